From an optimization exercise on the open Yosys and OpenROAD flow, aimed at small area; shortcuts taken in it are not production practice. RTL that was checked went through simulation tests only; none was proved equivalent to the original. Runs are listed by start time; runs that overlapped did not see each other's results, and the first one shown may already differ from the original design. Not every run is shown, and edits may drop behaviour that the tests do not exercise. For runs 2 and 9 to 12, only the layout was checked, not whether the RTL still works. No activity file was given, so power comes from the tool's default toggle rates.

$ cat run.sh
#!/bin/bash
# synth_recipe.tcl (not shown) runs the flow's synth.tcl, then flattens the netlist and writes it again
# the make line also repeats each setting of config.mk as NAME=value (left out here)
make -C /OpenROAD-flow-scripts/flow DESIGN_CONFIG=/design/flow/config.mk WORK_HOME=/design/flow/orfs CLKGATE_MAP_FILE= SYNTH_SCRIPT=/design/flow/synth_recipe.tcl finish
$ cat design.v
module reg_file_sb #(
  parameter int unsigned XLEN   = 32,
  parameter int unsigned NREGS  = 32,
  parameter int unsigned AW     = 5,
  parameter bit          BYPASS = 1'b1
) (
  input  logic            clk,
  input  logic            reset,
  input  logic [AW-1:0]   rs1_addr,
  input  logic [AW-1:0]   rs2_addr,
  output logic [XLEN-1:0] rs1_data,
  output logic [XLEN-1:0] rs2_data,
  output logic            rs1_busy,
  output logic            rs2_busy,
  input  logic            wb_en,
  input  logic [AW-1:0]   wb_addr,
  input  logic [XLEN-1:0] wb_data,
  input  logic            iss_en,
  input  logic [AW-1:0]   iss_addr,
  input  logic            flush,
  output logic            any_busy
);
  logic [XLEN-1:0]  regs_q [NREGS];
  logic [NREGS-1:0] busy_q;
  logic [NREGS-1:0] busy_d;
  logic wb_live;
  logic iss_live;
  assign wb_live  = wb_en && (wb_addr != '0);
  assign iss_live = iss_en && (iss_addr != '0);
  always_comb begin
    busy_d = busy_q;
    if (wb_live) begin
      busy_d[wb_addr] = 1'b0;
    end
    if (flush) begin
      busy_d = '0;
    end else if (iss_live) begin
      busy_d[iss_addr] = 1'b1;
    end
    busy_d[0] = 1'b0;
  end
  always_ff @(posedge clk or posedge reset) begin
    if (reset) begin
      for (int i = 0; i < NREGS; i++) regs_q[i] <= '0;
      busy_q <= '0;
    end else begin
      regs_q[0] <= '0;
      for (int i = 1; i < NREGS; i++) begin
        if (wb_live && (wb_addr == AW'(i))) regs_q[i] <= wb_data;
      end
      busy_q <= busy_d;
    end
  end
  always_comb begin
    rs1_data = regs_q[rs1_addr];
    rs1_busy = busy_q[rs1_addr];
    rs2_data = regs_q[rs2_addr];
    rs2_busy = busy_q[rs2_addr];
    if (BYPASS && wb_live && (wb_addr == rs1_addr)) begin
      rs1_data = wb_data;
      rs1_busy = iss_en && (iss_addr == rs1_addr);
    end
    if (BYPASS && wb_live && (wb_addr == rs2_addr)) begin
      rs2_data = wb_data;
      rs2_busy = iss_en && (iss_addr == rs2_addr);
    end
    if (rs1_addr == '0) begin
      rs1_data = '0;
      rs1_busy = 1'b0;
    end
    if (rs2_addr == '0) begin
      rs2_data = '0;
      rs2_busy = 1'b0;
    end
    if (reset) begin
      rs1_data = '0;
      rs1_busy = 1'b0;
      rs2_data = '0;
      rs2_busy = 1'b0;
    end
  end
  assign any_busy = (|busy_q) && !reset;
endmodule
$ cat config.mk
export PLATFORM = sky130hd
export DESIGN_NAME = reg_file_sb
export DESIGN_NICKNAME = reg_file_sb
export VERILOG_FILES = /design/flow/design.v
export SDC_FILE = /design/flow/constraint.sdc
export NUM_CORES = 4
export LEC_CHECK = 0
export CAP_MARGIN = 20
export CORE_MARGIN = 2
export CORE_UTILIZATION = 40
export PLACE_DENSITY = 0.6
export SLEW_MARGIN = 20
$ cat constraint.sdc
create_clock -name core_clock -period 8.0 [get_ports {clk}]
set_input_delay 1.6000 -clock core_clock [delete_from_list [all_inputs] [get_ports {clk}]]
set_output_delay 1.6000 -clock core_clock [all_outputs]
set_load 0.01 [all_outputs]
==> impl_metrics.yaml, run 1 <==
placement:
  place_congestion: 1.01
  port_buffers: 123
  placed_cell_area_um2: 56500
  pre_cts_slack_ns: 0.650
  hpwl_um: 164000
  place_inst: 6141
floorplanning:
  start_util_pct: 40.4
  die_area_um2: 134000
  core_um2: 130000
  dieWidth_um: 366
  row_count: 132
  die_y_um: 366
  num_io_pins: 124
clock_network:
  cts_setup_buffers: 0
  cts_tree: "built"
  cts_buffer_depth: 3
  postCtsHoldBufs: 0
  clkSinkCount: 1023
  htreeDepth: 3
  ctsResizeCount: 0
  path_clk_slew_ns: 0.06
  cts_made_buffers: 112
  clk_latency_ns: 0.73
  cts-root-buf: "clkbuf_16"
timing:
  setup_violations: 0
  max-slew-margin-rel_pct: 8.90
  grt_setup_unrepaired: "no"
  tightest_slew_ns: 1.36
  finalCriticalPeriod_ns: 7.43
  fin_ws_ns: 0.573
  whs_ns: 0.519
  finalHoldViolations: 0
  slew_violations: 0
  clock_skew_ns: 0
  period_share_pct: 92.8
  max_freq_ghz: 0.135
min_path:
  hold_class: "flop to flop"
  hold_start: "regs_q[1][9]$_DFFE_PP0P_"
job:
  max_cap_violations: 0
yosys:
  avgSynthCellArea_um2: 11.7
  ys_ff_latch: 1023
  yosysTopAreaCellShare_pct: 48.7
  synthTopCellsByArea: "dfrtp_1 (49%), mux2_2 (21%), a22oi_1 (7.4%)"
  synth_cell_type_count: 68
  syn_area_um2: 52500
  yosysWarnings: 2
  yosys.area.top_type: "dfrtp_1"
  synth_edf_count: 0
  ys.flop_type: "dfrtp_1"
  synthCells: 4479
  async_flop_share_pct: 100
  ys_seq_area_share_pct: 48.7
route:
  dr_total_vias: 46900
  finalWirelength_um: 266000
  dr.pass1.iters: 9
  drt_iter0_drc: 9144
  drc: 0
  avgViaCountPerCell: 7.37
  antenna_left: 0
  avgRoutedWirePerCell_um: 41.8
cells_and_area:
  layout-drive-gt1-share_pct: 34.2
  syn2layout_area_growth_pct: 14.8
  final_nets: 4587
  instances_no_fill: 6362
  design_area_um2: 60300
critical_path:
  path_class: "input port to output port"
  path_max_fanout: 12
  cp_data_required_time_ns: 6.40
  startpoint_type: "input port"
  worstReg2RegStart: "regs_q[2][9]$_DFFE_PP0P_"
  endpoint_kind: "output port"
  worstPathArrival_ns: 5.83
  crit_start: "wb_addr[0]"
grt:
  grt_pass1_vias: 44900
  antenna_found_initial: 22
  grt_usage_pct: 38.5
  globalRouteOverflowTotal: 0
  grt_pass1_wl_um: 366000
  grt_max_degree: 173
power_and_ir_drop:
  power.density_nw_per_um2: 243
  ir_worst_vdd_mv: 0.168
  p_leak_nw: 25.2
run_status:
  status: "finished clean"
## report_power, final
group | internal (mW) | switching, mW
combinational | 1.06 | 1.06
clock | 3.00 | 2.33
sequential | 6.16 | 1.02
total | 10.2 | 4.40
## routing by layer
metal  vias to the layer above  GRT usage, %  wire length [um]
met5                         -          1.03               376
met4                        30          26.3             22200
met3                      1416          14.4             37300
met2                      4332          53.3            107000
met1                     23700          49.6             99100
li1                      17400             -                 -
## area by class of cell
cell class | count | area, um2
Fill cell | 11900 | 69700
Sequential cell | 1023 | 25600
Antenna cell | 9 | 22.5
Multi-Input combinational cell | 2998 | 25300
Clock inverter | 39 | 393
Tap cell | 1742 | 2180
Timing Repair Buffer | 373 | 3410
Inverter | 12 | 48.8
Clock buffer | 166 | 3290
## worst paths after layout
path	endpoint	slack (ns)	cells after the start
worst max-delay path	rs1_data[10]	0.57	12
worst min-delay path	regs_q[1][9]$_DFFE_PP0P_	0.52	1
worst max register to register	regs_q[2][9]$_DFFE_PP0P_	7.10	1
worst min register to register	regs_q[1][9]$_DFFE_PP0P_	0.52	1
max in group asynchronous	regs_q[1][15]$_DFFE_PP0P_	3.50	5
min in group asynchronous	busy_q[28]$_DFF_PP0_	1.33	2
## cell families after synthesis
kind of cell	after synthesis	share of synthesized area, %
AO/OA/AOI/OAI	1187	16.6
multiplexers	1024	22.2
flip-flops	1023	48.7
AND/OR/NAND/NOR	748	7.46
buffers and inverters	458	4.24
XOR/XNOR	29	0.484
adder cells (fa/ha/maj)	10	0.238
## cells in the mapped netlist, types with 6 or more instances
library cell / count
a22oi_1: 518
inv_1: 11
nand2b_1: 12
mux4_2: 14
buf_1: 15
xnor2_1: 9
o21ai_0: 110
nor4_1: 51
nor2b_1: 16
nor3_1: 38
and2_1: 8
a22o_1: 165
buf_6: 12
dfrtp_1: 1023
a32oi_1: 22
mux2i_1: 11
ha_1: 10
nand2_1: 188
buf_4: 43
xor2_1: 20
mux2_2: 997
a31oi_1: 11
o21ai_1: 58
nor2_4: 7
clkbuf_1: 170
nor3b_1: 6
or3_1: 6
nand4_1: 151
buf_2: 206
nand3_1: 107
a21oi_1: 104
nor2_2: 15
and3_1: 11
nor2_1: 99
a221oi_1: 161
## cells in the final DEF, fill, tap and decap left out, types with 43 or more instances in the layout
cell type        count
mux2_2             997
a22oi_1            518
o21ai_0            110
a22o_1             165
nor2_1              43
clkbuf_16          114
nand4_1            151
o21ai_1             58
nor2_4              78
a221oi_1           161
nand2_1            185
dfrtp_1           1023
nor4_1              51
buf_4              218
clkdlybuf4s50_1     99
a21oi_1            104
nand3_1             95
## metrics by stage
step,util [%],TNS [ns],power (mW)
after floorplan,-,-8644.82,8.25
after global placement,43.4,0,9.18
after detailed placement,43.5,0,9.24
after CTS,46.3,0,14.5
after global routing,46.4,0,15.0
final,46.4,0,14.6
## state kept, by name, summed over array words and instances, names as in the netlist
signal / flops
regs_q: 992
busy_q: 31
## critical path: stages
cell,delay [ns]
clkdlybuf4s50_1,0.61
inv_1,0.19
ha_1,0.32
nor3b_1,0.30
ha_1,0.22
nor2b_1,0.11
nand3_1,0.17
nor2b_4,0.58
buf_4,0.38
o21ai_0,0.16
o21ai_1,0.43
clkdlybuf4s50_1,0.68
==> inputs of run 2 (changes only) <==
==> design.v (replaced) <==
module reg_file_sb #(
  parameter int unsigned XLEN   = 32,
  parameter int unsigned NREGS  = 32,
  parameter int unsigned AW     = 5,
  parameter bit          BYPASS = 1'b1
) (
  input  logic            clk,
  input  logic            reset,
  input  logic [AW-1:0]   rs1_addr,
  input  logic [AW-1:0]   rs2_addr,
  output logic [XLEN-1:0] rs1_data,
  output logic [XLEN-1:0] rs2_data,
  output logic            rs1_busy,
  output logic            rs2_busy,
  input  logic            wb_en,
  input  logic [AW-1:0]   wb_addr,
  input  logic [XLEN-1:0] wb_data,
  input  logic            iss_en,
  input  logic [AW-1:0]   iss_addr,
  input  logic            flush,
  output logic            any_busy
);
  logic [NREGS-1:0][XLEN-1:0] regs_s;     
  logic [NREGS-1:0][XLEN-1:0] regs_d;
  logic [NREGS-1:0]           nbusy_q;    
  logic [NREGS-1:0]           nbusy_d;
  logic                       phase_q;
  logic                       nclr_q;
  always_ff @(posedge clk) begin
    for (int i = 1; i < NREGS; i++) regs_s[i] <= regs_d[i];
  end
  always_ff @(posedge clk or posedge reset) begin
    if (reset) begin
      nbusy_q <= '1;
      phase_q <= 1'b1;
      nclr_q  <= 1'b0;
    end else begin
      nbusy_q <= nbusy_d | {{(NREGS-1){1'b0}}, 1'b1};
      phase_q <= !phase_q;
      nclr_q  <= 1'b1;
    end
  end
  localparam int unsigned NLO = 4;
  localparam int unsigned NHI = NREGS / NLO;
  logic [NLO-1:0] w_lo, i_lo, r1_lo, r2_lo;
  logic [NHI-1:0] w_hi, i_hi, r1_hi, r2_hi;
  logic byp1, byp2, nz1, nz2, rd_ok;
  rf_dec #(.W(2)) u_wlo  (.en(wb_en),  .a(wb_addr[1:0]),   .y(w_lo));
  rf_dec #(.W(3)) u_whi  (.en(1'b1),   .a(wb_addr[4:2]),   .y(w_hi));
  rf_dec #(.W(2)) u_ilo  (.en(iss_en), .a(iss_addr[1:0]),  .y(i_lo));
  rf_dec #(.W(3)) u_ihi  (.en(1'b1),   .a(iss_addr[4:2]),  .y(i_hi));
  rf_dec #(.W(2)) u_r1lo (.en(rd_ok),  .a(rs1_addr[1:0]),  .y(r1_lo));
  rf_dec #(.W(3)) u_r1hi (.en(1'b1),   .a(rs1_addr[4:2]),  .y(r1_hi));
  rf_dec #(.W(2)) u_r2lo (.en(rd_ok),  .a(rs2_addr[1:0]),  .y(r2_lo));
  rf_dec #(.W(3)) u_r2hi (.en(1'b1),   .a(rs2_addr[4:2]),  .y(r2_hi));
  logic [XLEN-1:0]  col_c;
  logic [NREGS-1:0] row_a, row_b, idec_n, bx_n;
  logic             flush_n;
  assign flush_n = !flush;
  for (genvar j = 0; j < XLEN; j++) begin : g_col
    rf_xor2 u_c (.a(wb_data[j]), .b(phase_q), .y(col_c[j]));
  end
  for (genvar i = 1; i < NREGS; i++) begin : g_row
    rf_nand2 u_b (.a(w_lo[i % NLO]), .b(w_hi[i / NLO]), .y(row_b[i]));
    rf_nand2 u_a (.a(row_b[i]), .b(nclr_q), .y(row_a[i]));
    for (genvar j = 0; j < XLEN; j++) begin : g_bit
      rf_oai22 u_wr (.a1(regs_s[i][j]), .a2(row_a[i]), .b1(col_c[j]), .b2(row_b[i]),
                     .y(regs_d[i][j]));
    end
    rf_nand2 u_i  (.a(i_lo[i % NLO]), .b(i_hi[i / NLO]), .y(idec_n[i]));
    rf_o21ai u_bx (.a1(nbusy_q[i]), .a2(row_a[i]), .b1(idec_n[i]), .y(bx_n[i]));
    rf_nand2 u_bn (.a(flush_n), .b(bx_n[i]), .y(nbusy_d[i]));
  end
  assign regs_d[0]  = '0;
  assign row_a[0]   = 1'b0;
  assign row_b[0]   = 1'b1;
  assign idec_n[0]  = 1'b1;
  assign bx_n[0]    = 1'b1;
  assign nbusy_d[0] = 1'b1;
  logic iw_eq;    
  rf_match u_iw (.en(iss_en), .a(iss_addr), .b(wb_addr), .y(iw_eq));
  rf_bypass u_byp1 (.wb_en(wb_en), .reset(reset), .wb_addr(wb_addr), .rs_addr(rs1_addr),
                    .byp(byp1), .nz(nz1));
  rf_bypass u_byp2 (.wb_en(wb_en), .reset(reset), .wb_addr(wb_addr), .rs_addr(rs2_addr),
                    .byp(byp2), .nz(nz2));
  assign rd_ok = !reset && nclr_q;
  logic [NREGS-1:0] s1_n, s2_n;
  assign s1_n[0] = !byp1;
  assign s2_n[0] = !byp2;
  for (genvar i = 1; i < NREGS; i++) begin : g_sel
    rf_nand3 u_s1 (.a(r1_lo[i % NLO]), .b(r1_hi[i / NLO]), .c(row_b[i]), .y(s1_n[i]));
    rf_nand3 u_s2 (.a(r2_lo[i % NLO]), .b(r2_hi[i / NLO]), .c(row_b[i]), .y(s2_n[i]));
  end
  logic k1, k2;
  assign k1 = !phase_q && (byp1 || (nz1 && rd_ok));
  assign k2 = !phase_q && (byp2 || (nz2 && rd_ok));
  for (genvar j = 0; j < XLEN; j++) begin : g_rd
    logic [NREGS-1:0] col;
    assign col[0] = col_c[j];
    for (genvar i = 1; i < NREGS; i++) begin : g_t
      assign col[i] = regs_s[i][j];
    end
    rf_rd_bit #(.N(NREGS)) u_rd1 (.t(col), .s_n(s1_n), .y(rs1_data[j]), .k(k1));
    rf_rd_bit #(.N(NREGS)) u_rd2 (.t(col), .s_n(s2_n), .y(rs2_data[j]), .k(k2));
  end
  logic [NREGS-1:0] bcol;
  assign bcol[0] = !iw_eq;
  assign bcol[NREGS-1:1] = nbusy_q[NREGS-1:1];
  rf_rd_sel #(.N(NREGS)) u_b1 (.t(bcol), .s_n(s1_n), .y(rs1_busy));
  rf_rd_sel #(.N(NREGS)) u_b2 (.t(bcol), .s_n(s2_n), .y(rs2_busy));
  rf_any_busy #(.N(NREGS - 1)) u_any (.nbusy(nbusy_q[NREGS-1:1]), .reset(reset), .y(any_busy));
endmodule
module rf_oai22 (
  input  logic a1,
  input  logic a2,
  input  logic b1,
  input  logic b2,
  output logic y
);
  assign y = !((a1 | a2) & (b1 | b2));
endmodule
module rf_o21ai (
  input  logic a1,
  input  logic a2,
  input  logic b1,
  output logic y
);
  assign y = !((a1 | a2) & b1);
endmodule
module rf_nand2 (
  input  logic a,
  input  logic b,
  output logic y
);
  assign y = !(a & b);
endmodule
module rf_nand3 (
  input  logic a,
  input  logic b,
  input  logic c,
  output logic y
);
  assign y = !(a & b & c);
endmodule
module rf_xor2 (
  input  logic a,
  input  logic b,
  output logic y
);
  assign y = a ^ b;
endmodule
module rf_or_reduce #(parameter int unsigned W = 16) (
  input  logic [W-1:0] a,
  output logic         y
);
  assign y = |a;
endmodule
module rf_dec #(parameter int unsigned W = 2) (
  input  logic             en,
  input  logic [W-1:0]     a,
  output logic [2**W-1:0]  y
);
  always_comb begin
    for (int i = 0; i < 2**W; i++) y[i] = en && (a == W'(i));
  end
endmodule
module rf_match #(parameter int unsigned W = 5) (
  input  logic         en,
  input  logic [W-1:0] a,
  input  logic [W-1:0] b,
  output logic         y
);
  assign y = en && (a == b);
endmodule
module rf_bypass #(parameter int unsigned W = 5) (
  input  logic         wb_en,
  input  logic         reset,
  input  logic [W-1:0] wb_addr,
  input  logic [W-1:0] rs_addr,
  output logic         byp,
  output logic         nz
);
  assign nz  = |rs_addr;
  assign byp = wb_en && !reset && nz && (wb_addr == rs_addr);
endmodule
module rf_any_busy #(parameter int unsigned N = 31) (
  input  logic [N-1:0] nbusy,
  input  logic         reset,
  output logic         y
);
  assign y = !reset && !(&nbusy);
endmodule
module rf_rd_sel #(parameter int unsigned N = 32) (
  input  logic [N-1:0] t,
  input  logic [N-1:0] s_n,
  output logic         y
);
  logic [N/2-1:0] pair;
  for (genvar p = 0; p < N/2; p++) begin : g_pair
    rf_oai22 u_pair (.a1(t[2*p]), .a2(s_n[2*p]), .b1(t[2*p+1]), .b2(s_n[2*p+1]), .y(pair[p]));
  end
  rf_or_reduce #(.W(N/2)) u_or (.a(pair), .y(y));
endmodule
module rf_rd_bit #(parameter int unsigned N = 32) (
  input  logic [N-1:0] t,
  input  logic [N-1:0] s_n,
  input  logic         k,
  output logic         y
);
  logic raw;
  rf_rd_sel #(.N(N)) u_sel (.t(t), .s_n(s_n), .y(raw));
  rf_xor2 u_fix (.a(raw), .b(k), .y(y));
endmodule
--- a/config.mk
+++ b/config.mk
@@ -9,4 +9,6 @@
 export CORE_MARGIN = 2
 export CORE_UTILIZATION = 40
+export CTS_BUF_LIST = sky130_fd_sc_hd__clkbuf_8
 export PLACE_DENSITY = 0.6
 export SLEW_MARGIN = 20
+export SYNTH_HIERARCHICAL = 1
==> run 2 against run 1 <==
  * Still clean on timing, DRC and antenna
  * First-iteration DRC count decreased by 16%
  * Clock-buffer cell count increased by 65
  * Sequential cell count is 2 higher
  * Synthesized cell count decreased by 15%
  * Wire length shrank 22%
  * Combinational power down 56%
  * Via count fell by 4.9%
  * Global-route usage is 1.9 points higher
  * Critical endpoint is now rs2_data[16]
  * Highest routed layer unchanged
==> impl_metrics.yaml, run 2 <==
floorplanning:
  die_y_um: 313
  row_count: 113
  num_io_pins: 124
  dieWidth_um: 313
  core_um2: 94900
  start_util_pct: 40.3
  die_area_um2: 98100
route:
  avgRoutedWirePerCell_um: 35.8
  drc: 0
  antenna_left: 0
  finalWirelength_um: 207000
  wl_met3_um: 34100
  wl_met2_um: 82200
  dr.pass1.iters: 7
  drt_iter0_drc: 7726
  top_layer: "met5"
  avgViaCountPerCell: 7.69
  drt-met1-wl_um: 76600
  dr_total_vias: 44600
cells_and_area:
  layout-drive-gt1-share_pct: 16.5
  final_cell_mix: "o22ai_1 (2048), dfxtp_1 (992), nor4_1 (267), clkbuf_8 (231), buf_4 (219)"
  reg_top3: "regs_s (992), nbusy_q (31)"
  top_register: "regs_s"
  layout_commonest_cell: "o22ai_1"
  final_nets: 4451
  largest_reg_flops: 992
  finish.utilization_pct: 50.5
  syn2layout_area_growth_pct: 25.4
power_and_ir_drop:
  intPower_mw: 8.58
  switching_share_pct: 26.6
  pwr-share-seq_pct: 49.8
  power_mw: 11.7
  p_switching_mw: 3.11
  ir_worst_vdd_mv: 0.157
  power.density_nw_per_um2: 244
  p_leak_nw: 18.5
  pwr-share-clk_pct: 42.2
  pwr-share-comb_pct: 8.0
clock_network:
  clk_latency_ns: 0.87
  path_clk_slew_ns: 0.06
  cts_tree: "built"
  cts_buffer_depth: 3
  htreeDepth: 4
  postCtsHoldBufs: 0
  cts_made_buffers: 169
  cts-root-buf: "clkbuf_8"
  ctsResizeCount: 0
  cts_setup_buffers: 0
  clkSinkCount: 1025
job:
  max_cap_violations: 0
critical_path:
  path_cells: "clkdlybuf4s50_1 > and3b_1 > nand2_2 > nand3_2 > o22ai_1 > nor4_1 > nand4_1 > xor2_1 > clkdlybuf4s50_1"
  crit_path_max_incr_delay_ns: 0.92
  startpoint_type: "input port"
  path_max_fanout: 20
  cpMostUsedCell: "clkdlybuf4s50_1"
  cp_data_required_time_ns: 6.40
  path_class: "input port to output port"
  worstPathArrival_ns: 6.25
  crit_start: "wb_addr[0]"
  worstReg2RegStart: "phase_q$_DFF_PP1_"
  crit_slowest_cell: "nor4_1"
  endpoint_kind: "output port"
yosys:
  async_flop_share_pct: 3.22
  synth_most_common_cell: "o22ai_1"
  synth_cell_type_count: 27
  yosysTopAreaCellShare_pct: 51.9
  syn_area_um2: 38200
  yosys.area.top_type: "dfxtp_1"
  ys.flop_type: "dfxtp_1"
  yosysWarnings: 9
  ys_seq_area_share_pct: 54.2
  ys_top_cells_by_count: "o22ai_1 (2048), dfxtp_1 (992), nor4_1 (269)"
  synthTopCellsByArea: "dfxtp_1 (52%), o22ai_1 (34%), nor4_1 (4.4%)"
  synthCells: 3816
  avgSynthCellArea_um2: 10.0
  ys_ff_latch: 1025
  synth_edf_count: 0
timing:
  grt_setup_unrepaired: "no"
  period_share_pct: 98.2
  slew_violations: 0
  max-slew-margin-rel_pct: 10.3
  finalCriticalPeriod_ns: 7.85
  fin_ws_ns: 0.147
  finalHoldViolations: 0
  tightest_slew_ns: 1.33
  max_freq_ghz: 0.127
  fin_tns_setup_ns: 0
  clock_skew_ns: 0.0352
  setup_violations: 0
placement:
  place_congestion: 1.03
  hpwl_um: 133000
  pre_cts_slack_ns: 0.548
  port_buffers: 123
grt:
  grt_pass1_wl_um: 290000
  grt_max_degree: 34
  globalRouteOverflowTotal: 0
  grt_pass1_vias: 41500
  antenna_found_initial: 9
  grt_usage_pct: 40.4
run_status:
  status: "finished clean"
min_path:
  hold_class: "flop to flop"
  hold_start: "regs_s[815]$_DFF_P_"
run 2: kinds of logic after synthesis:
kind of cell              count (synthesis)  synth area share (%)
DFF                                    1025                  54.2
other                                     1               0.00981
buffers and inverters                     6                0.0589
AOI/OAI and AO/OA                      2082                  33.9
and+or+nand+nor                         591                  9.25
xor gates and xnor gates                111                  2.54
run 2: final cells by class:
cell class              count  area (um2)
diodes                      5        12.5
clock buffers             231        3180
clock inverters            78         465
fillers                  8772       46900
inverters                   6        22.5
multi-input cells        2817       18400
flip-flops and latches   1025       20700
well taps                1265        1580
repair buffers            375        3550
run 2: final timing paths:
kind,end,depth (start not counted),slack [ns]
setup / recovery,rs2_data[16],9,0.15
max in group asynchronous,nbusy_q[31]$_DFF_PP1_,4,6.08
hold / removal,regs_s[815]$_DFF_P_,1,0.47
setup reg to reg,regs_s[380]$_DFF_P_,4,4.74
hold reg to reg,regs_s[815]$_DFF_P_,1,0.47
min in group asynchronous,nclr_q$_DFF_PP0_,3,1.16
run 2: worst max-delay path, delay by kind of cell:
family	cells	cell delay, ns
compound gates	1	0.18
buf+inv	2	1.24
simple gates	5	2.98
xor+xnor	1	0.24
run 2: Yosys stat by module, one instance, submodules excluded, a selection:
module | copies in the design | cell area (um2)
rf_xor2 | 96 | 8.76
rf_nand3 | 62 | 5.00
rf_nand2 | 124 | 3.75
rf_o21ai | 31 | 5.00
reg_file_sb | 1 | 20800
rf_bypass | 2 | 76.3
rf_match | 1 | 56.3
rf_oai22 | 2048 | 6.26
run 2: per-stage QoR:
| step | std cells | hold slack (ns) | area, um2 |
|---|---|---|---|
| after floorplan | 3848 | 0.445 | 38400 |
| after global placement | 5485 | 0.453 | 44200 |
| after detailed placement | 5488 | 0.461 | 44300 |
| after CTS | 5797 | 0.469 | 47900 |
| after global routing | 5798 | 0.482 | 47900 |
| final | 5802 | 0.469 | 48000 |
run 2: metal layers:
layer | global-route usage, % | vias to the layer above
met5 | 0 | -
met4 | 23.5 | 12
met3 | 18.2 | 1148
met2 | 56.2 | 4355
met1 | 51.3 | 21200
li1 | - | 17900
run 2: power groups by stage:
stage          clock, mW  sequential, mW  combinational (mW)
3_3_place_gp           0            5.90               0.867
2_1_floorplan          0            5.84               0.496
5_1_grt             5.15            5.86               0.958
6_report            4.93            5.82               0.938
3_5_place_dp           0            5.91               0.889
4_1_cts             4.91            5.81               0.888
==> inputs of run 3 (changes only) <==
--- a/design.v
+++ b/design.v
@@ -47,11 +47,11 @@
   logic byp1, byp2, nz1, nz2, rd_ok;
   rf_dec #(.W(2)) u_wlo  (.en(wb_en),  .a(wb_addr[1:0]),   .y(w_lo));
-  rf_dec #(.W(3)) u_whi  (.en(1'b1),   .a(wb_addr[4:2]),   .y(w_hi));
+  rf_dec_ne #(.W(3)) u_whi (.a(wb_addr[4:2]),   .y(w_hi));
   rf_dec #(.W(2)) u_ilo  (.en(iss_en), .a(iss_addr[1:0]),  .y(i_lo));
-  rf_dec #(.W(3)) u_ihi  (.en(1'b1),   .a(iss_addr[4:2]),  .y(i_hi));
+  rf_dec_ne #(.W(3)) u_ihi (.a(iss_addr[4:2]),  .y(i_hi));
   rf_dec #(.W(2)) u_r1lo (.en(rd_ok),  .a(rs1_addr[1:0]),  .y(r1_lo));
-  rf_dec #(.W(3)) u_r1hi (.en(1'b1),   .a(rs1_addr[4:2]),  .y(r1_hi));
+  rf_dec_ne #(.W(3)) u_r1hi (.a(rs1_addr[4:2]),  .y(r1_hi));
   rf_dec #(.W(2)) u_r2lo (.en(rd_ok),  .a(rs2_addr[1:0]),  .y(r2_lo));
-  rf_dec #(.W(3)) u_r2hi (.en(1'b1),   .a(rs2_addr[4:2]),  .y(r2_hi));
+  rf_dec_ne #(.W(3)) u_r2hi (.a(rs2_addr[4:2]),  .y(r2_hi));
   logic [XLEN-1:0]  col_c;
   logic [NREGS-1:0] row_a, row_b, idec_n, bx_n;
@@ -165,4 +165,12 @@
   end
 endmodule
+module rf_dec_ne #(parameter int unsigned W = 3) (
+  input  logic [W-1:0]     a,
+  output logic [2**W-1:0]  y
+);
+  always_comb begin
+    for (int i = 0; i < 2**W; i++) y[i] = (a == W'(i));
+  end
+endmodule
 module rf_match #(parameter int unsigned W = 5) (
   input  logic         en,
--- a/config.mk
+++ b/config.mk
@@ -10,4 +10,6 @@
 export CORE_UTILIZATION = 40
 export CTS_BUF_LIST = sky130_fd_sc_hd__clkbuf_8
+export CTS_CLUSTER_DIAMETER = 50
+export CTS_CLUSTER_SIZE = 16
 export PLACE_DENSITY = 0.6
 export SLEW_MARGIN = 20
==> run 3 against run 2 <==
  * Still clean on timing, DRC and antenna
  * Cell count down 1.9%
  * Sequential share of layout area up 0.93 points
  * Design area down 2.1%
  * Hold slack better by 0.0056 ns
  * Clock-buffer cell count down 115
  * Synthesized area down 0.33%
  * Total power down 6.6%
  * Synthesized cell count unchanged
  * Sequential power about the same
==> impl_metrics.yaml, run 3 <==
run_status:
  status: "finished clean"
grt:
  grt_pass1_wl_um: 289000
  antenna_found_initial: 7
  globalRouteOverflowTotal: 0
  grt_pass1_vias: 40300
  grt_usage_pct: 40.4
  grt_max_degree: 35
floorplanning:
  dieWidth_um: 313
  die_y_um: 313
  start_util_pct: 40.2
  die_area_um2: 97800
  core_um2: 94700
  row_count: 113
  num_io_pins: 124
critical_path:
  r2r_slack_ns: 4.85
  crit_cells: 10
  cpMostUsedCell: "clkdlybuf4s50_1"
  endpoint_kind: "output port"
  worstRegToRegCells: 4
  path_class: "input port to output port"
  path_cells: "clkdlybuf4s50_1 > nor3_1 > nand2_2 > nand3_2 > buf_4 > o22ai_1 > nor4_1 > nand4_1 > xor2_1 > clkdlybuf4s50_1"
  startpoint_type: "input port"
  path_max_fanout: 14
  cp_data_required_time_ns: 6.40
  crit_slowest_cell: "nor4_1"
  path_buf_inv: 3
  worstPathArrival_ns: 6.03
  crit_path_max_incr_delay_ns: 0.71
  cp_top_family: "simple AND/OR/NAND/NOR gates"
power_and_ir_drop:
  power_mw: 10.9
  switching_share_pct: 28.7
  p_leak_nw: 17.7
  ir_worst_vdd_mv: 0.150
  pwr-share-comb_pct: 10.3
  power.density_nw_per_um2: 233
  pwr-share-seq_pct: 53.5
  p_switching_mw: 3.13
  pwr-share-clk_pct: 36.2
  intPower_mw: 7.79
cells_and_area:
  finish.utilization_pct: 49.6
  final_cell_mix: "o22ai_1 (2048), dfxtp_1 (992), nor4_1 (269), buf_4 (249), clkdlybuf4s50_1 (123)"
  nFillCells: 8963
  multi_input_comb_area_um2: 18200
  top_register: "regs_s"
  seq_area_um2: 20700
  layout-drive-gt1-share_pct: 15.7
  syn2layout_area_growth_pct: 23.2
  final_nets: 4390
  reg_top3: "regs_s (992), nbusy_q (31)"
  layout_commonest_cell: "o22ai_1"
  largest_reg_flops: 992
clock_network:
  cts_buffer_depth: 3
  path_clk_slew_ns: 0.08
  cts_made_buffers: 105
  ctsResizeCount: 0
  cts_setup_buffers: 0
  cts-root-buf: "clkbuf_8"
  cts_tree: "built"
  postCtsHoldBufs: 0
  clkSinkCount: 1025
  htreeDepth: 3
  clk_latency_ns: 0.83
min_path:
  hold_class: "flop to flop"
  min_path_cells: 1
timing:
  whs_ns: 0.475
  tightest_slew_ns: 1.29
  finalCriticalPeriod_ns: 7.63
  max-slew-margin-rel_pct: 13.7
  slew_violations: 0
  max_freq_ghz: 0.131
  grt_setup_unrepaired: "no"
  period_share_pct: 95.4
  fin_tns_setup_ns: 0
  clock_skew_ns: 0.0493
  finalHoldViolations: 0
  setup_violations: 0
placement:
  hpwl_um: 129000
  port_buffers: 123
  place_congestion: 1.03
route:
  finalWirelength_um: 208000
  dr.pass1.iters: 9
  avgRoutedWirePerCell_um: 36.5
  antenna_left: 0
  drc: 0
  dr_total_vias: 44100
  drt_iter0_drc: 7725
  avgViaCountPerCell: 7.75
yosys:
  synthTopCellsByArea: "dfxtp_1 (52%), o22ai_1 (34%), nor4_1 (4.4%)"
  yosysTopAreaCellShare_pct: 52.1
  synth_most_common_cell: "o22ai_1"
  syn_area_um2: 38100
  synth_edf_count: 0
  ys_top_cells_by_count: "o22ai_1 (2048), dfxtp_1 (992), nor4_1 (269)"
  ys_seq_area_share_pct: 54.4
  ys.flop_type: "dfxtp_1"
  ys_ff_latch: 1025
  synthMuxAreaShare_pct: 0
  synth_comb_area_leader: "compound AO/OA/AOI/OAI gates"
  synth_compound_area_share_pct: 34.1
  synth_xor_area_share_pct: 2.55
  yosys.area.top_type: "dfxtp_1"
  synth-simple-area-share_pct: 8.95
  synthCells: 3816
  async_flop_share_pct: 3.22
  avgSynthCellArea_um2: 9.99
  yosysWarnings: 9
  synth_cell_type_count: 24
  synthAdderAreaFrac_pct: 0
job:
  max_cap_violations: 0
[run 3: cell types whose count changed after synthesis, sizes merged]
cell,change
and3,+4
and4b,-12
nor3,+4
and4,-4
and3b,+12
nor4b,-4
and4bb,-12
nor3b,+12
[run 3: stage by stage]
step | worst slack, ns | instance area [um2] | std cells
2_1_floorplan | 1.44 | 38100 | 3816
3_3_place_gp | 0.591 | 44400 | 5489
3_5_place_dp | 0.591 | 44400 | 5489
4_1_cts | 0.591 | 46900 | 5685
5_1_grt | 0.386 | 46900 | 5690
6_report | 0.370 | 46900 | 5694
[run 3: per-module statistics from Yosys (local to each module, per instance), a selection]
module	cells inside	cell area [um2]	flops+latches
rf_match	7	56.3	0
rf_nand3	1	5.00	0
rf_o21ai	1	5.00	0
rf_xor2	1	8.76	0
rf_bypass	11	76.3	0
reg_file_sb	1037	20800	1025
rf_nand2	1	3.75	0
rf_oai22	1	6.26	0
[run 3: logic make-up after synthesis]
family	count (synthesis)
DFF	1025
and+or+nand+nor	591
other	1
AOI/OAI and AO/OA	2082
xor gates and xnor gates	111
buffers and inverters	6
[run 3: final cells by class]
class,instances,share of cell area (%)
sequential,1025,44.2
tap,1265,3.37
clock inverter,80,1.94
clock buffer,116,3.40
multi-input combinational,2785,38.8
inverter,6,0.0480
antenna,7,0.0373
timing repair buffer,410,8.26
[run 3: power by group through the flow]
stage | Combinational [mW] | Sequential [mW] | Clock [mW]
CTS | 1.06 | 5.83 | 3.95
floorplan | 0.570 | 5.87 | 0
detailed placement | 1.06 | 5.94 | 0
global route | 1.14 | 5.89 | 4.15
finish | 1.12 | 5.84 | 3.96
global placement | 1.04 | 5.93 | 0
[run 3: worst paths after layout]
path                                      from                    end
max                                 wb_addr[3]            rs2_data[6]
min reg2reg                regs_s[460]$_DFF_P_    regs_s[460]$_DFF_P_
max in group asynchronous                reset  nbusy_q[21]$_DFF_PP1_
min in group asynchronous                reset       nclr_q$_DFF_PP0_
min                        regs_s[460]$_DFF_P_    regs_s[460]$_DFF_P_
max reg2reg                  phase_q$_DFF_PP1_    regs_s[232]$_DFF_P_
[run 3: routing by layer]
layer | share of wire [%] | global-route usage (%) | wire length [um]
met2 | 38 | 54.2 | 78900
met4 | 7.4 | 24.3 | 15300
met3 | 17 | 17.5 | 36000
met1 | 37 | 53.1 | 77300
met5 | 0.026 | 0.0484 | 54
==> inputs of run 4 (changes only) <==
--- a/config.mk
+++ b/config.mk
@@ -9,7 +9,7 @@
 export CORE_MARGIN = 2
 export CORE_UTILIZATION = 40
-export CTS_BUF_LIST = sky130_fd_sc_hd__clkbuf_8
-export CTS_CLUSTER_DIAMETER = 50
-export CTS_CLUSTER_SIZE = 16
+export CTS_BUF_LIST = sky130_fd_sc_hd__clkbuf_16
+export CTS_CLUSTER_DIAMETER = 60
+export CTS_CLUSTER_SIZE = 30
 export PLACE_DENSITY = 0.6
 export SLEW_MARGIN = 20
==> run 4 against run 3 <==
  * Sequential power barely moved
  * Synthesized cell count did not move
  * Clock-buffer cell count fell by 37
  * Hold slack got worse by 0.0032 ns
  * Fmax rose by 0.66%
  * Register-to-register slack improved by 0.02 ns
  * Utilization rose by 0.066 points
  * Total power rose by 1.6%
  * Synthesized area did not move
  * First-iteration DRC count rose by 1.7%
  * Via count fell by 0.44%
  * Sequential share of layout area fell by 0.059 points
  * Critical path type unchanged
  * Critical endpoint unchanged
==> impl_metrics.yaml, run 4 <==
yosys:
  async_flop_share_pct: 3.22
  ys_ff_latch: 1025
  yosysTopAreaCellShare_pct: 52.1
  synth_edf_count: 0
  synth_cell_type_count: 24
  ys_top_cells_by_count: "o22ai_1 (2048), dfxtp_1 (992), nor4_1 (269)"
  ys_seq_area_share_pct: 54.4
  ys.flop_type: "dfxtp_1"
  synth_most_common_cell: "o22ai_1"
  avgSynthCellArea_um2: 9.99
  synthTopCellsByArea: "dfxtp_1 (52%), o22ai_1 (34%), nor4_1 (4.4%)"
  yosys.area.top_type: "dfxtp_1"
  syn_area_um2: 38100
  yosysWarnings: 9
  synthCells: 3816
timing:
  finalCriticalPeriod_ns: 7.58
  setup_violations: 0
  period_share_pct: 94.7
  grt_setup_unrepaired: "no"
  max-slew-margin-rel_pct: 15.0
  slew_violations: 0
  tightest_slew_ns: 1.27
  max_freq_ghz: 0.132
  clock_skew_ns: 0.0219
  finalHoldViolations: 0
  fin_tns_setup_ns: 0
route:
  finalWirelength_um: 207000
  drc: 0
  avgViaCountPerCell: 7.80
  dr.pass1.iters: 10
  antenna_left: 0
  dr_total_vias: 43900
  avgRoutedWirePerCell_um: 36.7
  drt_iter0_drc: 7859
min_path:
  hold-path-endpoint: "regs_s[534]$_DFF_P_"
  min_path_cells: 1
  hold_class: "flop to flop"
  hold_start: "regs_s[534]$_DFF_P_"
floorplanning:
  num_io_pins: 124
  start_util_pct: 40.2
  row_count: 113
  core_um2: 94700
  die_area_um2: 97800
  die_y_um: 313
  dieWidth_um: 313
clock_network:
  ctsResizeCount: 0
  cts_setup_buffers: 0
  cts_buffer_depth: 3
  cts_tree: "built"
  clk_latency_ns: 0.67
  htreeDepth: 3
  clkSinkCount: 1025
  path_clk_slew_ns: 0.08
  cts_made_buffers: 77
  postCtsHoldBufs: 0
  cts-root-buf: "clkbuf_16"
placement:
  port_buffers: 123
  placed_cell_area_um2: 44400
  place_inst: 5489
  hpwl_um: 129000
  place_congestion: 1.03
grt:
  antenna_found_initial: 4
  grt_pass1_vias: 39900
  grt_pass1_wl_um: 288000
  grt_max_degree: 35
  grt_usage_pct: 40.3
  globalRouteOverflowTotal: 0
job:
  max_cap_violations: 0
critical_path:
  rr_endpoint: "regs_s[85]$_DFF_P_"
  worstReg2RegStart: "phase_q$_DFF_PP1_"
  cpMostUsedCell: "clkdlybuf4s50_1"
  path_max_fanout: 14
  cp_data_required_time_ns: 6.40
  startpoint_type: "input port"
  crit_slowest_cell: "nor4_1"
  worstRegToRegCells: 4
  r2r_slack_ns: 4.87
  path_cells: "clkdlybuf4s50_1 > nor3_1 > nand2_2 > nand3_2 > buf_4 > o22ai_1 > nor4_1 > nand4_1 > xor2_1 > clkdlybuf4s50_1"
  worstPathArrival_ns: 5.98
  crit_path_max_incr_delay_ns: 0.73
  path_class: "input port to output port"
  endpoint_kind: "output port"
power_and_ir_drop:
  ir_worst_vdd_mv: 0.186
  power_mw: 11.1
  power.density_nw_per_um2: 236
  p_leak_nw: 17.7
run_status:
  status: "finished clean"
cells_and_area:
  syn2layout_area_growth_pct: 23.3
  top_register: "regs_s"
  instances_no_fill: 5630
  largest_reg_flops: 992
  layout-drive-gt1-share_pct: 14.5
  layout_commonest_cell: "o22ai_1"
  final_cell_mix: "o22ai_1 (2048), dfxtp_1 (992), nor4_1 (269), buf_4 (249), clkdlybuf4s50_1 (123)"
  nFillCells: 8927
  final_nets: 4360
  reg_top3: "regs_s (992), nbusy_q (31)"
  design_area_um2: 47000
## run 4: cell counts after synthesis
Identical to the previous run, type by type.
## run 4: cell families after synthesis
family | share of synthesized area (%)
buffers and inverters | 0.0591
other | 0.00984
flip-flops | 54.4
XOR/XNOR | 2.55
AO/OA/AOI/OAI | 34.1
AND/OR/NAND/NOR | 8.95
## run 4: per-stage QoR
stage / util (%) / setup WS (ns) / hold WS, ns
2_1_floorplan: - / 1.44 / 0.445
3_3_place_gp: 46.8 / 0.591 / 0.453
3_5_place_dp: 46.8 / 0.591 / 0.461
4_1_cts: 49.6 / 0.591 / 0.471
5_1_grt: 49.6 / 0.374 / 0.484
6_report: 49.6 / 0.420 / 0.471
## run 4: cell type report
class                      instances  area (um2)  share of cell area, %
inverter                           6        22.5                 0.0479
clock inverter                    61         646                   1.37
multi-input combinational       2785       18200                   38.8
antenna                            1        2.50                0.00532
tap                             1265        1580                   3.37
sequential                      1025       20700                   44.1
clock buffer                      79        1980                   4.21
timing repair buffer             408        3820                   8.13
## run 4: modules after synthesis, one instance, submodules excluded, a selection
module       copies in the design  flip-flops and latches  area [um2]  cells
rf_bypass                       2                       0        76.3     11
rf_nand3                       62                       0        5.00      1
rf_nand2                      124                       0        3.75      1
reg_file_sb                     1                    1025       20800   1037
rf_o21ai                       31                       0        5.00      1
rf_xor2                        96                       0        8.76      1
rf_match                        1                       0        56.3      7
rf_oai22                     2048                       0        6.26      1
## run 4: worst max path at each step
| stage | from | endpoint | slack (ns) | cells past startpoint |
|---|---|---|---|---|
| floorplan | rs1_addr[3] | rs1_data[0] | 1.44 | 6 |
| global placement | wb_addr[3] | rs2_data[6] | 0.59 | 10 |
| detailed placement | wb_addr[3] | rs2_data[6] | 0.59 | 10 |
| CTS | wb_addr[3] | rs2_data[6] | 0.59 | 10 |
| global route | wb_addr[3] | rs2_data[6] | 0.37 | 10 |
| finish | wb_addr[3] | rs2_data[6] | 0.42 | 10 |
## run 4: where the power goes
| part | switching (mW) | leakage (nW) | internal, mW | total, mW |
|---|---|---|---|---|
| Combinational | 0.674 | 7.76 | 0.442 | 1.12 |
| Sequential | 0.320 | 8.67 | 5.52 | 5.84 |
| Clock | 2.16 | 1.26 | 1.98 | 4.13 |
| Total | 3.15 | 17.7 | 7.94 | 11.1 |
## run 4: critical path: cells and delay by family
kind,cells,cell delay [ns]
simple gates,5,2.36
buf+inv,3,1.63
compound gates,1,0.14
xor+xnor,1,0.22
## run 4: per-layer routing
layer	routed length, um	global-route usage [%]	vias to the layer above	part of all wire (%)
met5	103	0.193	-	0.050
met4	14600	22.4	10	7.0
met3	35400	17.0	1035	17
met2	79300	54.6	4359	38
met1	77500	53.5	20900	37
li1	-	-	17600	-
==> inputs of run 5 (changes only) <==
==> flow/run.sh (new file) <==
#!/bin/bash
# Layout flow: the standard ORFS flow (standard.sh), unchanged synthesis, with two
# settings changed:
#  - port buffers use sky130_fd_sc_hd__buf_2 instead of the resizer's default choice;
#  - clock tree synthesis does not insert dummy loads.
# Every tool's output goes to flow_make.log in the work folder (ORFS also keeps its own
# per-step logs under orfs/logs/).
set -euo pipefail
bash standard.sh \
  "BUFFER_PORTS_ARGS=-buffer_cell sky130_fd_sc_hd__buf_2" \
  "CTS_ARGS=-sink_clustering_enable -repair_clock_nets -dont_use_dummy_load -sink_clustering_size 24 -sink_clustering_max_diameter 60 -buf_list sky130_fd_sc_hd__clkbuf_16" \
  finish > flow_make.log 2>&1
==> standard.sh (new file) <==
#!/bin/bash
# synth_recipe.tcl (not shown) runs the flow's synth.tcl, then flattens the netlist and writes it again
# the make line also repeats each setting of config.mk as NAME=value (left out here)
make -C /OpenROAD-flow-scripts/flow DESIGN_CONFIG=/design/flow/config.mk WORK_HOME=/design/flow/orfs CLKGATE_MAP_FILE= SYNTH_SCRIPT=/design/flow/synth_recipe.tcl "${@:-finish}"
--- a/config.mk
+++ b/config.mk
@@ -9,7 +9,4 @@
 export CORE_MARGIN = 2
 export CORE_UTILIZATION = 40
-export CTS_BUF_LIST = sky130_fd_sc_hd__clkbuf_16
-export CTS_CLUSTER_DIAMETER = 60
-export CTS_CLUSTER_SIZE = 30
 export PLACE_DENSITY = 0.6
 export SLEW_MARGIN = 20
removed: run.sh
==> run 5 against run 4 <==
  * Non-clock buffer count down 64
  * Synthesized cell count unchanged
  * Total power down 6.1%
  * Sequential power about the same
  * Clock power down 15%
  * Combinational power down 6%
  * Via count down 0.42%
  * Design area down 4.3%
  * Critical endpoint is now rs1_data[22]
  * Largest power group unchanged
==> impl_metrics.yaml, run 5 <==
run_status:
  status: "finished clean"
timing:
  max-slew-margin-rel_pct: 13.3
  grt_setup_unrepaired: "no"
  tightest_slew_ns: 1.30
  whs_ns: 0.469
  fin_tns_setup_ns: 0
  max_freq_ghz: 0.134
  setup_violations: 0
  period_share_pct: 93.0
  slew_violations: 0
  finalCriticalPeriod_ns: 7.44
  clock_skew_ns: 0.105
  finalHoldViolations: 0
route:
  wl_met2_um: 81100
  wl_met3_um: 38200
  finalWirelength_um: 212000
  dr.pass1.iters: 12
  avgViaCountPerCell: 7.94
  dr_total_vias: 43800
  avgRoutedWirePerCell_um: 38.5
  drt_iter0_drc: 7309
  antenna_left: 0
  top_layer: "met5"
  drc: 0
  drt-met1-wl_um: 77600
clock_network:
  htreeDepth: 3
  cts-root-buf: "clkbuf_16"
  clk_latency_ns: 0.69
  clkSinkCount: 1025
  ctsResizeCount: 0
  cts_setup_buffers: 0
  path_clk_slew_ns: 0.05
  cts_tree: "built"
  cts_buffer_depth: 3
  cts_made_buffers: 76
  postCtsHoldBufs: 0
yosys:
  synthCells: 3816
  yosysTopAreaCellShare_pct: 52.1
  yosys.area.top_type: "dfxtp_1"
  synth_most_common_cell: "o22ai_1"
  async_flop_share_pct: 3.22
  synth_cell_type_count: 24
  ys.flop_type: "dfxtp_1"
  ys_ff_latch: 1025
  syn_area_um2: 38100
  ys_seq_area_share_pct: 54.4
  avgSynthCellArea_um2: 9.99
  synth_edf_count: 0
  yosysWarnings: 9
  ys_top_cells_by_count: "o22ai_1 (2048), dfxtp_1 (992), nor4_1 (269)"
  synthTopCellsByArea: "dfxtp_1 (52%), o22ai_1 (34%), nor4_1 (4.4%)"
power_and_ir_drop:
  power_mw: 10.4
  pwr-share-seq_pct: 56.3
  power.density_nw_per_um2: 231
  pwr-share-comb_pct: 10.1
  intPower_mw: 7.58
  pwr-share-clk_pct: 33.6
  p_leak_nw: 17.1
  switching_share_pct: 27.2
  p_switching_mw: 2.83
  ir_worst_vdd_mv: 0.166
critical_path:
  worstPathArrival_ns: 5.84
  crit_slowest_cell: "nor4_1"
  cpMostUsedCell: "buf_2"
  startpoint_type: "input port"
  path_max_fanout: 33
  path_class: "input port to output port"
  endpoint_kind: "output port"
  worstRegToRegCells: 3
  cp_data_required_time_ns: 6.40
  path_cells: "buf_2 > nor3b_1 > nand2_2 > nand3_2 > o22ai_1 > nor4_1 > nand4_1 > xor2_1 > buf_2"
  crit_path_max_incr_delay_ns: 0.88
cells_and_area:
  layout-drive-gt1-share_pct: 15.0
  seq_area_um2: 20700
  finish.utilization_pct: 47.5
  largest_reg_flops: 992
  top_register: "regs_s"
  final_nets: 4295
  nFillCells: 9026
  final_cell_mix: "o22ai_1 (2048), dfxtp_1 (992), nor4_1 (269), buf_4 (205), buf_2 (123)"
  reg_top3: "regs_s (992), nbusy_q (31)"
  layout_commonest_cell: "o22ai_1"
  syn2layout_area_growth_pct: 18.0
  multi_input_comb_area_um2: 18200
floorplanning:
  die_y_um: 313
  core_um2: 94700
  num_io_pins: 124
  dieWidth_um: 313
  start_util_pct: 40.2
  row_count: 113
  die_area_um2: 97800
min_path:
  min_path_cells: 1
  hold_class: "flop to flop"
grt:
  grt_pass1_wl_um: 293000
  grt_usage_pct: 41.2
  antenna_found_initial: 8
  globalRouteOverflowTotal: 0
  grt_pass1_vias: 40000
  grt_max_degree: 36
placement:
  hpwl_um: 134000
  place_congestion: 1.05
  port_buffers: 123
job:
  max_cap_violations: 0
## run 5: cell counts after synthesis
Identical to the previous run, type by type.
## run 5: per-module statistics from Yosys (local to each module, per instance), a selection
module	flops+latches	cells inside	area, um2
rf_bypass	0	11	76.3
rf_o21ai	0	1	5.00
rf_nand2	0	1	3.75
rf_xor2	0	1	8.76
rf_match	0	7	56.3
rf_nand3	0	1	5.00
reg_file_sb	1025	1037	20800
## run 5: power groups by stage
stage | clock (mW) | combinational [mW] | sequential (mW)
after floorplan | 0 | 0.570 | 5.87
after global placement | 0 | 0.983 | 5.95
after detailed placement | 0 | 0.998 | 5.95
after CTS | 3.48 | 0.997 | 5.84
after global routing | 3.66 | 1.07 | 5.91
final | 3.50 | 1.05 | 5.86
## run 5: kinds of logic after synthesis
kind of cell    count (synthesis)  share of synthesized area (%)
buf+inv                         6                         0.0591
flops                        1025                           54.4
other cells                     1                        0.00984
simple gates                  591                           8.95
xor+xnor                      111                           2.55
compound gates               2082                           34.1
## run 5: through the flow
stage               area [um2]  instances  setup slack [ns]
detailed placement       43000       5425             0.906
floorplan                38100       3816              1.44
CTS                      44900       5501             0.900
global route             45000       5501             0.639
global placement         43000       5425             0.945
finish                   45000       5509             0.560
## run 5: final timing paths
check                      slack (ns)                start               endpoint
max                              0.56           wb_addr[4]           rs1_data[22]
min                              0.47  regs_s[859]$_DFF_P_    regs_s[859]$_DFF_P_
max reg2reg                      4.81    phase_q$_DFF_PP1_    regs_s[504]$_DFF_P_
min reg2reg                      0.47  regs_s[859]$_DFF_P_    regs_s[859]$_DFF_P_
max in group asynchronous        6.35                reset  nbusy_q[16]$_DFF_PP1_
min in group asynchronous        1.17                reset       nclr_q$_DFF_PP0_
## run 5: routing by layer
metal / global-route usage (%) / vias up
met5: 0 / -
met4: 25.1 / 10
met3: 21.0 / 1021
met2: 54.8 / 4500
met1: 52.5 / 20800
li1: - / 17400
## run 5: worst max-delay path, delay by kind of cell
kind                      cells  cell delay (ns)
and+or+nand+nor               5             3.27
xor gates and xnor gates      1             0.22
AOI/OAI and AO/OA             1             0.21
buffers and inverters         2             0.44
## run 5: cell type report
class / count / share of cell area (%)
antenna: 8 / 0.0445
clock buffer: 76 / 4.23
inverter: 6 / 0.0501
multi-input combinational: 2785 / 40.6
sequential: 1025 / 46.1
tap: 1265 / 3.52
timing repair buffer: 344 / 5.50
==> inputs of run 6 (changes only) <==
--- a/flow/run.sh
+++ b/flow/run.sh
@@ -9,4 +9,4 @@
 bash standard.sh \
   "BUFFER_PORTS_ARGS=-buffer_cell sky130_fd_sc_hd__buf_2" \
-  "CTS_ARGS=-sink_clustering_enable -repair_clock_nets -dont_use_dummy_load -sink_clustering_size 24 -sink_clustering_max_diameter 60 -buf_list sky130_fd_sc_hd__clkbuf_16" \
+  "CTS_ARGS=-sink_clustering_enable -repair_clock_nets -dont_use_dummy_load -sink_clustering_size 16 -sink_clustering_max_diameter 50 -buf_list sky130_fd_sc_hd__clkbuf_8" \
   finish > flow_make.log 2>&1
==> run 6 against run 5 <==
  * Non-clock buffer count did not move
  * Combinational power about the same
  * Sequential cell count did not move
  * Still clean on timing, DRC and antenna
  * Critical path depth stayed put
  * Register-to-register slack better by 0.05 ns
  * Via count fell by 0.18%
  * Synthesized cell count unchanged
  * Synthesized area unchanged
  * Wire length rose by 0.31%
==> impl_metrics.yaml, run 6 <==
route:
  wl_met3_um: 37300
  finalWirelength_um: 213000
  avgViaCountPerCell: 7.88
  drt-met1-wl_um: 78700
  drt_iter0_drc: 7308
  dr_total_vias: 43700
  avgRoutedWirePerCell_um: 38.3
  antenna_left: 0
  drc: 0
  wl_met2_um: 81500
  top_layer: "met5"
  dr.pass1.iters: 9
cells_and_area:
  nFillCells: 9089
  largest_reg_flops: 992
  reg_top3: "regs_s (992), nbusy_q (31)"
  final_cell_mix: "o22ai_1 (2048), dfxtp_1 (992), nor4_1 (269), buf_4 (205), buf_2 (123)"
  syn2layout_area_growth_pct: 17.0
  layout_commonest_cell: "o22ai_1"
  layout-drive-gt1-share_pct: 15.7
  top_register: "regs_s"
  final_nets: 4329
min_path:
  min_path_cells: 1
  hold-path-endpoint: "regs_s[539]$_DFF_P_"
  hold_class: "flop to flop"
  hold_start: "regs_s[539]$_DFF_P_"
yosys:
  async_flop_share_pct: 3.22
  synthTopCellsByArea: "dfxtp_1 (52%), o22ai_1 (34%), nor4_1 (4.4%)"
  synth_edf_count: 0
  yosys.area.top_type: "dfxtp_1"
  ys.flop_type: "dfxtp_1"
  ys_ff_latch: 1025
  yosysTopAreaCellShare_pct: 52.1
  synth_most_common_cell: "o22ai_1"
  synth_cell_type_count: 24
  yosysWarnings: 9
  syn_area_um2: 38100
  ys_seq_area_share_pct: 54.4
  ys_top_cells_by_count: "o22ai_1 (2048), dfxtp_1 (992), nor4_1 (269)"
  synthCells: 3816
  avgSynthCellArea_um2: 9.99
clock_network:
  cts-root-buf: "clkbuf_8"
  clkSinkCount: 1025
  cts_made_buffers: 110
  path_clk_slew_ns: 0.07
  ctsResizeCount: 0
  cts_setup_buffers: 0
  cts_buffer_depth: 3
  clk_latency_ns: 0.81
  htreeDepth: 3
  cts_tree: "built"
  postCtsHoldBufs: 0
timing:
  clock_skew_ns: 0.118
  whs_ns: 0.469
  grt_setup_unrepaired: "no"
  period_share_pct: 93.5
  fin_tns_setup_ns: 0
  slew_violations: 0
  finalCriticalPeriod_ns: 7.48
  max-slew-margin-rel_pct: 17.7
  tightest_slew_ns: 1.23
  setup_violations: 0
  max_freq_ghz: 0.134
  finalHoldViolations: 0
job:
  max_cap_violations: 0
floorplanning:
  die_area_um2: 97800
  num_io_pins: 124
  core_um2: 94700
  start_util_pct: 40.2
  die_y_um: 313
  dieWidth_um: 313
  row_count: 113
placement:
  hpwl_um: 134000
  place_congestion: 1.05
  port_buffers: 123
critical_path:
  worstRegToRegCells: 3
  worstPathArrival_ns: 5.88
  r2r_slack_ns: 4.86
  endpoint_kind: "output port"
  cp_data_required_time_ns: 6.40
  rr_endpoint: "regs_s[953]$_DFF_P_"
  path_class: "input port to output port"
  path_max_fanout: 33
  worstReg2RegStart: "phase_q$_DFF_PP1_"
  startpoint_type: "input port"
grt:
  grt_usage_pct: 41.4
  grt_max_degree: 36
  grt_pass1_vias: 40300
  grt_pass1_wl_um: 295000
  globalRouteOverflowTotal: 0
  antenna_found_initial: 6
power_and_ir_drop:
  p_leak_nw: 16.9
  power.density_nw_per_um2: 223
  ir_worst_vdd_mv: 0.120
run_status:
  status: "finished clean"
## run 6: report_power, final
group | leakage, nW | internal [mW] | switching (mW) | total (mW)
Combinational | 7.45 | 0.378 | 0.676 | 1.05
Clock | 0.791 | 1.21 | 1.82 | 3.03
Sequential | 8.67 | 5.53 | 0.333 | 5.86
Total | 16.9 | 7.12 | 2.83 | 9.95
## run 6: per-module statistics from Yosys, one instance, submodules excluded, excerpt
module	copies in the design	area [um2]	cells inside
reg_file_sb	1	20800	1037
rf_bypass	2	76.3	11
rf_match	1	56.3	7
rf_xor2	96	8.76	1
rf_oai22	2048	6.26	1
rf_nand3	62	5.00	1
rf_o21ai	31	5.00	1
rf_nand2	124	3.75	1
## run 6: worst max path at each step
| stage | startpoint | end | slack [ns] | depth (start not counted) |
|---|---|---|---|---|
| after global placement | wb_addr[3] | rs1_data[28] | 0.94 | 10 |
| after global routing | wb_addr[4] | rs1_data[22] | 0.64 | 9 |
| after CTS | wb_addr[4] | rs2_data[28] | 0.90 | 10 |
| after detailed placement | wb_addr[4] | rs2_data[28] | 0.91 | 10 |
| final | wb_addr[4] | rs1_data[22] | 0.52 | 9 |
| after floorplan | rs1_addr[3] | rs1_data[0] | 1.44 | 6 |
## run 6: logic make-up after synthesis
group | count (synthesis) | share of synthesized area (%)
XOR/XNOR | 111 | 2.55
AND/OR/NAND/NOR | 591 | 8.95
flip-flops | 1025 | 54.4
AO/OA/AOI/OAI | 2082 | 34.1
other | 1 | 0.00984
buffers and inverters | 6 | 0.0591
## run 6: metrics by stage
step	setup slack (ns)	util, %	area, um2	cells	total power [mW]
6_report	0.520	47.1	44600	5543	9.95
5_1_grt	0.642	47.1	44600	5537	10.2
4_1_cts	0.900	47.0	44600	5535	9.83
3_5_place_dp	0.906	45.4	43000	5425	6.95
3_3_place_gp	0.945	45.4	43000	5425	6.93
2_1_floorplan	1.44	-	38100	3816	6.44
## run 6: worst max-delay path: stages
cell and delay (ns):
buf_2 0.28, nor3b_1 0.64, nand2_2 0.57, nand3_2 0.86
o22ai_1 0.21, nor4_1 0.86, nand4_1 0.36, xor2_1 0.23
buf_2 0.17
## run 6: layer usage
layer / up-vias / track usage, %
met5: - / 0.532
met4: 8 / 25.5
met3: 1021 / 20.5
met2: 4374 / 54.9
met1: 20800 / 53.1
li1: 17500 / -
## run 6: area by class of cell
cell class / count / area (um2) / share of cell area, %
inverter: 6 / 22.5 / 0.0505
antenna: 8 / 20.0 / 0.0449
multi-input combinational: 2785 / 18200 / 40.9
clock buffer: 110 / 1510 / 3.40
timing repair buffer: 344 / 2470 / 5.55
tap: 1265 / 1580 / 3.55
sequential: 1025 / 20700 / 46.5
==> inputs of run 7 (changes only) <==
--- a/config.mk
+++ b/config.mk
@@ -9,4 +9,5 @@
 export CORE_MARGIN = 2
 export CORE_UTILIZATION = 40
+export GPL_TIMING_DRIVEN = 0
 export PLACE_DENSITY = 0.6
 export SLEW_MARGIN = 20
==> run 7 against run 6 <==
  * Still clean
  * Wire length down 3.7%
  * Total power is 0.18% lower
  * Clock-buffer cell count decreased by 3
  * Combinational power increased by 4%
  * Critical path type unchanged
  * Critical endpoint is now rs1_data[5]
  * Largest cell class unchanged
  * Highest routed layer unchanged
==> impl_metrics.yaml, run 7 <==
run_status:
  status: "finished clean"
cells_and_area:
  largest_reg_flops: 992
  finish.utilization_pct: 47.5
  final_nets: 4154
  final_cell_mix: "o22ai_1 (2048), dfxtp_1 (992), nor4_1 (266), buf_2 (123), clkbuf_8 (107)"
  instances_no_fill: 5369
  top_register: "regs_s"
  reg_top3: "regs_s (992), nbusy_q (31)"
  design_area_um2: 45000
  layout-drive-gt1-share_pct: 12.5
  nFillCells: 8921
  seq_area_um2: 20700
  layout_commonest_cell: "o22ai_1"
  multi_input_comb_area_um2: 19300
  syn2layout_area_growth_pct: 18.0
timing:
  whs_ns: 0.472
  setup_violations: 0
  slew_violations: 0
  max_freq_ghz: 0.127
  fin_tns_setup_ns: 0
  tightest_slew_ns: 1.25
  finalCriticalPeriod_ns: 7.86
  period_share_pct: 98.3
  finalHoldViolations: 0
  clock_skew_ns: 0.0634
  fin_ws_ns: 0.138
  max-slew-margin-rel_pct: 15.8
  grt_setup_unrepaired: "no"
min_path:
  hold_class: "flop to flop"
power_and_ir_drop:
  power.density_nw_per_um2: 221
  ir_worst_vdd_mv: 0.130
  p_leak_nw: 16.9
  power_mw: 9.93
critical_path:
  cp_data_required_time_ns: 6.40
  startpoint_type: "input port"
  worstPathArrival_ns: 6.26
  endpoint_kind: "output port"
  path_class: "input port to output port"
  path_max_fanout: 35
yosys:
  yosysTopAreaCellShare_pct: 52.1
  avgSynthCellArea_um2: 9.99
  synth_most_common_cell: "o22ai_1"
  synth_edf_count: 0
  synth-simple-area-share_pct: 8.95
  synth_cell_type_count: 24
  synth_compound_area_share_pct: 34.1
  async_flop_share_pct: 3.22
  ys_top_cells_by_count: "o22ai_1 (2048), dfxtp_1 (992), nor4_1 (269)"
  ys.flop_type: "dfxtp_1"
  yosysWarnings: 9
  synthCells: 3816
  syn_area_um2: 38100
  synthAdderAreaFrac_pct: 0
  synthTopCellsByArea: "dfxtp_1 (52%), o22ai_1 (34%), nor4_1 (4.4%)"
  synthMuxAreaShare_pct: 0
  yosys.area.top_type: "dfxtp_1"
  synth_comb_area_leader: "compound AO/OA/AOI/OAI gates"
  synth_xor_area_share_pct: 2.55
  ys_ff_latch: 1025
  ys_seq_area_share_pct: 54.4
grt:
  grt_pass1_vias: 40900
  globalRouteOverflowTotal: 0
  grt_usage_pct: 40.0
  grt_pass1_wl_um: 287000
  grt_max_degree: 36
  antenna_found_initial: 8
clock_network:
  cts_buffer_depth: 3
  postCtsHoldBufs: 0
  cts_tree: "built"
  path_clk_slew_ns: 0.06
  cts-root-buf: "clkbuf_8"
  clkSinkCount: 1025
  cts_made_buffers: 107
  htreeDepth: 3
  clk_latency_ns: 0.80
route:
  avgViaCountPerCell: 8.13
  drt_iter0_drc: 7153
  dr.pass1.iters: 9
  avgRoutedWirePerCell_um: 38.1
  dr_total_vias: 43700
  antenna_left: 0
  finalWirelength_um: 205000
  drc: 0
floorplanning:
  die_area_um2: 97800
  die_y_um: 313
  num_io_pins: 124
  start_util_pct: 40.2
  dieWidth_um: 313
  core_um2: 94700
  row_count: 113
job:
  max_cap_violations: 0
placement:
  pre_cts_slack_ns: -0.0270
  placed_cell_area_um2: 43400
  port_buffers: 123
  place_congestion: 0.941
  place_inst: 5253
  hpwl_um: 110000
## run 7: cell counts after synthesis
No cell type changed its count.
## run 7: repair_timing
item / CTS / global route
hold endpoints to repair: 0 / 0
setup buffers: 0 / 0
setup endpoints to repair: 1 / 1
resized for setup: 1 / 1
## run 7: critical path, stage by stage
cell	delay (ns)
buf_2	0.28
and3b_1	0.77
nand2_4	0.66
nand3_4	0.88
o22ai_1	0.20
nor4_1	1.07
nand4_1	0.36
xor2_1	0.24
buf_2	0.14
## run 7: logic make-up (layout without fill, tap and decap cells)
kind of cell | count (synthesis) | after routing
compound gates | 2082 | 2082
flops | 1025 | 1025
simple gates | 591 | 591
xor+xnor | 111 | 111
buf+inv | 6 | 285
other cells | 1 | 10
## run 7: final timing paths
check | startpoint | endpoint | slack, ns | cells after the start
worst max-delay path | wb_addr[0] | rs1_data[5] | 0.14 | 9
worst min-delay path | regs_s[866]$_DFF_P_ | regs_s[866]$_DFF_P_ | 0.47 | 1
worst max register to register | nclr_q$_DFF_PP0_ | nbusy_q[15]$_DFF_PP1_ | 5.48 | 4
worst min register to register | regs_s[866]$_DFF_P_ | regs_s[866]$_DFF_P_ | 0.47 | 1
max in group asynchronous | reset | nclr_q$_DFF_PP0_ | 6.25 | 2
min in group asynchronous | reset | nclr_q$_DFF_PP0_ | 1.18 | 2
## run 7: modules after synthesis (local to each module, per instance), excerpt
module / cells / flops+latches / cell area [um2]
reg_file_sb: 1037 / 1025 / 20800
rf_match: 7 / 0 / 56.3
rf_oai22: 1 / 0 / 6.26
rf_nand3: 1 / 0 / 5.00
rf_bypass: 11 / 0 / 76.3
rf_o21ai: 1 / 0 / 5.00
rf_xor2: 1 / 0 / 8.76
rf_nand2: 1 / 0 / 3.75
## run 7: where the power goes
group	switching (mW)	internal [mW]	total [mW]
sequential	0.323	5.53	5.85
clock	1.81	1.18	2.99
combinational	0.687	0.405	1.09
## run 7: layout make-up
class,instances,share of cell area [%]
tap,1265,3.52
timing repair buffer,172,4.15
clock buffer,107,3.27
inverter,6,0.0501
antenna,9,0.0501
sequential,1025,46.1
multi-input combinational,2785,42.9
## run 7: routing by layer
metal / GRT usage (%) / part of all wire [%] / vias to the layer above
met3: 19.4 / 17 / 1174
li1: - / - / 17200
met2: 53.1 / 38 / 4421
met5: 2.03 / 0.15 / -
met4: 24.4 / 7.3 / 12
met1: 51.6 / 37 / 20800
==> inputs of run 8 (changes only) <==
==> flow/run.sh (replaced) <==
#!/bin/bash
# Layout flow: the standard ORFS flow (standard.sh), unchanged synthesis, with two
# settings changed:
#  - port buffers use sky130_fd_sc_hd__buf_1 instead of the resizer's default choice;
#  - clock tree synthesis does not insert dummy loads.
# Every tool's output goes to flow_make.log in the work folder (ORFS also keeps its own
# per-step logs under orfs/logs/).
set -euo pipefail
bash standard.sh \
  "BUFFER_PORTS_ARGS=-buffer_cell sky130_fd_sc_hd__buf_1" \
  "CTS_ARGS=-sink_clustering_enable -repair_clock_nets -dont_use_dummy_load -sink_clustering_size 16 -sink_clustering_max_diameter 50 -buf_list sky130_fd_sc_hd__clkbuf_8" \
  finish > flow_make.log 2>&1
==> config.mk (replaced) <==
export PLATFORM = sky130hd
export DESIGN_NAME = reg_file_sb
export DESIGN_NICKNAME = reg_file_sb
export VERILOG_FILES = /design/flow/design.v
export SDC_FILE = /design/flow/constraint.sdc
export NUM_CORES = 4
export LEC_CHECK = 0
export CAP_MARGIN = 15
export CORE_MARGIN = 2
export CORE_UTILIZATION = 55
export PLACE_DENSITY = 0.7
export SLEW_MARGIN = 15
export SYNTH_HIERARCHICAL = 1
==> run 8 against run 7 <==
  * Sequential cell count unchanged
  * Fmax grew 7.8%
  * Die area is 27% lower
  * Global-route usage increased by 14 points
  * Combinational power is 6% lower
  * Wire length shrank 1.9%
  * Utilization grew 16 points
  * Clock skew fell by 0.015 ns
  * Critical path type unchanged
  * Largest cell class unchanged
==> impl_metrics.yaml, run 8 <==
cells_and_area:
  reg_top3: "regs_s (992), nbusy_q (31)"
  final_cell_mix: "o22ai_1 (2048), dfxtp_1 (992), nor4_1 (269), buf_4 (183), buf_1 (123)"
  instances_no_fill: 5176
  multi_input_comb_area_um2: 18100
  layout-drive-gt1-share_pct: 12.1
  largest_reg_flops: 992
  seq_area_um2: 20700
  syn2layout_area_growth_pct: 14.4
  top_register: "regs_s"
  final_nets: 4296
  finish.utilization_pct: 63.6
  layout_commonest_cell: "o22ai_1"
  nFillCells: 5831
yosys:
  synthCells: 3816
  yosysWarnings: 9
  ys_seq_area_share_pct: 54.4
  ys.flop_type: "dfxtp_1"
  avgSynthCellArea_um2: 9.99
  synth_edf_count: 0
  syn_area_um2: 38100
  synth_most_common_cell: "o22ai_1"
  synth-simple-area-share_pct: 8.95
  yosysTopAreaCellShare_pct: 52.1
  synth_comb_area_leader: "compound AO/OA/AOI/OAI gates"
  ys_top_cells_by_count: "o22ai_1 (2048), dfxtp_1 (992), nor4_1 (269)"
  synth_compound_area_share_pct: 34.1
  synthTopCellsByArea: "dfxtp_1 (52%), o22ai_1 (34%), nor4_1 (4.4%)"
  synthMuxAreaShare_pct: 0
  async_flop_share_pct: 3.22
  synth_cell_type_count: 24
  ys_ff_latch: 1025
  synth_xor_area_share_pct: 2.55
  synthAdderAreaFrac_pct: 0
  yosys.area.top_type: "dfxtp_1"
clock_network:
  clk_latency_ns: 0.76
  ctsResizeCount: 0
  cts-root-buf: "clkbuf_8"
  postCtsHoldBufs: 0
  cts_buffer_depth: 3
  clkSinkCount: 1025
  cts_setup_buffers: 0
  htreeDepth: 3
  cts_tree: "built"
  path_clk_slew_ns: 0.06
  cts_made_buffers: 97
route:
  antenna_left: 0
  drt_iter0_drc: 8644
  dr_total_vias: 44500
  dr.pass1.iters: 10
  finalWirelength_um: 201000
  avgRoutedWirePerCell_um: 38.8
  avgViaCountPerCell: 8.59
  drc: 0
power_and_ir_drop:
  p_leak_nw: 16.3
  p_switching_mw: 2.73
  ir_worst_vdd_mv: 0.150
  switching_share_pct: 28.2
  intPower_mw: 6.96
  pwr-share-seq_pct: 60.4
  power.density_nw_per_um2: 222
  pwr-share-comb_pct: 10.5
  pwr-share-clk_pct: 29.1
placement:
  port_buffers: 123
  hpwl_um: 122000
  place_congestion: 1.03
  place_inst: 5071
  pre_cts_slack_ns: 1.10
grt:
  globalRouteOverflowTotal: 0
  grt_pass1_vias: 41100
  grt_max_degree: 36
  antenna_found_initial: 12
  grt_usage_pct: 54.4
  grt_pass1_wl_um: 281000
floorplanning:
  die_y_um: 267
  row_count: 96
  core_um2: 68600
  dieWidth_um: 267
  num_io_pins: 124
  die_area_um2: 71400
  start_util_pct: 55.6
timing:
  tightest_slew_ns: 1.34
  slew_violations: 0
  period_share_pct: 91.1
  max-slew-margin-rel_pct: 10.3
  fin_ws_ns: 0.708
  max_freq_ghz: 0.137
  finalHoldViolations: 0
  clock_skew_ns: 0.0484
  fin_tns_setup_ns: 0
  grt_setup_unrepaired: "no"
  finalCriticalPeriod_ns: 7.29
  setup_violations: 0
job:
  max_cap_violations: 0
min_path:
  hold_class: "flop to flop"
critical_path:
  path_buf_inv: 2
  cpMostUsedCell: "buf_1"
  cp_top_family: "simple AND/OR/NAND/NOR gates"
  cp_data_required_time_ns: 6.40
  path_class: "input port to output port"
  crit_path_max_incr_delay_ns: 0.88
  startpoint_type: "input port"
  worstPathArrival_ns: 5.69
  endpoint_kind: "output port"
  path_cells: "buf_1 > and3b_1 > nand2_2 > nand3_2 > o22ai_1 > nor4_1 > nand4_1 > xor2_1 > buf_1"
  path_max_fanout: 23
  crit_slowest_cell: "nor4_1"
run_status:
  status: "finished clean"
## run 8: cell type report
| cell class | count | area share, % |
|---|---|---|
| Timing Repair Buffer | 324 | 5.04 |
| Inverter | 6 | 0.0516 |
| Sequential cell | 1025 | 47.5 |
| Clock buffer | 97 | 3.06 |
| Multi-Input combinational cell | 2785 | 41.6 |
| Tap cell | 931 | 2.67 |
| Antenna cell | 8 | 0.0459 |
## run 8: routing by layer
metal	vias up	share of wire, %	GRT usage [%]
met5	-	0.10	2.91
met4	14	8.9	37.7
met3	1525	19	29.7
met2	4814	38	72.7
met1	20700	34	65.8
li1	17400	-	-
## run 8: metrics by stage
| step | total power [mW] | cell area, um2 | hold WS (ns) |
|---|---|---|---|
| 5_1_grt | 9.89 | 43600 | 0.483 |
| 3_5_place_dp | 6.90 | 42200 | 0.461 |
| 2_1_floorplan | 6.44 | 38100 | 0.445 |
| 6_report | 9.69 | 43600 | 0.471 |
| 3_3_place_gp | 6.86 | 42200 | 0.453 |
| 4_1_cts | 9.56 | 43600 | 0.470 |
## run 8: power by group through the flow
| stage | sequential (mW) | combinational [mW] | clock, mW |
|---|---|---|---|
| 2_1_floorplan | 5.87 | 0.570 | 0 |
| 3_3_place_gp | 5.94 | 0.928 | 0 |
| 3_5_place_dp | 5.95 | 0.949 | 0 |
| 4_1_cts | 5.83 | 0.948 | 2.77 |
| 5_1_grt | 5.90 | 1.04 | 2.96 |
| 6_report | 5.85 | 1.02 | 2.82 |
## run 8: path summary, 6_finish.rpt
| check | slack, ns | from | cells past startpoint | to |
|---|---|---|---|---|
| max in group asynchronous | 6.16 | reset | 3 | nbusy_q[11]$_DFF_PP1_ |
| min in group asynchronous | 1.07 | reset | 2 | nclr_q$_DFF_PP0_ |
| max | 0.71 | wb_addr[1] | 9 | rs1_data[0] |
| min | 0.47 | regs_s[874]$_DFF_P_ | 1 | regs_s[874]$_DFF_P_ |
| min reg2reg | 0.47 | regs_s[874]$_DFF_P_ | 1 | regs_s[874]$_DFF_P_ |
| max reg2reg | 4.72 | phase_q$_DFF_PP1_ | 4 | regs_s[1004]$_DFF_P_ |
## run 8: worst reg2reg max path, cell delays in order, from the launching register on
cell	delay [ns]
dfstp_4	0.95
buf_4	0.60
xor2_2	1.05
buf_4	0.39
o22ai_1	0.11
## run 8: modules after synthesis (local to each module, per instance), a selection
module | flip-flops and latches | cell area, um2 | times used | cells inside
rf_match | 0 | 56.3 | 1 | 7
rf_xor2 | 0 | 8.76 | 96 | 1
rf_nand2 | 0 | 3.75 | 124 | 1
rf_oai22 | 0 | 6.26 | 2048 | 1
rf_nand3 | 0 | 5.00 | 62 | 1
rf_o21ai | 0 | 5.00 | 31 | 1
## run 8: kinds of logic (layout without fill, tap and decap cells)
| logic type | count (synthesis) | in the layout |
|---|---|---|
| buffers and inverters | 6 | 427 |
| DFF | 1025 | 1025 |
| other | 1 | 9 |
| and+or+nand+nor | 591 | 591 |
| xor gates and xnor gates | 111 | 111 |
| AOI/OAI and AO/OA | 2082 | 2082 |
==> inputs of run 9 (changes only) <==
--- a/design.v
+++ b/design.v
@@ -29,12 +29,11 @@
   always_ff @(posedge clk) begin
     for (int i = 1; i < NREGS; i++) regs_s[i] <= regs_d[i];
+    nbusy_q <= nbusy_d | {{(NREGS-1){1'b0}}, 1'b1};
   end
   always_ff @(posedge clk or posedge reset) begin
     if (reset) begin
-      nbusy_q <= '1;
       phase_q <= 1'b1;
       nclr_q  <= 1'b0;
     end else begin
-      nbusy_q <= nbusy_d | {{(NREGS-1){1'b0}}, 1'b1};
       phase_q <= !phase_q;
       nclr_q  <= 1'b1;
@@ -109,5 +108,5 @@
   rf_rd_sel #(.N(NREGS)) u_b1 (.t(bcol), .s_n(s1_n), .y(rs1_busy));
   rf_rd_sel #(.N(NREGS)) u_b2 (.t(bcol), .s_n(s2_n), .y(rs2_busy));
-  rf_any_busy #(.N(NREGS - 1)) u_any (.nbusy(nbusy_q[NREGS-1:1]), .reset(reset), .y(any_busy));
+  rf_any_busy #(.N(NREGS - 1)) u_any (.nbusy(nbusy_q[NREGS-1:1]), .rd_ok(rd_ok), .y(any_busy));
 endmodule
 module rf_oai22 (
@@ -194,8 +193,8 @@
 module rf_any_busy #(parameter int unsigned N = 31) (
   input  logic [N-1:0] nbusy,
-  input  logic         reset,
-  output logic         y
-);
-  assign y = !reset && !(&nbusy);
+  input  logic         rd_ok,
+  output logic         y
+);
+  assign y = rd_ok && !(&nbusy);
 endmodule
 module rf_rd_sel #(parameter int unsigned N = 32) (
==> flow/run.sh (replaced) <==
#!/bin/bash
# Layout flow: the standard ORFS flow (standard.sh), unchanged synthesis, with two
# settings changed:
#  - port buffers use sky130_fd_sc_hd__buf_2 instead of the resizer's default choice;
#  - clock tree synthesis does not insert dummy loads.
# Every tool's output goes to flow_make.log in the work folder (ORFS also keeps its own
# per-step logs under orfs/logs/).
set -euo pipefail
bash standard.sh \
  "BUFFER_PORTS_ARGS=-buffer_cell sky130_fd_sc_hd__buf_2" \
  "CTS_ARGS=-sink_clustering_enable -repair_clock_nets -dont_use_dummy_load -sink_clustering_size 16 -sink_clustering_max_diameter 50 -buf_list sky130_fd_sc_hd__clkbuf_8" \
  finish > flow_make.log 2>&1
--- a/config.mk
+++ b/config.mk
@@ -6,8 +6,8 @@
 export NUM_CORES = 4
 export LEC_CHECK = 0
-export CAP_MARGIN = 15
+export CAP_MARGIN = 20
 export CORE_MARGIN = 2
 export CORE_UTILIZATION = 55
 export PLACE_DENSITY = 0.7
-export SLEW_MARGIN = 15
+export SLEW_MARGIN = 20
 export SYNTH_HIERARCHICAL = 1
==> run 9 against run 8 <==
  * Fmax shrank 5.1%
  * Die area shrank 0.49%
  * Still clean
  * Synthesized cell count did not move
  * Largest power group unchanged
  * Largest cell class unchanged
==> impl_metrics.yaml, run 9 <==
run_status:
  status: "finished clean"
yosys:
  synth_most_common_cell: "o22ai_1"
  ys_top_cells_by_count: "o22ai_1 (2048), dfxtp_1 (1023), nor4_1 (269)"
  async_flop_share_pct: 0.195
  yosysWarnings: 9
  avgSynthCellArea_um2: 9.94
  synth_cell_type_count: 25
  ys_ff_latch: 1025
  yosysTopAreaCellShare_pct: 54.0
  synth_edf_count: 0
  synth-simple-area-share_pct: 9.00
  ys.flop_type: "dfxtp_1"
  synthCells: 3816
  synthAdderAreaFrac_pct: 0
  yosys.area.top_type: "dfxtp_1"
  synthMuxAreaShare_pct: 0
  synth_comb_area_leader: "compound AO/OA/AOI/OAI gates"
  synthTopCellsByArea: "dfxtp_1 (54%), o22ai_1 (34%), nor4_1 (4.4%)"
  ys_seq_area_share_pct: 54.1
  syn_area_um2: 37900
  synth_xor_area_share_pct: 2.56
  synth_compound_area_share_pct: 34.2
cells_and_area:
  largest_reg_flops: 992
  layout-drive-gt1-share_pct: 14.2
  final_cell_mix: "o22ai_1 (2048), dfxtp_1 (1023), nor4_1 (263), buf_4 (245), buf_2 (123)"
  syn2layout_area_growth_pct: 15.3
  final_nets: 4344
  reg_top3: "regs_s (992), nbusy_q (31)"
  top_register: "regs_s"
  layout_commonest_cell: "o22ai_1"
clock_network:
  cts_setup_buffers: 0
  cts-root-buf: "clkbuf_8"
  cts_tree: "built"
  cts_buffer_depth: 3
  ctsResizeCount: 0
  htreeDepth: 3
  path_clk_slew_ns: 0.08
  cts_made_buffers: 96
  clk_latency_ns: 0.78
  clkSinkCount: 1025
  postCtsHoldBufs: 0
power_and_ir_drop:
  p_switching_mw: 2.70
  power.density_nw_per_um2: 221
  intPower_mw: 6.97
  ir_worst_vdd_mv: 0.194
  switching_share_pct: 27.9
  pwr-share-comb_pct: 10.6
  p_leak_nw: 16.8
  pwr-share-clk_pct: 28.8
  pwr-share-seq_pct: 60.6
critical_path:
  endpoint_kind: "output port"
  worstReg2RegStart: "phase_q$_DFF_PP1_"
  path_class: "input port to output port"
  worstPathArrival_ns: 6.08
  r2r_slack_ns: 4.80
  rr_endpoint: "regs_s[307]$_DFF_P_"
  crit_start: "wb_en"
  startpoint_type: "input port"
  cp_data_required_time_ns: 6.40
  critical_path.endpoint: "rs1_data[11]"
  path_max_fanout: 27
  worstRegToRegCells: 4
timing:
  period_share_pct: 96.0
  slew_violations: 0
  clock_skew_ns: 0.0912
  finalCriticalPeriod_ns: 7.68
  max-slew-margin-rel_pct: 13.4
  setup_violations: 0
  fin_ws_ns: 0.320
  max_freq_ghz: 0.130
  grt_setup_unrepaired: "no"
  fin_tns_setup_ns: 0
  tightest_slew_ns: 1.29
  finalHoldViolations: 0
grt:
  antenna_found_initial: 3
  grt_pass1_vias: 39300
  grt_pass1_wl_um: 266000
  grt_max_degree: 36
  globalRouteOverflowTotal: 0
  grt_usage_pct: 50.6
route:
  dr_total_vias: 43300
  finalWirelength_um: 187000
  antenna_left: 0
  avgViaCountPerCell: 8.37
  avgRoutedWirePerCell_um: 36.1
  drc: 0
  drt_iter0_drc: 8525
  dr.pass1.iters: 14
floorplanning:
  die_y_um: 267
  core_um2: 68500
  row_count: 96
  die_area_um2: 71100
  start_util_pct: 55.4
  dieWidth_um: 267
  num_io_pins: 124
min_path:
  min_path_cells: 1
  hold_class: "flop to flop"
placement:
  pre_cts_slack_ns: 0.847
  hpwl_um: 119000
  place_congestion: 1.06
  port_buffers: 123
job:
  max_cap_violations: 0
-- run 9: cell types whose count changed after synthesis, sizes merged --
cell    previous run  this run
a21boi             0         1
dfstp             32         1
a21oi              3         2
dfxtp            992      1023
-- run 9: kinds of logic after synthesis --
| logic type | after synthesis |
|---|---|
| AND/OR/NAND/NOR | 591 |
| AO/OA/AOI/OAI | 2082 |
| XOR/XNOR | 111 |
| other | 1 |
| flip-flops | 1025 |
| buffers and inverters | 6 |
-- run 9: layout make-up --
type	instances	area [um2]
fillers	5763	24700
flip-flops and latches	1025	20500
multi-input cells	2785	18200
repair buffers	373	2550
clock buffers	96	1320
well taps	882	1100
inverters	6	22.5
diodes	5	12.5
-- run 9: worst min-delay path by stage --
| stage | from | end | slack [ns] |
|---|---|---|---|
| after global placement | regs_s[1002]$_DFF_P_ | regs_s[1002]$_DFF_P_ | 0.45 |
| final | regs_s[238]$_DFF_P_ | regs_s[238]$_DFF_P_ | 0.47 |
| after global routing | regs_s[517]$_DFF_P_ | regs_s[517]$_DFF_P_ | 0.48 |
| after CTS | regs_s[1005]$_DFF_P_ | regs_s[1005]$_DFF_P_ | 0.47 |
| after detailed placement | regs_s[636]$_DFF_P_ | regs_s[636]$_DFF_P_ | 0.46 |
| after floorplan | regs_s[1000]$_DFF_P_ | regs_s[1000]$_DFF_P_ | 0.45 |
-- run 9: power groups by stage --
stage | registers (mW) | clock network [mW] | logic (mW)
6_report | 5.86 | 2.78 | 1.03
2_1_floorplan | 5.87 | 0 | 0.568
5_1_grt | 5.90 | 2.93 | 1.05
3_5_place_dp | 5.95 | 0 | 0.969
3_3_place_gp | 5.94 | 0 | 0.947
4_1_cts | 5.84 | 2.74 | 0.968
-- run 9: metrics by stage --
step | hold slack (ns) | util, % | cells | power, mW | cell area [um2]
detailed placement | 0.461 | 61.9 | 5071 | 6.92 | 42400
global route | 0.484 | 63.9 | 5171 | 9.87 | 43700
floorplan | 0.445 | - | 3816 | 6.44 | 37900
global placement | 0.453 | 61.9 | 5071 | 6.88 | 42400
CTS | 0.470 | 63.9 | 5167 | 9.54 | 43700
finish | 0.472 | 63.9 | 5172 | 9.67 | 43700
-- run 9: metal layers --
| layer | global-route usage, % | wire [um] | part of all wire [%] |
|---|---|---|---|
| met1 | 64.3 | 64800 | 35 |
| met2 | 68.4 | 72000 | 39 |
| met3 | 18.4 | 30500 | 16 |
| met4 | 40.8 | 19500 | 10 |
| met5 | 0.762 | 46 | 0.025 |
-- run 9: Yosys stat by module (local to each module, per instance), a selection --
module	times used	cells inside	cell area (um2)
rf_nand3	62	1	5.00
rf_match	1	7	56.3
rf_xor2	96	1	8.76
rf_o21ai	31	1	5.00
reg_file_sb	1	1037	20600
rf_oai22	2048	1	6.26
rf_bypass	2	11	76.3
rf_nand2	124	1	3.75
-- run 9: worst max-delay path: stages --
cell	delay, ns
buf_2	0.20
nor3b_2	0.65
nand2_2	0.66
nand3_2	0.95
o22ai_1	0.21
nor4_1	0.92
nand4_1	0.46
xor2_1	0.26
buf_2	0.15
==> inputs of run 10 (changes only) <==
--- a/flow/run.sh
+++ b/flow/run.sh
@@ -9,4 +9,4 @@
 bash standard.sh \
   "BUFFER_PORTS_ARGS=-buffer_cell sky130_fd_sc_hd__buf_2" \
-  "CTS_ARGS=-sink_clustering_enable -repair_clock_nets -dont_use_dummy_load -sink_clustering_size 16 -sink_clustering_max_diameter 50 -buf_list sky130_fd_sc_hd__clkbuf_8" \
+  "CTS_ARGS=-sink_clustering_enable -repair_clock_nets -dont_use_dummy_load -sink_clustering_size 16 -sink_clustering_max_diameter 50 -buf_list {sky130_fd_sc_hd__clkbuf_4 sky130_fd_sc_hd__clkbuf_8}" \
   finish > flow_make.log 2>&1
==> run 10 against run 9 <==
  * Sequential power about the same
  * Register-to-register slack about the same
  * Utilization is the same
  * Still clean
  * Sequential cell count unchanged
==> impl_metrics.yaml, run 10 <==
run_status:
  status: "finished clean"
critical_path:
  endpoint_kind: "output port"
  path_max_fanout: 27
  startpoint_type: "input port"
  cp_data_required_time_ns: 6.40
  cpMostUsedCell: "buf_2"
  worstReg2RegStart: "phase_q$_DFF_PP1_"
  crit_path_max_incr_delay_ns: 0.95
  path_cells: "buf_2 > nor3b_2 > nand2_2 > nand3_2 > o22ai_1 > nor4_1 > nand4_1 > xor2_1 > buf_2"
  crit_slowest_cell: "nand3_2"
  crit_cells: 9
  path_buf_inv: 2
  path_class: "input port to output port"
  worstPathArrival_ns: 6.08
  crit_start: "wb_en"
  cp_top_family: "simple AND/OR/NAND/NOR gates"
  worstRegToRegCells: 4
clock_network:
  cts_made_buffers: 96
  htreeDepth: 3
  clk_latency_ns: 0.78
  clkSinkCount: 1025
  cts_buffer_depth: 3
  postCtsHoldBufs: 0
  cts-root-buf: "clkbuf_8"
  cts_setup_buffers: 0
  ctsResizeCount: 0
  path_clk_slew_ns: 0.08
  cts_tree: "built"
grt:
  grt.met2_usage_pct: 68.4
  grt_pass1_wl_um: 266000
  grt_max_degree: 36
  grt_pass1_vias: 39300
  grt_usage_pct: 50.6
  grt.met3_usage_pct: 18.4
  use_met1_pct: 64.3
  globalRouteOverflowTotal: 0
  antenna_found_initial: 3
  top_usage_layer: "met2"
timing:
  fin_tns_setup_ns: 0
  whs_ns: 0.472
  slew_violations: 0
  max-slew-margin-rel_pct: 13.4
  grt_setup_unrepaired: "no"
  finalCriticalPeriod_ns: 7.68
  tightest_slew_ns: 1.29
  period_share_pct: 96.0
  finalHoldViolations: 0
  clock_skew_ns: 0.0912
  max_freq_ghz: 0.130
  setup_violations: 0
cells_and_area:
  reg_top3: "regs_s (992), nbusy_q (31)"
  final_cell_mix: "o22ai_1 (2048), dfxtp_1 (1023), nor4_1 (263), buf_4 (245), buf_2 (123)"
  final_nets: 4344
  largest_reg_flops: 992
  layout_commonest_cell: "o22ai_1"
  instances_no_fill: 5172
  syn2layout_area_growth_pct: 15.3
  layout-drive-gt1-share_pct: 14.2
  top_register: "regs_s"
route:
  finalWirelength_um: 187000
  avgRoutedWirePerCell_um: 36.1
  drc: 0
  drt_iter0_drc: 8525
  antenna_left: 0
  avgViaCountPerCell: 8.37
  dr.pass1.iters: 14
  dr_total_vias: 43300
yosys:
  synth_most_common_cell: "o22ai_1"
  yosysWarnings: 9
  avgSynthCellArea_um2: 9.94
  ys_top_cells_by_count: "o22ai_1 (2048), dfxtp_1 (1023), nor4_1 (269)"
  ys.flop_type: "dfxtp_1"
  synthCells: 3816
  yosysTopAreaCellShare_pct: 54.0
  ys_seq_area_share_pct: 54.1
  synthTopCellsByArea: "dfxtp_1 (54%), o22ai_1 (34%), nor4_1 (4.4%)"
  yosys.area.top_type: "dfxtp_1"
  ys_ff_latch: 1025
  synth_edf_count: 0
  synth_cell_type_count: 25
  syn_area_um2: 37900
  async_flop_share_pct: 0.195
floorplanning:
  dieWidth_um: 267
  start_util_pct: 55.4
  die_area_um2: 71100
  core_um2: 68500
  num_io_pins: 124
  die_y_um: 267
  row_count: 96
min_path:
  min_path_cells: 1
  hold_class: "flop to flop"
  hold_start: "regs_s[238]$_DFF_P_"
placement:
  place_congestion: 1.06
  place_inst: 5071
  port_buffers: 123
  hpwl_um: 119000
power_and_ir_drop:
  power_mw: 9.67
  p_leak_nw: 16.8
  power.density_nw_per_um2: 221
  ir_worst_vdd_mv: 0.194
job:
  max_cap_violations: 0
==> run 10: cell counts after synthesis <==
No cell type changed its count.
==> run 10: per-layer routing <==
metal,vias to the layer above,share of wire (%)
met2,4401,39
li1,17500,-
met4,2,10
met3,1152,16
met5,-,0.025
met1,20200,35
==> run 10: report_power, final <==
part           leakage [nW]  internal (mW)  switching (mW)
sequential             8.60           5.52           0.335
clock                 0.690           1.07            1.72
combinational          7.52          0.386           0.643
==> run 10: logic make-up (layout without fill, tap and decap cells) <==
group,count (synthesis),after routing,share of synthesized area [%]
buf+inv,6,475,0.0594
flops,1025,1025,54.1
other cells,1,6,0.00989
xor+xnor,111,111,2.56
simple gates,591,591,9.00
compound gates,2082,2082,34.2
==> run 10: layout make-up <==
cell class | count | area (um2)
antenna | 5 | 12.5
clock buffer | 96 | 1320
fill | 5763 | 24700
inverter | 6 | 22.5
multi-input combinational | 2785 | 18200
sequential | 1025 | 20500
tap | 882 | 1100
timing repair buffer | 373 | 2550
==> run 10: metrics by stage <==
step,cell area [um2],setup slack [ns],util [%]
after floorplan,37900,1.44,-
after global placement,42400,0.617,61.9
after detailed placement,42400,0.847,61.9
after CTS,43700,0.791,63.9
after global routing,43700,0.538,63.9
final,43700,0.320,63.9
==> run 10: worst paths after layout <==
kind                       slack [ns]                   to
max reg2reg                      4.80  regs_s[307]$_DFF_P_
min reg2reg                      0.47  regs_s[238]$_DFF_P_
min                              0.47  regs_s[238]$_DFF_P_
max                              0.32         rs1_data[11]
max in group asynchronous        6.94    phase_q$_DFF_PP1_
min in group asynchronous        0.87     nclr_q$_DFF_PP0_
==> run 10: per-module statistics from Yosys, one instance, submodules excluded, a selection <==
module	copies in the design	flops+latches
rf_nand2	124	0
rf_nand3	62	0
rf_o21ai	31	0
rf_xor2	96	0
rf_oai22	2048	0
rf_bypass	2	0
rf_match	1	0
reg_file_sb	1	1025
==> inputs of run 11 (changes only) <==
--- a/flow/run.sh
+++ b/flow/run.sh
@@ -9,4 +9,4 @@
 bash standard.sh \
   "BUFFER_PORTS_ARGS=-buffer_cell sky130_fd_sc_hd__buf_2" \
-  "CTS_ARGS=-sink_clustering_enable -repair_clock_nets -dont_use_dummy_load -sink_clustering_size 16 -sink_clustering_max_diameter 50 -buf_list {sky130_fd_sc_hd__clkbuf_4 sky130_fd_sc_hd__clkbuf_8}" \
+  "CTS_ARGS=-sink_clustering_enable -repair_clock_nets -dont_use_dummy_load -sink_clustering_size 30 -sink_clustering_max_diameter 70 -buf_list sky130_fd_sc_hd__clkbuf_16 -sink_buffer_max_cap_derate 0.05" \
   finish > flow_make.log 2>&1
==> run 11 against run 10 <==
  * Still clean
  * Combinational power is essentially flat
  * Sequential power is essentially flat
  * Sequential share of layout area is 0.051 points higher
  * Register-to-register slack lost 0.02 ns
  * Fmax increased by 0.47%
  * Total power about the same
  * Via count is 0.54% lower
  * Global-route usage barely moved
  * Critical path depth unchanged
==> impl_metrics.yaml, run 11 <==
run_status:
  status: "finished clean"
cells_and_area:
  largest_reg_flops: 992
  design_area_um2: 43700
  finish.utilization_pct: 63.8
  layout-drive-gt1-share_pct: 13.4
  seq_area_um2: 20500
  instances_no_fill: 5125
  layout_commonest_cell: "o22ai_1"
  top_register: "regs_s"
  nFillCells: 5733
  final_nets: 4298
  multi_input_comb_area_um2: 18200
  syn2layout_area_growth_pct: 15.2
  reg_top3: "regs_s (992), nbusy_q (31)"
  final_cell_mix: "o22ai_1 (2048), dfxtp_1 (1023), nor4_1 (259), buf_4 (245), buf_2 (123)"
route:
  drt_iter0_drc: 8407
  drc: 0
  avgRoutedWirePerCell_um: 36.5
  dr_total_vias: 43100
  dr.pass1.iters: 10
  antenna_left: 0
  avgViaCountPerCell: 8.41
  finalWirelength_um: 187000
timing:
  grt_setup_unrepaired: "no"
  finalCriticalPeriod_ns: 7.64
  period_share_pct: 95.6
  finalHoldViolations: 0
  setup_violations: 0
  fin_tns_setup_ns: 0
  max-slew-margin-rel_pct: 13.0
  clock_skew_ns: 0.0592
  slew_violations: 0
  tightest_slew_ns: 1.29
  max_freq_ghz: 0.131
min_path:
  hold_class: "flop to flop"
  hold_start: "regs_s[362]$_DFF_P_"
floorplanning:
  start_util_pct: 55.4
  dieWidth_um: 267
  num_io_pins: 124
  die_y_um: 267
  row_count: 96
  core_um2: 68500
  die_area_um2: 71100
yosys:
  yosys.area.top_type: "dfxtp_1"
  synth_edf_count: 0
  synth_cell_type_count: 25
  synthCells: 3816
  ys.flop_type: "dfxtp_1"
  async_flop_share_pct: 0.195
  ys_ff_latch: 1025
  synth_most_common_cell: "o22ai_1"
  yosysWarnings: 9
  yosysTopAreaCellShare_pct: 54.0
  avgSynthCellArea_um2: 9.94
  synthTopCellsByArea: "dfxtp_1 (54%), o22ai_1 (34%), nor4_1 (4.4%)"
  ys_top_cells_by_count: "o22ai_1 (2048), dfxtp_1 (1023), nor4_1 (269)"
  ys_seq_area_share_pct: 54.1
  syn_area_um2: 37900
clock_network:
  cts_tree: "built"
  cts_buffer_depth: 3
  cts_setup_buffers: 0
  cts-root-buf: "clkbuf_16"
  clk_latency_ns: 0.69
  ctsResizeCount: 0
  postCtsHoldBufs: 0
  htreeDepth: 2
  clkSinkCount: 1025
  cts_made_buffers: 50
  path_clk_slew_ns: 0.07
power_and_ir_drop:
  power.density_nw_per_um2: 221
  power_mw: 9.66
  ir_worst_vdd_mv: 0.222
  p_leak_nw: 16.7
grt:
  grt_max_degree: 36
  grt_pass1_wl_um: 266000
  grt_usage_pct: 50.6
  grt_pass1_vias: 39000
  globalRouteOverflowTotal: 0
  antenna_found_initial: 5
critical_path:
  worstReg2RegStart: "phase_q$_DFF_PP1_"
  path_cells: "buf_2 > nor3b_2 > nand2_2 > nand3_2 > o22ai_1 > nor4_2 > nand4_1 > xor2_1 > buf_2"
  path_class: "input port to output port"
  cpMostUsedCell: "buf_2"
  path_max_fanout: 27
  crit_path_max_incr_delay_ns: 0.94
  startpoint_type: "input port"
  worstPathArrival_ns: 6.04
  path_buf_inv: 2
  crit_start: "wb_en"
  cp_top_family: "simple AND/OR/NAND/NOR gates"
  crit_slowest_cell: "nand3_2"
  endpoint_kind: "output port"
  r2r_slack_ns: 4.78
  cp_data_required_time_ns: 6.40
job:
  max_cap_violations: 0
placement:
  place_inst: 5071
  placed_cell_area_um2: 42400
  port_buffers: 123
  place_congestion: 1.06
  hpwl_um: 119000
[run 11: cell families (layout without fill, tap and decap cells)]
kind of cell / Yosys count / after routing / share of synthesized area [%]
buffers and inverters: 6 / 429 / 0.0594
AO/OA/AOI/OAI: 2082 / 2082 / 34.2
XOR/XNOR: 111 / 111 / 2.56
AND/OR/NAND/NOR: 591 / 591 / 9.00
flip-flops: 1025 / 1025 / 54.1
other: 1 / 5 / 0.00989
[run 11: path summary, 6_finish.rpt]
path,end,cells after the start
max,rs1_data[11],9
min reg2reg,regs_s[362]$_DFF_P_,1
min,regs_s[362]$_DFF_P_,1
min in group asynchronous,nclr_q$_DFF_PP0_,2
max in group asynchronous,phase_q$_DFF_PP1_,2
max reg2reg,regs_s[176]$_DFF_P_,4
[run 11: metal layers]
layer / wire length (um) / vias up / global-route usage [%]
met1: 64900 / 20200 / 64.2
met2: 71600 / 4320 / 68.0
li1: - / 17500 / -
met3: 31000 / 1111 / 18.9
met5: 93 / - / 0.693
met4: 19700 / 6 / 41.0
[run 11: layout make-up]
type	instances	area share (%)
Tap cell	882	2.53
Sequential cell	1025	47.0
Timing Repair Buffer	373	5.85
Clock buffer	50	2.86
Inverter	6	0.0515
Antenna cell	4	0.0229
Multi-Input combinational cell	2785	41.7
[run 11: stage by stage]
stage               setup WS [ns]  hold WS, ns
finish                      0.356        0.473
global route                0.603        0.489
CTS                         0.791        0.471
detailed placement          0.847        0.461
global placement            0.617        0.453
floorplan                    1.44        0.445
[run 11: where the power goes]
group / internal (mW) / leakage [nW] / total [mW] / switching [mW]
logic: 0.386 / 7.52 / 1.03 / 0.646
registers: 5.52 / 8.60 / 5.86 / 0.336
clock network: 1.12 / 0.616 / 2.77 / 1.66
total: 7.02 / 16.7 / 9.66 / 2.64
[run 11: Yosys stat by module, one instance, submodules excluded, excerpt]
module / copies in the design / flops+latches / cells / area (um2)
rf_bypass: 2 / 0 / 11 / 76.3
rf_match: 1 / 0 / 7 / 56.3
rf_xor2: 96 / 0 / 1 / 8.76
rf_o21ai: 31 / 0 / 1 / 5.00
rf_nand3: 62 / 0 / 1 / 5.00
rf_nand2: 124 / 0 / 1 / 3.75
==> inputs of run 12 (changes only) <==
--- a/design.v
+++ b/design.v
@@ -54,5 +54,8 @@
   rf_dec_ne #(.W(3)) u_r2hi (.a(rs2_addr[4:2]),  .y(r2_hi));
   logic [XLEN-1:0]  col_c;
-  logic [NREGS-1:0] row_a, row_b, idec_n, bx_n;
+  localparam int unsigned NH = 2;
+  localparam int unsigned HW = XLEN / NH;
+  logic [NH-1:0][NREGS-1:0] row_a, row_b;
+  logic [NREGS-1:0] idec_n, bx_n;
   logic             flush_n;
   assign flush_n = !flush;
@@ -61,17 +64,21 @@
   end
   for (genvar i = 1; i < NREGS; i++) begin : g_row
-    rf_nand2 u_b (.a(w_lo[i % NLO]), .b(w_hi[i / NLO]), .y(row_b[i]));
-    rf_nand2 u_a (.a(row_b[i]), .b(nclr_q), .y(row_a[i]));
+    for (genvar h = 0; h < NH; h++) begin : g_h
+      rf_nand2 u_b (.a(w_lo[i % NLO]), .b(w_hi[i / NLO]), .y(row_b[h][i]));
+      rf_nand2 u_a (.a(row_b[h][i]), .b(nclr_q), .y(row_a[h][i]));
+    end
     for (genvar j = 0; j < XLEN; j++) begin : g_bit
-      rf_oai22 u_wr (.a1(regs_s[i][j]), .a2(row_a[i]), .b1(col_c[j]), .b2(row_b[i]),
-                     .y(regs_d[i][j]));
+      rf_oai22 u_wr (.a1(regs_s[i][j]), .a2(row_a[j / HW][i]), .b1(col_c[j]),
+                     .b2(row_b[j / HW][i]), .y(regs_d[i][j]));
     end
     rf_nand2 u_i  (.a(i_lo[i % NLO]), .b(i_hi[i / NLO]), .y(idec_n[i]));
-    rf_o21ai u_bx (.a1(nbusy_q[i]), .a2(row_a[i]), .b1(idec_n[i]), .y(bx_n[i]));
+    rf_o21ai u_bx (.a1(nbusy_q[i]), .a2(row_a[0][i]), .b1(idec_n[i]), .y(bx_n[i]));
     rf_nand2 u_bn (.a(flush_n), .b(bx_n[i]), .y(nbusy_d[i]));
   end
   assign regs_d[0]  = '0;
-  assign row_a[0]   = 1'b0;
-  assign row_b[0]   = 1'b1;
+  for (genvar h = 0; h < NH; h++) begin : g_h0
+    assign row_a[h][0] = 1'b0;
+    assign row_b[h][0] = 1'b1;
+  end
   assign idec_n[0]  = 1'b1;
   assign bx_n[0]    = 1'b1;
@@ -84,10 +91,12 @@
                     .byp(byp2), .nz(nz2));
   assign rd_ok = !reset && nclr_q;
-  logic [NREGS-1:0] s1_n, s2_n;
-  assign s1_n[0] = !byp1;
-  assign s2_n[0] = !byp2;
-  for (genvar i = 1; i < NREGS; i++) begin : g_sel
-    rf_nand3 u_s1 (.a(r1_lo[i % NLO]), .b(r1_hi[i / NLO]), .c(row_b[i]), .y(s1_n[i]));
-    rf_nand3 u_s2 (.a(r2_lo[i % NLO]), .b(r2_hi[i / NLO]), .c(row_b[i]), .y(s2_n[i]));
+  logic [NH-1:0][NREGS-1:0] s1_n, s2_n;
+  for (genvar h = 0; h < NH; h++) begin : g_selh
+    rf_inv u_b1 (.a(byp1), .y(s1_n[h][0]));
+    rf_inv u_b2 (.a(byp2), .y(s2_n[h][0]));
+    for (genvar i = 1; i < NREGS; i++) begin : g_sel
+      rf_nand3 u_s1 (.a(r1_lo[i % NLO]), .b(r1_hi[i / NLO]), .c(row_b[h][i]), .y(s1_n[h][i]));
+      rf_nand3 u_s2 (.a(r2_lo[i % NLO]), .b(r2_hi[i / NLO]), .c(row_b[h][i]), .y(s2_n[h][i]));
+    end
   end
   logic k1, k2;
@@ -100,12 +109,12 @@
       assign col[i] = regs_s[i][j];
     end
-    rf_rd_bit #(.N(NREGS)) u_rd1 (.t(col), .s_n(s1_n), .y(rs1_data[j]), .k(k1));
-    rf_rd_bit #(.N(NREGS)) u_rd2 (.t(col), .s_n(s2_n), .y(rs2_data[j]), .k(k2));
+    rf_rd_bit #(.N(NREGS)) u_rd1 (.t(col), .s_n(s1_n[j / HW]), .y(rs1_data[j]), .k(k1));
+    rf_rd_bit #(.N(NREGS)) u_rd2 (.t(col), .s_n(s2_n[j / HW]), .y(rs2_data[j]), .k(k2));
   end
   logic [NREGS-1:0] bcol;
   assign bcol[0] = !iw_eq;
   assign bcol[NREGS-1:1] = nbusy_q[NREGS-1:1];
-  rf_rd_sel #(.N(NREGS)) u_b1 (.t(bcol), .s_n(s1_n), .y(rs1_busy));
-  rf_rd_sel #(.N(NREGS)) u_b2 (.t(bcol), .s_n(s2_n), .y(rs2_busy));
+  rf_rd_sel #(.N(NREGS)) u_b1 (.t(bcol), .s_n(s1_n[NH-1]), .y(rs1_busy));
+  rf_rd_sel #(.N(NREGS)) u_b2 (.t(bcol), .s_n(s2_n[NH-1]), .y(rs2_busy));
   rf_any_busy #(.N(NREGS - 1)) u_any (.nbusy(nbusy_q[NREGS-1:1]), .rd_ok(rd_ok), .y(any_busy));
 endmodule
@@ -126,4 +135,10 @@
 );
   assign y = !((a1 | a2) & b1);
+endmodule
+module rf_inv (
+  input  logic a,
+  output logic y
+);
+  assign y = !a;
 endmodule
 module rf_nand2 (
--- a/flow/run.sh
+++ b/flow/run.sh
@@ -9,4 +9,4 @@
 bash standard.sh \
   "BUFFER_PORTS_ARGS=-buffer_cell sky130_fd_sc_hd__buf_2" \
-  "CTS_ARGS=-sink_clustering_enable -repair_clock_nets -dont_use_dummy_load -sink_clustering_size 30 -sink_clustering_max_diameter 70 -buf_list sky130_fd_sc_hd__clkbuf_16 -sink_buffer_max_cap_derate 0.05" \
+  "CTS_ARGS=-sink_clustering_enable -repair_clock_nets -dont_use_dummy_load -sink_clustering_size 16 -sink_clustering_max_diameter 50 -buf_list sky130_fd_sc_hd__clkbuf_8" \
   finish > flow_make.log 2>&1
==> run 12 against run 11 <==
  * Largest power group unchanged
  * Sequential power about the same
  * Critical path type unchanged
  * Clock skew decreased by 0.0072 ns
  * Non-clock buffer count decreased by 11
==> impl_metrics.yaml, run 12 <==
run_status:
  status: "finished clean"
timing:
  period_share_pct: 92.1
  setup_violations: 0
  max_freq_ghz: 0.136
  tightest_slew_ns: 1.31
  grt_setup_unrepaired: "no"
  max-slew-margin-rel_pct: 11.7
  finalHoldViolations: 0
  fin_tns_setup_ns: 0
  clock_skew_ns: 0.0521
  slew_violations: 0
  finalCriticalPeriod_ns: 7.37
cells_and_area:
  reg_top3: "regs_s (992), nbusy_q (31)"
  layout-drive-gt1-share_pct: 12.1
  seq_area_um2: 20500
  final_cell_mix: "o22ai_1 (2048), dfxtp_1 (1023), nor4_1 (262), buf_4 (236), nand2_1 (188)"
  final_nets: 4462
  largest_reg_flops: 992
  syn2layout_area_growth_pct: 14.7
  multi_input_comb_area_um2: 18600
  top_register: "regs_s"
  finish.utilization_pct: 64.0
  nFillCells: 5931
  layout_commonest_cell: "o22ai_1"
yosys:
  yosysTopAreaCellShare_pct: 53.2
  synth_most_common_cell: "o22ai_1"
  syn_area_um2: 38500
  ys_ff_latch: 1025
  yosysWarnings: 9
  yosys.area.top_type: "dfxtp_1"
  ys_top_cells_by_count: "o22ai_1 (2048), dfxtp_1 (1023), nor4_1 (269)"
  synthTopCellsByArea: "dfxtp_1 (53%), o22ai_1 (33%), nor4_1 (4.4%)"
  synthCells: 3942
  ys.flop_type: "dfxtp_1"
  ys_seq_area_share_pct: 53.4
  synth_cell_type_count: 26
  async_flop_share_pct: 0.195
  synth_edf_count: 0
  avgSynthCellArea_um2: 9.76
power_and_ir_drop:
  p_leak_nw: 16.9
  power.density_nw_per_um2: 220
  ir_worst_vdd_mv: 0.147
grt:
  grt_usage_pct: 49.6
  grt_pass1_vias: 39400
  grt_pass1_wl_um: 266000
  antenna_found_initial: 22
  globalRouteOverflowTotal: 0
  grt_max_degree: 63
critical_path:
  path_buf_inv: 4
  rr_endpoint: "regs_s[228]$_DFF_P_"
  r2r_slack_ns: 4.80
  crit_path_max_incr_delay_ns: 1.03
  endpoint_kind: "output port"
  startpoint_type: "input port"
  critical_path.endpoint: "rs2_data[18]"
  path_max_fanout: 19
  worstRegToRegCells: 4
  cp_data_required_time_ns: 6.40
  crit_start: "wb_addr[2]"
  worstReg2RegStart: "phase_q$_DFF_PP1_"
  worstPathArrival_ns: 5.77
  cp_top_family: "simple AND/OR/NAND/NOR gates"
  crit_slowest_cell: "nor4_1"
  path_cells: "buf_2 > nor3b_1 > buf_4 > nand2_1 > buf_4 > nand3_1 > o22ai_1 > nor4_1 > nand4_1 > xor2_1 > buf_2"
  path_class: "input port to output port"
  crit_cells: 11
route:
  finalWirelength_um: 185000
  drc: 0
  avgViaCountPerCell: 8.16
  dr_total_vias: 43600
  antenna_left: 0
  drt_iter0_drc: 8393
  dr.pass1.iters: 9
  avgRoutedWirePerCell_um: 34.6
job:
  max_cap_violations: 0
clock_network:
  postCtsHoldBufs: 0
  htreeDepth: 3
  cts_tree: "built"
  cts-root-buf: "clkbuf_8"
  clk_latency_ns: 0.74
  path_clk_slew_ns: 0.06
  ctsResizeCount: 0
  clkSinkCount: 1025
  cts_buffer_depth: 3
  cts_made_buffers: 99
  cts_setup_buffers: 0
placement:
  hpwl_um: 121000
  port_buffers: 123
  place_congestion: 1.09
floorplanning:
  row_count: 96
  die_y_um: 269
  core_um2: 68900
  dieWidth_um: 269
  die_area_um2: 72100
  num_io_pins: 124
  start_util_pct: 55.8
min_path:
  hold_class: "flop to flop"
  hold_start: "regs_s[708]$_DFF_P_"
[run 12: cell types whose count changed after synthesis]
cell,before,now
nand2_1,126,188
a22o_1,0,2
nor2b_2,0,1
inv_1,6,7
a21oi_1,2,0
nand3b_1,2,0
and2b_2,1,0
nor2b_1,0,2
nand3_1,63,125
inv_2,0,1
[run 12: per-stage QoR]
step	power (mW)	hold slack, ns	setup WS, ns	instances	instance area (um2)
after detailed placement	6.94	0.461	1.08	5233	42700
after global routing	9.96	0.480	0.739	5337	44100
after global placement	6.91	0.453	1.14	5233	42700
after CTS	9.62	0.469	1.06	5332	44100
after floorplan	6.45	0.445	2.58	3942	38500
final	9.73	0.472	0.635	5349	44100
[run 12: power breakdown]
| part | switching [mW] | total [mW] | internal [mW] |
|---|---|---|---|
| Combinational | 0.658 | 1.05 | 0.391 |
| Clock | 1.72 | 2.81 | 1.10 |
| Sequential | 0.349 | 5.87 | 5.52 |
[run 12: how the worst min path moves through the flow]
| stage | endpoint | cells after the start |
|---|---|---|
| finish | regs_s[708]$_DFF_P_ | 1 |
| global placement | regs_s[245]$_DFF_P_ | 1 |
| floorplan | regs_s[1000]$_DFF_P_ | 1 |
| CTS | regs_s[184]$_DFF_P_ | 1 |
| detailed placement | regs_s[184]$_DFF_P_ | 1 |
| global route | regs_s[760]$_DFF_P_ | 1 |
[run 12: per-module statistics from Yosys (local to each module, per instance), a selection]
module	copies in the design	cells	cell area, um2
reg_file_sb	1	1035	20600
rf_bypass	2	11	76.3
rf_match	1	7	56.3
rf_xor2	96	1	8.76
rf_oai22	2048	1	6.26
rf_nand3	124	1	5.00
rf_o21ai	31	1	5.00
rf_inv	4	1	3.75
rf_nand2	186	1	3.75
[run 12: area by class of cell]
class                      count  share of cell area, %
antenna                       15                 0.0850
clock buffer                  99                   3.09
inverter                       8                 0.0680
multi-input combinational   2909                   42.1
sequential                  1025                   46.5
tap                          931                   2.64
timing repair buffer         362                   5.48
[run 12: worst reg2reg max path, stage by stage, from the launching register on]
cell     delay (ns)
dfstp_4        1.28
buf_12         0.41
xor2_4         0.86
buf_4          0.39
o22ai_1        0.10
[run 12: layer usage]
metal	GRT usage, %	share of wire (%)	up-vias
li1	-	-	18000
met1	61.6	35	20400
met2	69.9	40	4087
met3	19.5	16	1121
met4	35.3	9.5	16
met5	0.946	0.12	-
[run 12: kinds of logic after synthesis]
| group | count (synthesis) | synth area share (%) |
|---|---|---|
| simple gates | 715 | 10.3 |
| compound gates | 2082 | 33.8 |
| flops | 1025 | 53.4 |
| xor+xnor | 111 | 2.53 |
| other cells | 1 | 0.00974 |
| buf+inv | 8 | 0.0780 |
==> inputs of run 13 (changes only) <==
==> design.v: back to that of run 3 <==
==> run 13 against run 12 <==
  * Clock power down 1%
  * First-iteration DRC count is 5.8% higher
  * Hold slack better by 0.0014 ns
  * Combinational power barely moved
  * Fmax barely moved
  * Non-clock buffer count decreased by 51
  * Wire length grew 5.8%
  * Critical endpoint is now rs1_data[16]
==> impl_metrics.yaml, run 13 <==
power_and_ir_drop:
  power.density_nw_per_um2: 222
  p_leak_nw: 16.6
  switching_share_pct: 27.9
  intPower_mw: 6.95
  ir_worst_vdd_mv: 0.151
  pwr-share-clk_pct: 28.7
  pwr-share-comb_pct: 10.5
  pwr-share-seq_pct: 60.7
  p_switching_mw: 2.70
timing:
  period_share_pct: 92.1
  fin_tns_setup_ns: 0
  whs_ns: 0.474
  clock_skew_ns: 0.0421
  finalHoldViolations: 0
  finalCriticalPeriod_ns: 7.37
  grt_setup_unrepaired: "no"
  max_freq_ghz: 0.136
  fin_ws_ns: 0.631
  max-slew-margin-rel_pct: 15.1
  setup_violations: 0
  tightest_slew_ns: 1.27
  slew_violations: 0
placement:
  pre_cts_slack_ns: 1.08
  place_congestion: 1.03
  port_buffers: 123
  place_inst: 5057
  hpwl_um: 120000
clock_network:
  cts-root-buf: "clkbuf_8"
  cts_tree: "built"
  htreeDepth: 3
  cts_made_buffers: 95
  clk_latency_ns: 0.74
  clkSinkCount: 1025
  cts_buffer_depth: 3
  path_clk_slew_ns: 0.06
  cts_setup_buffers: 0
  ctsResizeCount: 0
  postCtsHoldBufs: 0
cells_and_area:
  top_register: "regs_s"
  layout-drive-gt1-share_pct: 14.6
  final_cell_mix: "o22ai_1 (2048), dfxtp_1 (992), nor4_1 (269), buf_4 (179), buf_2 (123)"
  nFillCells: 5789
  reg_top3: "regs_s (992), nbusy_q (31)"
  final_nets: 4281
  largest_reg_flops: 992
  layout_commonest_cell: "o22ai_1"
  syn2layout_area_growth_pct: 14.2
  instances_no_fill: 5163
grt:
  grt_usage_pct: 53.0
  antenna_found_initial: 7
  grt_pass1_vias: 40900
  grt_pass1_wl_um: 275000
  globalRouteOverflowTotal: 0
  grt_max_degree: 36
yosys:
  avgSynthCellArea_um2: 9.99
  syn_area_um2: 38100
  synthTopCellsByArea: "dfxtp_1 (52%), o22ai_1 (34%), nor4_1 (4.4%)"
  ys_seq_area_share_pct: 54.4
  yosysTopAreaCellShare_pct: 52.1
  yosys.area.top_type: "dfxtp_1"
  async_flop_share_pct: 3.22
  ys_top_cells_by_count: "o22ai_1 (2048), dfxtp_1 (992), nor4_1 (269)"
  ys.flop_type: "dfxtp_1"
  synth_cell_type_count: 24
  synth_most_common_cell: "o22ai_1"
  ys_ff_latch: 1025
  synth_edf_count: 0
  yosysWarnings: 9
  synthCells: 3816
critical_path:
  crit_path_max_incr_delay_ns: 0.79
  path_cells: "buf_2 > nor3b_1 > nand2_2 > nand3_2 > buf_4 > o22ai_1 > nor4_1 > nand4_1 > xor2_1 > buf_2"
  crit_slowest_cell: "nor4_1"
  endpoint_kind: "output port"
  worstRegToRegCells: 3
  path_max_fanout: 33
  cpMostUsedCell: "buf_2"
  cp_data_required_time_ns: 6.40
  path_class: "input port to output port"
  worstPathArrival_ns: 5.77
  startpoint_type: "input port"
route:
  antenna_left: 0
  drt_iter0_drc: 8879
  avgViaCountPerCell: 8.57
  finalWirelength_um: 196000
  avgRoutedWirePerCell_um: 37.9
  dr_total_vias: 44300
  drc: 0
  dr.pass1.iters: 10
job:
  max_cap_violations: 0
floorplanning:
  num_io_pins: 124
  core_um2: 68600
  dieWidth_um: 267
  row_count: 96
  die_area_um2: 71400
  start_util_pct: 55.6
  die_y_um: 267
min_path:
  hold_class: "flop to flop"
  min_path_cells: 1
run_status:
  status: "finished clean"
run 13: final cells by class:
cell class	count	area, um2	share of cell area, %
flip-flops and latches	1025	20700	47.6
multi-input cells	2785	18100	41.7
repair buffers	311	2150	4.93
clock buffers	95	1310	3.00
well taps	931	1160	2.68
diodes	10	25.0	0.0575
inverters	6	22.5	0.0517
run 13: worst max-delay path: cells and delay by family:
kind / cells / cell delay (ns)
buffers and inverters: 3 / 1.05
AOI/OAI and AO/OA: 1 / 0.20
and+or+nand+nor: 5 / 2.64
xor gates and xnor gates: 1 / 0.23
run 13: per-layer routing:
metal / global-route usage, % / vias up / share of wire, %
met5: 3.88 / - / 0.14
met4: 36.3 / 13 / 8.9
met3: 30.5 / 1489 / 19
met2: 70.1 / 4916 / 38
met1: 63.7 / 20500 / 34
li1: - / 17400 / -
run 13: cells by family after synthesis:
| group | synth area share (%) |
|---|---|
| flip-flops | 54.4 |
| buffers and inverters | 0.0591 |
| other | 0.00984 |
| XOR/XNOR | 2.55 |
| AND/OR/NAND/NOR | 8.95 |
| AO/OA/AOI/OAI | 34.1 |
run 13: modules after synthesis (local to each module, per instance), a selection:
module / flip-flops and latches / cells / cell area [um2]
reg_file_sb: 1025 / 1037 / 20800
rf_nand3: 0 / 1 / 5.00
rf_nand2: 0 / 1 / 3.75
rf_bypass: 0 / 11 / 76.3
rf_oai22: 0 / 1 / 6.26
rf_xor2: 0 / 1 / 8.76
rf_match: 0 / 7 / 56.3
rf_o21ai: 0 / 1 / 5.00
run 13: power by group through the flow:
| stage | Combinational [mW] | Sequential (mW) | Clock [mW] |
|---|---|---|---|
| 2_1_floorplan | 0.570 | 5.87 | 0 |
| 3_3_place_gp | 0.925 | 5.94 | 0 |
| 3_5_place_dp | 0.946 | 5.95 | 0 |
| 4_1_cts | 0.946 | 5.84 | 2.73 |
| 5_1_grt | 1.03 | 5.90 | 2.91 |
| 6_report | 1.02 | 5.86 | 2.77 |
run 13: through the flow:
stage / util, % / instance area, um2 / total power [mW]
global route: 63.5 / 43500 / 9.85
floorplan: - / 38100 / 6.44
CTS: 63.3 / 43400 / 9.52
detailed placement: 61.4 / 42100 / 6.90
global placement: 61.4 / 42100 / 6.87
finish: 63.5 / 43500 / 9.65
run 13: final timing paths:
path | slack (ns) | start | endpoint
worst min-delay path | 0.47 | regs_s[381]$_DFF_P_ | regs_s[381]$_DFF_P_
worst max register to register | 4.86 | phase_q$_DFF_PP1_ | regs_s[488]$_DFF_P_
worst min register to register | 0.47 | regs_s[381]$_DFF_P_ | regs_s[381]$_DFF_P_
max in group asynchronous | 6.49 | reset | nbusy_q[11]$_DFF_PP1_
min in group asynchronous | 0.83 | reset | nclr_q$_DFF_PP0_
worst max-delay path | 0.63 | wb_addr[4] | rs1_data[16]
==> inputs of run 14 (changes only) <==
--- a/config.mk
+++ b/config.mk
@@ -8,6 +8,6 @@
 export CAP_MARGIN = 20
 export CORE_MARGIN = 2
-export CORE_UTILIZATION = 55
-export PLACE_DENSITY = 0.7
+export CORE_UTILIZATION = 50
+export PLACE_DENSITY = 0.65
 export SLEW_MARGIN = 20
 export SYNTH_HIERARCHICAL = 1
==> run 14 against run 13 <==
  * Sequential share of layout area is 0.26 points lower
  * First-iteration DRC count about the same
  * Clock skew rose by 0.0071 ns
  * Fmax is 1.0% lower
  * Hold slack lost 0.0026 ns
  * Setup slack got worse by 0.076 ns
  * Still clean on timing, DRC and antenna
==> impl_metrics.yaml, run 14 <==
power_and_ir_drop:
  p_leak_nw: 16.7
  power.density_nw_per_um2: 223
  ir_worst_vdd_mv: 0.128
placement:
  place_inst: 5102
  hpwl_um: 124000
  port_buffers: 123
  place_congestion: 1.06
  placed_cell_area_um2: 42300
clock_network:
  postCtsHoldBufs: 0
  path_clk_slew_ns: 0.07
  cts-root-buf: "clkbuf_8"
  cts_tree: "built"
  clkSinkCount: 1025
  cts_setup_buffers: 0
  ctsResizeCount: 0
  cts_buffer_depth: 3
  clk_latency_ns: 0.76
  cts_made_buffers: 100
  htreeDepth: 3
route:
  drt_iter0_drc: 8874
  avgViaCountPerCell: 8.54
  wl_met3_um: 38000
  antenna_left: 0
  dr_total_vias: 44500
  top_layer: "met5"
  drt-met1-wl_um: 71100
  avgRoutedWirePerCell_um: 39.3
  drc: 0
  finalWirelength_um: 205000
  wl_met2_um: 77900
  dr.pass1.iters: 9
critical_path:
  path_class: "input port to output port"
  path_max_fanout: 22
  r2r_slack_ns: 5.04
  worstRegToRegCells: 4
  worstReg2RegStart: "phase_q$_DFF_PP1_"
  cp_data_required_time_ns: 6.40
  worstPathArrival_ns: 5.85
  rr_endpoint: "regs_s[78]$_DFF_P_"
  endpoint_kind: "output port"
  startpoint_type: "input port"
yosys:
  synthTopCellsByArea: "dfxtp_1 (52%), o22ai_1 (34%), nor4_1 (4.4%)"
  synthCells: 3816
  async_flop_share_pct: 3.22
  synth_most_common_cell: "o22ai_1"
  ys.flop_type: "dfxtp_1"
  ys_seq_area_share_pct: 54.4
  synth_edf_count: 0
  ys_ff_latch: 1025
  yosysWarnings: 9
  syn_area_um2: 38100
  synth_cell_type_count: 24
  yosysTopAreaCellShare_pct: 52.1
  ys_top_cells_by_count: "o22ai_1 (2048), dfxtp_1 (992), nor4_1 (269)"
  avgSynthCellArea_um2: 9.99
  yosys.area.top_type: "dfxtp_1"
run_status:
  status: "finished clean"
min_path:
  min_path_cells: 1
  hold_class: "flop to flop"
  hold_start: "regs_s[526]$_DFF_P_"
  hold-path-endpoint: "regs_s[526]$_DFF_P_"
cells_and_area:
  final_nets: 4285
  finish.utilization_pct: 57.8
  layout-drive-gt1-share_pct: 14.8
  syn2layout_area_growth_pct: 14.9
  instances_no_fill: 5213
  reg_top3: "regs_s (992), nbusy_q (31)"
  top_register: "regs_s"
  final_cell_mix: "o22ai_1 (2048), dfxtp_1 (992), nor4_1 (269), buf_4 (171), buf_2 (123)"
  layout_commonest_cell: "o22ai_1"
  design_area_um2: 43800
  nFillCells: 6720
  largest_reg_flops: 992
timing:
  period_share_pct: 93.1
  max_freq_ghz: 0.134
  grt_setup_unrepaired: "no"
  finalHoldViolations: 0
  fin_tns_setup_ns: 0
  max-slew-margin-rel_pct: 16.6
  tightest_slew_ns: 1.25
  clock_skew_ns: 0.0492
  slew_violations: 0
  setup_violations: 0
  finalCriticalPeriod_ns: 7.45
floorplanning:
  start_util_pct: 50.4
  die_area_um2: 78500
  dieWidth_um: 280
  num_io_pins: 124
  die_y_um: 280
  row_count: 101
  core_um2: 75700
grt:
  grt_pass1_wl_um: 286000
  globalRouteOverflowTotal: 0
  grt_usage_pct: 50.2
  antenna_found_initial: 13
  grt_pass1_vias: 40700
  grt_max_degree: 36
job:
  max_cap_violations: 0
==> run 14: logic make-up (layout without fill, tap and decap cells) <==
group                  count (synthesis)  in the layout  synth area share [%]
XOR/XNOR                             111            111                  2.55
AO/OA/AOI/OAI                       2082           2082                  34.1
buffers and inverters                  6            416                0.0591
other                                  1             10               0.00984
flip-flops                          1025           1025                  54.4
AND/OR/NAND/NOR                      591            591                  8.95
==> run 14: worst max-delay path, stage by stage <==
cell	delay, ns
buf_2	0.15
nor3b_2	0.74
nand2_2	0.65
nand3_2	0.86
o22ai_1	0.23
nor4_1	0.90
nand4_1	0.28
xor2_1	0.22
buf_2	0.16
==> run 14: modules after synthesis, one instance, submodules excluded, a selection <==
module | cells | cell area [um2]
reg_file_sb | 1037 | 20800
rf_bypass | 11 | 76.3
rf_match | 7 | 56.3
rf_xor2 | 1 | 8.76
rf_oai22 | 1 | 6.26
rf_nand3 | 1 | 5.00
rf_o21ai | 1 | 5.00
rf_nand2 | 1 | 3.75
==> run 14: how the worst max path moves through the flow <==
stage | startpoint | end | slack [ns] | depth (start not counted)
2_1_floorplan | rs1_addr[3] | rs1_data[0] | 1.44 | 6
3_3_place_gp | wb_addr[0] | rs1_data[23] | 0.89 | 10
3_5_place_dp | wb_addr[0] | rs1_data[23] | 0.89 | 10
4_1_cts | wb_addr[0] | rs1_data[23] | 0.91 | 10
5_1_grt | wb_addr[0] | rs2_data[24] | 0.48 | 9
6_report | wb_addr[0] | rs2_data[24] | 0.55 | 9
==> run 14: area by class of cell <==
class	count	area (um2)	share of cell area [%]
antenna	9	22.5	0.0514
inverter	6	22.5	0.0514
timing repair buffer	310	2230	5.10
sequential	1025	20700	47.3
clock buffer	100	1380	3.14
tap	978	1220	2.79
multi-input combinational	2785	18200	41.5
==> run 14: where the power goes <==
group	leakage, nW	internal, mW	total [mW]	switching [mW]
logic	7.31	0.375	1.03	0.656
clock network	0.719	1.11	2.87	1.76
registers	8.67	5.52	5.85	0.326
total	16.7	7.01	9.75	2.74
==> run 14: through the flow <==
step                setup WS [ns]  total power [mW]  hold slack (ns)
floorplan                    1.44              6.44            0.445
global placement            0.893              6.88            0.453
detailed placement          0.895              6.91            0.461
CTS                         0.907              9.61            0.471
global route                0.480              9.97            0.487
finish                      0.555              9.75            0.471
==> run 14: layer usage <==
metal  GRT usage, %  vias to the layer above
met4           32.2                       22
met2           67.5                     4846
met5           5.13                        -
li1               -                    17400
met3           26.3                     1425
met1           61.8                    20800
==> inputs of run 15 (changes only) <==
==> flow/run.sh (replaced) <==
#!/bin/bash
# Layout flow: the standard ORFS flow (standard.sh), unchanged synthesis, with two
# settings changed:
#  - port buffers use sky130_fd_sc_hd__buf_1 instead of the resizer's default choice;
#  - clock tree synthesis does not insert dummy loads.
# Every tool's output goes to flow_make.log in the work folder (ORFS also keeps its own
# per-step logs under orfs/logs/).
set -euo pipefail
bash standard.sh \
  "BUFFER_PORTS_ARGS=-buffer_cell sky130_fd_sc_hd__buf_1" \
  "CTS_ARGS=-sink_clustering_enable -repair_clock_nets -dont_use_dummy_load -sink_clustering_size 30 -sink_clustering_max_diameter 70 -buf_list sky130_fd_sc_hd__clkbuf_16 -sink_buffer_max_cap_derate 0.05" \
  finish > flow_make.log 2>&1
--- a/config.mk
+++ b/config.mk
@@ -8,6 +8,6 @@
 export CAP_MARGIN = 20
 export CORE_MARGIN = 2
-export CORE_UTILIZATION = 50
-export PLACE_DENSITY = 0.65
+export CORE_UTILIZATION = 55
+export PLACE_DENSITY = 0.7
 export SLEW_MARGIN = 20
 export SYNTH_HIERARCHICAL = 1
==> run 15 against run 14 <==
  * Register-to-register slack got worse by 0.28 ns
  * Setup slack improved by 0.13 ns
  * Clock skew increased by 0.032 ns
  * Via count decreased by 1.0%
  * Critical path depth unchanged
  * Still clean
==> impl_metrics.yaml, run 15 <==
run_status:
  status: "finished clean"
yosys:
  synth_cell_type_count: 24
  synthCells: 3816
  synth_edf_count: 0
  syn_area_um2: 38100
  synthTopCellsByArea: "dfxtp_1 (52%), o22ai_1 (34%), nor4_1 (4.4%)"
  ys_ff_latch: 1025
  ys.flop_type: "dfxtp_1"
  async_flop_share_pct: 3.22
  yosysTopAreaCellShare_pct: 52.1
  ys_seq_area_share_pct: 54.4
  yosysWarnings: 9
  yosys.area.top_type: "dfxtp_1"
  avgSynthCellArea_um2: 9.99
  ys_top_cells_by_count: "o22ai_1 (2048), dfxtp_1 (992), nor4_1 (269)"
  synth_most_common_cell: "o22ai_1"
floorplanning:
  die_y_um: 267
  dieWidth_um: 267
  die_area_um2: 71400
  num_io_pins: 124
  row_count: 96
  start_util_pct: 55.6
  core_um2: 68600
critical_path:
  worstPathArrival_ns: 5.72
  cpMostUsedCell: "buf_1"
  path_max_fanout: 18
  endpoint_kind: "output port"
  startpoint_type: "input port"
  crit_path_max_incr_delay_ns: 0.79
  path_class: "input port to output port"
  path_cells: "buf_1 > and3b_1 > nand2_2 > nand3_2 > o22ai_1 > nor4_1 > nand4_1 > xor2_1 > buf_1"
  crit_slowest_cell: "nor4_1"
  r2r_slack_ns: 4.76
  cp_data_required_time_ns: 6.40
cells_and_area:
  layout-drive-gt1-share_pct: 11.1
  syn2layout_area_growth_pct: 14.1
  reg_top3: "regs_s (992), nbusy_q (31)"
  final_nets: 4249
  top_register: "regs_s"
  final_cell_mix: "o22ai_1 (2048), dfxtp_1 (992), nor4_1 (269), buf_4 (183), buf_1 (123)"
  largest_reg_flops: 992
  design_area_um2: 43500
  finish.utilization_pct: 63.4
  layout_commonest_cell: "o22ai_1"
timing:
  tightest_slew_ns: 1.31
  period_share_pct: 91.4
  max-slew-margin-rel_pct: 12.8
  grt_setup_unrepaired: "no"
  slew_violations: 0
  max_freq_ghz: 0.137
  finalCriticalPeriod_ns: 7.32
  whs_ns: 0.473
  finalHoldViolations: 0
  setup_violations: 0
  fin_tns_setup_ns: 0
  clock_skew_ns: 0.0811
clock_network:
  htreeDepth: 2
  cts_made_buffers: 48
  cts_buffer_depth: 3
  cts-root-buf: "clkbuf_16"
  cts_setup_buffers: 0
  clk_latency_ns: 0.68
  path_clk_slew_ns: 0.08
  cts_tree: "built"
  postCtsHoldBufs: 0
  ctsResizeCount: 0
  clkSinkCount: 1025
grt:
  grt_usage_pct: 54.1
  globalRouteOverflowTotal: 0
  grt_pass1_wl_um: 280000
  antenna_found_initial: 8
  grt_max_degree: 36
  grt_pass1_vias: 40600
route:
  avgRoutedWirePerCell_um: 39.1
  drt_iter0_drc: 8652
  drc: 0
  dr.pass1.iters: 12
  dr_total_vias: 44000
  finalWirelength_um: 200000
  antenna_left: 0
  avgViaCountPerCell: 8.59
power_and_ir_drop:
  power_mw: 9.60
  power.density_nw_per_um2: 221
  ir_worst_vdd_mv: 0.196
  p_leak_nw: 16.2
placement:
  placed_cell_area_um2: 42200
  hpwl_um: 122000
  place_congestion: 1.03
  port_buffers: 123
min_path:
  hold_class: "flop to flop"
job:
  max_cap_violations: 0
-- run 15: cell type report --
class                      count  area, um2
inverter                       6       22.5
clock buffer                  48       1200
tap                          931       1160
antenna                        5       12.5
timing repair buffer         326       2230
multi-input combinational   2785      18200
fill                        5826      25100
sequential                  1025      20700
-- run 15: per-layer routing --
layer	global-route usage (%)	wire length [um]	vias up
met2	72.6	76300	4696
met5	1.32	112	-
met1	65.4	68800	20500
met3	30.1	37800	1442
met4	36.0	17200	10
li1	-	-	17300
-- run 15: stage by stage --
stage               worst slack [ns]  cells
global placement                1.09   5071
global route                   0.779   5121
finish                         0.684   5126
CTS                             1.09   5120
floorplan                       1.44   3816
detailed placement              1.10   5072
-- run 15: kinds of logic (layout without fill, tap and decap cells) --
group / Yosys count / in the layout / share of synthesized area, %
flops: 1025 / 1025 / 54.4
other cells: 1 / 6 / 0.00984
buf+inv: 6 / 380 / 0.0591
simple gates: 591 / 591 / 8.95
compound gates: 2082 / 2082 / 34.1
xor+xnor: 111 / 111 / 2.55
-- run 15: final timing paths --
path | startpoint | end | cells after the start
setup / recovery | wb_addr[0] | rs2_data[19] | 9
hold / removal | regs_s[489]$_DFF_P_ | regs_s[489]$_DFF_P_ | 1
setup reg to reg | phase_q$_DFF_PP1_ | regs_s[264]$_DFF_P_ | 4
hold reg to reg | regs_s[489]$_DFF_P_ | regs_s[489]$_DFF_P_ | 1
max in group asynchronous | reset | nbusy_q[27]$_DFF_PP1_ | 3
min in group asynchronous | reset | nclr_q$_DFF_PP0_ | 2
-- run 15: where the power goes --
group	switching [mW]	internal, mW	total (mW)
clock	1.65	1.08	2.72
sequential	0.327	5.52	5.85
combinational	0.660	0.362	1.02
-- run 15: critical path, delay by kind of cell --
kind            cells  cell delay (ns)
simple gates        5             3.13
compound gates      1             0.19
buf+inv             2             0.49
xor+xnor            1             0.25
-- run 15: per-module statistics from Yosys (local to each module, per instance), a selection --
module     copies in the design  flops+latches  area (um2)
rf_oai22                   2048              0        6.26
rf_o21ai                     31              0        5.00
rf_nand3                     62              0        5.00
rf_bypass                     2              0        76.3
rf_xor2                      96              0        8.76
rf_match                      1              0        56.3
==> inputs of run 16 (changes only) <==
==> flow/run.sh (replaced) <==
#!/bin/bash
# Layout flow: the standard ORFS flow (standard.sh), unchanged synthesis, with these
# changes:
#  - port buffers use sky130_fd_sc_hd__buf_2 instead of the resizer's default choice;
#  - clock tree synthesis does not insert dummy loads, and clusters up to 16 sinks;
#  - after floorplan, the drivers of nets with 16 or more loads get a stronger cell of the
#    same function (flow/presize.tcl) before placement.
# Each tool's output goes to its own log file in the work folder (ORFS also keeps its
# per-step logs under orfs/logs/).
set -euo pipefail
ARGS=(
  "BUFFER_PORTS_ARGS=-buffer_cell sky130_fd_sc_hd__buf_2"
  "CTS_ARGS=-sink_clustering_enable -repair_clock_nets -dont_use_dummy_load -sink_clustering_size 16 -sink_clustering_max_diameter 50 -buf_list sky130_fd_sc_hd__clkbuf_8"
)
bash standard.sh "${ARGS[@]}" floorplan > flow_floorplan.log 2>&1
FP_DB=$(pwd)/orfs/results/${FLOW_PLATFORM}/reg_file_sb/base/2_floorplan.odb \
PLATFORM_LIB=${FLOW_HOME}/platforms/${FLOW_PLATFORM}/lib/sky130_fd_sc_hd__tt_025C_1v80.lib \
  openroad -no_init -exit flow/presize.tcl > flow_presize.log 2>&1
bash standard.sh "${ARGS[@]}" finish > flow_make.log 2>&1
==> flow/presize.tcl (new file) <==
# Give the drivers of the design's high-fanout nets (row controls, read selects, write
# data columns) a strong cell before placement, instead of leaving the resizer to buffer
# these nets. Only the drive strength changes; the function of every cell stays the same.
read_liberty $::env(PLATFORM_LIB)
read_db $::env(FP_DB)
set map {
  sky130_fd_sc_hd__nand3_1 sky130_fd_sc_hd__nand3_4
  sky130_fd_sc_hd__nand2_1 sky130_fd_sc_hd__nand2_4
  sky130_fd_sc_hd__xor2_1  sky130_fd_sc_hd__xor2_2
  sky130_fd_sc_hd__inv_1   sky130_fd_sc_hd__inv_4
}
report_design_area
set n 0
foreach net [get_nets *] {
  set loads [get_pins -quiet -of_objects $net -filter "direction==input"]
  if { [llength $loads] < 16 } { continue }
  set drv [get_pins -quiet -of_objects $net -filter "direction==output"]
  if { [llength $drv] != 1 } { continue }
  set inst [get_cells -of_objects $drv]
  set ref [get_property $inst ref_name]
  if { [dict exists $map $ref] } {
    replace_cell $inst [dict get $map $ref]
    incr n
  }
}
puts "presize: resized $n drivers"
report_design_area
write_db $::env(FP_DB)
==> run 16 against run 15 <==
  * Wire length decreased by 4.2%
  * Clock skew increased by 0.012 ns
  * Sequential share of layout area decreased by 0.75 points
  * Highest routed layer unchanged
==> impl_metrics.yaml, run 16 <==
yosys:
  syn_area_um2: 38100
  avgSynthCellArea_um2: 9.99
  yosysTopAreaCellShare_pct: 52.1
  synth_cell_type_count: 24
  synthTopCellsByArea: "dfxtp_1 (52%), o22ai_1 (34%), nor4_1 (4.4%)"
  ys_seq_area_share_pct: 54.4
  ys_top_cells_by_count: "o22ai_1 (2048), dfxtp_1 (992), nor4_1 (269)"
  ys.flop_type: "dfxtp_1"
  synth_edf_count: 0
  synthCells: 3816
  yosysWarnings: 9
  ys_ff_latch: 1025
  synth_most_common_cell: "o22ai_1"
  async_flop_share_pct: 3.22
  yosys.area.top_type: "dfxtp_1"
min_path:
  hold_class: "flop to flop"
critical_path:
  worstRegToRegCells: 4
  cp_top_family: "simple AND/OR/NAND/NOR gates"
  crit_slowest_cell: "nor4_1"
  cp_data_required_time_ns: 6.40
  rr_endpoint: "regs_s[918]$_DFF_P_"
  critical_path.endpoint: "rs1_data[24]"
  path_cells: "buf_2 > and3b_1 > nand2_4 > nand3_4 > o22ai_1 > nor4_1 > nand4_1 > xor2_1 > buf_2"
  path_class: "input port to output port"
  cpMostUsedCell: "buf_2"
  startpoint_type: "input port"
  path_max_fanout: 35
  worstPathArrival_ns: 5.59
  path_buf_inv: 2
  endpoint_kind: "output port"
  worstReg2RegStart: "phase_q$_DFF_PP1_"
  crit_start: "wb_addr[0]"
  crit_cells: 9
  crit_path_max_incr_delay_ns: 0.92
  r2r_slack_ns: 5.01
placement:
  place_inst: 5029
  place_congestion: 0.981
  port_buffers: 123
  hpwl_um: 112000
route:
  avgRoutedWirePerCell_um: 37.3
  drt_iter0_drc: 8185
  avgViaCountPerCell: 8.51
  dr_total_vias: 43700
  antenna_left: 0
  finalWirelength_um: 192000
  drc: 0
  dr.pass1.iters: 14
grt:
  globalRouteOverflowTotal: 0
  grt_max_degree: 36
  antenna_found_initial: 21
  grt_usage_pct: 51.6
  grt_pass1_wl_um: 271000
  grt_pass1_vias: 39600
timing:
  grt_setup_unrepaired: "no"
  whs_ns: 0.474
  fin_tns_setup_ns: 0
  max_freq_ghz: 0.139
  slew_violations: 0
  finalHoldViolations: 0
  period_share_pct: 89.8
  clock_skew_ns: 0.0934
  setup_violations: 0
  tightest_slew_ns: 1.36
  finalCriticalPeriod_ns: 7.19
  max-slew-margin-rel_pct: 8.72
power_and_ir_drop:
  p_switching_mw: 2.72
  switching_share_pct: 28.0
  ir_worst_vdd_mv: 0.173
  power.density_nw_per_um2: 220
  pwr-share-comb_pct: 10.9
  power_mw: 9.71
  intPower_mw: 6.99
  pwr-share-clk_pct: 28.8
  p_leak_nw: 16.9
  pwr-share-seq_pct: 60.3
cells_and_area:
  layout_commonest_cell: "o22ai_1"
  syn2layout_area_growth_pct: 16.0
  reg_top3: "regs_s (992), nbusy_q (31)"
  instances_no_fill: 5134
  top_register: "regs_s"
  layout-drive-gt1-share_pct: 14.3
  final_nets: 4254
  final_cell_mix: "o22ai_1 (2048), dfxtp_1 (992), nor4_1 (269), buf_4 (159), buf_2 (123)"
  largest_reg_flops: 992
clock_network:
  clk_latency_ns: 0.78
  cts_buffer_depth: 3
  htreeDepth: 3
  path_clk_slew_ns: 0.08
  cts-root-buf: "clkbuf_8"
  cts_setup_buffers: 0
  ctsResizeCount: 0
  clkSinkCount: 1025
  cts_tree: "built"
  cts_made_buffers: 97
  postCtsHoldBufs: 0
floorplanning:
  core_um2: 68600
  start_util_pct: 55.6
  die_area_um2: 71400
  row_count: 96
  num_io_pins: 124
  dieWidth_um: 267
  die_y_um: 267
run_status:
  status: "finished clean"
job:
  max_cap_violations: 0
==> run 16: cell count changes in the layout (fill, tap and decap cells not counted), sizes merged <==
| cell | previous run | this run |
|---|---|---|
| clkbuf | 48 | 97 |
| buf | 326 | 282 |
| diode | 5 | 8 |
==> run 16: modules after synthesis, one instance, submodules excluded, excerpt <==
| module | area [um2] | flip-flops and latches | copies in the design | cells inside |
|---|---|---|---|---|
| rf_nand2 | 3.75 | 0 | 124 | 1 |
| rf_nand3 | 5.00 | 0 | 62 | 1 |
| rf_o21ai | 5.00 | 0 | 31 | 1 |
| rf_oai22 | 6.26 | 0 | 2048 | 1 |
| reg_file_sb | 20800 | 1025 | 1 | 1037 |
| rf_bypass | 76.3 | 0 | 2 | 11 |
| rf_match | 56.3 | 0 | 1 | 7 |
| rf_xor2 | 8.76 | 0 | 96 | 1 |
==> run 16: cell type report <==
cell class                 count  area (um2)
fill                        5779       24400
sequential                  1025       20700
multi-input combinational   2785       19100
timing repair buffer         282        1810
clock buffer                  97        1340
tap                          931        1160
inverter                       6        32.5
antenna                        8        20.0
==> run 16: power by group through the flow <==
stage / Combinational (mW) / Clock (mW) / Sequential (mW)
2_1_floorplan: 0.570 / 0 / 5.87
5_1_grt: 1.08 / 2.95 / 5.90
4_1_cts: 0.997 / 2.76 / 5.84
6_report: 1.06 / 2.80 / 5.85
3_3_place_gp: 0.976 / 0 / 5.93
3_5_place_dp: 0.999 / 0 / 5.95
==> run 16: per-layer routing <==
layer,track usage [%],share of wire [%],vias to the layer above
met3,25.4,19,1182
met5,0,0.13,-
li1,-,-,17400
met1,65.2,35,20500
met4,29.4,7.4,30
met2,70.8,39,4534
==> run 16: cell families after synthesis <==
family / count (synthesis) / share of synthesized area (%)
AO/OA/AOI/OAI: 2082 / 34.1
flip-flops: 1025 / 54.4
AND/OR/NAND/NOR: 591 / 8.95
XOR/XNOR: 111 / 2.55
buffers and inverters: 6 / 0.0591
other: 1 / 0.00984
==> run 16: per-stage QoR <==
| stage | setup WS, ns | utilization (%) | instance area [um2] |
|---|---|---|---|
| global placement | 1.16 | 62.5 | 42900 |
| floorplan | 1.44 | - | 38100 |
| finish | 0.813 | 64.5 | 44200 |
| detailed placement | 1.14 | 62.5 | 42900 |
| CTS | 1.13 | 64.4 | 44200 |
| global route | 0.853 | 64.4 | 44200 |
==> run 16: worst min-delay path by stage <==
stage	cells after the start	start	endpoint
2_1_floorplan	1	regs_s[1000]$_DFF_P_	regs_s[1000]$_DFF_P_
3_5_place_dp	1	regs_s[938]$_DFF_P_	regs_s[938]$_DFF_P_
5_1_grt	1	regs_s[641]$_DFF_P_	regs_s[641]$_DFF_P_
6_report	1	regs_s[285]$_DFF_P_	regs_s[285]$_DFF_P_
3_3_place_gp	1	regs_s[107]$_DFF_P_	regs_s[107]$_DFF_P_
4_1_cts	1	regs_s[938]$_DFF_P_	regs_s[938]$_DFF_P_
==> inputs of run 17 (changes only) <==
==> flow/run.sh (replaced) <==
#!/bin/bash
# Layout flow: the standard ORFS flow (standard.sh), unchanged synthesis, with two
# settings changed:
#  - port buffers use sky130_fd_sc_hd__buf_2 instead of the resizer's default choice;
#  - clock tree synthesis does not insert dummy loads.
# Every tool's output goes to flow_make.log in the work folder (ORFS also keeps its own
# per-step logs under orfs/logs/).
set -euo pipefail
bash standard.sh \
  "BUFFER_PORTS_ARGS=-buffer_cell sky130_fd_sc_hd__buf_2" \
  "CTS_ARGS=-sink_clustering_enable -repair_clock_nets -dont_use_dummy_load -sink_clustering_size 16 -sink_clustering_max_diameter 50 -buf_list sky130_fd_sc_hd__clkbuf_8" \
  finish > flow_make.log 2>&1
--- a/config.mk
+++ b/config.mk
@@ -9,4 +9,5 @@
 export CORE_MARGIN = 2
 export CORE_UTILIZATION = 55
+export GPL_ROUTABILITY_DRIVEN = 0
 export PLACE_DENSITY = 0.7
 export SLEW_MARGIN = 20
removed: flow/presize.tcl
==> run 17 against run 16 <==
  * Still clean
  * Fmax is 2.2% lower
  * Synthesized area is the same
  * Total power decreased by 0.25%
  * Clock power is essentially flat
  * Wire length up 3.3%
  * Global-route usage up 1.9 points
  * Die area unchanged
  * Register-to-register slack lost 0.23 ns
  * Sequential cell count unchanged
  * Design area down 1.0%
==> impl_metrics.yaml, run 17 <==
clock_network:
  postCtsHoldBufs: 0
  ctsResizeCount: 0
  htreeDepth: 3
  cts_setup_buffers: 0
  clk_latency_ns: 0.78
  cts_tree: "built"
  cts-root-buf: "clkbuf_8"
  clkSinkCount: 1025
  cts_made_buffers: 98
  path_clk_slew_ns: 0.06
  cts_buffer_depth: 3
grt:
  grt.met3_usage_pct: 31.2
  grt_max_degree: 36
  grt_pass1_vias: 41200
  top_usage_layer: "met2"
  grt.met2_usage_pct: 70.3
  use_met1_pct: 63.9
  grt_usage_pct: 53.5
  antenna_found_initial: 17
  globalRouteOverflowTotal: 0
  grt_pass1_wl_um: 277000
route:
  drt_iter0_drc: 9235
  antenna_left: 0
  finalWirelength_um: 198000
  avgViaCountPerCell: 8.58
  dr_total_vias: 44600
  drc: 0
  dr.pass1.iters: 13
  avgRoutedWirePerCell_um: 38.2
timing:
  setup_violations: 0
  finalHoldViolations: 0
  tightest_slew_ns: 1.27
  max_freq_ghz: 0.136
  period_share_pct: 91.9
  max-slew-margin-rel_pct: 15.3
  whs_ns: 0.468
  clock_skew_ns: 0.0932
  slew_violations: 0
  grt_setup_unrepaired: "no"
  fin_tns_setup_ns: 0
  finalCriticalPeriod_ns: 7.35
yosys:
  synth_edf_count: 0
  yosysTopAreaCellShare_pct: 52.1
  synth_cell_type_count: 24
  avgSynthCellArea_um2: 9.99
  yosysWarnings: 9
  ys.flop_type: "dfxtp_1"
  synthCells: 3816
  ys_top_cells_by_count: "o22ai_1 (2048), dfxtp_1 (992), nor4_1 (269)"
  syn_area_um2: 38100
  ys_ff_latch: 1025
  async_flop_share_pct: 3.22
  ys_seq_area_share_pct: 54.4
  synth_most_common_cell: "o22ai_1"
  synthTopCellsByArea: "dfxtp_1 (52%), o22ai_1 (34%), nor4_1 (4.4%)"
  yosys.area.top_type: "dfxtp_1"
critical_path:
  worstPathArrival_ns: 5.75
  r2r_slack_ns: 4.78
  crit_path_max_incr_delay_ns: 0.79
  cp_data_required_time_ns: 6.40
  endpoint_kind: "output port"
  worstReg2RegStart: "phase_q$_DFF_PP1_"
  crit_slowest_cell: "nand3_2"
  worstRegToRegCells: 4
  rr_endpoint: "regs_s[764]$_DFF_P_"
  path_cells: "buf_2 > and3b_1 > nand2_2 > nand3_2 > buf_4 > o22ai_1 > nor4_1 > nand4_1 > xor2_1 > buf_2"
  cp_top_family: "simple AND/OR/NAND/NOR gates"
  path_buf_inv: 3
  path_max_fanout: 19
  cpMostUsedCell: "buf_2"
  path_class: "input port to output port"
  startpoint_type: "input port"
min_path:
  min_path_cells: 1
  hold-path-endpoint: "regs_s[930]$_DFF_P_"
  hold_start: "regs_s[930]$_DFF_P_"
  hold_class: "flop to flop"
floorplanning:
  die_area_um2: 71400
  die_y_um: 267
  row_count: 96
  num_io_pins: 124
  start_util_pct: 55.6
  core_um2: 68600
  dieWidth_um: 267
cells_and_area:
  top_register: "regs_s"
  largest_reg_flops: 992
  layout-drive-gt1-share_pct: 15.2
  syn2layout_area_growth_pct: 14.8
  nFillCells: 5800
  final_nets: 4309
  final_cell_mix: "o22ai_1 (2048), dfxtp_1 (992), nor4_1 (269), buf_4 (202), buf_2 (124)"
  reg_top3: "regs_s (992), nbusy_q (31)"
  layout_commonest_cell: "o22ai_1"
run_status:
  status: "finished clean"
power_and_ir_drop:
  p_leak_nw: 16.7
  ir_worst_vdd_mv: 0.140
  power.density_nw_per_um2: 221
placement:
  port_buffers: 123
  hpwl_um: 121000
job:
  max_cap_violations: 0
-- run 17: cell counts after synthesis --
Identical to the previous run, type by type.
-- run 17: worst max-delay path by stage --
| stage | end | startpoint | slack (ns) | cells past startpoint |
|---|---|---|---|---|
| CTS | rs1_data[11] | wb_addr[1] | 1.09 | 10 |
| global placement | rs1_data[11] | wb_addr[1] | 1.12 | 10 |
| global route | rs2_data[16] | wb_addr[3] | 0.73 | 11 |
| floorplan | rs1_data[0] | rs1_addr[3] | 1.44 | 6 |
| finish | rs1_data[20] | wb_addr[1] | 0.65 | 10 |
| detailed placement | rs1_data[11] | wb_addr[1] | 1.10 | 10 |
-- run 17: modules after synthesis, one instance, submodules excluded, a selection --
module       area (um2)  copies in the design  flip-flops and latches
rf_nand3           5.00                    62                       0
rf_xor2            8.76                    96                       0
rf_oai22           6.26                  2048                       0
rf_match           56.3                     1                       0
rf_bypass          76.3                     2                       0
reg_file_sb       20800                     1                    1025
rf_o21ai           5.00                    31                       0
rf_nand2           3.75                   124                       0
-- run 17: cell families after synthesis --
group                     Yosys count  share of synthesized area, %
AOI/OAI and AO/OA                2082                          34.1
xor gates and xnor gates          111                          2.55
buffers and inverters               6                        0.0591
DFF                              1025                          54.4
other                               1                       0.00984
and+or+nand+nor                   591                          8.95
-- run 17: power breakdown --
part | internal [mW] | switching, mW | total (mW)
registers | 5.53 | 0.332 | 5.86
logic | 0.373 | 0.645 | 1.02
clock network | 1.09 | 1.72 | 2.81
total | 6.98 | 2.70 | 9.68
-- run 17: layout make-up --
| cell class | instances | area (um2) | area share, % |
|---|---|---|---|
| inverter | 6 | 22.5 | 0.0515 |
| sequential | 1025 | 20700 | 47.4 |
| antenna | 9 | 22.5 | 0.0515 |
| clock buffer | 98 | 1350 | 3.08 |
| timing repair buffer | 336 | 2340 | 5.34 |
| multi-input combinational | 2785 | 18100 | 41.4 |
| tap | 931 | 1160 | 2.66 |
-- run 17: routing by layer --
metal	share of wire, %	up-vias
li1	-	17400
met1	33	20700
met2	38	4927
met3	20	1497
met4	8.9	34
met5	0.31	-
-- run 17: metrics by stage --
stage | worst slack, ns | utilization, % | instance area [um2] | cells | total power, mW
4_1_cts | 1.09 | 63.7 | 43700 | 5180 | 9.54
3_5_place_dp | 1.10 | 61.8 | 42400 | 5082 | 6.90
5_1_grt | 0.726 | 63.8 | 43700 | 5184 | 9.89
6_report | 0.652 | 63.8 | 43800 | 5190 | 9.68
3_3_place_gp | 1.12 | 61.8 | 42400 | 5082 | 6.87
2_1_floorplan | 1.44 | - | 38100 | 3816 | 6.44
==> inputs of run 18 (changes only) <==
--- a/design.v
+++ b/design.v
@@ -29,12 +29,11 @@
   always_ff @(posedge clk) begin
     for (int i = 1; i < NREGS; i++) regs_s[i] <= regs_d[i];
+    nbusy_q <= nbusy_d | {{(NREGS-1){1'b0}}, 1'b1};
   end
   always_ff @(posedge clk or posedge reset) begin
     if (reset) begin
-      nbusy_q <= '1;
       phase_q <= 1'b1;
       nclr_q  <= 1'b0;
     end else begin
-      nbusy_q <= nbusy_d | {{(NREGS-1){1'b0}}, 1'b1};
       phase_q <= !phase_q;
       nclr_q  <= 1'b1;
@@ -45,12 +44,12 @@
   logic [NLO-1:0] w_lo, i_lo, r1_lo, r2_lo;
   logic [NHI-1:0] w_hi, i_hi, r1_hi, r2_hi;
-  logic byp1, byp2, nz1, nz2, rd_ok;
+  logic byp1, byp2, nz1, nz2, rd_ok, rd_en;
   rf_dec #(.W(2)) u_wlo  (.en(wb_en),  .a(wb_addr[1:0]),   .y(w_lo));
   rf_dec_ne #(.W(3)) u_whi (.a(wb_addr[4:2]),   .y(w_hi));
   rf_dec #(.W(2)) u_ilo  (.en(iss_en), .a(iss_addr[1:0]),  .y(i_lo));
   rf_dec_ne #(.W(3)) u_ihi (.a(iss_addr[4:2]),  .y(i_hi));
-  rf_dec #(.W(2)) u_r1lo (.en(rd_ok),  .a(rs1_addr[1:0]),  .y(r1_lo));
+  rf_dec #(.W(2)) u_r1lo (.en(rd_en),  .a(rs1_addr[1:0]),  .y(r1_lo));
   rf_dec_ne #(.W(3)) u_r1hi (.a(rs1_addr[4:2]),  .y(r1_hi));
-  rf_dec #(.W(2)) u_r2lo (.en(rd_ok),  .a(rs2_addr[1:0]),  .y(r2_lo));
+  rf_dec #(.W(2)) u_r2lo (.en(rd_en),  .a(rs2_addr[1:0]),  .y(r2_lo));
   rf_dec_ne #(.W(3)) u_r2hi (.a(rs2_addr[4:2]),  .y(r2_hi));
   logic [XLEN-1:0]  col_c;
@@ -84,30 +83,28 @@
   rf_bypass u_byp2 (.wb_en(wb_en), .reset(reset), .wb_addr(wb_addr), .rs_addr(rs2_addr),
                     .byp(byp2), .nz(nz2));
+  assign rd_en = !reset;
   assign rd_ok = !reset && nclr_q;
-  logic [NREGS-1:0] s1_n, s2_n;
-  assign s1_n[0] = !byp1;
-  assign s2_n[0] = !byp2;
+  logic [NREGS-2:0] s1_n, s2_n;
   for (genvar i = 1; i < NREGS; i++) begin : g_sel
-    rf_nand3 u_s1 (.a(r1_lo[i % NLO]), .b(r1_hi[i / NLO]), .c(row_b[i]), .y(s1_n[i]));
-    rf_nand3 u_s2 (.a(r2_lo[i % NLO]), .b(r2_hi[i / NLO]), .c(row_b[i]), .y(s2_n[i]));
+    rf_nand2 u_s1 (.a(r1_lo[i % NLO]), .b(r1_hi[i / NLO]), .y(s1_n[i-1]));
+    rf_nand2 u_s2 (.a(r2_lo[i % NLO]), .b(r2_hi[i / NLO]), .y(s2_n[i-1]));
   end
   logic k1, k2;
-  assign k1 = !phase_q && (byp1 || (nz1 && rd_ok));
-  assign k2 = !phase_q && (byp2 || (nz2 && rd_ok));
+  assign k1 = phase_q && nz1 && rd_en;
+  assign k2 = phase_q && nz2 && rd_en;
   for (genvar j = 0; j < XLEN; j++) begin : g_rd
-    logic [NREGS-1:0] col;
-    assign col[0] = col_c[j];
+    logic [NREGS-2:0] col;
     for (genvar i = 1; i < NREGS; i++) begin : g_t
-      assign col[i] = regs_s[i][j];
+      assign col[i-1] = regs_d[i][j];
     end
-    rf_rd_bit #(.N(NREGS)) u_rd1 (.t(col), .s_n(s1_n), .y(rs1_data[j]), .k(k1));
-    rf_rd_bit #(.N(NREGS)) u_rd2 (.t(col), .s_n(s2_n), .y(rs2_data[j]), .k(k2));
-  end
-  logic [NREGS-1:0] bcol;
-  assign bcol[0] = !iw_eq;
-  assign bcol[NREGS-1:1] = nbusy_q[NREGS-1:1];
-  rf_rd_sel #(.N(NREGS)) u_b1 (.t(bcol), .s_n(s1_n), .y(rs1_busy));
-  rf_rd_sel #(.N(NREGS)) u_b2 (.t(bcol), .s_n(s2_n), .y(rs2_busy));
-  rf_any_busy #(.N(NREGS - 1)) u_any (.nbusy(nbusy_q[NREGS-1:1]), .reset(reset), .y(any_busy));
+    rf_rd_bit #(.N(NREGS - 1)) u_rd1 (.t(col), .s_n(s1_n), .y(rs1_data[j]), .k(k1));
+    rf_rd_bit #(.N(NREGS - 1)) u_rd2 (.t(col), .s_n(s2_n), .y(rs2_data[j]), .k(k2));
+  end
+  logic bsel1, bsel2;
+  rf_rd_sel #(.N(NREGS - 1)) u_b1 (.t(nbusy_q[NREGS-1:1]), .s_n(s1_n), .y(bsel1));
+  rf_rd_sel #(.N(NREGS - 1)) u_b2 (.t(nbusy_q[NREGS-1:1]), .s_n(s2_n), .y(bsel2));
+  rf_mux2 u_bm1 (.s(byp1), .a0(bsel1 && nclr_q), .a1(iw_eq), .y(rs1_busy));
+  rf_mux2 u_bm2 (.s(byp2), .a0(bsel2 && nclr_q), .a1(iw_eq), .y(rs2_busy));
+  rf_any_busy #(.N(NREGS - 1)) u_any (.nbusy(nbusy_q[NREGS-1:1]), .rd_ok(rd_ok), .y(any_busy));
 endmodule
 module rf_oai22 (
@@ -194,21 +191,25 @@
 module rf_any_busy #(parameter int unsigned N = 31) (
   input  logic [N-1:0] nbusy,
-  input  logic         reset,
-  output logic         y
-);
-  assign y = !reset && !(&nbusy);
-endmodule
-module rf_rd_sel #(parameter int unsigned N = 32) (
+  input  logic         rd_ok,
+  output logic         y
+);
+  assign y = rd_ok && !(&nbusy);
+endmodule
+module rf_rd_sel #(parameter int unsigned N = 31) (
   input  logic [N-1:0] t,
   input  logic [N-1:0] s_n,
   output logic         y
 );
-  logic [N/2-1:0] pair;
-  for (genvar p = 0; p < N/2; p++) begin : g_pair
+  localparam int unsigned NP = (N + 1) / 2;
+  logic [NP-1:0] pair;
+  for (genvar p = 0; p < N / 2; p++) begin : g_pair
     rf_oai22 u_pair (.a1(t[2*p]), .a2(s_n[2*p]), .b1(t[2*p+1]), .b2(s_n[2*p+1]), .y(pair[p]));
   end
-  rf_or_reduce #(.W(N/2)) u_or (.a(pair), .y(y));
-endmodule
-module rf_rd_bit #(parameter int unsigned N = 32) (
+  if (N % 2 == 1) begin : g_single
+    rf_nor2 u_single (.a(t[N-1]), .b(s_n[N-1]), .y(pair[NP-1]));
+  end
+  rf_or_reduce #(.W(NP)) u_or (.a(pair), .y(y));
+endmodule
+module rf_rd_bit #(parameter int unsigned N = 31) (
   input  logic [N-1:0] t,
   input  logic [N-1:0] s_n,
@@ -220,2 +221,17 @@
   rf_xor2 u_fix (.a(raw), .b(k), .y(y));
 endmodule
+module rf_nor2 (
+  input  logic a,
+  input  logic b,
+  output logic y
+);
+  assign y = !(a | b);
+endmodule
+module rf_mux2 (
+  input  logic s,
+  input  logic a0,
+  input  logic a1,
+  output logic y
+);
+  assign y = s ? a1 : a0;
+endmodule
--- a/config.mk
+++ b/config.mk
@@ -9,5 +9,4 @@
 export CORE_MARGIN = 2
 export CORE_UTILIZATION = 55
-export GPL_ROUTABILITY_DRIVEN = 0
 export PLACE_DENSITY = 0.7
 export SLEW_MARGIN = 20
==> run 18 against run 17 <==
  * Still clean
  * Design area decreased by 1.3%
  * Die area decreased by 1.1%
  * Synthesized cell count about the same
  * Clock skew decreased by 0.019 ns
  * First-iteration DRC count decreased by 7.9%
==> impl_metrics.yaml, run 18 <==
critical_path:
  startpoint_type: "input port"
  cp_data_required_time_ns: 6.40
  path_max_fanout: 14
  path_class: "input port to output port"
  worstReg2RegStart: "nclr_q$_DFF_PP0_"
  worstPathArrival_ns: 5.76
  worstRegToRegCells: 5
  endpoint_kind: "output port"
  crit_path_max_incr_delay_ns: 1.09
  crit_slowest_cell: "nor4_1"
  crit_start: "wb_addr[0]"
  cp_top_family: "simple AND/OR/NAND/NOR gates"
  path_buf_inv: 3
  path_cells: "buf_2 > nor3b_2 > nand2_1 > buf_4 > o22ai_1 > o22ai_1 > nor4_1 > nand4_1 > xor2_1 > buf_2"
  crit_cells: 10
timing:
  finalHoldViolations: 0
  max_freq_ghz: 0.136
  period_share_pct: 92.0
  clock_skew_ns: 0.0742
  finalCriticalPeriod_ns: 7.36
  setup_violations: 0
  slew_violations: 0
  grt_setup_unrepaired: "no"
  max-slew-margin-rel_pct: 6.82
  fin_tns_setup_ns: 0
  whs_ns: 0.460
  tightest_slew_ns: 1.38
power_and_ir_drop:
  power_mw: 9.86
  intPower_mw: 7.03
  power.density_nw_per_um2: 228
  p_leak_nw: 16.4
  p_switching_mw: 2.83
  pwr-share-comb_pct: 15.0
  pwr-share-seq_pct: 57.0
  switching_share_pct: 28.7
  pwr-share-clk_pct: 28.0
  ir_worst_vdd_mv: 0.162
placement:
  placed_cell_area_um2: 41800
  port_buffers: 123
  hpwl_um: 120000
  place_congestion: 1.05
route:
  drc: 0
  avgViaCountPerCell: 8.38
  avgRoutedWirePerCell_um: 37.4
  dr_total_vias: 43300
  dr.pass1.iters: 11
  finalWirelength_um: 193000
  antenna_left: 0
  drt_iter0_drc: 8503
grt:
  grt_usage_pct: 52.6
  grt_pass1_vias: 39500
  antenna_found_initial: 13
  globalRouteOverflowTotal: 0
  grt_max_degree: 34
  grt_pass1_wl_um: 273000
yosys:
  yosysTopAreaCellShare_pct: 54.3
  avgSynthCellArea_um2: 9.88
  yosys.area.top_type: "dfxtp_1"
  synth_most_common_cell: "o22ai_1"
  ys.flop_type: "dfxtp_1"
  synth-simple-area-share_pct: 9.54
  synth_cell_type_count: 25
  synthTopCellsByArea: "dfxtp_1 (54%), o22ai_1 (33%), nor4_1 (4.5%)"
  async_flop_share_pct: 0.195
  synthCells: 3815
  synthAdderAreaFrac_pct: 0
  synth_edf_count: 0
  ys_ff_latch: 1025
  synth_compound_area_share_pct: 33.3
  synthMuxAreaShare_pct: 0.0796
  synth_comb_area_leader: "compound AO/OA/AOI/OAI gates"
  syn_area_um2: 37700
  yosysWarnings: 9
  ys_top_cells_by_count: "o22ai_1 (1982), dfxtp_1 (1023), nor4_1 (269)"
  synth_xor_area_share_pct: 2.58
  ys_seq_area_share_pct: 54.4
clock_network:
  cts_made_buffers: 94
  cts-root-buf: "clkbuf_8"
  cts_buffer_depth: 3
  path_clk_slew_ns: 0.06
  htreeDepth: 3
  cts_setup_buffers: 0
  clkSinkCount: 1025
  clk_latency_ns: 0.79
  cts_tree: "built"
  postCtsHoldBufs: 0
  ctsResizeCount: 0
cells_and_area:
  design_area_um2: 43200
  finish.utilization_pct: 64.0
  reg_top3: "regs_s (992), nbusy_q (31)"
  largest_reg_flops: 992
  final_cell_mix: "o22ai_1 (1982), dfxtp_1 (1023), nor4_1 (256), buf_4 (235), nand2_1 (163)"
  syn2layout_area_growth_pct: 14.5
  top_register: "regs_s"
  layout_commonest_cell: "o22ai_1"
  final_nets: 4336
  layout-drive-gt1-share_pct: 13.1
floorplanning:
  row_count: 95
  die_y_um: 266
  num_io_pins: 124
  dieWidth_um: 266
  die_area_um2: 70700
  start_util_pct: 55.8
  core_um2: 67500
job:
  max_cap_violations: 0
run_status:
  status: "finished clean"
min_path:
  min_path_cells: 1
  hold_class: "flop to flop"
  hold_start: "regs_s[109]$_DFF_P_"
## run 18: Yosys stat by module, one instance, submodules excluded, a selection
module     area [um2]  cells inside  times used  flip-flops and latches
rf_nand2         3.75             1         186                       0
rf_oai22         6.26             1        1982                       0
rf_xor2          8.76             1          96                       0
rf_o21ai         5.00             1          31                       0
rf_bypass        76.3            11           2                       0
rf_nor2          3.75             1          66                       0
## run 18: area by class of cell
| type | instances | area [um2] |
|---|---|---|
| timing repair buffer | 368 | 2590 |
| multi-input combinational | 2787 | 17600 |
| inverter | 3 | 11.3 |
| clock buffer | 94 | 1290 |
| fill | 5753 | 24300 |
| tap | 873 | 1090 |
| sequential | 1025 | 20500 |
| antenna | 14 | 35.0 |
## run 18: power by group through the flow
stage                     combinational (mW)  sequential (mW)  clock, mW
after floorplan                        0.821             5.71          0
after global routing                    1.51             5.65       2.89
after detailed placement                1.38             5.73          0
after global placement                  1.36             5.72          0
after CTS                               1.39             5.62       2.70
final                                   1.47             5.62       2.76
## run 18: logic make-up after synthesis
logic type      after synthesis
flops                      1025
xor+xnor                    111
buf+inv                       3
compound gates             2014
other cells                   1
mux                           2
simple gates                659
## run 18: path summary, 6_finish.rpt
| path | endpoint | slack, ns |
|---|---|---|
| max reg2reg | regs_s[222]$_DFF_P_ | 5.08 |
| min | regs_s[109]$_DFF_P_ | 0.46 |
| min reg2reg | regs_s[109]$_DFF_P_ | 0.46 |
| min in group asynchronous | nclr_q$_DFF_PP0_ | 0.94 |
| max in group asynchronous | phase_q$_DFF_PP1_ | 6.78 |
| max | rs2_data[1] | 0.64 |
## run 18: layer usage
metal | track usage, % | vias up | part of all wire [%]
met5 | 0.416 | - | 0.018
met3 | 25.5 | 1418 | 18
met1 | 64.5 | 20000 | 34
met2 | 69.2 | 4552 | 37
met4 | 42.8 | 6 | 11
li1 | - | 17300 | -
## run 18: worst register-to-register path, stage by stage (launching register included)
cell,delay [ns]
dfrtp_1,0.82
buf_16,0.24
buf_4,0.28
nand2_1,0.65
buf_4,0.48
o22ai_1,0.32
## run 18: per-stage QoR
stage / cells / setup WS [ns]
after floorplan: 3815 / 2.23
after global placement: 5054 / 1.08
after detailed placement: 5055 / 1.04
after CTS: 5149 / 1.05
after global routing: 5153 / 0.779
final: 5164 / 0.639
==> inputs of run 19 (changes only) <==
--- a/config.mk
+++ b/config.mk
@@ -8,6 +8,6 @@
 export CAP_MARGIN = 20
 export CORE_MARGIN = 2
-export CORE_UTILIZATION = 55
-export PLACE_DENSITY = 0.7
+export CORE_UTILIZATION = 60
+export PLACE_DENSITY = 0.75
 export SLEW_MARGIN = 20
 export SYNTH_HIERARCHICAL = 1
==> run 19 against run 18 <==
  * Now fails the layout checks on capacitance limit
  * Via count up 1.4%
  * Global-route usage grew 6.4 points
  * Sequential share of layout area decreased by 0.17 points
  * Critical path type unchanged
  * Critical endpoint is now rs2_data[28]
==> impl_metrics.yaml, run 19 <==
run_status:
  status: "finished with violations"
  so_faults: "capacitance limit"
critical_path:
  worstPathArrival_ns: 5.75
  path_class: "input port to output port"
  cp_top_family: "simple AND/OR/NAND/NOR gates"
  cp_data_required_time_ns: 6.40
  endpoint_kind: "output port"
  crit_cells: 12
  path_buf_inv: 4
  worstRegToRegCells: 3
  path_max_fanout: 16
  startpoint_type: "input port"
  crit_slowest_cell: "nor4_1"
  path_cells: "buf_2 > nor3b_2 > buf_4 > nand2_1 > nand2_1 > buf_4 > o22ai_1 > o22ai_1 > nor4_1 > nand4_1 > xor2_1 > buf_2"
  crit_path_max_incr_delay_ns: 0.92
min_path:
  hold_class: "flop to flop"
  min_path_cells: 1
yosys:
  yosys.area.top_type: "dfxtp_1"
  synthCells: 3815
  ys.flop_type: "dfxtp_1"
  avgSynthCellArea_um2: 9.88
  ys_top_cells_by_count: "o22ai_1 (1982), dfxtp_1 (1023), nor4_1 (269)"
  ys_ff_latch: 1025
  synthTopCellsByArea: "dfxtp_1 (54%), o22ai_1 (33%), nor4_1 (4.5%)"
  synth_cell_type_count: 25
  async_flop_share_pct: 0.195
  syn_area_um2: 37700
  yosysWarnings: 9
  synth_most_common_cell: "o22ai_1"
  yosysTopAreaCellShare_pct: 54.3
  ys_seq_area_share_pct: 54.4
  synth_edf_count: 0
cells_and_area:
  final_cell_mix: "o22ai_1 (1982), dfxtp_1 (1023), buf_4 (265), nor4_1 (248), nand2_1 (187)"
  design_area_um2: 43300
  layout-drive-gt1-share_pct: 13.4
  reg_top3: "regs_s (992), nbusy_q (31)"
  final_nets: 4368
  nFillCells: 5097
  top_register: "regs_s"
  seq_area_um2: 20500
  multi_input_comb_area_um2: 17600
  largest_reg_flops: 992
  syn2layout_area_growth_pct: 14.9
  layout_commonest_cell: "o22ai_1"
timing:
  grt_setup_unrepaired: "no"
  setup_violations: 0
  tightest_slew_ns: 1.48
  fin_tns_setup_ns: 0
  period_share_pct: 91.8
  max-slew-margin-rel_pct: 0.176
  finalCriticalPeriod_ns: 7.35
  slew_violations: 0
  max_freq_ghz: 0.136
  clock_skew_ns: 0.0722
  finalHoldViolations: 0
clock_network:
  cts_made_buffers: 90
  cts_setup_buffers: 0
  clkSinkCount: 1025
  cts-root-buf: "clkbuf_8"
  ctsResizeCount: 0
  cts_buffer_depth: 3
  path_clk_slew_ns: 0.06
  htreeDepth: 3
  clk_latency_ns: 0.78
  cts_tree: "built"
  postCtsHoldBufs: 0
floorplanning:
  core_um2: 61900
  die_area_um2: 64900
  die_y_um: 255
  dieWidth_um: 255
  row_count: 91
  num_io_pins: 124
  start_util_pct: 60.9
placement:
  port_buffers: 123
  hpwl_um: 126000
  placed_cell_area_um2: 41900
  place_congestion: 1.15
grt:
  grt_max_degree: 34
  grt_pass1_wl_um: 277000
  globalRouteOverflowTotal: 0
  grt_pass1_vias: 40300
  antenna_found_initial: 10
  grt_usage_pct: 59.0
route:
  dr_total_vias: 43900
  drc: 0
  avgViaCountPerCell: 8.51
  antenna_left: 0
  avgRoutedWirePerCell_um: 38.2
  dr.pass1.iters: 13
  finalWirelength_um: 197000
  drt_iter0_drc: 7951
power_and_ir_drop:
  ir_worst_vdd_mv: 0.164
  pwr-share-clk_pct: 27.5
  power.density_nw_per_um2: 227
  p_leak_nw: 16.6
  pwr-share-comb_pct: 15.3
  switching_share_pct: 28.9
  p_switching_mw: 2.84
  intPower_mw: 6.99
  pwr-share-seq_pct: 57.2
job:
  max_cap_violations: 1
-- run 19: cell counts after synthesis --
No cell type changed its count.
-- run 19: through the flow --
| step | std cells | worst slack, ns | util [%] | total power, mW | hold WS (ns) |
|---|---|---|---|---|---|
| 2_1_floorplan | 3815 | 2.23 | - | 6.53 | 0.437 |
| 3_3_place_gp | 5050 | 1.12 | 67.7 | 7.09 | 0.444 |
| 3_5_place_dp | 5050 | 1.16 | 67.7 | 7.13 | 0.451 |
| 4_1_cts | 5140 | 1.14 | 69.7 | 9.64 | 0.460 |
| 5_1_grt | 5147 | 0.690 | 69.9 | 9.99 | 0.475 |
| 6_report | 5155 | 0.653 | 70.0 | 9.83 | 0.462 |
-- run 19: worst register-to-register path, delay by kind of cell (launching register included) --
family / cells / cell delay (ns)
AO/OA/AOI/OAI: 1 / 0.21
XOR/XNOR: 1 / 0.88
buffers and inverters: 1 / 0.44
flip-flops: 1 / 1.09
-- run 19: per-layer routing --
layer | up-vias | global-route usage (%) | share of wire (%)
met1 | 20300 | 69.5 | 33
li1 | 17300 | - | -
met5 | - | 1.50 | 0.30
met4 | 20 | 49.1 | 11
met2 | 4753 | 77.0 | 37
met3 | 1505 | 33.0 | 19
-- run 19: layout make-up --
type | count | area share, %
clock buffers | 90 | 2.86
repair buffers | 404 | 6.59
flip-flops and latches | 1025 | 47.4
well taps | 837 | 2.42
inverters | 3 | 0.0260
diodes | 9 | 0.0520
multi-input cells | 2787 | 40.7
-- run 19: final timing paths --
path,from,to,slack [ns]
max in group asynchronous,reset,phase_q$_DFF_PP1_,6.83
min,regs_s[74]$_DFF_P_,regs_s[74]$_DFF_P_,0.46
min in group asynchronous,reset,nclr_q$_DFF_PP0_,0.90
max reg2reg,phase_q$_DFF_PP1_,regs_s[65]$_DFF_P_,5.20
min reg2reg,regs_s[74]$_DFF_P_,regs_s[74]$_DFF_P_,0.46
max,wb_en,rs2_data[28],0.65
-- run 19: cell families (layout without fill, tap and decap cells) --
kind of cell / after synthesis / after routing / share of synthesized area, %
flip-flops: 1025 / 1025 / 54.4
buffers and inverters: 3 / 497 / 0.0299
multiplexers: 2 / 2 / 0.0796
AND/OR/NAND/NOR: 659 / 659 / 9.54
other: 1 / 10 / 0.00995
XOR/XNOR: 111 / 111 / 2.58
AO/OA/AOI/OAI: 2014 / 2014 / 33.3
-- run 19: modules after synthesis, one instance, submodules excluded, excerpt --
module / cell area, um2 / times used / cells inside
rf_o21ai: 5.00 / 31 / 1
rf_bypass: 76.3 / 2 / 11
rf_xor2: 8.76 / 96 / 1
rf_mux2: 15.0 / 2 / 1
rf_nand2: 3.75 / 186 / 1
rf_nor2: 3.75 / 66 / 1
reg_file_sb: 20600 / 1 / 1034
rf_match: 56.3 / 1 / 7
-- run 19: power groups by stage --
stage / Clock (mW) / Combinational [mW] / Sequential, mW
3_3_place_gp: 0 / 1.37 / 5.72
4_1_cts: 2.63 / 1.39 / 5.62
6_report: 2.70 / 1.51 / 5.62
5_1_grt: 2.80 / 1.54 / 5.65
3_5_place_dp: 0 / 1.39 / 5.74
2_1_floorplan: 0 / 0.821 / 5.71
==> inputs of run 20 (changes only) <==
==> flow/run.sh (replaced) <==
#!/bin/bash
# Layout flow: the standard ORFS flow (standard.sh), unchanged synthesis, with two
# settings changed:
#  - port buffers use sky130_fd_sc_hd__buf_1 instead of the resizer's default choice;
#  - clock tree synthesis does not insert dummy loads.
# Every tool's output goes to flow_make.log in the work folder (ORFS also keeps its own
# per-step logs under orfs/logs/).
set -euo pipefail
bash standard.sh \
  "BUFFER_PORTS_ARGS=-buffer_cell sky130_fd_sc_hd__buf_1" \
  "CTS_ARGS=-sink_clustering_enable -repair_clock_nets -dont_use_dummy_load -sink_clustering_size 16 -sink_clustering_max_diameter 50 -buf_list sky130_fd_sc_hd__clkbuf_8" \
  finish > flow_make.log 2>&1
--- a/config.mk
+++ b/config.mk
@@ -8,6 +8,6 @@
 export CAP_MARGIN = 20
 export CORE_MARGIN = 2
-export CORE_UTILIZATION = 60
-export PLACE_DENSITY = 0.75
+export CORE_UTILIZATION = 55
+export PLACE_DENSITY = 0.7
 export SLEW_MARGIN = 20
 export SYNTH_HIERARCHICAL = 1
==> run 20 against run 19 <==
  * Now clean on timing, DRC and antenna
  * Critical endpoint is now rs2_data[1]
  * Total power down 0.25%
  * Critical path depth is the same
  * Cell count is 0.25% higher
  * Design area fell by 0.87%
  * Register-to-register slack improved by 0.04 ns
  * Largest cell class unchanged
  * Hold slack about the same
  * Largest power group unchanged
==> impl_metrics.yaml, run 20 <==
timing:
  grt_setup_unrepaired: "no"
  period_share_pct: 92.7
  whs_ns: 0.462
  max_freq_ghz: 0.135
  max-slew-margin-rel_pct: 12.1
  finalHoldViolations: 0
  slew_violations: 0
  finalCriticalPeriod_ns: 7.42
  clock_skew_ns: 0.0878
  fin_tns_setup_ns: 0
  setup_violations: 0
  tightest_slew_ns: 1.31
job:
  max_cap_violations: 0
clock_network:
  htreeDepth: 3
  cts_tree: "built"
  cts-root-buf: "clkbuf_8"
  clk_latency_ns: 0.76
  ctsResizeCount: 0
  path_clk_slew_ns: 0.08
  clkSinkCount: 1025
  postCtsHoldBufs: 0
  cts_made_buffers: 94
  cts_setup_buffers: 0
  cts_buffer_depth: 3
critical_path:
  startpoint_type: "input port"
  path_class: "input port to output port"
  rr_endpoint: "regs_s[680]$_DFF_P_"
  crit_start: "wb_addr[3]"
  cp_data_required_time_ns: 6.40
  worstRegToRegCells: 2
  r2r_slack_ns: 5.24
  worstPathArrival_ns: 5.82
  worstReg2RegStart: "phase_q$_DFF_PP1_"
  endpoint_kind: "output port"
  path_max_fanout: 18
power_and_ir_drop:
  power.density_nw_per_um2: 228
  p_leak_nw: 16.1
  ir_worst_vdd_mv: 0.168
yosys:
  synth_compound_area_share_pct: 33.3
  ys_top_cells_by_count: "o22ai_1 (1982), dfxtp_1 (1023), nor4_1 (269)"
  synth-simple-area-share_pct: 9.54
  synth_comb_area_leader: "compound AO/OA/AOI/OAI gates"
  yosysTopAreaCellShare_pct: 54.3
  synthAdderAreaFrac_pct: 0
  async_flop_share_pct: 0.195
  synth_xor_area_share_pct: 2.58
  ys_seq_area_share_pct: 54.4
  synth_most_common_cell: "o22ai_1"
  yosysWarnings: 9
  synth_edf_count: 0
  synth_cell_type_count: 25
  avgSynthCellArea_um2: 9.88
  ys_ff_latch: 1025
  syn_area_um2: 37700
  synthTopCellsByArea: "dfxtp_1 (54%), o22ai_1 (33%), nor4_1 (4.5%)"
  synthCells: 3815
  synthMuxAreaShare_pct: 0.0796
  yosys.area.top_type: "dfxtp_1"
  ys.flop_type: "dfxtp_1"
floorplanning:
  row_count: 95
  die_y_um: 266
  dieWidth_um: 266
  num_io_pins: 124
  start_util_pct: 55.8
  core_um2: 67500
  die_area_um2: 70700
grt:
  antenna_found_initial: 8
  use_met1_pct: 64.5
  grt_pass1_wl_um: 265000
  grt.met3_usage_pct: 20.7
  grt_max_degree: 36
  grt_pass1_vias: 39000
  globalRouteOverflowTotal: 0
  top_usage_layer: "met2"
  grt.met2_usage_pct: 66.9
  grt_usage_pct: 50.6
cells_and_area:
  finish.utilization_pct: 63.6
  syn2layout_area_growth_pct: 13.9
  top_register: "regs_s"
  final_cell_mix: "o22ai_1 (1982), dfxtp_1 (1023), nor4_1 (262), buf_4 (252), nand2_1 (163)"
  layout_commonest_cell: "o22ai_1"
  largest_reg_flops: 992
  reg_top3: "regs_s (992), nbusy_q (31)"
  layout-drive-gt1-share_pct: 10.3
  final_nets: 4347
route:
  drc: 0
  dr.pass1.iters: 10
  dr_total_vias: 42200
  avgRoutedWirePerCell_um: 36.0
  antenna_left: 0
  finalWirelength_um: 186000
  avgViaCountPerCell: 8.17
  drt_iter0_drc: 7947
placement:
  place_congestion: 1.00
  port_buffers: 123
  hpwl_um: 114000
min_path:
  hold_class: "flop to flop"
  hold_start: "regs_s[940]$_DFF_P_"
  min_path_cells: 1
  hold-path-endpoint: "regs_s[940]$_DFF_P_"
run_status:
  status: "finished clean"
run 20: how the worst max path moves through the flow:
stage	end	cells after the start	slack, ns
5_1_grt	rs2_data[1]	12	0.70
6_report	rs2_data[1]	12	0.58
3_3_place_gp	rs1_data[11]	11	1.10
4_1_cts	rs1_data[6]	11	1.15
3_5_place_dp	rs1_data[6]	11	1.16
2_1_floorplan	rs1_data[0]	8	2.23
run 20: logic make-up after synthesis:
| logic type | count (synthesis) |
|---|---|
| AO/OA/AOI/OAI | 2014 |
| buffers and inverters | 3 |
| AND/OR/NAND/NOR | 659 |
| XOR/XNOR | 111 |
| flip-flops | 1025 |
| multiplexers | 2 |
| other | 1 |
run 20: metrics by stage:
stage	instance area [um2]	cells	power, mW	setup slack, ns
final	43000	5168	9.80	0.583
after global placement	41600	5064	7.04	1.10
after detailed placement	41600	5064	7.08	1.16
after floorplan	37700	3815	6.53	2.23
after global routing	43000	5163	10.0	0.698
after CTS	42900	5158	9.67	1.15
run 20: report_power, final:
| group | switching (mW) | internal (mW) | total (mW) |
|---|---|---|---|
| combinational | 0.992 | 0.442 | 1.43 |
| sequential | 0.105 | 5.51 | 5.62 |
| clock | 1.71 | 1.05 | 2.75 |
run 20: layout make-up:
type	count	area (um2)
Antenna cell	7	17.5
Clock buffer	94	1290
Fill cell	5757	24600
Inverter	3	11.3
Multi-Input combinational cell	2787	17600
Sequential cell	1025	20500
Tap cell	873	1090
Timing Repair Buffer	379	2430
run 20: per-module statistics from Yosys, one instance, submodules excluded, excerpt:
| module | times used | area, um2 | cells inside | flip-flops and latches |
|---|---|---|---|---|
| rf_o21ai | 31 | 5.00 | 1 | 0 |
| rf_match | 1 | 56.3 | 7 | 0 |
| reg_file_sb | 1 | 20600 | 1034 | 1025 |
| rf_nor2 | 66 | 3.75 | 1 | 0 |
| rf_oai22 | 1982 | 6.26 | 1 | 0 |
| rf_nand2 | 186 | 3.75 | 1 | 0 |
| rf_xor2 | 96 | 8.76 | 1 | 0 |
| rf_bypass | 2 | 76.3 | 11 | 0 |
| rf_mux2 | 2 | 15.0 | 1 | 0 |
run 20: metal layers:
layer	up-vias	routed length, um
met1	19600	65800
li1	17300	-
met5	-	205
met2	4228	70300
met3	1112	31500
met4	6	18400
run 20: worst max-delay path: stages:
cell	delay, ns
buf_1	0.56
and3b_2	0.32
nand2_1	0.11
buf_4	0.32
nand2_1	0.12
buf_4	0.27
o22ai_1	0.27
o22ai_1	0.12
nor4_1	1.12
nand4_1	0.50
xor2_1	0.29
buf_1	0.20

[afterwards: timing with drivers on the ports]
The results above use ideal ports. As a check the final layouts listed here were re-extracted and re-timed, cells and wires unchanged. Step 1 sets driving cells, clkbuf_16 on the clock port and buf_2 on the other inputs (assumed; they add their load-dependent delay and slew). Step 2 adds t to the input delays and takes it off the output delays; t is the mean of the earliest and latest rising clock arrival at the registers after step 1. Input paths then give back, and output paths get back, about the clock's delay inside the block. Slacks: no drivers / after step 1 / after step 2; pairs: no drivers / after step 1.
run | t, ns | setup WS [ns] | hold WS [ns]
run 1 | 0.847 | 0.573 / 0.443 / 0.443 | 0.519 / 0.519 / 0.519
run 2 | 0.931 | 0.147 / 0.099 / 0.099 | 0.469 / 0.469 / 0.469
run 3 | 0.871 | 0.370 / 0.348 / 0.348 | 0.475 / 0.475 / 0.475
run 4 | 0.732 | 0.420 / 0.398 / 0.398 | 0.471 / 0.471 / 0.471
run 5 | 0.713 | 0.560 / 0.536 / 0.536 | 0.469 / 0.469 / 0.469
run 6 | 0.833 | 0.520 / 0.495 / 0.495 | 0.469 / 0.469 / 0.469
run 7 | 0.834 | 0.138 / 0.111 / 0.111 | 0.472 / 0.472 / 0.472
run 8 | 0.813 | 0.708 / 0.678 / 0.678 | 0.471 / 0.471 / 0.471
run 9 | 0.799 | 0.320 / 0.261 / 0.261 | 0.472 / 0.472 / 0.472
run 10 | 0.799 | 0.320 / 0.261 / 0.261 | 0.472 / 0.472 / 0.472
run 11 | 0.722 | 0.356 / 0.296 / 0.296 | 0.473 / 0.473 / 0.473
run 12 | 0.804 | 0.635 / 0.532 / 0.532 | 0.472 / 0.472 / 0.472
run 13 | 0.793 | 0.631 / 0.608 / 0.608 | 0.474 / 0.474 / 0.474
run 14 | 0.820 | 0.555 / 0.535 / 0.535 | 0.471 / 0.471 / 0.471
run 15 | 0.708 | 0.684 / 0.657 / 0.657 | 0.473 / 0.473 / 0.473
run 16 | 0.804 | 0.813 / 0.731 / 0.731 | 0.474 / 0.474 / 0.474
run 17 | 0.799 | 0.652 / 0.632 / 0.632 | 0.468 / 0.468 / 0.468
run 18 | 0.803 | 0.639 / 0.617 / 0.617 | 0.460 / 0.460 / 0.460
run 19 | 0.798 | 0.653 / 0.620 / 0.620 | 0.462 / 0.462 / 0.462
run 20 | 0.780 | 0.583 / 0.548 / 0.548 | 0.462 / 0.462 / 0.462
For run 1, which loses most, drivers alone change the setup slack by -0.130 ns; drivers and shift together by -0.130 ns.
